This design comes from an exercise in tuning for small area on the open sky130 flow, not from production work.
Where RTL was checked, it was by simulation tests only, not by an equivalence proof against the original.
The runs stand in the order in which they began. Some may have run side by side, so a run need not build on the results above it, and the first need not be the original design.
Some runs may be left out. An edit can pass the tests and still lose a function that they never use.
Function not checked in runs 1 to 3: the RTL went through the layout flow alone.
Power figures rest on the tool's default switching activity, not on a simulated workload.

<file path="flow/design.v">
package udp_tx_cfg_pkg;
    localparam int unsigned PAYLOAD_BYTES = 18;
    localparam int unsigned FRAME_BYTES = 60;
    localparam int unsigned PREAMBLE_NIBBLES = 16;
    localparam int unsigned FRAME_NIBBLES    = 2 * FRAME_BYTES;
    localparam int unsigned FCS_NIBBLES      = 8;
    localparam int unsigned GAP_NIBBLES      = 24;
    localparam int unsigned NIBBLE_DIVIDER = 4;
    typedef logic [6:0] nibble_idx_t;
    typedef logic [$clog2(NIBBLE_DIVIDER)-1:0] div_count_t;
    typedef enum logic [2:0] {
        PHASE_IDLE,
        PHASE_BUILD,
        PHASE_CHECKSUM,
        PHASE_PREAMBLE,
        PHASE_FRAME,
        PHASE_FCS,
        PHASE_GAP
    } tx_phase_e;
    typedef struct packed {
        logic [31:0] src_ip;
        logic [47:0] src_mac;
        logic [15:0] src_port;
        logic [31:0] dest_ip;
        logic [47:0] dest_mac;
        logic [15:0] dest_port;
    } udp_request_t;
    typedef struct packed {
        logic       en;
        logic       strobe;
        logic [3:0] d;
    } mii_tx_t;
endpackage
import udp_tx_cfg_pkg::*;
module udp_tx_top (
    input  logic                                       clk,
    input  logic                                       reset,
    input  logic                                       send,
    input  udp_tx_cfg_pkg::udp_request_t               request,
    input  logic [udp_tx_cfg_pkg::PAYLOAD_BYTES*8-1:0] payload,
    output logic                                       ready,
    output udp_tx_cfg_pkg::mii_tx_t                    tx
);
    localparam int RING = 336;
    logic [1:0] div;
    logic       tick;
    logic       busy;        
    logic       s1, s2;      
    logic       run;         
    logic [7:0] n;           
    logic [1:0] v;           
    logic [9:0] pos;
    assign pos = {n, div - 2'd1};
    logic accept;
    assign accept = send & ready;
    always_ff @(posedge clk) begin
        if (reset) begin
            div  <= '0;
            tick <= 1'b0;
        end else begin
            div  <= div + 2'd1;
            tick <= (div == 2'd3);
        end
    end
    always_ff @(posedge clk) begin
        if (reset) begin
            ready <= 1'b1;
            busy  <= 1'b0;
            s1    <= 1'b0;
            s2    <= 1'b0;
            run   <= 1'b0;
            n     <= '0;
        end else begin
            s1 <= accept;
            s2 <= s1;
            if (s2) begin
                run <= 1'b1;
            end
            if (run && tick) begin
                if (n == 8'd167) begin
                    run   <= 1'b0;
                    ready <= 1'b1;
                    busy  <= 1'b0;
                    n     <= '0;
                end else begin
                    n <= n + 8'd1;
                end
            end
            if (accept) begin
                ready <= 1'b0;
                busy  <= 1'b1;
            end
        end
    end
    always_ff @(posedge clk) begin
        if (ready) begin
            v <= div;
        end
    end
    logic [1:0] sel;
    assign sel = {v[1], ~v[0]};
    logic [479:0] fdata;
    assign fdata = {request.dest_mac, request.src_mac, 16'h0, 80'h0, 16'h0,
                    request.src_ip, request.dest_ip, request.src_port, request.dest_port,
                    32'h0, payload};
    logic [RING-1:0] ring;
    logic [RING-1:0] ring_in;
    for (genvar q = 0; q < RING; q++) begin : g_map
        localparam int TF = (q < 144) ? (479 - q) : (q < 240) ? (447 - q) : (335 - q);
        assign ring_in[q] = fdata[(59 - TF / 8) * 8 + TF % 8];
    end
    always_ff @(posedge clk) begin
        ring <= ~((ring_in | {RING{busy}}) & ({ring[RING-2:0], ring[RING-1]} | {RING{ready}}));
    end
    logic corr;
    assign corr = pos[0] ^ sel[0];
    logic tap_a, tap_b, tap_c;
    assign tap_a = ring[62 + sel] ^ corr;
    assign tap_b = ring[174 + sel] ^ corr;
    assign tap_c = ring[206 + sel] ^ corr;
    localparam logic [15:0] CSUM_INIT = 16'h4C44;
    logic [15:0] acc;
    logic        cy;
    logic        cs_init, cs_win, cs_d, cs_sum;
    assign cs_init = (pos < 10'd160);
    assign cs_win  = (pos >= 10'd160) && (pos < 10'd224);
    assign cs_d    = cs_win & tap_a;
    assign cs_sum  = acc[0] ^ cs_d ^ cy;
    always_ff @(posedge clk) begin
        acc[14:0] <= acc[15:1];
        if (cs_init) begin
            acc[15] <= CSUM_INIT[pos[3:0]];
            cy      <= 1'b0;
        end else begin
            acc[15] <= cs_sum;
            cy      <= (acc[0] & cs_d) | (acc[0] & cy) | (cs_d & cy);
        end
    end
    logic [8:0] tf;
    assign tf = 9'(pos - 10'd64);
    logic [7:0] kbyte;
    always_comb begin
        case (tf[8:3])
            6'd12:   kbyte = 8'h08;
            6'd14:   kbyte = 8'h45;
            6'd15:   kbyte = 8'h0C;
            6'd17:   kbyte = 8'h2E;
            6'd22:   kbyte = 8'hFF;
            6'd23:   kbyte = 8'h11;
            6'd39:   kbyte = 8'h1A;
            default: kbyte = 8'h00;
        endcase
    end
    logic [31:0] crc;
    logic        s;
    always_comb begin
        if (pos < 10'd64) begin
            s = ~pos[0] | (pos[5:0] == 6'd63);
        end else if (pos < 10'd160) begin
            s = tap_a;
        end else if (pos < 10'd256) begin
            s = kbyte[tf[2:0]];
        end else if (pos < 10'd272) begin
            s = ~acc[0];
        end else if (pos < 10'd368) begin
            s = tap_b;
        end else if (pos < 10'd400) begin
            s = kbyte[tf[2:0]];
        end else if (pos < 10'd544) begin
            s = tap_c;
        end else begin
            s = ~crc[0];
        end
    end
    localparam logic [31:0] POLY = 32'hEDB88320;
    logic in_frame, fb;
    assign in_frame = (pos >= 10'd64) && (pos < 10'd544);
    assign fb       = crc[0] ^ s;
    always_ff @(posedge clk) begin
        for (int i = 0; i < 31; i++) begin
            crc[i] <= crc[i+1] ^ (POLY[i] & in_frame & fb);
        end
        crc[31] <= in_frame ? fb : 1'b1;
    end
    logic [2:0] col;
    logic       sending;
    assign sending = run && (n < 8'd144);
    always_ff @(posedge clk) begin
        col <= {s, col[2:1]};
    end
    always_ff @(posedge clk) begin
        if (reset) begin
            tx <= '0;
        end else begin
            tx.strobe <= tick && sending;
            if (tick) begin
                tx.en <= sending;
                tx.d  <= sending ? {s, col} : 4'h0;
            end
        end
    end
endmodule
</file>
<file path="flow/run.sh">
#!/bin/bash
# synth_recipe.tcl (not shown) runs the flow's synth.tcl, then flattens the netlist and writes it again
# the make line also repeats each setting of config.mk as NAME=value (left out here)
make -C /OpenROAD-flow-scripts/flow DESIGN_CONFIG=/design/flow/config.mk WORK_HOME=/design/flow/orfs CLKGATE_MAP_FILE= SYNTH_SCRIPT=/design/flow/synth_recipe.tcl finish
</file>
<file path="flow/config.mk">
export PLATFORM = sky130hd
export DESIGN_NAME = udp_tx_top
export DESIGN_NICKNAME = udp_tx_top
export VERILOG_FILES = /design/flow/design.v
export SDC_FILE = /design/flow/constraint.sdc
export NUM_CORES = 4
export LEC_CHECK = 0
export CAP_MARGIN = 20
export CORE_MARGIN = 2
export CORE_UTILIZATION = 40
export SLEW_MARGIN = 20
</file>
<file path="flow/constraint.sdc">
create_clock -name core_clock -period 10.0 [get_ports {clk}]
set_input_delay 2.0000 -clock core_clock [delete_from_list [all_inputs] [get_ports {clk}]]
set_output_delay 2.0000 -clock core_clock [all_outputs]
set_load 0.01 [all_outputs]
</file>
==> summary.md, run 1 <==
| Metric | Value |
|---|---|
| Starting Density | 40.5% |
| Avg Synthesized Cell Area | 10.9 um^2 |
| Core area | 32400 um^2 |
| Power, Total | 0.00402 W |
| Required time worst endpoint | 8.00 ns |
| CTS sink count | 412 |
| Cell Rows | 66 |
| Distinct cells, synth | 59 |
| Top-count cell post-synth | dfxtp_1 |
| Die width | 185 um |
| Post-synth top cells | 410 x dfxtp_1, 337 x o22ai_1, 99 x clkbuf_1, 40 x inv_1, 40 x nor4_1 |
| Clock slew seen by the registers of the worst setup and hold paths | 0.06 ns |
| CP Data Arrival Time | 2.27 ns |
| Status | no timing/DRC/antenna violations |
| CTS tree | done |
| WL final | 37100 um |
| Placer congestion estimate | 0.853 |
| Area occupied by multi-input gates | 4240 um^2 |
| Largest net degree at the start of global routing | 250 |
| Post-synth EDFFs | 2 |
| Worst slew pin tran | 1.18 ns |
| Postcts setup bufs | 0 |
| Highest fanout seen on the critical path | 93 |
| Crit-path slowest cell | dfxtp_4 |
| TritonCTS Buffers | 44 |
| Post-synth ARST share | 0% |
| Area leader, netlist | dfxtp_1 |
| Worst hold path class | flop to flop |
| CTS Root Buffer Type | clkbuf_16 |
| Top post-synthesis cells by area | dfxtp_1 63%, o22ai_1 16%, clkbuf_1 2.8% |
| Final clock skew | 0.0207 ns |
| Post-CTS sizing | 0 |
| Synthesized area | 13100 um^2 |
| Gr usage total | 21.2% |
| Post-layout nets | 1843 |
| Slew headroom | 21.3% |
| First-pass GRT wire length | 57100 um |
| LEAKAGE | 6.88 nW |
| Final setup margin | 5.73 ns |
| Multiplexer share of the synthesized area | 0.725% |
| Post-synth top flop | dfxtp_1 |
| Worst skew pair latency | 0.54 ns |
| Initial drt markers | 753 |
| Crit end category | output port |
| Register area | 8280 um^2 |
| Die height | 185 um |
| Yosys reg bits | 412 |
| # fillers | 2834 |
| Mapped Cells | 1205 |
| DPL Wire Length | 24300 um |
| Count of pins over their slew limit | 0 |
| Synth warn | 1 |
| Post-Place Cell Area | 16800 um^2 |
| Number of global-route vias before repair | 10.4k |
| Max-cap viol count | 0 |
| Setup_tns | 0 ns |
| H-tree Lvls | 2 |
| Simple-gate share of the synthesized area | 7.03% |
| Final Instance Area | 18300 um^2 |
| Crit path max-delay family | flip-flops |
| WL per Instance | 18.7 um |
| Min Clock Period, post-route | 4.27 ns |
| Die ar. | 34200 um^2 |
| Top-area cell type share of the netlist area | 62.6% |
| Initial antenna violation count | 13 |
| Number of I/O pins | 346 |
| Sequential element share of the synthesized area | 63.1% |
| Grt total ovfl | 0 |
| Post-DRT Antenna Nets | 0 |
| Slowest stage delay, CP | 1.00 ns |
| DRC | 0 |
| Worst path cell trace | clkdlybuf4s50_1 |
| Final setup fails | 0 |
| XOR/XNOR Fraction of Synth Area | 0.926% |
| RSZ-0062 raised after global routing | false |
| Share of layout cells above drive strength 1 | 6.87% |
| CTS max path bufs | 3 |
| Endpoints failing hold | 0 |
| Fin crit share | 42.7% |
| Largest family of logic cells by synthesized area | compound AO/OA/AOI/OAI gates |
| Area grow syn2layout | 39.7% |
| Drt first pass iters | 5 |
| CP Class | flop to output port |
| Drt via density | 5.35 |
| CP bufs+invs | 1 |
| Pre-CTS setup slack | 6.27 ns |
| IO Port Bufs | 345 |
| Adder-Cell Fraction of Synth Area | 1.11% |
| Max IR drop VDD | 0.168 mV |
| Compound-Gate Fraction of Synth Area | 22.5% |
| Fmax | 234 MHz |
| Final Non-Filler Cells | 1980 |
| PD cells | 219 nW/um^2 |
| Placed insts | 1889 |
| Net Count, Synth | 1555 |
| Hold buffers post-CTS | 0 |
| CP startpoint kind | flop |
| Vias | 10.6k |
[layer usage]
layer | wire (um) | GRT usage (%)
met1 | 15600 | 26.2
met4 | 709 | 6.79
met5 | 23 | 0
met2 | 17500 | 34.1
met3 | 3260 | 8.00
[power breakdown]
group          switching (W)  internal [W]
Combinational       0.000161      0.000238
Sequential         0.0000924       0.00186
Clock               0.000657       0.00101
Total               0.000910       0.00311
[sequential cells by signal (all words and copies together), names as in the netlist, 2 cells and up]
signal,count
v,2
col,3
div,2
tx,6
acc,16
ring,336
crc,32
n,8
[final cells by class]
class,instances,share of cell area [%]
Clock buffer,64,7.31
Inverter,41,0.840
Multi-Input combinational cell,639,23.2
Timing Repair Buffer,355,19.3
Sequential cell,412,45.2
Clock inverter,18,1.06
Tap cell,442,3.02
Antenna cell,9,0.123
[worst register-to-register path, cell delays in order, from the launching register on]
cell,delay (ns)
dfxtp_1,0.72
inv_1,0.23
ha_1,0.47
nand2_1,0.11
o32a_1,0.32
o221ai_2,0.21
o2111ai_4,0.44
or3_4,0.68
a221oi_1,0.36
nand3_1,0.12
[kinds of logic after synthesis]
kind of cell,after synthesis
buffers and inverters,154
DFF,412
xor gates and xnor gates,13
adders and majority gates,11
AOI/OAI and AO/OA,437
and+or+nand+nor,171
muxes,7
[metrics by stage]
stage / utilization [%] / hold slack (ns)
2_1_floorplan: - / 0.310
3_3_place_gp: 51.8 / 0.311
3_5_place_dp: 51.8 / 0.312
4_1_cts: 56.5 / 0.326
5_1_grt: 56.6 / 0.331
6_report: 56.6 / 0.325
[worst paths after layout]
path              startpoint  endpoint  slack, ns  depth (start not counted)
setup reg to reg      div[0]   crc[19]       6.21                          9
hold / removal       acc[11]   acc[10]       0.32                          0
hold reg to reg      acc[11]   acc[10]       0.32                          0
setup / recovery       ready     ready       5.73                          1
[placed cells by master, fill, tap and decap left out, types with 11 or more instances in the layout]
cell type and n:
o22ai_1 337, a221oi_1 23, clkdlybuf4s50_1 345, a21oi_1 17, a31oi_1 14, inv_1 40
a2111oi_0 14, nor4_1 40, clkinv_2 11, nor2_1 24, nand3_1 22, dfxtp_1 408
nor3_1 17, clkbuf_16 46, nand2_1 25, clkbuf_8 12, nand4_1 14
==> run 2: changes to the inputs <==
==> flow/flow/run.sh (new file) <==
#!/bin/bash
set -euo pipefail
export BUFFER_PORTS_ARGS="-buffer_cell sky130_fd_sc_hd__buf_1"
export CTS_ARGS="-sink_clustering_enable -repair_clock_nets -dont_use_dummy_load"
bash standard.sh > flow_make.log 2>&1
==> flow/standard.sh (new file) <==
#!/bin/bash
# synth_recipe.tcl (not shown) runs the flow's synth.tcl, then flattens the netlist and writes it again
# the make line also repeats each setting of config.mk as NAME=value (left out here)
make -C /OpenROAD-flow-scripts/flow DESIGN_CONFIG=/design/flow/config.mk WORK_HOME=/design/flow/orfs CLKGATE_MAP_FILE= SYNTH_SCRIPT=/design/flow/synth_recipe.tcl "${@:-finish}"
removed: flow/run.sh
==> run 2 against run 1 <==
Net effect: clock skew is 0.018 ns higher; first-iteration DRC count fell by 8.8%; die area unchanged; final cell count shrank 2.2%; via count fell by 0.82%; critical path type is now flop to flop.
==> summary.md, run 2 <==
| Metric | Value |
|---|---|
| Net Count, Synth | 1555 |
| Post-Place Cell Area | 14600 um^2 |
| CP Data Arrival Time | 4.18 ns |
| Worst skew pair latency | 0.52 ns |
| Pre-CTS setup slack | 6.24 ns |
| Slowest stage delay, CP | 0.72 ns |
| Starting Density | 40.5% |
| Setup_tns | 0 ns |
| Mapped Cells | 1205 |
| Core area | 32400 um^2 |
| Initial antenna violation count | 2 |
| Drt via density | 5.43 |
| Final setup margin | 6.17 ns |
| Area occupied by multi-input gates | 4240 um^2 |
| Crit end category | flop |
| Clock slew seen by the registers of the worst setup and hold paths | 0.05 ns |
| Post-synth ARST share | 0% |
| Hold buffers post-CTS | 0 |
| Top-area cell type share of the netlist area | 62.6% |
| Cell Rows | 66 |
| Vias | 10.5k |
| Post-synth top flop | dfxtp_1 |
| PD cells | 230 nW/um^2 |
| Post-synth EDFFs | 2 |
| Post-layout nets | 1842 |
| Fin crit share | 38.3% |
| Number of global-route vias before repair | 10.2k |
| Sequential element share of the synthesized area | 63.1% |
| Core Util, Final | 48.6% |
| WL final | 34900 um |
| Post-CTS sizing | 0 |
| First-pass GRT wire length | 54300 um |
| Required time worst endpoint | 10.36 ns |
| DRC | 0 |
| Largest register by flop count | ring |
| Area grow syn2layout | 19.9% |
| Max-cap viol count | 0 |
| Min Clock Period, post-route | 3.83 ns |
| Count of pins over their slew limit | 0 |
| Distinct cells, synth | 59 |
| Worst path cell trace | inv_1, ha_1, nand2_1, o32a_1, o221ai_2, o2111ai_4, or3_4, a221oi_1, nand3_1 |
| Synth warn | 1 |
| Commonest non-fill, non-tap cell in the layout | dfxtp_1 |
| Die ar. | 34200 um^2 |
| Hold_ws | 0.309 ns |
| Area leader, netlist | dfxtp_1 |
| Final setup fails | 0 |
| Highest-count cells in the layout ignoring fill and taps | 408 x dfxtp_1, 345 x buf_1, 337 x o22ai_1, 44 x clkbuf_16 |
| Top post-synthesis cells by area | dfxtp_1 63%, o22ai_1 16%, clkbuf_1 2.8% |
| Number of I/O pins | 346 |
| # fillers | 3069 |
| Max FFs per register | 336 |
| Top-count cell post-synth | dfxtp_1 |
| CTS tree | done |
| Endpoints failing hold | 0 |
| CP startpoint kind | flop |
| WL per Instance | 18.0 um |
| CTS sink count | 412 |
| DPL Wire Length | 22400 um |
| CP bufs+invs | 1 |
| Drt first pass iters | 5 |
| Placer congestion estimate | 0.833 |
| Die height | 185 um |
| Die width | 185 um |
| LEAKAGE | 5.72 nW |
| TritonCTS Buffers | 44 |
| IO Port Bufs | 345 |
| H-tree Lvls | 2 |
| Slew headroom | 24.2% |
| Grt total ovfl | 0 |
| Crit path max-delay family | compound AO/OA/AOI/OAI gates |
| Max IR drop VDD | 0.199 mV |
| Worst slew pin tran | 1.14 ns |
| Avg Synthesized Cell Area | 10.9 um^2 |
| RSZ-0062 raised after global routing | false |
| Yosys reg bits | 412 |
| Fmax | 261 MHz |
| Postcts setup bufs | 0 |
| Highest fanout seen on the critical path | 29 |
| CTS Root Buffer Type | clkbuf_16 |
| Top flop regs | ring x336, crc x32, acc x16 |
| Post-synth top cells | 410 x dfxtp_1, 337 x o22ai_1, 99 x clkbuf_1, 40 x inv_1, 40 x nor4_1 |
| Post-DRT Antenna Nets | 0 |
| Final Instance Area | 15700 um^2 |
| Status | no timing/DRC/antenna violations |
| Initial drt markers | 687 |
| Register area | 8280 um^2 |
| CP Class | flop to flop |
| Final clock skew | 0.0392 ns |
| Share of layout cells above drive strength 1 | 4.83% |
| Crit-path slowest cell | dfxtp_1 |
| Worst hold path class | flop to flop |
| CTS max path bufs | 3 |
| Largest net degree at the start of global routing | 240 |
| Synthesized area | 13100 um^2 |
| Gr usage total | 19.8% |
-- run 2: final timing paths --
kind,cells after the start,from,slack [ns],to
max reg2reg,9,div[0],6.17,crc[26]
max,9,div[0],6.17,crc[26]
min reg2reg,0,acc[8],0.31,acc[7]
min,0,acc[8],0.31,acc[7]
-- run 2: final cells by class --
type | instances | share of cell area [%]
Multi-Input combinational cell | 639 | 27.0
Inverter | 41 | 0.979
Tap cell | 442 | 3.52
Sequential cell | 412 | 52.7
Antenna cell | 4 | 0.0637
Clock buffer | 44 | 7.01
Timing Repair Buffer | 354 | 8.80
-- run 2: stage by stage --
step / std cells / power (W)
finish: 1936 / 0.00361
global route: 1933 / 0.00377
CTS: 1932 / 0.00365
detailed placement: 1888 / 0.00229
global placement: 1888 / 0.00229
floorplan: 1205 / 0.00217
-- run 2: layer usage --
layer	wire, um	vias to the layer above	global-route usage [%]
li1	-	5146	-
met3	2780	64	6.04
met5	0	-	0
met1	14900	4923	25.1
met4	852	0	6.54
met2	16400	377	32.0
-- run 2: cell families after synthesis --
| kind of cell | share of synthesized area [%] |
|---|---|
| XOR/XNOR | 0.926 |
| buffers and inverters | 4.69 |
| flip-flops | 63.1 |
| multiplexers | 0.725 |
| AO/OA/AOI/OAI | 22.5 |
| adder cells (fa/ha/maj) | 1.11 |
| AND/OR/NAND/NOR | 7.03 |
-- run 2: power breakdown --
part           internal (W)  leakage [nW]  switching (W)
Combinational      0.000153          1.72       0.000169
Clock              0.000769         0.542       0.000576
Sequential          0.00186          3.46      0.0000876
Total               0.00278          5.72       0.000833
==> run 3: changes to the inputs <==
==> flow/run.sh (new file) <==
#!/bin/bash
# synth_recipe.tcl (not shown) runs the flow's synth.tcl, then flattens the netlist and writes it again
# the make line also repeats each setting of config.mk as NAME=value (left out here)
make -C /OpenROAD-flow-scripts/flow DESIGN_CONFIG=/design/flow/config.mk WORK_HOME=/design/flow/orfs CLKGATE_MAP_FILE= SYNTH_SCRIPT=/design/flow/synth_recipe.tcl finish
--- a/flow/config.mk
+++ b/flow/config.mk
@@ -6,6 +6,10 @@
 export NUM_CORES = 4
 export LEC_CHECK = 0
+export ABC_AREA = 1
 export CAP_MARGIN = 20
 export CORE_MARGIN = 2
 export CORE_UTILIZATION = 40
+export CTS_BUF_LIST = sky130_fd_sc_hd__clkbuf_8
+export CTS_CLUSTER_DIAMETER = 50
+export CTS_CLUSTER_SIZE = 16
 export SLEW_MARGIN = 20
removed: flow/flow/run.sh
removed: flow/standard.sh
==> run 3 against run 2 <==
Net effect: still clean; via count down 13%; total power is 5.3% lower; register-to-register slack better by 1.0 ns; maximum frequency shrank 10%; die area down 7.5%; utilization up 7.6 points; setup slack got worse by 0.43 ns; cell area is 6.2% higher; sequential power is essentially flat; critical path depth decreased by 8; final cell count decreased by 5.3%; critical endpoint is now ready.
==> summary.md, run 3 <==
| Metric | Value |
|---|---|
| Placed insts | 1761 |
| Top-area cell type share of the netlist area | 67.8% |
| Post-synth ARST share | 0% |
| First-pass GRT wire length | 45900 um |
| Hold buffers post-CTS | 0 |
| CP Data Arrival Time | 2.25 ns |
| Endpoints failing hold | 0 |
| Placer congestion estimate | 0.799 |
| Top-count cell post-synth | dfxtp_1 |
| Gr usage total | 18.2% |
| Fin crit share | 42.5% |
| Area leader, netlist | dfxtp_1 |
| Yosys reg bits | 412 |
| Cell Rows | 63 |
| Vias | 9139 |
| Sequential element share of the synthesized area | 68.3% |
| Crit end category | output port |
| Net Count, Synth | 1454 |
| R2R cell count | 10 |
| Worst path cell trace | clkdlybuf4s50_1 |
| Final setup margin | 5.75 ns |
| Drt via density | 4.99 |
| Largest net degree at the start of global routing | 248 |
| Initial drt markers | 444 |
| Int Pwr | 0.00262 W |
| Hold path cells | 0 |
| Fmax | 235 MHz |
| WL per Instance | 16.2 um |
| Worst slew pin tran | 0.958 ns |
| WL final | 29700 um |
| Largest register by flop count | ring |
| Final setup fails | 0 |
| Hold_ws | 0.314 ns |
| Switch share | 23.3% |
| CP Class | flop to output port |
| Drt first pass iters | 4 |
| Number of I/O pins | 346 |
| Die height | 178 um |
| Worst skew pair latency | 0.55 ns |
| Area grow syn2layout | 37.9% |
| TritonCTS Buffers | 37 |
| Postcts setup bufs | 0 |
| Synth warn | 1 |
| Mapped Cells | 1104 |
| Core Util, Final | 56.1% |
| Die width | 178 um |
| Min Clock Period, post-route | 4.25 ns |
| IO Port Bufs | 345 |
| LEAKAGE | 6.59 nW |
| Required time worst endpoint | 8.00 ns |
| DRC | 0 |
| Max-cap viol count | 0 |
| DPL Wire Length | 20000 um |
| Critical path depth | 1 |
| RSZ-0062 raised after global routing | false |
| CTS max path bufs | 3 |
| Post-layout nets | 1762 |
| H-tree Lvls | 2 |
| Share of layout cells above drive strength 1 | 6.69% |
| Top flop regs | ring x336, crc x32, acc x16 |
| Comb pwr share | 11.0% |
| Slew headroom | 36.2% |
| Slowest stage delay, CP | 0.98 ns |
| Grt total ovfl | 0 |
| CTS sink count | 412 |
| Final clock skew | 0.0343 ns |
| Starting Density | 40.7% |
| Worst hold path class | flop to flop |
| Initial antenna violation count | 9 |
| Post-synth top cells | 410 x dfxtp_1, 339 x o22ai_1, 79 x nand2_1, 73 x clkbuf_1, 58 x inv_1 |
| CTS tree | done |
| Max FFs per register | 336 |
| Status | no timing/DRC/antenna violations |
| CP bufs+invs | 1 |
| Post-synth top flop | dfxtp_1 |
| Highest fanout seen on the critical path | 95 |
| Crit-path slowest cell | dfxtp_4 |
| Highest-count cells in the layout ignoring fill and taps | 408 x dfxtp_1, 345 x clkdlybuf4s50_1, 339 x o22ai_1, 79 x nand2_1, 62 x inv_1 |
| Commonest non-fill, non-tap cell in the layout | dfxtp_1 |
| Final Non-Filler Cells | 1833 |
| Max IR drop VDD | 0.132 mV |
| CP startpoint kind | flop |
| Avg Synthesized Cell Area | 11.0 um^2 |
| Post-synth EDFFs | 2 |
| Top post-synthesis cells by area | dfxtp_1 68%, o22ai_1 18%, nand2_1 2.4% |
| Synthesized area | 12100 um^2 |
| Pre-CTS setup slack | 6.31 ns |
| Sequential share of power | 56.8% |
| Number of global-route vias before repair | 8955 |
| Distinct cells, synth | 36 |
| Clock slew seen by the registers of the worst setup and hold paths | 0.10 ns |
| Count of pins over their slew limit | 0 |
| Crit path max-delay family | flip-flops |
| Die ar. | 31700 um^2 |
| Core area | 29700 um^2 |
| Clock network fraction of design power | 32.3% |
| CTS Root Buffer Type | clkbuf_8 |
| Sw power | 0.000796 W |
| PD cells | 205 nW/um^2 |
| Post-CTS sizing | 0 |
| Setup_tns | 0 ns |
| Post-DRT Antenna Nets | 0 |
## run 3: worst paths after layout
| kind | start | endpoint | slack, ns |
|---|---|---|---|
| worst max-delay path | ready | ready | 5.75 |
| worst min-delay path | crc[3] | crc[2] | 0.31 |
| worst max register to register | div[0] | acc[15] | 7.21 |
| worst min register to register | crc[3] | crc[2] | 0.31 |
## run 3: final cells by class
type / count / area [um^2]
Antenna cell: 8 / 20.0
Clock buffer: 41 / 564
Clock inverter: 21 / 287
Fill cell: 2566 / 13000
Inverter: 62 / 233
Multi-Input combinational cell: 547 / 3270
Sequential cell: 412 / 8280
Tap cell: 390 / 488
Timing Repair Buffer: 352 / 3550
## run 3: cell families after synthesis
group | after synthesis | synth area share [%]
compound gates | 362 | 18.6
xor+xnor | 6 | 0.496
fa+ha+maj | 11 | 1.20
buf+inv | 145 | 4.69
flops | 412 | 68.3
mux | 1 | 0.0827
simple gates | 167 | 6.61
## run 3: power by group through the flow
stage / Sequential, W / Combinational (W) / Clock [W]
floorplan: 0.00193 / 0.000222 / 0
global placement: 0.00198 / 0.000361 / 0
detailed placement: 0.00198 / 0.000367 / 0
CTS: 0.00195 / 0.000368 / 0.00114
global route: 0.00196 / 0.000415 / 0.00121
finish: 0.00194 / 0.000375 / 0.00110
## run 3: per-layer routing
metal | global-route usage [%] | vias up | part of all wire [%]
met5 | 0 | - | 0
met4 | 8.47 | 0 | 3.9
met3 | 6.32 | 66 | 8.7
met2 | 28.3 | 261 | 44
met1 | 22.7 | 4190 | 43
li1 | - | 4622 | -
## run 3: per-stage QoR
stage / total power, W / cell area, um^2
after floorplan: 0.00216 / 12100
after global placement: 0.00234 / 15800
after detailed placement: 0.00235 / 15800
after CTS: 0.00346 / 16600
after global routing: 0.00359 / 16700
final: 0.00342 / 16700
==> run 4: changes to the inputs <==
--- a/flow/design.v
+++ b/flow/design.v
@@ -110,6 +110,15 @@
         assign ring_in[q] = fdata[(59 - TF / 8) * 8 + TF % 8];
     end
-    always_ff @(posedge clk) begin
-        ring <= ~((ring_in | {RING{busy}}) & ({ring[RING-2:0], ring[RING-1]} | {RING{ready}}));
+    localparam int CS_W = 146;
+    logic [RING-1:0] ring_prev;
+    logic            cs_wr, cs_sum;
+    always_comb begin
+        ring_prev = {ring[RING-2:0], ring[RING-1]};
+        if (cs_wr) begin
+            ring_prev[CS_W] = cs_sum;
+        end
+    end
+    always_ff @(posedge clk) begin
+        ring <= ~((ring_in | {RING{busy}}) & (ring_prev | {RING{ready}}));
     end
     logic corr;
@@ -120,21 +129,22 @@
     assign tap_c = ring[206 + sel] ^ corr;
     localparam logic [15:0] CSUM_INIT = 16'h4C44;
-    logic [15:0] acc;
-    logic        cy;
-    logic        cs_init, cs_win, cs_d, cs_sum;
-    assign cs_init = (pos < 10'd160);
-    assign cs_win  = (pos >= 10'd160) && (pos < 10'd224);
-    assign cs_d    = cs_win & tap_a;
-    assign cs_sum  = acc[0] ^ cs_d ^ cy;
-    always_ff @(posedge clk) begin
-        acc[14:0] <= acc[15:1];
+    logic cy;
+    logic cs_init, cs_first, cs_win, cs_d, cs_a;
+    assign cs_init  = (pos < 10'd160);
+    assign cs_first = (pos < 10'd176);
+    assign cs_win   = (pos < 10'd224);
+    assign cs_wr    = !cs_init && (pos < 10'd240);
+    assign cs_d     = cs_win & tap_a;
+    assign cs_a     = cs_first ? CSUM_INIT[pos[3:0]] : ring[CS_W + 15];
+    assign cs_sum   = cs_a ^ cs_d ^ cy;
+    always_ff @(posedge clk) begin
         if (cs_init) begin
-            acc[15] <= CSUM_INIT[pos[3:0]];
-            cy      <= 1'b0;
-        end else begin
-            acc[15] <= cs_sum;
-            cy      <= (acc[0] & cs_d) | (acc[0] & cy) | (cs_d & cy);
-        end
-    end
+            cy <= 1'b0;
+        end else begin
+            cy <= (cs_a & cs_d) | (cs_a & cy) | (cs_d & cy);
+        end
+    end
+    logic cs_out;
+    assign cs_out = ring[CS_W + 31];
     logic [8:0] tf;
     assign tf = 9'(pos - 10'd64);
@@ -162,5 +172,5 @@
             s = kbyte[tf[2:0]];
         end else if (pos < 10'd272) begin
-            s = ~acc[0];
+            s = ~cs_out;
         end else if (pos < 10'd368) begin
             s = tap_b;
==> flow/flow/run.sh (new file) <==
#!/bin/bash
set -euo pipefail
export BUFFER_PORTS_ARGS="-buffer_cell sky130_fd_sc_hd__buf_1"
export CTS_ARGS="-sink_clustering_enable -repair_clock_nets -dont_use_dummy_load -buf_list sky130_fd_sc_hd__clkbuf_8 -sink_clustering_size 16 -sink_clustering_max_diameter 50"
bash standard.sh > flow_make.log 2>&1
==> flow/standard.sh (new file) <==
#!/bin/bash
# synth_recipe.tcl (not shown) runs the flow's synth.tcl, then flattens the netlist and writes it again
# the make line also repeats each setting of config.mk as NAME=value (left out here)
make -C /OpenROAD-flow-scripts/flow DESIGN_CONFIG=/design/flow/config.mk WORK_HOME=/design/flow/orfs CLKGATE_MAP_FILE= SYNTH_SCRIPT=/design/flow/synth_recipe.tcl "${@:-finish}"
--- a/flow/config.mk
+++ b/flow/config.mk
@@ -10,6 +10,3 @@
 export CORE_MARGIN = 2
 export CORE_UTILIZATION = 40
-export CTS_BUF_LIST = sky130_fd_sc_hd__clkbuf_8
-export CTS_CLUSTER_DIAMETER = 50
-export CTS_CLUSTER_SIZE = 16
 export SLEW_MARGIN = 20
removed: flow/run.sh
==> run 4 against run 3 <==
Net effect: maximum frequency up 28%; utilization shrank 8.4 points; register-to-register slack improved by 0.04 ns; total power down 13%; via count shrank 2.5%; largest cell class unchanged; critical path depth unchanged; cell area decreased by 18%; area after synthesis fell by 3.1%.
==> summary.md, run 4 <==
| Metric | Value |
|---|---|
| Area leader, netlist | dfxtp_1 |
| Drt first pass iters | 4 |
| TritonCTS Buffers | 37 |
| Top flop regs | ring x336, crc x32, n x8 |
| Status | no timing/DRC/antenna violations |
| Post-synth ARST share | 0% |
| Worst slew pin tran | 1.06 ns |
| Yosys reg bits | 396 |
| Crit path max-delay family | flip-flops |
| Net Count, Synth | 1434 |
| Share of layout cells above drive strength 1 | 5.62% |
| Switch share | 24.1% |
| Largest register by flop count | ring |
| Final Non-Filler Cells | 1774 |
| Post-layout nets | 1741 |
| Grt total ovfl | 0 |
| Clock slew seen by the registers of the worst setup and hold paths | 0.08 ns |
| First-pass GRT wire length | 44600 um |
| Worst skew pair latency | 0.53 ns |
| Slew headroom | 29.1% |
| Sequential element share of the synthesized area | 67.8% |
| Initial antenna violation count | 1 |
| Postcts setup bufs | 0 |
| Hold buffers post-CTS | 0 |
| Min Clock Period, post-route | 3.32 ns |
| DPL Wire Length | 19200 um |
| Largest net degree at the start of global routing | 115 |
| Int Pwr | 0.00225 W |
| Final setup fails | 0 |
| Sequential share of power | 62.8% |
| Worst path cell trace | buf_1 |
| Worst hold path class | flop to flop |
| Max-cap viol count | 0 |
| Vias | 8912 |
| Final clock skew | 0.0526 ns |
| Area occupied by multi-input gates | 3250 um^2 |
| Post-synth EDFFs | 2 |
| Max FFs per register | 336 |
| Post-CTS sizing | 0 |
| CTS max path bufs | 3 |
| Post-synth top flop | dfxtp_1 |
| Hold_ws | 0.313 ns |
| IO Port Bufs | 345 |
| Synthesized area | 11700 um^2 |
| Post-synth top cells | 394 x dfxtp_1, 340 x o22ai_1, 75 x clkbuf_1, 75 x nand2_1, 45 x inv_1 |
| Die width | 175 um |
| Top-count cell post-synth | dfxtp_1 |
| CTS tree | done |
| Comb pwr share | 9.9% |
| Number of I/O pins | 346 |
| CP Data Arrival Time | 1.32 ns |
| Slowest stage delay, CP | 0.58 ns |
| Starting Density | 40.8% |
| Top-area cell type share of the netlist area | 67.2% |
| CP bufs+invs | 1 |
| RSZ-0062 raised after global routing | false |
| Synth warn | 1 |
| Drt via density | 5.02 |
| WL final | 28100 um |
| Max IR drop VDD | 0.116 mV |
| Distinct cells, synth | 32 |
| Highest-count cells in the layout ignoring fill and taps | 392 x dfxtp_1, 345 x buf_1, 340 x o22ai_1, 75 x nand2_1, 45 x inv_1 |
| Sw power | 0.000716 W |
| Register area | 7960 um^2 |
| LEAKAGE | 5.26 nW |
| PD cells | 216 nW/um^2 |
| Core area | 28800 um^2 |
| Post-DRT Antenna Nets | 0 |
| Commonest non-fill, non-tap cell in the layout | dfxtp_1 |
| Mapped Cells | 1084 |
| # fillers | 2772 |
| Fmax | 301 MHz |
| Top post-synthesis cells by area | dfxtp_1 67%, o22ai_1 18%, clkbuf_1 2.4% |
| Placed insts | 1736 |
| CTS Root Buffer Type | clkbuf_8 |
| Die ar. | 30700 um^2 |
| Initial drt markers | 425 |
| WL per Instance | 15.9 um |
| Avg Synthesized Cell Area | 10.8 um^2 |
| Gr usage total | 17.8% |
| Number of global-route vias before repair | 8761 |
| Fin crit share | 33.2% |
| CTS sink count | 396 |
| Area grow syn2layout | 17.2% |
| Endpoints failing hold | 0 |
| Highest fanout seen on the critical path | 31 |
| Clock network fraction of design power | 27.2% |
| Die height | 175 um |
| Crit end category | output port |
| Required time worst endpoint | 8.00 ns |
| Count of pins over their slew limit | 0 |
| Cell Rows | 62 |
| Placer congestion estimate | 0.856 |
| CP Class | flop to output port |
| CP startpoint kind | flop |
| DRC | 0 |
| Crit-path slowest cell | dfxtp_4 |
| Setup_tns | 0 ns |
| Core Util, Final | 47.8% |
| Power, Total | 0.00297 W |
| H-tree Lvls | 2 |
-- run 4: final timing paths --
path | startpoint | endpoint | slack, ns | cells past startpoint
setup / recovery | ready | ready | 6.68 | 1
hold / removal | crc[29] | crc[28] | 0.31 | 0
hold reg to reg | crc[29] | crc[28] | 0.31 | 0
setup reg to reg | busy | ring[17] | 7.25 | 3
-- run 4: kinds of logic (layout without fill, tap and decap cells) --
group	Yosys count	in the layout	synth area share (%)
simple gates	176	176	7.04
buf+inv	138	443	4.58
xor+xnor	5	5	0.373
other cells	0	1	0
flops	396	396	67.8
compound gates	358	358	19.0
fa+ha+maj	11	11	1.24
-- run 4: area by class of cell --
cell class / instances / share of cell area [%]
diodes: 1 / 0.0182
clock buffers: 37 / 3.71
inverters: 55 / 1.50
multi-input cells: 550 / 23.6
flip-flops and latches: 396 / 57.9
well taps: 384 / 3.50
repair buffers: 351 / 9.78
-- run 4: layer usage --
| metal | routed length (um) | vias to the layer above | share of wire, % | GRT usage (%) |
|---|---|---|---|---|
| met1 | 12100 | 4066 | 43 | 22.7 |
| met4 | 755 | 0 | 2.7 | 5.76 |
| li1 | - | 4536 | - | - |
| met3 | 2220 | 52 | 7.9 | 5.85 |
| met2 | 13100 | 258 | 46 | 28.6 |
| met5 | 0 | - | 0 | 0 |
-- run 4: power by group through the flow --
| stage | combinational [W] | clock [W] | sequential [W] |
|---|---|---|---|
| final | 0.000295 | 0.000809 | 0.00186 |
| after global routing | 0.000335 | 0.000910 | 0.00189 |
| after CTS | 0.000298 | 0.000847 | 0.00187 |
| after detailed placement | 0.000298 | 0 | 0.00190 |
| after global placement | 0.000288 | 0 | 0.00190 |
| after floorplan | 0.000218 | 0 | 0.00187 |
-- run 4: through the flow --
stage | instance area [um^2] | worst slack (ns)
floorplan | 11700 | 7.18
global placement | 13200 | 6.86
detailed placement | 13200 | 6.85
CTS | 13700 | 6.63
global route | 13700 | 6.59
finish | 13700 | 6.68
==> run 5: changes to the inputs <==
==> flow/flow/run.sh (replaced) <==
#!/bin/bash
set -euo pipefail
export BUFFER_PORTS_ARGS="-buffer_cell sky130_fd_sc_hd__buf_1"
export CTS_ARGS="-sink_clustering_enable -repair_clock_nets -dont_use_dummy_load -buf_list sky130_fd_sc_hd__clkbuf_4 -sink_clustering_size 10 -sink_clustering_max_diameter 40"
bash standard.sh > flow_make.log 2>&1
==> run 5 against run 4 <==
Net effect: critical path type unchanged; via count increased by 0.88%; non-clock buffer count stayed put; largest power group unchanged; highest routed layer unchanged; synthesized cell count unchanged.
==> summary.md, run 5 <==
| Metric | Value |
|---|---|
| PD cells | 210 nW/um^2 |
| Fin crit share | 34.2% |
| Die height | 175 um |
| Max-cap viol count | 0 |
| Starting Density | 40.8% |
| RSZ-0062 raised after global routing | false |
| Clock slew seen by the registers of the worst setup and hold paths | 0.10 ns |
| Worst skew pair latency | 0.67 ns |
| Final setup fails | 0 |
| CP Data Arrival Time | 1.42 ns |
| H-tree Lvls | 2 |
| Top-count cell post-synth | dfxtp_1 |
| # fillers | 2817 |
| Min-delay src | crc[23] |
| CTS tree | done |
| Slowest stage delay, CP | 0.58 ns |
| Commonest non-fill, non-tap cell in the layout | dfxtp_1 |
| Crit-path slowest cell | dfxtp_4 |
| DPL Wire Length | 19200 um |
| Post-DRT Antenna Nets | 0 |
| Count of pins over their slew limit | 0 |
| Setup_tns | 0 ns |
| CP startpoint | ready |
| Grt total ovfl | 0 |
| WL final | 28200 um |
| Post-synth EDFFs | 2 |
| CTS max path bufs | 3 |
| Cell Rows | 62 |
| DRC | 0 |
| Crit end category | output port |
| Yosys reg bits | 396 |
| Post-layout nets | 1754 |
| Core Util, Final | 47.3% |
| Die ar. | 30700 um^2 |
| Min Clock Period, post-route | 3.42 ns |
| Largest register by flop count | ring |
| Crit path max-delay family | flip-flops |
| First-pass GRT wire length | 44700 um |
| Top post-synthesis cells by area | dfxtp_1 67%, o22ai_1 18%, clkbuf_1 2.4% |
| Area leader, netlist | dfxtp_1 |
| CP Class | flop to output port |
| Top-area cell type share of the netlist area | 67.2% |
| Gr usage total | 17.9% |
| Distinct cells, synth | 32 |
| IO Port Bufs | 345 |
| TritonCTS Buffers | 50 |
| Status | no timing/DRC/antenna violations |
| Synthesized area | 11700 um^2 |
| Highest fanout seen on the critical path | 31 |
| Largest net degree at the start of global routing | 115 |
| Sequential element share of the synthesized area | 67.8% |
| Core area | 28800 um^2 |
| WL per Instance | 15.8 um |
| Max IR drop VDD | 0.0960 mV |
| Highest-count cells in the layout ignoring fill and taps | 392 x dfxtp_1, 345 x buf_1, 340 x o22ai_1, 75 x nand2_1, 50 x clkbuf_4 |
| Post-synth ARST share | 0% |
| CTS sink count | 396 |
| Post-synth top flop | dfxtp_1 |
| Max FFs per register | 336 |
| Hold buffers post-CTS | 0 |
| Number of I/O pins | 346 |
| Synth warn | 1 |
| CTS Root Buffer Type | clkbuf_4 |
| Worst slew pin tran | 1.06 ns |
| Net Count, Synth | 1434 |
| Endpoints failing hold | 0 |
| Required time worst endpoint | 8.00 ns |
| Post-CTS sizing | 0 |
| Drt via density | 5.03 |
| Top flop regs | ring x336, crc x32, n x8 |
| Worst hold path class | flop to flop |
| Mapped Cells | 1084 |
| LEAKAGE | 5.23 nW |
| Die width | 175 um |
| CP startpoint kind | flop |
| Share of layout cells above drive strength 1 | 6.49% |
| Drt first pass iters | 4 |
| Placer congestion estimate | 0.856 |
| Worst path cell trace | buf_1 |
| Area grow syn2layout | 16.1% |
| Initial antenna violation count | 3 |
| Vias | 8990 |
| Avg Synthesized Cell Area | 10.8 um^2 |
| Post-synth top cells | 394 x dfxtp_1, 340 x o22ai_1, 75 x clkbuf_1, 75 x nand2_1, 45 x inv_1 |
| Fmax | 293 MHz |
| Slew headroom | 29.1% |
| Critical register-to-register path startpoint | busy |
| CP bufs+invs | 1 |
| Number of global-route vias before repair | 8928 |
| Final clock skew | 0.0874 ns |
| Initial drt markers | 375 |
| Postcts setup bufs | 0 |
## run 5: cell counts after synthesis
Identical to the previous run, type by type.
## run 5: cells by family (layout without fill, tap and decap cells)
family                     after synthesis  after routing  share of synthesized area, %
adders and majority gates               11             11                          1.24
AOI/OAI and AO/OA                      358            358                          19.0
other                                    0              3                             0
buffers and inverters                  138            456                          4.58
xor gates and xnor gates                 5              5                         0.373
DFF                                    396            396                          67.8
and+or+nand+nor                        176            176                          7.04
## run 5: layout make-up
class                   instances  area, um^2  share of cell area (%)
multi-input cells             550        3250                    23.8
inverters                      55         206                    1.52
diodes                          3        7.51                  0.0551
flip-flops and latches        396        7960                    58.4
repair buffers                351        1340                    9.87
clock buffers                  50         375                    2.76
well taps                     384         480                    3.53
## run 5: power breakdown
group / internal (W) / switching [W] / leakage [nW]
Clock: 0.000230 / 0.000470 / 0.230
Sequential: 0.00179 / 0.0000761 / 3.33
Combinational: 0.000132 / 0.000163 / 1.67
Total: 0.00215 / 0.000709 / 5.23
## run 5: layer usage
layer / GRT usage (%) / wire length [um] / vias up
met3: 5.98 / 2270 / 72
met4: 6.84 / 886 / 0
li1: - / - / 4586
met2: 28.7 / 13100 / 256
met1: 22.2 / 12000 / 4076
met5: 0 / 0 / -
## run 5: path summary, 6_finish.rpt
| kind | endpoint | slack, ns | depth (start not counted) |
|---|---|---|---|
| worst max-delay path | ready | 6.58 | 1 |
| worst max register to register | ring[23] | 7.36 | 3 |
| worst min register to register | crc[22] | 0.31 | 0 |
| worst min-delay path | crc[22] | 0.31 | 0 |
## run 5: per-stage QoR
step           hold WS (ns)  setup slack, ns  total power, W  instance area, um^2  std cells
3_5_place_dp          0.312             6.85         0.00220                13200       1736
5_1_grt               0.312             6.48         0.00302                13600       1788
3_3_place_gp          0.312             6.86         0.00219                13200       1736
6_report              0.309             6.58         0.00286                13600       1789
4_1_cts               0.312             6.51         0.00290                13600       1786
2_1_floorplan         0.310             7.18         0.00208                11700       1084
==> run 6: changes to the inputs <==
--- a/flow/config.mk
+++ b/flow/config.mk
@@ -7,4 +7,5 @@
 export LEC_CHECK = 0
 export ABC_AREA = 1
+export ABC_CLOCK_PERIOD_IN_PS = 100000
 export CAP_MARGIN = 20
 export CORE_MARGIN = 2
==> run 6 against run 5 <==
Net effect: utilization stayed put; clock skew unchanged; sequential share of layout area is the same; sequential power about the same; setup slack stayed put; maximum frequency is the same; clock power hardly changed; area after synthesis unchanged; global-route usage unchanged; final cell count did not move; highest routed layer unchanged.
==> summary.md, run 6 <==
| Metric | Value |
|---|---|
| Top post-synthesis cells by area | dfxtp_1 67%, o22ai_1 18%, clkbuf_1 2.4% |
| Number of global-route vias before repair | 8928 |
| Die height | 175 um |
| Postcts setup bufs | 0 |
| # fillers | 2817 |
| Post-synth EDFFs | 2 |
| Crit-path slowest cell | dfxtp_4 |
| Met3 wire length | 2270 um |
| Share of layout cells above drive strength 1 | 6.49% |
| Yosys reg bits | 396 |
| Top-area cell type share of the netlist area | 67.2% |
| Required time worst endpoint | 8.00 ns |
| Fin crit share | 34.2% |
| DRC | 0 |
| Pre-CTS setup slack | 6.85 ns |
| Status | no timing/DRC/antenna violations |
| CP startpoint kind | flop |
| Highest fanout seen on the critical path | 31 |
| Highest-count cells in the layout ignoring fill and taps | 392 x dfxtp_1, 345 x buf_1, 340 x o22ai_1, 75 x nand2_1, 50 x clkbuf_4 |
| Number of I/O pins | 346 |
| Die ar. | 30700 um^2 |
| Die width | 175 um |
| First-pass GRT wire length | 44700 um |
| Post-synth ARST share | 0% |
| WL final | 28200 um |
| Initial drt markers | 375 |
| Top-count cell post-synth | dfxtp_1 |
| Crit end category | output port |
| Max FFs per register | 336 |
| Worst path cell trace | buf_1 |
| Final clock skew | 0.0874 ns |
| Net Count, Synth | 1434 |
| Count of pins over their slew limit | 0 |
| CTS tree | done |
| Post-layout nets | 1754 |
| Worst hold path class | flop to flop |
| Avg Synthesized Cell Area | 10.8 um^2 |
| CTS max path bufs | 3 |
| Final setup margin | 6.58 ns |
| Fmax | 293 MHz |
| Drt first pass iters | 4 |
| Top routing layer in use | met4 |
| Crit path max-delay family | flip-flops |
| Gr usage total | 17.9% |
| IO Port Bufs | 345 |
| Commonest non-fill, non-tap cell in the layout | dfxtp_1 |
| Area leader, netlist | dfxtp_1 |
| Final setup fails | 0 |
| RSZ-0062 raised after global routing | false |
| Mapped Cells | 1084 |
| Post-DRT Antenna Nets | 0 |
| Met1 WL | 12000 um |
| Slowest stage delay, CP | 0.58 ns |
| CTS sink count | 396 |
| Top flop regs | ring x336, crc x32, n x8 |
| Post-synth top flop | dfxtp_1 |
| Max-cap viol count | 0 |
| Synth warn | 1 |
| Power, Total | 0.00286 W |
| Core area | 28800 um^2 |
| Sequential element share of the synthesized area | 67.8% |
| Worst slew pin tran | 1.06 ns |
| Post-CTS sizing | 0 |
| CP Class | flop to output port |
| CP Data Arrival Time | 1.42 ns |
| Drt via density | 5.03 |
| Clock slew seen by the registers of the worst setup and hold paths | 0.10 ns |
| LEAKAGE | 5.23 nW |
| H-tree Lvls | 2 |
| Slew headroom | 29.1% |
| Placer congestion estimate | 0.856 |
| Initial antenna violation count | 3 |
| WL per Instance | 15.8 um |
| Starting Density | 40.8% |
| Worst skew pair latency | 0.67 ns |
| Distinct cells, synth | 32 |
| Hold buffers post-CTS | 0 |
| CTS Root Buffer Type | clkbuf_4 |
| Routed length on met2 | 13100 um |
| Post-synth top cells | 394 x dfxtp_1, 340 x o22ai_1, 75 x clkbuf_1, 75 x nand2_1, 45 x inv_1 |
| Largest register by flop count | ring |
| TritonCTS Buffers | 50 |
| Max IR drop VDD | 0.0960 mV |
| Area grow syn2layout | 16.1% |
| Min Clock Period, post-route | 3.42 ns |
| Vias | 8990 |
| CP bufs+invs | 1 |
| Synthesized area | 11700 um^2 |
| PD cells | 210 nW/um^2 |
| DPL Wire Length | 19200 um |
| Endpoints failing hold | 0 |
| Cell Rows | 62 |
| Setup_tns | 0 ns |
| Largest net degree at the start of global routing | 115 |
| Grt total ovfl | 0 |
-- run 6: cell counts in the layout (fill, tap and decap cells not counted) --
Identical to the previous run, type by type.
-- run 6: final cells by class --
type / count / area [um^2] / area share [%]
sequential: 396 / 7960 / 58.4
inverter: 55 / 206 / 1.52
clock buffer: 50 / 375 / 2.76
tap: 384 / 480 / 3.53
multi-input combinational: 550 / 3250 / 23.8
antenna: 3 / 7.51 / 0.0551
timing repair buffer: 351 / 1340 / 9.87
-- run 6: routing by layer --
layer,vias up,GRT usage (%)
met5,-,0
met4,0,6.84
met3,72,5.98
met2,256,28.7
met1,4076,22.2
li1,4586,-
-- run 6: kinds of logic (layout without fill, tap and decap cells) --
kind of cell	after synthesis	count (layout)	share of synthesized area, %
AOI/OAI and AO/OA	358	358	19.0
xor gates and xnor gates	5	5	0.373
adders and majority gates	11	11	1.24
buffers and inverters	138	456	4.58
DFF	396	396	67.8
other	0	3	0
and+or+nand+nor	176	176	7.04
-- run 6: path summary, 6_finish.rpt --
check | startpoint | endpoint | slack, ns | cells past startpoint
setup reg to reg | busy | ring[23] | 7.36 | 3
setup / recovery | ready | ready | 6.58 | 1
hold reg to reg | crc[23] | crc[22] | 0.31 | 0
hold / removal | crc[23] | crc[22] | 0.31 | 0
-- run 6: through the flow --
stage / instance area (um^2) / cells / utilization [%] / hold slack (ns)
after detailed placement: 13200 / 1736 / 46.0 / 0.312
final: 13600 / 1789 / 47.3 / 0.309
after global placement: 13200 / 1736 / 46.0 / 0.312
after global routing: 13600 / 1788 / 47.3 / 0.312
after CTS: 13600 / 1786 / 47.3 / 0.312
after floorplan: 11700 / 1084 / - / 0.310
-- run 6: power breakdown --
group	switching [W]	internal, W
Clock	0.000470	0.000230
Sequential	0.0000761	0.00179
Combinational	0.000163	0.000132
Total	0.000709	0.00215
==> run 7: changes to the inputs <==
--- a/flow/design.v
+++ b/flow/design.v
@@ -46,6 +46,4 @@
     logic       tick;
     logic       busy;        
-    logic       s1, s2;      
-    logic       run;         
     logic [7:0] n;           
     logic [1:0] v;           
@@ -67,27 +65,16 @@
             ready <= 1'b1;
             busy  <= 1'b0;
-            s1    <= 1'b0;
-            s2    <= 1'b0;
-            run   <= 1'b0;
             n     <= '0;
-        end else begin
-            s1 <= accept;
-            s2 <= s1;
-            if (s2) begin
-                run <= 1'b1;
-            end
-            if (run && tick) begin
-                if (n == 8'd167) begin
-                    run   <= 1'b0;
-                    ready <= 1'b1;
-                    busy  <= 1'b0;
-                    n     <= '0;
-                end else begin
-                    n <= n + 8'd1;
-                end
-            end
-            if (accept) begin
-                ready <= 1'b0;
-                busy  <= 1'b1;
+        end else if (accept) begin
+            ready <= 1'b0;
+            busy  <= 1'b1;
+            n     <= {8{div[1]}};
+        end else if (busy && tick) begin
+            if (n == 8'd167) begin
+                ready <= 1'b1;
+                busy  <= 1'b0;
+                n     <= '0;
+            end else begin
+                n <= n + 8'd1;
             end
         end
@@ -195,18 +182,21 @@
     logic [2:0] col;
     logic       sending;
-    assign sending = run && (n < 8'd144);
+    assign sending = busy && (n < 8'd144);
     always_ff @(posedge clk) begin
         col <= {s, col[2:1]};
     end
+    logic en_q;
+    logic [3:0] d_q;
     always_ff @(posedge clk) begin
         if (reset) begin
-            tx <= '0;
-        end else begin
-            tx.strobe <= tick && sending;
-            if (tick) begin
-                tx.en <= sending;
-                tx.d  <= sending ? {s, col} : 4'h0;
-            end
-        end
-    end
+            en_q <= 1'b0;
+            d_q  <= '0;
+        end else if (tick) begin
+            en_q <= sending;
+            d_q  <= sending ? {s, col} : 4'h0;
+        end
+    end
+    assign tx.en     = en_q;
+    assign tx.strobe = en_q && (div == 2'd1);
+    assign tx.d      = d_q;
 endmodule
--- a/flow/config.mk
+++ b/flow/config.mk
@@ -6,6 +6,5 @@
 export NUM_CORES = 4
 export LEC_CHECK = 0
-export ABC_AREA = 1
-export ABC_CLOCK_PERIOD_IN_PS = 100000
+export ABC_AREA = 0
 export CAP_MARGIN = 20
 export CORE_MARGIN = 2
==> run 7 against run 6 <==
Net effect: still clean; area after synthesis shrank 1.2%; final cell count shrank 4.9%; synthesized cell count down 7.6%.
==> summary.md, run 7 <==
| Metric | Value |
|---|---|
| # fillers | 2787 |
| Share of layout cells above drive strength 1 | 5.17% |
| CP Class | flop to output port |
| LEAKAGE | 4.86 nW |
| Cell Rows | 62 |
| Initial drt markers | 395 |
| Max IR drop VDD | 0.118 mV |
| PD cells | 213 nW/um^2 |
| Status | no timing/DRC/antenna violations |
| Post-DRT Antenna Nets | 0 |
| Die height | 174 um |
| Switch share | 24.7% |
| Top-area cell type share of the netlist area | 67.4% |
| Crit-path slowest cell | dfxtp_1 |
| WL final | 28000 um |
| Power, Total | 0.00287 W |
| Post-Place Cell Area | 13100 um^2 |
| Gr usage total | 17.8% |
| Synthesized area | 11600 um^2 |
| Crit end category | output port |
| WL per Instance | 16.5 um |
| Max FFs per register | 336 |
| CTS tree | done |
| CTS sink count | 392 |
| RSZ-0062 raised after global routing | false |
| Hold_ws | 0.316 ns |
| Max-cap viol count | 0 |
| Top post-synthesis cells by area | dfxtp_1 67%, o22ai_1 18%, clkbuf_1 2.5% |
| Synth warn | 1 |
| Starting Density | 40.5% |
| Crit path max-delay family | flip-flops |
| Mapped Cells | 1002 |
| Largest net degree at the start of global routing | 120 |
| Sequential element share of the synthesized area | 67.9% |
| Highest-count cells in the layout ignoring fill and taps | 388 x dfxtp_1, 345 x buf_1, 336 x o22ai_1, 50 x clkbuf_4, 21 x nand2_1 |
| Number of global-route vias before repair | 8491 |
| Die ar. | 30300 um^2 |
| Distinct cells, synth | 56 |
| TritonCTS Buffers | 50 |
| Sequential share of power | 65.4% |
| Endpoints failing hold | 0 |
| Clock network fraction of design power | 24.5% |
| Sw power | 0.000707 W |
| Clock slew seen by the registers of the worst setup and hold paths | 0.10 ns |
| Area leader, netlist | dfxtp_1 |
| Avg Synthesized Cell Area | 11.6 um^2 |
| Register area | 7880 um^2 |
| Final clock skew | 0.101 ns |
| Post-synth ARST share | 0% |
| CP Data Arrival Time | 1.89 ns |
| Slowest stage delay, CP | 0.58 ns |
| Int Pwr | 0.00216 W |
| Area occupied by multi-input gates | 3320 um^2 |
| Yosys reg bits | 392 |
| Die width | 174 um |
| Worst path cell trace | ha_1, and2_1, buf_1 |
| Min Clock Period, post-route | 3.89 ns |
| Setup_tns | 0 ns |
| Count of pins over their slew limit | 0 |
| Post-synth top cells | 390 x dfxtp_1, 336 x o22ai_1, 77 x clkbuf_1, 21 x nand2_1, 19 x nor2_1 |
| Required time worst endpoint | 8.00 ns |
| Worst hold path class | flop to flop |
| Area grow syn2layout | 16.1% |
| Comb pwr share | 10.1% |
| CTS max path bufs | 3 |
| Highest fanout seen on the critical path | 13 |
| Post-layout nets | 1668 |
| Final setup fails | 0 |
| Placer congestion estimate | 0.830 |
| Fmax | 257 MHz |
| Number of I/O pins | 346 |
| Initial antenna violation count | 1 |
| Net Count, Synth | 1353 |
| First-pass GRT wire length | 44000 um |
| Grt total ovfl | 0 |
| Largest register by flop count | ring |
| Post-synth EDFFs | 2 |
| Commonest non-fill, non-tap cell in the layout | dfxtp_1 |
| CP startpoint kind | flop |
| Fin crit share | 38.9% |
| H-tree Lvls | 2 |
| Hold buffers post-CTS | 0 |
| Final Instance Area | 13500 um^2 |
| Vias | 8792 |
| Drt via density | 5.17 |
| CTS Root Buffer Type | clkbuf_4 |
| Post-CTS sizing | 0 |
| Core area | 28600 um^2 |
| Slew headroom | 27.8% |
| DPL Wire Length | 18400 um |
| Drt first pass iters | 5 |
| DRC | 0 |
| Top-count cell post-synth | dfxtp_1 |
| IO Port Bufs | 345 |
| CP bufs+invs | 1 |
| Worst slew pin tran | 1.08 ns |
| Worst skew pair latency | 0.70 ns |
| Top flop regs | ring x336, crc x32, n x8 |
| Post-synth top flop | dfxtp_1 |
| Postcts setup bufs | 0 |
[run 7: changes by cell type after synthesis, moves of 12 or more]
cell / before / now
nand2_2: 15 / 0
nand2_1: 75 / 21
a21oi_1: 3 / 15
nand3_1: 23 / 7
inv_1: 45 / 16
nand4_1: 19 / 1
[run 7: worst register-to-register path: cells and delay by family, from the launching register on]
| family | cells | cell delay [ns] |
|---|---|---|
| AND/OR/NAND/NOR | 3 | 0.67 |
| multiplexers | 1 | 0.60 |
| flip-flops | 1 | 0.54 |
| AO/OA/AOI/OAI | 2 | 0.50 |
| XOR/XNOR | 2 | 0.36 |
| adder cells (fa/ha/maj) | 1 | 0.29 |
| buffers and inverters | 1 | 0.14 |
[run 7: cell type report]
type / count / share of cell area, %
sequential: 392 / 58.5
multi-input combinational: 506 / 24.6
timing repair buffer: 351 / 9.99
clock buffer: 50 / 2.79
antenna: 2 / 0.0372
inverter: 16 / 0.446
tap: 384 / 3.57
[run 7: cells by family (layout without fill, tap and decap cells)]
family          count (synthesis)  count (layout)  synth area share [%]
compound gates                395             395                  21.7
xor+xnor                       19              19                  1.44
fa+ha+maj                      12              12                  1.36
buf+inv                       104             417                  3.49
flops                         392             392                  67.9
mux                             6               6                 0.842
other cells                     0               2                     0
simple gates                   74              74                  3.30
[run 7: power groups by stage]
stage | Sequential (W) | Combinational [W] | Clock, W
floorplan | 0.00187 | 0.000215 | 0
global placement | 0.00191 | 0.000282 | 0
detailed placement | 0.00191 | 0.000290 | 0
CTS | 0.00188 | 0.000293 | 0.000740
global route | 0.00190 | 0.000326 | 0.000801
finish | 0.00187 | 0.000290 | 0.000701
[run 7: worst paths after layout]
check	from	endpoint	slack (ns)	depth (start not counted)
setup / recovery	div[0]	tx[4]	6.11	3
hold / removal	col[2]	col[1]	0.32	0
setup reg to reg	n[4]	crc[5]	6.71	10
hold reg to reg	col[2]	col[1]	0.32	0
[run 7: layer usage]
layer  wire length, um  vias to the layer above  global-route usage, %
met5                 0                        -                      0
met4               866                        0                   6.90
met3              2330                       71                   5.75
met2             12000                      321                   26.4
met1             12800                     4022                   24.1
li1                  -                     4378                      -
[run 7: through the flow]
| step | cells | util (%) | worst slack [ns] |
|---|---|---|---|
| 6_report | 1701 | 47.0 | 6.11 |
| 5_1_grt | 1700 | 47.0 | 5.95 |
| 4_1_cts | 1699 | 47.0 | 6.05 |
| 3_5_place_dp | 1649 | 45.7 | 6.71 |
| 3_3_place_gp | 1649 | 45.7 | 6.77 |
| 2_1_floorplan | 1002 | - | 7.18 |
==> run 8: changes to the inputs <==
--- a/flow/config.mk
+++ b/flow/config.mk
@@ -6,5 +6,5 @@
 export NUM_CORES = 4
 export LEC_CHECK = 0
-export ABC_AREA = 0
+export ABC_AREA = 1
 export CAP_MARGIN = 20
 export CORE_MARGIN = 2
==> run 8 against run 7 <==
Net effect: cell area is 1.3% higher; via count grew 4.7%; clock power hardly changed; setup slack improved by 0.18 ns; total power rose by 4.6%; first-iteration DRC count rose by 28%; global-route usage rose by 0.99 points; largest cell class unchanged; final cell count rose by 5.8%; clock-buffer cell count unchanged; maximum frequency grew 4.9%; highest routed layer is now met5; worst hold slack worse by 0.024 ns; critical path type unchanged; clock skew decreased by 0.024 ns.
==> summary.md, run 8 <==
| Metric | Value |
|---|---|
| Largest family of logic cells by synthesized area | compound AO/OA/AOI/OAI gates |
| Simple-gate share of the synthesized area | 6.28% |
| Drt first pass iters | 5 |
| Max FFs per register | 336 |
| Multiplexer share of the synthesized area | 0% |
| CTS sink count | 392 |
| Net Count, Synth | 1446 |
| Crit path max-delay family | flip-flops |
| Post-synth top flop | dfxtp_1 |
| Worst skew pair latency | 0.69 ns |
| CP bufs+invs | 1 |
| CTS max path bufs | 3 |
| Top-area cell type share of the netlist area | 66.5% |
| CP Class | flop to output port |
| Power, Total | 0.00300 W |
| Met1 WL | 13200 um |
| Final clock skew | 0.0776 ns |
| PD cells | 220 nW/um^2 |
| Fin crit share | 37.1% |
| Post-synth top cells | 390 x dfxtp_1, 336 x o22ai_1, 85 x nand2_1, 76 x clkbuf_1, 52 x inv_1 |
| Vias | 9202 |
| DRC | 0 |
| Max-cap viol count | 0 |
| Worst hold path class | flop to flop |
| FF-to-FF setup slack | 7.08 ns |
| # fillers | 2842 |
| Die width | 175 um |
| Top flop regs | ring x336, crc x32, n x8 |
| Crit end category | output port |
| Synth warn | 1 |
| Status | no timing/DRC/antenna violations |
| Top post-synthesis cells by area | dfxtp_1 67%, o22ai_1 18%, nand2_1 2.7% |
| Compound-Gate Fraction of Synth Area | 20.2% |
| Endpoints failing hold | 0 |
| First-pass GRT wire length | 46600 um |
| Postcts setup bufs | 0 |
| Gr usage total | 18.8% |
| Placer congestion estimate | 0.883 |
| Post-layout nets | 1766 |
| Post-DRT Antenna Nets | 0 |
| Starting Density | 40.8% |
| XOR/XNOR Fraction of Synth Area | 0.512% |
| CP startpoint kind | flop |
| Core area | 28800 um^2 |
| LEAKAGE | 5.25 nW |
| Highest fanout seen on the critical path | 63 |
| Initial antenna violation count | 4 |
| Met3 wire length | 2790 um |
| RSZ-0062 raised after global routing | false |
| Final setup fails | 0 |
| Highest-count cells in the layout ignoring fill and taps | 388 x dfxtp_1, 345 x buf_1, 336 x o22ai_1, 85 x nand2_1, 52 x inv_1 |
| Cell Rows | 62 |
| Top routing layer in use | met5 |
| Avg Synthesized Cell Area | 10.7 um^2 |
| TritonCTS Buffers | 50 |
| Adder-Cell Fraction of Synth Area | 1.34% |
| Area grow syn2layout | 16.1% |
| CP Data Arrival Time | 1.71 ns |
| Area leader, netlist | dfxtp_1 |
| WL per Instance | 16.8 um |
| Largest register by flop count | ring |
| Distinct cells, synth | 35 |
| Post-CTS sizing | 0 |
| Number of I/O pins | 346 |
| CTS Root Buffer Type | clkbuf_4 |
| H-tree Lvls | 2 |
| Critical register-to-register path startpoint | busy |
| Die height | 175 um |
| Setup_tns | 0 ns |
| Required time worst endpoint | 8.00 ns |
| Commonest non-fill, non-tap cell in the layout | dfxtp_1 |
| Hold buffers post-CTS | 0 |
| Crit-path slowest cell | dfxtp_4 |
| Post-synth ARST share | 0% |
| Count of pins over their slew limit | 0 |
| Worst slew pin tran | 0.974 ns |
| Largest net degree at the start of global routing | 118 |
| Max IR drop VDD | 0.116 mV |
| Share of layout cells above drive strength 1 | 5.59% |
| Routed length on met2 | 13400 um |
| Number of global-route vias before repair | 8969 |
| Fmax | 270 MHz |
| Mapped Cells | 1095 |
| Synthesized area | 11700 um^2 |
| Post-synth EDFFs | 2 |
| DPL Wire Length | 20800 um |
| R2R cell count | 3 |
| WL final | 30200 um |
| Clock slew seen by the registers of the worst setup and hold paths | 0.11 ns |
| Die ar. | 30700 um^2 |
| Hold path cells | 0 |
| CTS tree | done |
| Min-delay src | crc[18] |
| Yosys reg bits | 392 |
| Grt total ovfl | 0 |
| Min Clock Period, post-route | 3.71 ns |
| Slowest stage delay, CP | 0.78 ns |
| Drt via density | 5.11 |
| Initial drt markers | 506 |
| Worst path cell trace | buf_1 |
| R2r endpoint | ring[70] |
| Hold path endpoint | crc[17] |
| Top-count cell post-synth | dfxtp_1 |
| Sequential element share of the synthesized area | 67.0% |
| IO Port Bufs | 345 |
| Slew headroom | 35.0% |
-- run 8: changes by cell type in the layout (fill, tap and decap cells not counted), sizes merged, moves of 8 or more --
cell and change:
nand2 +77, inv +38, nand4 +15, nand3 +9, nor2 +9, xor2 -8
-- run 8: through the flow --
stage                     cell area (um^2)  setup WS [ns]  utilization, %  hold slack (ns)  std cells
final                                13600           6.29            47.3            0.292       1800
after global routing                 13600           6.15            47.3            0.305       1800
after CTS                            13600           6.16            47.3            0.294       1797
after detailed placement             13200           6.57            46.0            0.312       1747
after global placement               13200           6.67            46.0            0.310       1747
after floorplan                      11700           7.00               -            0.310       1095
-- run 8: worst reg2reg max path: cells and delay by family, from the launching register on --
kind                   cells  cell delay [ns]
flip-flops                 1             0.79
buffers and inverters      2             1.70
AO/OA/AOI/OAI              1             0.23
-- run 8: cell families after synthesis --
kind of cell             Yosys count
flip-flops                       392
XOR/XNOR                           6
AND/OR/NAND/NOR                  163
adder cells (fa/ha/maj)           12
AO/OA/AOI/OAI                    383
buffers and inverters            139
-- run 8: area by class of cell --
class | instances | area [um^2] | area share [%]
Antenna cell | 3 | 7.51 | 0.0551
Clock buffer | 50 | 375 | 2.75
Inverter | 55 | 206 | 1.52
Multi-Input combinational cell | 564 | 3330 | 24.4
Sequential cell | 392 | 7880 | 57.8
Tap cell | 384 | 480 | 3.53
Timing Repair Buffer | 352 | 1350 | 9.92
-- run 8: routing by layer --
| layer | track usage [%] | vias up |
|---|---|---|
| li1 | - | 4646 |
| met1 | 23.6 | 4160 |
| met2 | 30.1 | 336 |
| met3 | 6.62 | 58 |
| met4 | 6.53 | 2 |
| met5 | 0 | - |
-- run 8: power by group --
part	internal (W)	leakage [nW]	switching [W]
Sequential	0.00181	3.30	0.0000997
Clock	0.000229	0.230	0.000474
Combinational	0.000161	1.72	0.000226
-- run 8: worst max-delay path by stage --
stage / from / to / slack [ns] / depth (start not counted)
global placement: send / n[0] / 6.67 / 5
detailed placement: send / n[5] / 6.57 / 5
global route: ready / ready / 6.15 / 1
CTS: ready / ready / 6.16 / 1
finish: ready / ready / 6.29 / 1
floorplan: send / n[0] / 7.00 / 4
==> run 9: changes to the inputs <==
==> flow/flow/run.sh (replaced) <==
#!/bin/bash
set -euo pipefail
export BUFFER_PORTS_ARGS="-buffer_cell sky130_fd_sc_hd__buf_1"
export CTS_ARGS="-sink_clustering_enable -repair_clock_nets -dont_use_dummy_load -buf_list sky130_fd_sc_hd__clkbuf_4 -sink_clustering_size 12 -sink_clustering_max_diameter 40"
bash standard.sh > flow_make.log 2>&1
--- a/flow/config.mk
+++ b/flow/config.mk
@@ -6,7 +6,7 @@
 export NUM_CORES = 4
 export LEC_CHECK = 0
-export ABC_AREA = 1
+export ABC_AREA = 0
 export CAP_MARGIN = 20
 export CORE_MARGIN = 2
-export CORE_UTILIZATION = 40
+export CORE_UTILIZATION = 60
 export SLEW_MARGIN = 20
==> run 9 against run 8 <==
Net effect: global-route usage grew 6.0 points; register-to-register slack lost 0.30 ns; cell area shrank 2.9%; setup slack lost 0.14 ns; clock-buffer cell count shrank 9; sequential share of layout area grew 1.7 points; clock power shrank 9.8%; clock skew shrank 0.022 ns; critical path depth grew 2; worst hold slack lost 0.014 ns; wire length shrank 14%; sequential power is essentially flat; critical path type unchanged; critical endpoint is now tx[4]; highest routed layer is now met4.
==> summary.md, run 9 <==
| Metric | Value |
|---|---|
| Status | no timing/DRC/antenna violations |
| Drt first pass iters | 5 |
| Top-count cell post-synth | dfxtp_1 |
| CP Class | flop to output port |
| Highest-count cells in the layout ignoring fill and taps | 388 x dfxtp_1, 345 x buf_1, 336 x o22ai_1, 41 x clkbuf_4, 21 x nand2_1 |
| Largest net degree at the start of global routing | 120 |
| Final Non-Filler Cells | 1568 |
| R2r endpoint | crc[5] |
| Crit end category | output port |
| CTS tree | done |
| Max-cap viol count | 0 |
| Die ar. | 20400 um^2 |
| Cell Rows | 50 |
| Post-DRT Antenna Nets | 0 |
| DRC | 0 |
| Post-synth EDFFs | 2 |
| R2R cell count | 10 |
| Final setup fails | 0 |
| Drt via density | 5.50 |
| Required time worst endpoint | 8.00 ns |
| Initial drt markers | 368 |
| Hold path cells | 0 |
| Mapped Cells | 1002 |
| DPL Wire Length | 17300 um |
| Post-CTS sizing | 0 |
| PD cells | 211 nW/um^2 |
| Synth warn | 1 |
| Post-synth top flop | dfxtp_1 |
| H-tree Lvls | 2 |
| Min-delay src | crc[5] |
| Max IR drop VDD | 0.143 mV |
| Core area | 18800 um^2 |
| LEAKAGE | 4.82 nW |
| Share of layout cells above drive strength 1 | 4.52% |
| Commonest non-fill, non-tap cell in the layout | dfxtp_1 |
| Min Clock Period, post-route | 3.85 ns |
| Placed insts | 1525 |
| Post-synth top cells | 390 x dfxtp_1, 336 x o22ai_1, 77 x clkbuf_1, 21 x nand2_1, 19 x nor2_1 |
| Gr usage total | 24.8% |
| Post-layout nets | 1659 |
| WL final | 26000 um |
| Slew headroom | 30.0% |
| Worst skew pair latency | 0.64 ns |
| Area leader, netlist | dfxtp_1 |
| Count of pins over their slew limit | 0 |
| Die height | 143 um |
| Worst slew pin tran | 1.05 ns |
| TritonCTS Buffers | 41 |
| Post-synth ARST share | 0% |
| Avg Synthesized Cell Area | 11.6 um^2 |
| CP startpoint kind | flop |
| Number of global-route vias before repair | 8242 |
| Sequential element share of the synthesized area | 67.9% |
| Grt total ovfl | 0 |
| Endpoints failing hold | 0 |
| WL per Instance | 16.6 um |
| Net Count, Synth | 1353 |
| Starting Density | 61.5% |
| Area grow syn2layout | 14.2% |
| IO Port Bufs | 345 |
| Number of I/O pins | 346 |
| Highest fanout seen on the critical path | 13 |
| Yosys reg bits | 392 |
| CTS max path bufs | 3 |
| Fin crit share | 38.5% |
| Core Util, Final | 70.3% |
| Distinct cells, synth | 56 |
| Die width | 143 um |
| Clock slew seen by the registers of the worst setup and hold paths | 0.11 ns |
| CP Data Arrival Time | 1.85 ns |
| First-pass GRT wire length | 40600 um |
| CTS Root Buffer Type | clkbuf_4 |
| RSZ-0062 raised after global routing | false |
| Max FFs per register | 336 |
| CTS sink count | 392 |
| FF-to-FF setup slack | 6.78 ns |
| Initial antenna violation count | 1 |
| Top flop regs | ring x336, crc x32, n x8 |
| Top post-synthesis cells by area | dfxtp_1 67%, o22ai_1 18%, clkbuf_1 2.5% |
| Largest register by flop count | ring |
| Critical register-to-register path startpoint | n[4] |
| Synthesized area | 11600 um^2 |
| Top-area cell type share of the netlist area | 67.4% |
| Vias | 8623 |
| Final clock skew | 0.0558 ns |
| Hold path endpoint | crc[4] |
| Postcts setup bufs | 0 |
| Hold buffers post-CTS | 0 |
| Fmax | 260 MHz |
| Placer congestion estimate | 0.893 |
| Setup_tns | 0 ns |
| Worst hold path class | flop to flop |
## run 9: metal layers
metal  vias up  GRT usage (%)  share of wire, %
li1       4353              -                 -
met3        54           8.99               9.9
met2       328           38.2                44
met5         -              0                 0
met1      3888           32.4                43
met4         0           9.17               2.8
## run 9: critical path, stage by stage (launching register included)
cell and delay [ns]:
dfxtp_1 0.61, ha_1 0.28, and2_1 0.14, buf_1 0.18
## run 9: logic make-up after synthesis
family                     share of synthesized area [%]
AOI/OAI and AO/OA                                   21.7
xor gates and xnor gates                            1.44
adders and majority gates                           1.36
buffers and inverters                               3.49
DFF                                                 67.9
muxes                                              0.842
and+or+nand+nor                                     3.30
## run 9: report_power, final
group          total, W  leakage, nW  internal (W)  switching [W]
clock          0.000634        0.189      0.000190       0.000444
combinational  0.000284         1.32      0.000143       0.000141
sequential      0.00188         3.30       0.00179      0.0000887
## run 9: final cells by class
| type | instances | area, um^2 |
|---|---|---|
| Sequential cell | 392 | 7880 |
| Fill cell | 1500 | 5600 |
| Multi-Input combinational cell | 506 | 3320 |
| Timing Repair Buffer | 351 | 1340 |
| Tap cell | 260 | 325 |
| Clock buffer | 41 | 308 |
| Inverter | 16 | 60.1 |
| Antenna cell | 2 | 5.00 |
## run 9: how the worst max path moves through the flow
stage,cells past startpoint,from,end
5_1_grt,3,div[0],tx[4]
3_5_place_dp,10,n[4],crc[15]
2_1_floorplan,5,send,n[3]
6_report,3,div[0],tx[4]
4_1_cts,3,div[0],tx[4]
3_3_place_gp,3,div[0],tx[4]
## run 9: per-stage QoR
stage / total power, W / setup slack, ns / hold slack, ns / area, um^2
floorplan: 0.00209 / 7.18 / 0.310 / 11600
global placement: 0.00218 / 6.84 / 0.312 / 12900
detailed placement: 0.00219 / 6.81 / 0.312 / 12900
CTS: 0.00282 / 6.11 / 0.280 / 13200
global route: 0.00294 / 6.01 / 0.271 / 13200
finish: 0.00279 / 6.15 / 0.278 / 13200
==> run 10: changes to the inputs <==
--- a/flow/design.v
+++ b/flow/design.v
@@ -49,7 +49,12 @@
     logic [1:0] v;           
     logic [9:0] pos;
-    assign pos = {n, div - 2'd1};
+    assign pos = {n, div[1] ~^ div[0], ~div[0]};
     logic accept;
     assign accept = send & ready;
+    logic [7:0] n_inc;
+    assign n_inc[0] = ~n[0];
+    for (genvar i = 1; i < 8; i++) begin : g_inc
+        assign n_inc[i] = n[i] ^ (&n[i-1:0]);
+    end
     always_ff @(posedge clk) begin
         if (reset) begin
@@ -57,5 +62,5 @@
             tick <= 1'b0;
         end else begin
-            div  <= div + 2'd1;
+            div  <= {div[1] ^ div[0], ~div[0]};
             tick <= (div == 2'd3);
         end
@@ -76,5 +81,5 @@
                 n     <= '0;
             end else begin
-                n <= n + 8'd1;
+                n <= n_inc;
             end
         end
@@ -134,16 +139,14 @@
     logic cs_out;
     assign cs_out = ring[CS_W + 31];
-    logic [8:0] tf;
-    assign tf = 9'(pos - 10'd64);
     logic [7:0] kbyte;
     always_comb begin
-        case (tf[8:3])
-            6'd12:   kbyte = 8'h08;
-            6'd14:   kbyte = 8'h45;
-            6'd15:   kbyte = 8'h0C;
-            6'd17:   kbyte = 8'h2E;
-            6'd22:   kbyte = 8'hFF;
-            6'd23:   kbyte = 8'h11;
-            6'd39:   kbyte = 8'h1A;
+        case (pos[9:3])
+            7'd20:   kbyte = 8'h08;
+            7'd22:   kbyte = 8'h45;
+            7'd23:   kbyte = 8'h0C;
+            7'd25:   kbyte = 8'h2E;
+            7'd30:   kbyte = 8'hFF;
+            7'd31:   kbyte = 8'h11;
+            7'd47:   kbyte = 8'h1A;
             default: kbyte = 8'h00;
         endcase
@@ -157,5 +160,5 @@
             s = tap_a;
         end else if (pos < 10'd256) begin
-            s = kbyte[tf[2:0]];
+            s = kbyte[pos[2:0]];
         end else if (pos < 10'd272) begin
             s = ~cs_out;
@@ -163,5 +166,5 @@
             s = tap_b;
         end else if (pos < 10'd400) begin
-            s = kbyte[tf[2:0]];
+            s = kbyte[pos[2:0]];
         end else if (pos < 10'd544) begin
             s = tap_c;
==> run 10 against run 9 <==
Net effect: highest routed layer unchanged; total power rose by 1.8%; global-route usage barely moved; largest power group unchanged; area after synthesis fell by 1.2%; setup slack improved by 0.11 ns; clock skew fell by 0.0086 ns; combinational power rose by 8.5%; sequential power barely moved.
==> summary.md, run 10 <==
| Metric | Value |
|---|---|
| WL final | 25900 um |
| Hold path cells | 0 |
| CP startpoint kind | flop |
| Area leader, netlist | dfxtp_1 |
| GRT Max-Usage Layer | met2 |
| # fillers | 1532 |
| IO Port Bufs | 345 |
| Endpoints failing hold | 0 |
| Top-count cell post-synth | dfxtp_1 |
| Largest register by flop count | ring |
| Die height | 142 um |
| Top-area cell type share of the netlist area | 68.2% |
| Highest-count cells in the layout ignoring fill and taps | 388 x dfxtp_1, 345 x buf_1, 337 x o22ai_1, 41 x clkbuf_4, 19 x nor2_1 |
| Post-layout nets | 1639 |
| Die ar. | 20200 um^2 |
| Avg Synthesized Cell Area | 11.6 um^2 |
| Cell Rows | 50 |
| DPL Wire Length | 17100 um |
| CTS Root Buffer Type | clkbuf_4 |
| Crit end category | output port |
| Critical register-to-register path startpoint | div[0] |
| Highest fanout seen on the critical path | 13 |
| CTS tree | done |
| Slowest stage delay, CP | 0.61 ns |
| Crit-path slowest cell | dfxtp_1 |
| Drt first pass iters | 5 |
| Postcts setup bufs | 0 |
| First-pass GRT wire length | 40500 um |
| Worst hold path class | flop to flop |
| Initial antenna violation count | 1 |
| Commonest non-fill, non-tap cell in the layout | dfxtp_1 |
| Clock slew seen by the registers of the worst setup and hold paths | 0.12 ns |
| Crit path max-delay family | flip-flops |
| Post-synth top cells | 390 x dfxtp_1, 337 x o22ai_1, 79 x clkbuf_1, 19 x nor2_1, 18 x nand2_1 |
| DRC | 0 |
| Count of pins over their slew limit | 0 |
| Mapped Cells | 987 |
| CP Data Arrival Time | 1.74 ns |
| Required time worst endpoint | 8.00 ns |
| Top post-synthesis cells by area | dfxtp_1 68%, o22ai_1 18%, clkbuf_1 2.6% |
| Initial drt markers | 553 |
| Final setup fails | 0 |
| Status | no timing/DRC/antenna violations |
| Number of I/O pins | 346 |
| Die width | 142 um |
| CP Class | flop to output port |
| Post-synth top flop | dfxtp_1 |
| Number of global-route vias before repair | 8293 |
| Area grow syn2layout | 13.9% |
| R2r endpoint | crc[27] |
| TritonCTS Buffers | 41 |
| Max IR drop VDD | 0.126 mV |
| Drt via density | 5.60 |
| Synth warn | 1 |
| Sequential element share of the synthesized area | 68.7% |
| Power, Total | 0.00285 W |
| Routing usage on met1 | 33.3% |
| LEAKAGE | 4.80 nW |
| Net Count, Synth | 1333 |
| Hold path endpoint | crc[3] |
| H-tree Lvls | 2 |
| CTS sink count | 392 |
| PD cells | 218 nW/um^2 |
| RSZ-0062 raised after global routing | false |
| Post-synth ARST share | 0% |
| M3 GR Usage | 8.65% |
| Worst skew pair latency | 0.64 ns |
| Starting Density | 61.2% |
| R2R cell count | 9 |
| Post-DRT Antenna Nets | 0 |
| Final clock skew | 0.0472 ns |
| Vias | 8545 |
| Slew headroom | 30.5% |
| Core area | 18700 um^2 |
| GR met2 Demand/Resource | 37.2% |
| FF-to-FF setup slack | 6.80 ns |
| Worst path cell trace | ha_1, and2_1, buf_1 |
| Fin crit share | 37.4% |
| Distinct cells, synth | 48 |
| Gr usage total | 24.8% |
| CTS max path bufs | 3 |
| Max FFs per register | 336 |
| Top flop regs | ring x336, crc x32, n x8 |
| Setup_tns | 0 ns |
| Min Clock Period, post-route | 3.74 ns |
| Max-cap viol count | 0 |
| Placer congestion estimate | 0.855 |
| Synthesized area | 11400 um^2 |
| CP bufs+invs | 1 |
| Post-synth EDFFs | 2 |
| Worst slew pin tran | 1.04 ns |
| WL per Instance | 17.0 um |
| Largest net degree at the start of global routing | 129 |
| Min-delay src | crc[4] |
| Hold_ws | 0.318 ns |
| Share of layout cells above drive strength 1 | 4.34% |
| Post-CTS sizing | 0 |
| Hold buffers post-CTS | 0 |
| Grt total ovfl | 0 |
| Yosys reg bits | 392 |
| Fmax | 267 MHz |
run 10: cell types whose count changed in the layout (fill, tap and decap cells not counted), sizes merged, moves of 4 or more:
cell and change:
o21ai -7, o211ai -4, or3 +4, xnor2 +10
xor2 -13, ha -5
run 10: cell type report:
type                            count  area, um^2  share of cell area, %
Timing Repair Buffer              351        1340                   10.3
Clock buffer                       41         308                   2.36
Sequential cell                   392        7880                   60.4
Inverter                           13        48.8                  0.374
Antenna cell                        1        2.50                 0.0192
Tap cell                          234         293                   2.25
Multi-Input combinational cell    494        3170                   24.3
run 10: worst max-delay path by stage:
stage / startpoint / to / cells past startpoint
6_report: div[0] / tx[4] / 3
5_1_grt: div[0] / tx[4] / 3
4_1_cts: div[0] / tx[4] / 3
3_5_place_dp: send / n[4] / 6
3_3_place_gp: send / n[2] / 6
2_1_floorplan: send / n[6] / 6
run 10: logic make-up after synthesis:
logic type | count (synthesis) | synth area share [%]
adder cells (fa/ha/maj) | 7 | 0.831
XOR/XNOR | 16 | 1.22
buffers and inverters | 101 | 3.59
AND/OR/NAND/NOR | 80 | 3.49
multiplexers | 8 | 0.995
flip-flops | 392 | 68.7
AO/OA/AOI/OAI | 383 | 21.1
run 10: where the power goes:
part | internal, W | total, W | switching [W]
registers | 0.00180 | 0.00190 | 0.000100
clock network | 0.000190 | 0.000635 | 0.000444
logic | 0.000160 | 0.000308 | 0.000147
total | 0.00215 | 0.00285 | 0.000692
run 10: metrics by stage:
stage | instance area (um^2) | worst slack (ns) | util (%) | cells
after global placement | 12700 | 6.86 | 68.0 | 1484
after CTS | 13000 | 6.21 | 69.7 | 1525
after global routing | 13000 | 6.14 | 69.7 | 1526
after detailed placement | 12700 | 6.78 | 68.1 | 1484
after floorplan | 11400 | 7.04 | - | 987
final | 13000 | 6.26 | 69.7 | 1526
run 10: metal layers:
metal / part of all wire, % / vias to the layer above
li1: - / 4299
met1: 44 / 3883
met2: 44 / 310
met3: 8.9 / 53
met4: 2.9 / 0
met5: 0 / -
==> run 11: changes to the inputs <==
==> flow/flow/run.sh (replaced) <==
#!/bin/bash
# The standard layout (standard.sh) with three changes:
#  - synthesis is the standard flow's script, but ABC maps with flow/area.abc for area
#  - the port buffers are buf_1 cells
#  - CTS uses clkbuf_4 cells and adds no dummy loads
# Each tool's full output is in orfs/logs; make's output is in flow_make.log.
set -euo pipefail
W=$(pwd)
export BUFFER_PORTS_ARGS="-buffer_cell sky130_fd_sc_hd__buf_1"
export CTS_ARGS="-sink_clustering_enable -repair_clock_nets -dont_use_dummy_load -buf_list sky130_fd_sc_hd__clkbuf_4 -sink_clustering_size 12 -sink_clustering_max_diameter 40"
export MY_ABC_SCRIPT="$W/flow/area.abc"
cat "$W/flow/abc_override.tcl" "$W/synth_recipe.tcl" > "$W/own_synth.tcl"
sed "s#SYNTH_SCRIPT=[^ ]*#SYNTH_SCRIPT=$W/own_synth.tcl#" "$W/standard.sh" > "$W/own_standard.sh"
grep -q "SYNTH_SCRIPT=$W/own_synth.tcl" "$W/own_standard.sh"
bash "$W/own_standard.sh" > flow_make.log 2>&1
==> flow/flow/abc_override.tcl (new file) <==
# Runs ABC with this flow's own mapping script (flow/area.abc) and no delay
# target in place of ORFS's; everything else in synthesis is the standard flow's.
proc abc {args} {
  set i [lsearch -exact $args -script]
  if { $i >= 0 } {
    set args [lreplace $args $i [expr {$i + 1}] -script $::env(MY_ABC_SCRIPT)]
  }
  set i [lsearch -exact $args -D]
  if { $i >= 0 } {
    set args [lreplace $args $i [expr {$i + 1}]]
  }
  yosys abc {*}$args
}
==> flow/flow/area.abc (new file) <==
strash; dc2; dc2; strash; &get -n; &dch -f; &nf -R 1000; &put; topo; dnsize
==> run 11 against run 10 <==
Net effect: sequential share of layout area grew 0.72 points; flip-flop and latch count is the same; combinational power is essentially flat.
==> summary.md, run 11 <==
| Metric | Value |
|---|---|
| Clock slew seen by the registers of the worst setup and hold paths | 0.12 ns |
| Share of layout cells above drive strength 1 | 4.10% |
| CTS max path bufs | 3 |
| DRC | 0 |
| Min Clock Period, post-route | 3.78 ns |
| Setup_tns | 0 ns |
| Largest register by flop count | ring |
| Count of pins over their slew limit | 0 |
| Slowest stage delay, CP | 0.83 ns |
| WL final | 26700 um |
| CP Class | flop to output port |
| Final clock skew | 0.0579 ns |
| Sequential element share of the synthesized area | 71.9% |
| Number of global-route vias before repair | 8186 |
| Worst hold path class | flop to flop |
| CTS sink count | 392 |
| Max FFs per register | 336 |
| Drt first pass iters | 5 |
| Distinct cells, synth | 36 |
| Crit-path slowest cell | dfxtp_4 |
| Placer congestion estimate | 0.855 |
| Post-synth top flop | dfxtp_1 |
| Worst slew pin tran | 1.10 ns |
| Post-layout nets | 1617 |
| Die height | 139 um |
| Worst skew pair latency | 0.65 ns |
| Endpoints failing hold | 0 |
| CP bufs+invs | 1 |
| Top post-synthesis cells by area | dfxtp_1 71%, o22ai_1 19%, xor2_1 1.2% |
| CP startpoint kind | flop |
| Crit end category | output port |
| CTS tree | done |
| RSZ-0062 raised after global routing | false |
| Net Count, Synth | 1224 |
| Initial drt markers | 543 |
| Required time worst endpoint | 8.00 ns |
| Max IR drop VDD | 0.136 mV |
| CP Data Arrival Time | 1.78 ns |
| Highest-count cells in the layout ignoring fill and taps | 388 x dfxtp_1, 345 x buf_1, 336 x o22ai_1, 42 x clkbuf_4, 21 x a21oi_1 |
| IO Port Bufs | 345 |
| Hold_ws | 0.286 ns |
| Top flop regs | ring x336, crc x32, n x8 |
| Largest net degree at the start of global routing | 264 |
| Postcts setup bufs | 0 |
| Max-cap viol count | 0 |
| Gr usage total | 26.5% |
| Post-synth top cells | 390 x dfxtp_1, 336 x o22ai_1, 21 x a21oi_1, 19 x nand2_1, 16 x nor2_1 |
| LEAKAGE | 4.71 nW |
| Vias | 8480 |
| Fin crit share | 37.8% |
| Number of I/O pins | 346 |
| Avg Synthesized Cell Area | 12.5 um^2 |
| Hold buffers post-CTS | 0 |
| PD cells | 221 nW/um^2 |
| Drt via density | 5.66 |
| Worst path cell trace | buf_1 |
| Mapped Cells | 878 |
| Final setup fails | 0 |
| Area grow syn2layout | 17.8% |
| Slew headroom | 26.5% |
| WL per Instance | 17.8 um |
| Grt total ovfl | 0 |
| First-pass GRT wire length | 41300 um |
| Die ar. | 19300 um^2 |
| Area leader, netlist | dfxtp_1 |
| Fmax | 264 MHz |
| Yosys reg bits | 392 |
| CTS Root Buffer Type | clkbuf_4 |
| TritonCTS Buffers | 42 |
| DPL Wire Length | 18000 um |
| Top-count cell post-synth | dfxtp_1 |
| Synth warn | 1 |
| Synthesized area | 10900 um^2 |
| Highest fanout seen on the critical path | 76 |
| H-tree Lvls | 2 |
| Post-CTS sizing | 0 |
| Core area | 17900 um^2 |
| Initial antenna violation count | 1 |
| Post-synth ARST share | 0% |
| Post-DRT Antenna Nets | 0 |
| Crit path max-delay family | flip-flops |
| Post-synth EDFFs | 2 |
| Cell Rows | 49 |
| Die width | 139 um |
| Commonest non-fill, non-tap cell in the layout | dfxtp_1 |
| Starting Density | 61.1% |
| Top-area cell type share of the netlist area | 71.4% |
| Status | no timing/DRC/antenna violations |
run 11: kinds of logic (layout without fill, tap and decap cells):
kind of cell / Yosys count / count (layout) / share of synthesized area (%)
multiplexers: 3 / 3 / 0.618
XOR/XNOR: 18 / 18 / 1.44
AO/OA/AOI/OAI: 387 / 387 / 22.2
other: 0 / 1 / 0
buffers and inverters: 10 / 401 / 0.378
flip-flops: 392 / 392 / 71.9
AND/OR/NAND/NOR: 61 / 61 / 2.57
adder cells (fa/ha/maj): 7 / 7 / 0.869
run 11: layer usage:
layer  vias to the layer above  GRT usage [%]  wire length, um  part of all wire [%]
met5                         -              0                0                     0
met4                         0           9.89              914                   3.4
met3                        64           9.08             2360                   8.8
met2                       313           42.7            12400                    46
met1                      3877           33.3            11000                    41
li1                       4226              -                -                     -
run 11: power breakdown:
group          leakage, nW  internal, W  switching [W]
clock network        0.193     0.000195       0.000444
logic                 1.21     0.000155       0.000154
registers             3.30      0.00180      0.0000987
run 11: path summary, 6_finish.rpt:
check | from | slack [ns] | cells after the start | to
max | ready | 6.22 | 1 | ready
min | crc[26] | 0.29 | 0 | crc[25]
max reg2reg | div[0] | 6.75 | 13 | crc[19]
min reg2reg | crc[26] | 0.29 | 0 | crc[25]
run 11: layout make-up:
class | instances | area [um^2]
fillers | 1394 | 5020
diodes | 1 | 2.50
multi-input cells | 476 | 3030
flip-flops and latches | 392 | 7880
clock buffers | 42 | 315
well taps | 229 | 287
inverters | 9 | 33.8
repair buffers | 350 | 1350
run 11: metrics by stage:
step / util (%) / instances / worst slack, ns / total power (W) / instance area, um^2
2_1_floorplan: - / 878 / 2.22 / 0.00214 / 10900
3_3_place_gp: 70.2 / 1456 / 6.59 / 0.00223 / 12600
3_5_place_dp: 70.2 / 1456 / 6.56 / 0.00224 / 12600
4_1_cts: 72.0 / 1498 / 6.17 / 0.00287 / 12900
5_1_grt: 72.0 / 1499 / 6.11 / 0.00299 / 12900
6_report: 72.0 / 1499 / 6.22 / 0.00285 / 12900
==> run 12: changes to the inputs <==
--- a/flow/config.mk
+++ b/flow/config.mk
@@ -9,4 +9,5 @@
 export CAP_MARGIN = 20
 export CORE_MARGIN = 2
-export CORE_UTILIZATION = 60
+export CORE_UTILIZATION = 70
+export PLACE_DENSITY = 0.8
 export SLEW_MARGIN = 20
==> run 12 against run 11 <==
Net effect: clock skew shrank 0.028 ns; area after synthesis did not move; total power is 0.22% higher; die area decreased by 14%; critical path depth rose by 3; via count is 3.5% higher; still clean; utilization up 12 points; flip-flop and latch count unchanged; largest power group unchanged.
==> summary.md, run 12 <==
| Metric | Value |
|---|---|
| Max FFs per register | 336 |
| # fillers | 892 |
| CP Class | flop to output port |
| Highest-count cells in the layout ignoring fill and taps | 388 x dfxtp_1, 345 x buf_1, 336 x o22ai_1, 40 x clkbuf_4, 21 x a21oi_1 |
| First-pass GRT wire length | 41300 um |
| Final clock skew | 0.0304 ns |
| Mapped Cells | 878 |
| Setup_tns | 0 ns |
| Avg Synthesized Cell Area | 12.5 um^2 |
| Worst skew pair latency | 0.64 ns |
| H-tree Lvls | 2 |
| Status | no timing/DRC/antenna violations |
| WL per Instance | 18.6 um |
| Commonest non-fill, non-tap cell in the layout | dfxtp_1 |
| Initial drt markers | 613 |
| Post-layout nets | 1617 |
| Slew headroom | 26.7% |
| Required time worst endpoint | 8.00 ns |
| Starting Density | 71.7% |
| Die width | 129 um |
| IO Port Bufs | 345 |
| Endpoints failing hold | 0 |
| Drt first pass iters | 5 |
| Final setup fails | 0 |
| Top post-synthesis cells by area | dfxtp_1 71%, o22ai_1 19%, xor2_1 1.2% |
| Number of I/O pins | 346 |
| Cell Rows | 45 |
| Post-synth EDFFs | 2 |
| Initial antenna violation count | 1 |
| Largest family of logic cells by synthesized area | compound AO/OA/AOI/OAI gates |
| Multiplexer share of the synthesized area | 0.618% |
| TritonCTS Buffers | 40 |
| Highest fanout seen on the critical path | 5 |
| Worst slew pin tran | 1.10 ns |
| DRC | 0 |
| CTS Root Buffer Type | clkbuf_4 |
| Largest register by flop count | ring |
| DPL Wire Length | 18900 um |
| Crit end category | output port |
| Drt via density | 5.92 |
| XOR/XNOR Fraction of Synth Area | 1.44% |
| Synthesized area | 10900 um^2 |
| Area grow syn2layout | 17.8% |
| CP Data Arrival Time | 1.64 ns |
| LEAKAGE | 4.71 nW |
| Hold buffers post-CTS | 0 |
| Area leader, netlist | dfxtp_1 |
| Worst hold path class | flop to flop |
| Core area | 15300 um^2 |
| Fin crit share | 36.4% |
| Compound-Gate Fraction of Synth Area | 22.2% |
| Synth warn | 1 |
| Post-DRT Antenna Nets | 0 |
| Share of layout cells above drive strength 1 | 4.10% |
| Grt total ovfl | 0 |
| Fmax | 275 MHz |
| Post-synth ARST share | 0% |
| Net Count, Synth | 1224 |
| Min Clock Period, post-route | 3.64 ns |
| Count of pins over their slew limit | 0 |
| PD cells | 222 nW/um^2 |
| Adder-Cell Fraction of Synth Area | 0.869% |
| Die height | 129 um |
| Top-area cell type share of the netlist area | 71.4% |
| Routing usage on met1 | 39.7% |
| GRT Max-Usage Layer | met2 |
| Hold_ws | 0.324 ns |
| WL final | 27500 um |
| Max-cap viol count | 0 |
| Worst path cell trace | clkinv_1, ha_1, and2_0, buf_1 |
| Vias | 8778 |
| RSZ-0062 raised after global routing | false |
| Largest net degree at the start of global routing | 120 |
| Simple-gate share of the synthesized area | 2.57% |
| Post-synth top flop | dfxtp_1 |
| Post-synth top cells | 390 x dfxtp_1, 336 x o22ai_1, 21 x a21oi_1, 19 x nand2_1, 16 x nor2_1 |
| Postcts setup bufs | 0 |
| Sequential element share of the synthesized area | 71.9% |
| Register area | 7880 um^2 |
| CP startpoint kind | flop |
| Top-count cell post-synth | dfxtp_1 |
| CTS tree | done |
| Distinct cells, synth | 36 |
| Top flop regs | ring x336, crc x32, n x8 |
| Area occupied by multi-input gates | 3030 um^2 |
| GR met2 Demand/Resource | 52.3% |
| Crit-path slowest cell | dfxtp_1 |
| Max IR drop VDD | 0.170 mV |
| Slowest stage delay, CP | 0.43 ns |
| FF-to-FF setup slack | 6.53 ns |
| Die ar. | 16600 um^2 |
| Clock slew seen by the registers of the worst setup and hold paths | 0.11 ns |
| Gr usage total | 31.8% |
| Number of global-route vias before repair | 8295 |
| Placer congestion estimate | 0.907 |
| Post-CTS sizing | 0 |
| Yosys reg bits | 392 |
| M3 GR Usage | 8.44% |
| CTS sink count | 392 |
| CTS max path bufs | 3 |
==> run 12: cell type report <==
cell class | instances | area share (%)
diodes | 4 | 0.0777
clock buffers | 40 | 2.33
inverters | 9 | 0.262
multi-input cells | 476 | 23.5
flip-flops and latches | 392 | 61.1
well taps | 211 | 2.05
repair buffers | 352 | 10.6
==> run 12: path summary, 6_finish.rpt <==
path                            endpoint  cells past startpoint   start
worst max-delay path               tx[4]                      4  div[1]
worst min register to register    crc[2]                      0  crc[3]
worst max register to register   crc[30]                     13  div[0]
worst min-delay path              crc[2]                      0  crc[3]
==> run 12: routing by layer <==
layer  up-vias  wire [um]  part of all wire, %
met1      4099      11000                   40
li1       4229          -                    -
met5         -          0                    0
met2       364      13200                   48
met4         0       1120                  4.1
met3        86       2180                  7.9
==> run 12: critical path: cells and delay by family, from the launching register on <==
kind / cells / cell delay [ns]
adders and majority gates: 1 / 0.20
buffers and inverters: 2 / 0.24
DFF: 1 / 0.43
and+or+nand+nor: 1 / 0.14
==> run 12: where the power goes <==
group | total, W | leakage [nW] | switching (W) | internal (W)
combinational | 0.000324 | 1.23 | 0.000168 | 0.000156
sequential | 0.00190 | 3.30 | 0.0000999 | 0.00180
clock | 0.000627 | 0.184 | 0.000441 | 0.000186
total | 0.00286 | 4.71 | 0.000710 | 0.00215
==> run 12: metrics by stage <==
stage	cell area (um^2)	utilization [%]	total power [W]	setup slack [ns]	std cells
floorplan	10900	-	0.00214	2.22	878
global placement	12500	82.2	0.00223	6.58	1439
detailed placement	12500	82.2	0.00225	6.58	1439
CTS	12800	84.2	0.00286	6.31	1479
global route	12900	84.4	0.00298	6.24	1481
finish	12900	84.4	0.00286	6.36	1484
==> run 12: cells by family (layout without fill, tap and decap cells) <==
kind of cell / after synthesis / after routing
other cells: 0 / 4
mux: 3 / 3
xor+xnor: 18 / 18
compound gates: 387 / 387
flops: 392 / 392
buf+inv: 10 / 401
fa+ha+maj: 7 / 7
simple gates: 61 / 61
==> run 13: changes to the inputs <==
--- a/flow/design.v
+++ b/flow/design.v
@@ -44,5 +44,4 @@
     localparam int RING = 336;
     logic [1:0] div;
-    logic       tick;
     logic       busy;        
     logic [7:0] n;           
@@ -52,17 +51,20 @@
     logic accept;
     assign accept = send & ready;
-    logic [7:0] n_inc;
-    assign n_inc[0] = ~n[0];
+    logic tick;
+    assign tick = (div == 2'd0);
+    logic [7:0] n_step;
+    assign n_step[0] = n[0] ^ tick;
     for (genvar i = 1; i < 8; i++) begin : g_inc
-        assign n_inc[i] = n[i] ^ (&n[i-1:0]);
+        assign n_step[i] = n[i] ^ (tick & (&n[i-1:0]));
     end
     always_ff @(posedge clk) begin
         if (reset) begin
-            div  <= '0;
-            tick <= 1'b0;
+            div <= '0;
         end else begin
-            div  <= {div[1] ^ div[0], ~div[0]};
-            tick <= (div == 2'd3);
-        end
+            div <= {div[1] ^ div[0], ~div[0]};
+        end
+    end
+    always_ff @(posedge clk) begin
+        n <= accept ? {8{div[1]}} : n_step;
     end
     always_ff @(posedge clk) begin
@@ -70,17 +72,10 @@
             ready <= 1'b1;
             busy  <= 1'b0;
-            n     <= '0;
         end else if (accept) begin
             ready <= 1'b0;
             busy  <= 1'b1;
-            n     <= {8{div[1]}};
-        end else if (busy && tick) begin
-            if (n == 8'd167) begin
-                ready <= 1'b1;
-                busy  <= 1'b0;
-                n     <= '0;
-            end else begin
-                n <= n_inc;
-            end
+        end else if (busy && tick && n == 8'd167) begin
+            ready <= 1'b1;
+            busy  <= 1'b0;
         end
     end
@@ -155,5 +150,5 @@
     logic        s;
     always_comb begin
-        if (pos < 10'd64) begin
+        if (ready || pos < 10'd64) begin
             s = ~pos[0] | (pos[5:0] == 6'd63);
         end else if (pos < 10'd160) begin
--- a/flow/flow/run.sh
+++ b/flow/flow/run.sh
@@ -8,5 +8,5 @@
 W=$(pwd)
 export BUFFER_PORTS_ARGS="-buffer_cell sky130_fd_sc_hd__buf_1"
-export CTS_ARGS="-sink_clustering_enable -repair_clock_nets -dont_use_dummy_load -buf_list sky130_fd_sc_hd__clkbuf_4 -sink_clustering_size 12 -sink_clustering_max_diameter 40"
+export CTS_ARGS="-sink_clustering_enable -repair_clock_nets -dont_use_dummy_load -buf_list sky130_fd_sc_hd__clkbuf_8 -sink_clustering_size 22 -sink_clustering_max_diameter 60"
 export MY_ABC_SCRIPT="$W/flow/area.abc"
 cat "$W/flow/abc_override.tcl" "$W/synth_recipe.tcl" > "$W/own_synth.tcl"
--- a/flow/config.mk
+++ b/flow/config.mk
@@ -9,5 +9,4 @@
 export CAP_MARGIN = 20
 export CORE_MARGIN = 2
-export CORE_UTILIZATION = 70
-export PLACE_DENSITY = 0.8
+export CORE_UTILIZATION = 60
 export SLEW_MARGIN = 20
==> run 13 against run 12 <==
Net effect: still clean; clock power is 2% higher; critical path depth shrank 1; area after synthesis shrank 0.49%; largest power group unchanged.
==> summary.md, run 13 <==
| Metric | Value |
|---|---|
| Hold_ws | 0.272 ns |
| Grt total ovfl | 0 |
| WL per Instance | 17.5 um |
| Cell Rows | 49 |
| Highest-count cells in the layout ignoring fill and taps | 387 x dfxtp_1, 345 x buf_1, 337 x o22ai_1, 23 x clkbuf_8 |
| Final setup fails | 0 |
| Placer congestion estimate | 0.827 |
| CP Data Arrival Time | 1.57 ns |
| Post-CTS sizing | 0 |
| Pre-CTS setup slack | 6.73 ns |
| TritonCTS Buffers | 23 |
| Die height | 139 um |
| Vias | 8241 |
| DPL Wire Length | 17400 um |
| Area grow syn2layout | 18.0% |
| Top flop regs | ring x336, crc x32, n x8 |
| Required time worst endpoint | 8.00 ns |
| Final setup margin | 6.43 ns |
| # fillers | 1393 |
| H-tree Lvls | 1 |
| Largest register by flop count | ring |
| Core area | 17900 um^2 |
| Die width | 139 um |
| Slew headroom | 33.1% |
| CTS Root Buffer Type | clkbuf_8 |
| CP startpoint kind | flop |
| Max IR drop VDD | 0.176 mV |
| Worst skew pair latency | 0.57 ns |
| LEAKAGE | 4.66 nW |
| Slowest stage delay, CP | 0.55 ns |
| Avg Synthesized Cell Area | 12.6 um^2 |
| Starting Density | 60.8% |
| Switch share | 24.7% |
| CTS max path bufs | 3 |
| Sequential share of power | 65.8% |
| Endpoints failing hold | 0 |
| Fmax | 280 MHz |
| Synthesized area | 10900 um^2 |
| Worst slew pin tran | 1.00 ns |
| Drt via density | 5.60 |
| Postcts setup bufs | 0 |
| Highest fanout seen on the critical path | 10 |
| Count of pins over their slew limit | 0 |
| Commonest non-fill, non-tap cell in the layout | dfxtp_1 |
| Crit end category | output port |
| CTS sink count | 391 |
| Max FFs per register | 336 |
| Max-cap viol count | 0 |
| Clock network fraction of design power | 22.0% |
| Top post-synthesis cells by area | dfxtp_1 72%, o22ai_1 19%, xor2_1 1.2% |
| Hold buffers post-CTS | 0 |
| Post-layout nets | 1586 |
| Min Clock Period, post-route | 3.57 ns |
| PD cells | 226 nW/um^2 |
| Die ar. | 19200 um^2 |
| Sw power | 0.000718 W |
| IO Port Bufs | 345 |
| Initial antenna violation count | 3 |
| Int Pwr | 0.00219 W |
| Share of layout cells above drive strength 1 | 2.82% |
| Worst hold path class | flop to flop |
| Yosys reg bits | 391 |
| Final clock skew | 0.0724 ns |
| Setup_tns | 0 ns |
| WL final | 25700 um |
| Post-synth ARST share | 0% |
| Synth warn | 1 |
| Mapped Cells | 865 |
| Clock slew seen by the registers of the worst setup and hold paths | 0.12 ns |
| Sequential element share of the synthesized area | 72.1% |
| DRC | 0 |
| Comb pwr share | 12.3% |
| Crit-path slowest cell | dfxtp_1 |
| Status | no timing/DRC/antenna violations |
| Distinct cells, synth | 35 |
| Drt first pass iters | 4 |
| Post-synth top cells | 389 x dfxtp_1, 337 x o22ai_1, 15 x nor2_1, 15 x xor2_1 |
| Crit path max-delay family | flip-flops |
| CP bufs+invs | 1 |
| Post-DRT Antenna Nets | 0 |
| Top-area cell type share of the netlist area | 71.6% |
| Area leader, netlist | dfxtp_1 |
| Number of I/O pins | 346 |
| Post-synth EDFFs | 2 |
| Number of global-route vias before repair | 7898 |
| RSZ-0062 raised after global routing | false |
| Net Count, Synth | 1210 |
| Fin crit share | 35.7% |
| Post-synth top flop | dfxtp_1 |
| Worst path cell trace | ha_1, and2_0, buf_1 |
| Initial drt markers | 426 |
| CP Class | flop to output port |
| Largest net degree at the start of global routing | 118 |
| CTS tree | done |
| First-pass GRT wire length | 40200 um |
| Gr usage total | 25.6% |
| Top-count cell post-synth | dfxtp_1 |
-- run 13: metrics by stage --
stage / std cells / area (um^2) / total power (W) / utilization (%)
2_1_floorplan: 865 / 10900 / 0.00218 / -
3_3_place_gp: 1445 / 12500 / 0.00229 / 69.9
3_5_place_dp: 1445 / 12500 / 0.00230 / 69.9
4_1_cts: 1468 / 12800 / 0.00293 / 71.7
5_1_grt: 1470 / 12800 / 0.00305 / 71.7
6_report: 1471 / 12800 / 0.00291 / 71.8
-- run 13: worst reg2reg max path, cell delays in order, from the launching register on --
cell and delay (ns):
dfxtp_1 0.55, clkinv_1 0.23, ha_1 0.40, a21oi_1 0.24, o211ai_1 0.11, nand2_1 0.10
o21ai_0 0.09, a22oi_1 0.17, o22ai_1 0.10, mux2_1 0.29, mux2i_1 0.30, xnor2_1 0.19
nor2_1 0.06, buf_4 0.20, xor2_1 0.16
-- run 13: cell families (layout without fill, tap and decap cells) --
kind of cell | Yosys count | count (layout) | share of synthesized area [%]
DFF | 391 | 391 | 72.1
muxes | 7 | 7 | 1.00
other | 0 | 3 | 0
buffers and inverters | 9 | 383 | 0.345
xor gates and xnor gates | 20 | 20 | 1.61
and+or+nand+nor | 47 | 47 | 2.08
adders and majority gates | 6 | 6 | 0.759
AOI/OAI and AO/OA | 385 | 385 | 22.1
-- run 13: path summary, 6_finish.rpt --
path,start,end,slack [ns],cells after the start
setup / recovery,div[0],tx[4],6.43,3
hold / removal,crc[15],crc[14],0.27,0
setup reg to reg,div[0],crc[15],6.67,14
hold reg to reg,crc[15],crc[14],0.27,0
-- run 13: layer usage --
layer	global-route usage (%)	vias to the layer above	wire length (um)
met1	34.0	3766	11100
met2	39.4	286	11600
met4	10.1	0	954
met3	8.05	63	2090
li1	-	4126	-
met5	0	-	0
-- run 13: cell type report --
| type | count | area, um^2 | share of cell area [%] |
|---|---|---|---|
| Inverter | 8 | 30.0 | 0.234 |
| Multi-Input combinational cell | 465 | 3000 | 23.3 |
| Sequential cell | 391 | 7860 | 61.2 |
| Clock buffer | 23 | 317 | 2.46 |
| Tap cell | 229 | 287 | 2.23 |
| Antenna cell | 3 | 7.51 | 0.0584 |
| Timing Repair Buffer | 352 | 1350 | 10.5 |
-- run 13: power by group through the flow --
stage               logic [W]  registers, W  clock network [W]
finish               0.000356       0.00191           0.000639
global route         0.000403       0.00194           0.000707
CTS                  0.000358       0.00191           0.000660
detailed placement   0.000356       0.00194                  0
global placement     0.000345       0.00194                  0
floorplan            0.000233       0.00195                  0
==> run 14: changes to the inputs <==
--- a/flow/flow/run.sh
+++ b/flow/flow/run.sh
@@ -8,5 +8,5 @@
 W=$(pwd)
 export BUFFER_PORTS_ARGS="-buffer_cell sky130_fd_sc_hd__buf_1"
-export CTS_ARGS="-sink_clustering_enable -repair_clock_nets -dont_use_dummy_load -buf_list sky130_fd_sc_hd__clkbuf_8 -sink_clustering_size 22 -sink_clustering_max_diameter 60"
+export CTS_ARGS="-sink_clustering_enable -repair_clock_nets -dont_use_dummy_load -buf_list sky130_fd_sc_hd__clkbuf_4 -sink_clustering_size 12 -sink_clustering_max_diameter 70"
 export MY_ABC_SCRIPT="$W/flow/area.abc"
 cat "$W/flow/abc_override.tcl" "$W/synth_recipe.tcl" > "$W/own_synth.tcl"
==> run 14 against run 13 <==
Net effect: area after synthesis stayed put; final cell count is 1.1% higher; first-iteration DRC count is 4.5% higher; synthesized cell count stayed put; clock power is 3.1% lower; total power is 0.72% lower; maximum frequency is 2.0% lower; critical path depth stayed put; cell area is 0.22% lower; wire length is 0.53% higher; highest routed layer unchanged.
==> summary.md, run 14 <==
| Metric | Value |
|---|---|
| Count of pins over their slew limit | 0 |
| Cell Rows | 49 |
| Distinct cells, synth | 35 |
| Hold path cells | 0 |
| Share of layout cells above drive strength 1 | 3.99% |
| Avg Synthesized Cell Area | 12.6 um^2 |
| Grt total ovfl | 0 |
| Net Count, Synth | 1210 |
| Max-cap viol count | 0 |
| Fin crit share | 36.4% |
| Largest net degree at the start of global routing | 118 |
| Top flop regs | ring x336, crc x32, n x8 |
| RSZ-0062 raised after global routing | false |
| Sw power | 0.000729 W |
| TritonCTS Buffers | 38 |
| Clock network fraction of design power | 21.4% |
| Core Util, Final | 71.6% |
| CTS max path bufs | 3 |
| Hold path endpoint | crc[7] |
| Post-CTS sizing | 0 |
| Status | no timing/DRC/antenna violations |
| Synth warn | 1 |
| Slew headroom | 33.6% |
| Max FFs per register | 336 |
| DPL Wire Length | 17400 um |
| Placer congestion estimate | 0.827 |
| Commonest non-fill, non-tap cell in the layout | dfxtp_1 |
| Vias | 8336 |
| Comb pwr share | 12.3% |
| Initial antenna violation count | 4 |
| Largest register by flop count | ring |
| Final setup fails | 0 |
| CP Data Arrival Time | 1.64 ns |
| Final Instance Area | 12800 um^2 |
| WL final | 25900 um |
| Clock slew seen by the registers of the worst setup and hold paths | 0.11 ns |
| CP startpoint kind | flop |
| Worst slew pin tran | 0.996 ns |
| # fillers | 1415 |
| Final clock skew | 0.0424 ns |
| Min Clock Period, post-route | 3.64 ns |
| Drt first pass iters | 4 |
| Number of global-route vias before repair | 8018 |
| DRC | 0 |
| Highest fanout seen on the critical path | 10 |
| Postcts setup bufs | 0 |
| Post-synth top cells | 389 x dfxtp_1, 337 x o22ai_1, 15 x nor2_1, 15 x xor2_1 |
| R2r endpoint | crc[30] |
| Initial drt markers | 445 |
| Post-DRT Antenna Nets | 0 |
| Post-Place Cell Area | 12500 um^2 |
| Yosys reg bits | 391 |
| Switch share | 25.3% |
| Synthesized area | 10900 um^2 |
| IO Port Bufs | 345 |
| First-pass GRT wire length | 40500 um |
| R2R cell count | 14 |
| Post-layout nets | 1601 |
| Drt via density | 5.61 |
| Fmax | 275 MHz |
| Die height | 139 um |
| Starting Density | 60.8% |
| Sequential share of power | 66.2% |
| H-tree Lvls | 2 |
| Die ar. | 19200 um^2 |
| CTS Root Buffer Type | clkbuf_4 |
| PD cells | 225 nW/um^2 |
| CTS sink count | 391 |
| Post-synth top flop | dfxtp_1 |
| Min-delay src | crc[8] |
| Top post-synthesis cells by area | dfxtp_1 72%, o22ai_1 19%, xor2_1 1.2% |
| WL per Instance | 17.4 um |
| Post-synth EDFFs | 2 |
| Mapped Cells | 865 |
| Setup_tns | 0 ns |
| FF-to-FF setup slack | 6.72 ns |
| Area grow syn2layout | 17.8% |
| Highest-count cells in the layout ignoring fill and taps | 387 x dfxtp_1, 345 x buf_1, 337 x o22ai_1, 38 x clkbuf_4 |
| Int Pwr | 0.00216 W |
| Worst skew pair latency | 0.64 ns |
| Critical register-to-register path startpoint | div[0] |
| CP Class | flop to output port |
| Core area | 17900 um^2 |
| Top-area cell type share of the netlist area | 71.6% |
| Number of I/O pins | 346 |
| Worst hold path class | flop to flop |
| Area leader, netlist | dfxtp_1 |
| Pre-CTS setup slack | 6.73 ns |
| Final setup margin | 6.36 ns |
| Post-synth ARST share | 0% |
| LEAKAGE | 4.67 nW |
| Hold buffers post-CTS | 0 |
| Gr usage total | 25.9% |
| Endpoints failing hold | 0 |
| Top-count cell post-synth | dfxtp_1 |
| CTS tree | done |
| Crit end category | output port |
| Max IR drop VDD | 0.146 mV |
| Die width | 139 um |
| Sequential element share of the synthesized area | 72.1% |
| Required time worst endpoint | 8.00 ns |
## run 14: cell types whose count changed in the layout (fill, tap and decap cells not counted), sizes merged
| cell | delta |
|---|---|
| diode | +1 |
| clkbuf | +15 |
## run 14: power by group through the flow
stage / clock network (W) / registers, W / logic, W
finish: 0.000619 / 0.00191 / 0.000356
CTS: 0.000639 / 0.00191 / 0.000357
global placement: 0 / 0.00194 / 0.000345
global route: 0.000691 / 0.00194 / 0.000402
detailed placement: 0 / 0.00194 / 0.000356
floorplan: 0 / 0.00195 / 0.000233
## run 14: stage by stage
| step | hold slack (ns) | power [W] | instances |
|---|---|---|---|
| after CTS | 0.329 | 0.00291 | 1483 |
| after global routing | 0.343 | 0.00303 | 1486 |
| after floorplan | 0.310 | 0.00218 | 865 |
| after global placement | 0.312 | 0.00229 | 1445 |
| final | 0.315 | 0.00289 | 1487 |
| after detailed placement | 0.312 | 0.00230 | 1445 |
## run 14: routing by layer
layer | up-vias | GRT usage, % | wire length (um)
li1 | 4164 | - | -
met1 | 3822 | 34.0 | 11100
met2 | 299 | 40.1 | 11800
met3 | 51 | 8.74 | 2220
met4 | 0 | 10.4 | 728
met5 | - | 0 | 0
## run 14: final cells by class
cell class              count  area (um^2)  area share (%)
diodes                      4         10.0          0.0781
clock buffers              38          285            2.23
inverters                   8         30.0           0.234
multi-input cells         465         3000            23.4
flip-flops and latches    391         7860            61.3
well taps                 229          287            2.24
repair buffers            352         1350            10.5
## run 14: logic make-up after synthesis
group                    synth area share [%]
flip-flops                               72.1
adder cells (fa/ha/maj)                 0.759
buffers and inverters                   0.345
XOR/XNOR                                 1.61
AND/OR/NAND/NOR                          2.08
multiplexers                             1.00
AO/OA/AOI/OAI                            22.1
## run 14: how the worst max path moves through the flow
stage	startpoint	to	slack, ns	cells past startpoint
6_report	div[0]	tx[4]	6.36	3
5_1_grt	div[0]	tx[4]	6.20	3
4_1_cts	div[0]	tx[4]	6.27	3
3_5_place_dp	div[0]	crc[8]	6.73	14
3_3_place_gp	div[0]	crc[19]	6.82	14
2_1_floorplan	ready	crc[15]	2.17	5
## run 14: critical path, stage by stage (launching register included)
cell and delay (ns):
dfxtp_1 0.55, ha_1 0.22, and2_0 0.12, buf_1 0.15
==> run 15: changes to the inputs <==
--- a/flow/flow/run.sh
+++ b/flow/flow/run.sh
@@ -8,5 +8,5 @@
 W=$(pwd)
 export BUFFER_PORTS_ARGS="-buffer_cell sky130_fd_sc_hd__buf_1"
-export CTS_ARGS="-sink_clustering_enable -repair_clock_nets -dont_use_dummy_load -buf_list sky130_fd_sc_hd__clkbuf_4 -sink_clustering_size 12 -sink_clustering_max_diameter 70"
+export CTS_ARGS="-sink_clustering_enable -repair_clock_nets -dont_use_dummy_load -buf_list sky130_fd_sc_hd__clkbuf_4 -sink_clustering_size 12 -sink_clustering_max_diameter 40"
 export MY_ABC_SCRIPT="$W/flow/area.abc"
 cat "$W/flow/abc_override.tcl" "$W/synth_recipe.tcl" > "$W/own_synth.tcl"
==> run 15 against run 14 <==
Net effect: clock power grew 1%; critical path depth is the same; sequential power hardly changed; global-route usage about the same; total power up 0.27%; clock-buffer cell count rose by 2; register-to-register slack is essentially flat; first-iteration DRC count down 12%; sequential share of layout area is 0.060 points lower; area after synthesis stayed put; critical path type unchanged; largest cell class unchanged; largest power group unchanged; highest routed layer unchanged.
==> summary.md, run 15 <==
| Metric | Value |
|---|---|
| CTS sink count | 391 |
| Largest register by flop count | ring |
| Sequential share of power | 66.1% |
| Hold path cells | 0 |
| Final clock skew | 0.103 ns |
| LEAKAGE | 4.68 nW |
| Endpoints failing hold | 0 |
| Number of I/O pins | 346 |
| Top-count cell post-synth | dfxtp_1 |
| Avg Synthesized Cell Area | 12.6 um^2 |
| Commonest non-fill, non-tap cell in the layout | dfxtp_1 |
| Crit-path slowest cell | dfxtp_1 |
| Setup_tns | 0 ns |
| Synthesized area | 10900 um^2 |
| Area grow syn2layout | 17.9% |
| Count of pins over their slew limit | 0 |
| Share of layout cells above drive strength 1 | 4.14% |
| CP Class | flop to output port |
| Top flop regs | ring x336, crc x32, n x8 |
| Largest net degree at the start of global routing | 118 |
| Hold buffers post-CTS | 0 |
| Die width | 139 um |
| Vias | 8359 |
| CTS tree | done |
| Sequential element share of the synthesized area | 72.1% |
| Required time worst endpoint | 8.00 ns |
| First-pass GRT wire length | 40500 um |
| Post-synth ARST share | 0% |
| Int Pwr | 0.00217 W |
| Gr usage total | 26.0% |
| Core area | 17900 um^2 |
| Die ar. | 19200 um^2 |
| Worst path cell trace | ha_1, and2_0, buf_1 |
| Placer congestion estimate | 0.827 |
| Slew headroom | 34.0% |
| Distinct cells, synth | 35 |
| Top post-synthesis cells by area | dfxtp_1 72%, o22ai_1 19%, xor2_1 1.2% |
| Initial drt markers | 392 |
| Cell Rows | 49 |
| Fmax | 274 MHz |
| Min Clock Period, post-route | 3.65 ns |
| WL final | 25800 um |
| IO Port Bufs | 345 |
| Final Instance Area | 12800 um^2 |
| Post-synth top cells | 389 x dfxtp_1, 337 x o22ai_1, 15 x nor2_1, 15 x xor2_1 |
| WL per Instance | 17.4 um |
| Switch share | 25.2% |
| Status | no timing/DRC/antenna violations |
| Worst slew pin tran | 0.991 ns |
| Worst hold path class | flop to flop |
| Net Count, Synth | 1210 |
| Hold_ws | 0.323 ns |
| CTS Root Buffer Type | clkbuf_4 |
| Max IR drop VDD | 0.145 mV |
| TritonCTS Buffers | 40 |
| Comb pwr share | 12.3% |
| Worst skew pair latency | 0.66 ns |
| Synth warn | 1 |
| CP Data Arrival Time | 1.65 ns |
| Drt via density | 5.62 |
| Post-DRT Antenna Nets | 0 |
| CTS max path bufs | 3 |
| Mapped Cells | 865 |
| Post-Place Cell Area | 12500 um^2 |
| Post-synth top flop | dfxtp_1 |
| Slowest stage delay, CP | 0.56 ns |
| DPL Wire Length | 17400 um |
| Drt first pass iters | 5 |
| Initial antenna violation count | 3 |
| Highest fanout seen on the critical path | 10 |
| Post-CTS sizing | 0 |
| DRC | 0 |
| Clock slew seen by the registers of the worst setup and hold paths | 0.11 ns |
| Post-synth EDFFs | 2 |
| PD cells | 226 nW/um^2 |
| Yosys reg bits | 391 |
| RSZ-0062 raised after global routing | false |
| Starting Density | 60.8% |
| Die height | 139 um |
| Highest-count cells in the layout ignoring fill and taps | 387 x dfxtp_1, 345 x buf_1, 337 x o22ai_1, 40 x clkbuf_4 |
| Sw power | 0.000728 W |
| Clock network fraction of design power | 21.6% |
| Core Util, Final | 71.7% |
| Postcts setup bufs | 0 |
| Final setup fails | 0 |
| Max-cap viol count | 0 |
| Top-area cell type share of the netlist area | 71.6% |
| Grt total ovfl | 0 |
| Fin crit share | 36.5% |
| H-tree Lvls | 2 |
| Max FFs per register | 336 |
| R2R cell count | 14 |
| Crit end category | output port |
| CP startpoint kind | flop |
| Number of global-route vias before repair | 8065 |
| Post-layout nets | 1603 |
| Area leader, netlist | dfxtp_1 |
[run 15: cell counts after synthesis]
Identical to the previous run, type by type.
[run 15: layer usage]
layer,vias to the layer above,part of all wire (%),global-route usage (%)
li1,4174,-,-
met1,3820,43,33.5
met2,309,45,40.0
met3,56,8.4,8.91
met4,0,3.4,11.4
met5,-,0,0
[run 15: kinds of logic after synthesis]
kind of cell	Yosys count	synth area share [%]
compound gates	385	22.1
xor+xnor	20	1.61
fa+ha+maj	6	0.759
buf+inv	9	0.345
flops	391	72.1
mux	7	1.00
simple gates	47	2.08
[run 15: power groups by stage]
stage / clock network (W) / registers, W / logic, W
floorplan: 0 / 0.00195 / 0.000233
global placement: 0 / 0.00194 / 0.000345
detailed placement: 0 / 0.00194 / 0.000356
CTS: 0.000647 / 0.00191 / 0.000358
global route: 0.000700 / 0.00194 / 0.000402
finish: 0.000626 / 0.00191 / 0.000356
[run 15: final cells by class]
class	instances	area [um^2]
sequential	391	7860
fill	1399	5070
multi-input combinational	465	3000
timing repair buffer	352	1350
clock buffer	40	300
tap	229	287
inverter	8	30.0
antenna	3	7.51
[run 15: through the flow]
stage,power [W],worst slack (ns),cells
6_report,0.00289,6.35,1488
5_1_grt,0.00304,6.21,1487
4_1_cts,0.00292,6.28,1485
3_5_place_dp,0.00230,6.73,1445
3_3_place_gp,0.00229,6.82,1445
2_1_floorplan,0.00218,2.17,865
[run 15: path summary, 6_finish.rpt]
kind                            startpoint      end  slack, ns
worst max register to register      div[0]  crc[30]       6.71
worst min-delay path               crc[17]  crc[16]       0.32
worst min register to register     crc[17]  crc[16]       0.32
worst max-delay path                div[0]    tx[4]       6.35
[run 15: critical path, delay by kind of cell, from the launching register on]
kind                       cells  cell delay, ns
buffers and inverters          1            0.15
DFF                            1            0.56
and+or+nand+nor                1            0.12
adders and majority gates      1            0.22
==> run 16: changes to the inputs <==
--- a/flow/design.v
+++ b/flow/design.v
@@ -75,5 +75,5 @@
             ready <= 1'b0;
             busy  <= 1'b1;
-        end else if (busy && tick && n == 8'd167) begin
+        end else if (busy && tick && n[7] && !n[6] && n[5] && (&n[2:0])) begin
             ready <= 1'b1;
             busy  <= 1'b0;
@@ -117,32 +117,39 @@
     localparam logic [15:0] CSUM_INIT = 16'h4C44;
     logic cy;
-    logic cs_init, cs_first, cs_win, cs_d, cs_a;
-    assign cs_init  = (pos < 10'd160);
-    assign cs_first = (pos < 10'd176);
-    assign cs_win   = (pos < 10'd224);
-    assign cs_wr    = !cs_init && (pos < 10'd240);
+    logic cs_first, cs_win, cs_d, cs_a;
+    logic [5:0] m;
+    assign m = n[7:2];
+    assign cs_wr    = !m[5] && !m[4] && m[3] && (m[2:0] != 3'd0) && (m[2:0] != 3'd1) &&
+                      (m[2:0] != 3'd7);
+    assign cs_first = !m[0] && !m[2];
+    assign cs_win   = !(m[2] && m[1]);
     assign cs_d     = cs_win & tap_a;
     assign cs_a     = cs_first ? CSUM_INIT[pos[3:0]] : ring[CS_W + 15];
     assign cs_sum   = cs_a ^ cs_d ^ cy;
     always_ff @(posedge clk) begin
-        if (cs_init) begin
+        if (cs_wr) begin
+            cy <= (cs_a & cs_d) | (cs_a & cy) | (cs_d & cy);
+        end else begin
             cy <= 1'b0;
-        end else begin
-            cy <= (cs_a & cs_d) | (cs_a & cy) | (cs_d & cy);
         end
     end
     logic cs_out;
     assign cs_out = ring[CS_W + 31];
-    logic [7:0] kbyte;
+    logic [3:0] kn;
     always_comb begin
-        case (pos[9:3])
-            7'd20:   kbyte = 8'h08;
-            7'd22:   kbyte = 8'h45;
-            7'd23:   kbyte = 8'h0C;
-            7'd25:   kbyte = 8'h2E;
-            7'd30:   kbyte = 8'hFF;
-            7'd31:   kbyte = 8'h11;
-            7'd47:   kbyte = 8'h1A;
-            default: kbyte = 8'h00;
+        case (n[5:0])
+            6'd40:   kn = 4'h8;
+            6'd44:   kn = 4'h5;
+            6'd45:   kn = 4'h4;
+            6'd46:   kn = 4'hC;
+            6'd50:   kn = 4'hE;
+            6'd51:   kn = 4'h2;
+            6'd60:   kn = 4'hF;
+            6'd61:   kn = 4'hF;
+            6'd62:   kn = 4'h1;
+            6'd63:   kn = 4'h1;
+            6'd30:   kn = 4'hA;
+            6'd31:   kn = 4'h1;
+            default: kn = 4'h0;
         endcase
     end
@@ -150,25 +157,25 @@
     logic        s;
     always_comb begin
-        if (ready || pos < 10'd64) begin
+        if (ready || m < 6'd4) begin
             s = ~pos[0] | (pos[5:0] == 6'd63);
-        end else if (pos < 10'd160) begin
+        end else if (m[5]) begin
+            s = m[1] ? ~crc[0] : tap_c;
+        end else if (m < 6'd10) begin
             s = tap_a;
-        end else if (pos < 10'd256) begin
-            s = kbyte[pos[2:0]];
-        end else if (pos < 10'd272) begin
+        end else if (m < 6'd16) begin
+            s = kn[pos[1:0]];
+        end else if (m == 6'd16) begin
             s = ~cs_out;
-        end else if (pos < 10'd368) begin
+        end else if (m < 6'd23) begin
             s = tap_b;
-        end else if (pos < 10'd400) begin
-            s = kbyte[pos[2:0]];
-        end else if (pos < 10'd544) begin
+        end else if (m < 6'd25) begin
+            s = kn[pos[1:0]];
+        end else begin
             s = tap_c;
-        end else begin
-            s = ~crc[0];
         end
     end
     localparam logic [31:0] POLY = 32'hEDB88320;
     logic in_frame, fb;
-    assign in_frame = (pos >= 10'd64) && (pos < 10'd544);
+    assign in_frame = m[5] ? !m[1] : (m[4:2] != 3'd0);
     assign fb       = crc[0] ^ s;
     always_ff @(posedge clk) begin
==> run 16 against run 15 <==
Net effect: clock skew down 0.064 ns; sequential share of layout area down 0.072 points; clock-buffer cell count up 1; maximum frequency down 1.4%; total power increased by 0.58%; flip-flop and latch count stayed put; critical path type unchanged; critical endpoint unchanged.
==> summary.md, run 16 <==
| Metric | Value |
|---|---|
| Highest-count cells in the layout ignoring fill and taps | 387 x dfxtp_1, 345 x buf_1, 337 x o22ai_1, 41 x clkbuf_4, 19 x nand2_1 |
| Top routing layer in use | met5 |
| DPL Wire Length | 18200 um |
| Drt via density | 5.63 |
| Largest register by flop count | ring |
| Required time worst endpoint | 8.00 ns |
| Crit-path slowest cell | dfxtp_1 |
| Post-layout nets | 1606 |
| # fillers | 1428 |
| Met3 wire length | 2620 um |
| Core area | 17800 um^2 |
| Multiplexer share of the synthesized area | 0.715% |
| Max-cap viol count | 0 |
| Worst skew pair latency | 0.65 ns |
| Cell Rows | 49 |
| Sequential element share of the synthesized area | 72.3% |
| Distinct cells, synth | 33 |
| Crit end category | output port |
| DRC | 0 |
| Status | no timing/DRC/antenna violations |
| PD cells | 227 nW/um^2 |
| CTS sink count | 391 |
| XOR/XNOR Fraction of Synth Area | 1.69% |
| Crit path max-delay family | flip-flops |
| Yosys reg bits | 391 |
| Power, Total | 0.00291 W |
| Final clock skew | 0.0391 ns |
| Hold buffers post-CTS | 0 |
| IO Port Bufs | 345 |
| Max IR drop VDD | 0.146 mV |
| Area leader, netlist | dfxtp_1 |
| Endpoints failing hold | 0 |
| Compound-Gate Fraction of Synth Area | 21.5% |
| Post-synth ARST share | 0% |
| Largest net degree at the start of global routing | 119 |
| Largest family of logic cells by synthesized area | compound AO/OA/AOI/OAI gates |
| Number of global-route vias before repair | 7902 |
| Initial drt markers | 569 |
| Final setup fails | 0 |
| CTS Root Buffer Type | clkbuf_4 |
| Hold path cells | 0 |
| CP startpoint kind | flop |
| Drt first pass iters | 6 |
| Setup_tns | 0 ns |
| Post-CTS sizing | 0 |
| Top flop regs | ring x336, crc x32, n x8 |
| Clock slew seen by the registers of the worst setup and hold paths | 0.11 ns |
| Top-count cell post-synth | dfxtp_1 |
| TritonCTS Buffers | 41 |
| RSZ-0062 raised after global routing | false |
| Commonest non-fill, non-tap cell in the layout | dfxtp_1 |
| Post-synth EDFFs | 2 |
| CP Data Arrival Time | 1.71 ns |
| R2R cell count | 15 |
| Post-DRT Antenna Nets | 0 |
| CP Class | flop to output port |
| Worst path cell trace | ha_1, and2_0, buf_1 |
| Slew headroom | 30.1% |
| WL final | 27400 um |
| Critical path depth | 3 |
| Met1 WL | 11300 um |
| Grt total ovfl | 0 |
| Adder-Cell Fraction of Synth Area | 0.761% |
| Postcts setup bufs | 0 |
| Min Clock Period, post-route | 3.71 ns |
| Net Count, Synth | 1211 |
| Worst hold path class | flop to flop |
| Die height | 139 um |
| Fin crit share | 37.1% |
| Slowest stage delay, CP | 0.55 ns |
| Gr usage total | 27.2% |
| CTS tree | done |
| Placer congestion estimate | 0.867 |
| Post-synth top cells | 389 x dfxtp_1, 337 x o22ai_1, 19 x nand2_1, 17 x xor2_1, 15 x nor2_1 |
| Highest fanout seen on the critical path | 10 |
| Count of pins over their slew limit | 0 |
| Max FFs per register | 336 |
| CTS max path bufs | 3 |
| Top post-synthesis cells by area | dfxtp_1 72%, o22ai_1 19%, xor2_1 1.4% |
| Top-area cell type share of the netlist area | 71.7% |
| Share of layout cells above drive strength 1 | 4.37% |
| Avg Synthesized Cell Area | 12.5 um^2 |
| WL per Instance | 18.4 um |
| Simple-gate share of the synthesized area | 2.78% |
| Die width | 139 um |
| Initial antenna violation count | 4 |
| Mapped Cells | 866 |
| H-tree Lvls | 2 |
| Routed length on met2 | 12500 um |
| Synth warn | 1 |
| Die ar. | 19200 um^2 |
| Number of I/O pins | 346 |
| LEAKAGE | 4.67 nW |
| CP bufs+invs | 1 |
| First-pass GRT wire length | 41600 um |
| Area grow syn2layout | 18.3% |
| Starting Density | 60.8% |
| Post-synth top flop | dfxtp_1 |
| Worst slew pin tran | 1.05 ns |
| Fmax | 270 MHz |
| Vias | 8396 |
| Synthesized area | 10900 um^2 |
## run 16: cell types whose count changed after synthesis, sizes merged, moves of 2 or more
cell	previous run	this run
nand3	0	6
a21oi	13	10
o21bai	2	0
o21a	2	0
nand2b	2	4
mux2i	3	1
clkinv	8	6
nand2	13	19
nor3	0	5
o21ai	13	11
o31ai	4	2
xor2	15	17
nor2b	5	2
## run 16: logic make-up (layout without fill, tap and decap cells)
group | after synthesis | in the layout
compound gates | 374 | 374
xor+xnor | 21 | 21
fa+ha+maj | 6 | 6
buf+inv | 7 | 400
flops | 391 | 391
mux | 4 | 4
other cells | 0 | 3
simple gates | 63 | 63
## run 16: final cells by class
type	instances	area, um^2	area share, %
Sequential cell	391	7860	61.2
Multi-Input combinational cell	468	2980	23.2
Timing Repair Buffer	353	1380	10.8
Clock buffer	41	308	2.40
Tap cell	229	287	2.23
Inverter	6	22.5	0.175
Antenna cell	3	7.51	0.0585
## run 16: power by group
group	internal (W)	leakage, nW	switching (W)
registers	0.00181	3.30	0.000103
logic	0.000174	1.19	0.000189
clock network	0.000190	0.189	0.000449
## run 16: worst paths after layout
check / from / to / slack [ns]
worst min register to register: crc[29] / crc[28] / 0.30
worst max-delay path: div[0] / tx[4] / 6.29
worst max register to register: div[0] / crc[29] / 6.36
worst min-delay path: crc[29] / crc[28] / 0.30
## run 16: metal layers
metal,GRT usage [%],up-vias
li1,-,4183
met5,0,-
met3,10.1,63
met4,10.7,2
met1,34.9,3841
met2,42.1,307
## run 16: metrics by stage
step	setup WS, ns	hold WS (ns)	utilization [%]	area (um^2)	instances
6_report	6.29	0.301	72.0	12800	1491
5_1_grt	5.95	0.297	72.0	12800	1491
4_1_cts	6.24	0.300	71.8	12800	1487
3_5_place_dp	6.43	0.312	70.0	12500	1446
3_3_place_gp	6.52	0.311	70.0	12500	1446
2_1_floorplan	1.62	0.310	-	10900	866
==> run 17: changes to the inputs <==
==> flow/design.v: back to that of run 13 <==
--- a/flow/flow/run.sh
+++ b/flow/flow/run.sh
@@ -8,5 +8,5 @@
 W=$(pwd)
 export BUFFER_PORTS_ARGS="-buffer_cell sky130_fd_sc_hd__buf_1"
-export CTS_ARGS="-sink_clustering_enable -repair_clock_nets -dont_use_dummy_load -buf_list sky130_fd_sc_hd__clkbuf_4 -sink_clustering_size 12 -sink_clustering_max_diameter 40"
+export CTS_ARGS="-sink_clustering_enable -repair_clock_nets -dont_use_dummy_load -buf_list sky130_fd_sc_hd__clkbuf_4 -sink_clustering_size 14 -sink_clustering_max_diameter 25"
 export MY_ABC_SCRIPT="$W/flow/area.abc"
 cat "$W/flow/abc_override.tcl" "$W/synth_recipe.tcl" > "$W/own_synth.tcl"
==> run 17 against run 16 <==
Net effect: still clean on timing, DRC and antenna; utilization is 1.0 points higher; area after synthesis is 0.27% higher; non-clock buffer count is 1 lower; clock power is 28% higher; largest cell class unchanged; largest power group unchanged.
==> summary.md, run 17 <==
| Metric | Value |
|---|---|
| Number of I/O pins | 346 |
| Synthesized area | 10900 um^2 |
| Worst skew pair latency | 0.66 ns |
| Die width | 139 um |
| Max IR drop VDD | 0.132 mV |
| DRC | 0 |
| Gr usage total | 26.4% |
| Post-DRT Antenna Nets | 0 |
| TritonCTS Buffers | 73 |
| Area grow syn2layout | 20.1% |
| Post-synth ARST share | 0% |
| CP Data Arrival Time | 1.65 ns |
| DPL Wire Length | 17400 um |
| WL per Instance | 17.3 um |
| CTS Root Buffer Type | clkbuf_4 |
| Clock slew seen by the registers of the worst setup and hold paths | 0.09 ns |
| Final Non-Filler Cells | 1520 |
| IO Port Bufs | 345 |
| Sw power | 0.000768 W |
| Crit-path slowest cell | dfxtp_1 |
| Slew headroom | 34.8% |
| Post-synth top flop | dfxtp_1 |
| Highest fanout seen on the critical path | 10 |
| Avg Synthesized Cell Area | 12.6 um^2 |
| Post-synth EDFFs | 2 |
| Final clock skew | 0.0750 ns |
| CTS tree | done |
| Number of global-route vias before repair | 8313 |
| Yosys reg bits | 391 |
| Post-synth top cells | 389 x dfxtp_1, 337 x o22ai_1, 15 x nor2_1, 15 x xor2_1 |
| Sequential share of power | 62.0% |
| Max FFs per register | 336 |
| Clock network fraction of design power | 26.4% |
| Required time worst endpoint | 8.00 ns |
| Count of pins over their slew limit | 0 |
| CP startpoint kind | flop |
| Fin crit share | 36.5% |
| R2R cell count | 14 |
| Worst slew pin tran | 0.978 ns |
| Slowest stage delay, CP | 0.53 ns |
| CTS max path bufs | 3 |
| First-pass GRT wire length | 41100 um |
| Post-layout nets | 1636 |
| Status | no timing/DRC/antenna violations |
| Top flop regs | ring x336, crc x32, n x8 |
| Endpoints failing hold | 0 |
| Worst hold path class | flop to flop |
| Drt first pass iters | 4 |
| Hold buffers post-CTS | 0 |
| Final Instance Area | 13100 um^2 |
| Top-area cell type share of the netlist area | 71.6% |
| Area leader, netlist | dfxtp_1 |
| Post-Place Cell Area | 12500 um^2 |
| Fmax | 274 MHz |
| Sequential element share of the synthesized area | 72.1% |
| Mapped Cells | 865 |
| H-tree Lvls | 3 |
| Die ar. | 19200 um^2 |
| Drt via density | 5.58 |
| Share of layout cells above drive strength 1 | 6.59% |
| Cell Rows | 49 |
| Setup_tns | 0 ns |
| Worst path cell trace | ha_1, and2_0, buf_1 |
| Vias | 8477 |
| Final setup fails | 0 |
| Largest register by flop count | ring |
| CTS sink count | 391 |
| Largest net degree at the start of global routing | 118 |
| WL final | 26300 um |
| Placed insts | 1445 |
| Distinct cells, synth | 35 |
| Die height | 139 um |
| Commonest non-fill, non-tap cell in the layout | dfxtp_1 |
| Core Util, Final | 73.0% |
| Crit end category | output port |
| Synth warn | 1 |
| Highest-count cells in the layout ignoring fill and taps | 387 x dfxtp_1, 345 x buf_1, 337 x o22ai_1, 73 x clkbuf_4 |
| Int Pwr | 0.00232 W |
| Switch share | 24.9% |
| RSZ-0062 raised after global routing | false |
| Initial drt markers | 423 |
| PD cells | 236 nW/um^2 |
| Top-count cell post-synth | dfxtp_1 |
| Grt total ovfl | 0 |
| Placer congestion estimate | 0.827 |
| Postcts setup bufs | 0 |
| Net Count, Synth | 1210 |
| Top post-synthesis cells by area | dfxtp_1 72%, o22ai_1 19%, xor2_1 1.2% |
| CP Class | flop to output port |
| Initial antenna violation count | 2 |
| Comb pwr share | 11.5% |
| Hold path cells | 0 |
| LEAKAGE | 4.83 nW |
| Starting Density | 60.8% |
| Post-CTS sizing | 0 |
| Core area | 17900 um^2 |
| Max-cap viol count | 0 |
| Min Clock Period, post-route | 3.65 ns |
## run 17: cell count changes after synthesis, moves of 3 or more
| cell | before | now |
|---|---|---|
| nor3_1 | 5 | 0 |
| nand3_1 | 6 | 0 |
| nand2_1 | 19 | 13 |
| a21oi_1 | 10 | 13 |
| nor2b_1 | 2 | 5 |
## run 17: cells by family (layout without fill, tap and decap cells)
family          after synthesis  after routing  synth area share, %
flops                       391            391                 72.1
compound gates              385            385                 22.1
simple gates                 47             47                 2.08
xor+xnor                     20             20                 1.61
buf+inv                       9            433                0.345
mux                           7              7                 1.00
fa+ha+maj                     6              6                0.759
other cells                   0              2                    0
## run 17: worst paths after layout
path,start,to,slack [ns]
setup / recovery,div[0],tx[4],6.35
hold reg to reg,crc[29],crc[28],0.27
hold / removal,crc[29],crc[28],0.27
setup reg to reg,div[0],crc[30],6.70
## run 17: stage by stage
| step | power [W] | hold WS [ns] | setup WS, ns |
|---|---|---|---|
| 6_report | 0.00309 | 0.270 | 6.35 |
| 5_1_grt | 0.00325 | 0.279 | 6.19 |
| 4_1_cts | 0.00311 | 0.272 | 6.25 |
| 3_5_place_dp | 0.00230 | 0.312 | 6.73 |
| 3_3_place_gp | 0.00229 | 0.312 | 6.82 |
| 2_1_floorplan | 0.00218 | 0.310 | 2.17 |
## run 17: power groups by stage
stage | Sequential [W] | Clock, W | Combinational [W]
after floorplan | 0.00195 | 0 | 0.000233
after detailed placement | 0.00194 | 0 | 0.000356
final | 0.00191 | 0.000815 | 0.000356
after global routing | 0.00194 | 0.000904 | 0.000402
after CTS | 0.00191 | 0.000842 | 0.000357
after global placement | 0.00194 | 0 | 0.000345
## run 17: final cells by class
class,instances,area [um^2]
fillers,1391,4830
clock buffers,73,548
repair buffers,352,1350
inverters,8,30.0
well taps,229,287
diodes,2,5.00
multi-input cells,465,3000
flip-flops and latches,391,7860
## run 17: critical path, delay by kind of cell (launching register included)
| kind | cells | cell delay, ns |
|---|---|---|
| fa+ha+maj | 1 | 0.21 |
| buf+inv | 1 | 0.15 |
| flops | 1 | 0.53 |
| simple gates | 1 | 0.12 |
## run 17: metal layers
metal / vias up / part of all wire [%] / track usage (%)
li1: 4246 / - / -
met1: 3837 / 42 / 33.2
met2: 330 / 46 / 40.4
met3: 64 / 8.5 / 9.70
met4: 0 / 3.7 / 13.5
met5: - / 0 / 0
==> run 18: changes to the inputs <==
--- a/flow/flow/run.sh
+++ b/flow/flow/run.sh
@@ -8,5 +8,5 @@
 W=$(pwd)
 export BUFFER_PORTS_ARGS="-buffer_cell sky130_fd_sc_hd__buf_1"
-export CTS_ARGS="-sink_clustering_enable -repair_clock_nets -dont_use_dummy_load -buf_list sky130_fd_sc_hd__clkbuf_4 -sink_clustering_size 14 -sink_clustering_max_diameter 25"
+export CTS_ARGS="-sink_clustering_enable -repair_clock_nets -dont_use_dummy_load -buf_list sky130_fd_sc_hd__clkbuf_4 -sink_clustering_size 12 -sink_clustering_max_diameter 40"
 export MY_ABC_SCRIPT="$W/flow/area.abc"
 cat "$W/flow/abc_override.tcl" "$W/synth_recipe.tcl" > "$W/own_synth.tcl"
--- a/flow/config.mk
+++ b/flow/config.mk
@@ -10,3 +10,4 @@
 export CORE_MARGIN = 2
 export CORE_UTILIZATION = 60
+export GPL_TIMING_DRIVEN = 0
 export SLEW_MARGIN = 20
==> run 18 against run 17 <==
Net effect: combinational power is 3% higher; first-iteration DRC count is 3.8% lower; sequential power is essentially flat; area after synthesis unchanged; critical endpoint is now ready; highest routed layer is now met5.
==> summary.md, run 18 <==
| Metric | Value |
|---|---|
| PD cells | 224 nW/um^2 |
| Drt via density | 5.58 |
| WL final | 26100 um |
| Area occupied by multi-input gates | 3000 um^2 |
| Min Clock Period, post-route | 3.97 ns |
| Net Count, Synth | 1210 |
| Die ar. | 19200 um^2 |
| Commonest non-fill, non-tap cell in the layout | dfxtp_1 |
| Crit path max-delay family | flip-flops |
| Placer congestion estimate | 0.839 |
| Final Instance Area | 13000 um^2 |
| Gr usage total | 26.3% |
| Sequential element share of the synthesized area | 72.1% |
| Worst path cell trace | buf_16, buf_1 |
| Top post-synthesis cells by area | dfxtp_1 72%, o22ai_1 19%, xor2_1 1.2% |
| CTS max path bufs | 3 |
| WL per Instance | 17.5 um |
| Crit end category | output port |
| # fillers | 1422 |
| Hold_ws | 0.318 ns |
| Worst skew pair latency | 0.69 ns |
| Endpoints failing hold | 0 |
| Count of pins over their slew limit | 0 |
| Top-area cell type share of the netlist area | 71.6% |
| Post-synth top flop | dfxtp_1 |
| Number of I/O pins | 346 |
| Post-DRT Antenna Nets | 0 |
| Number of global-route vias before repair | 8152 |
| LEAKAGE | 4.76 nW |
| Grt total ovfl | 0 |
| Crit-path slowest cell | dfxtp_4 |
| Hold buffers post-CTS | 0 |
| Cell Rows | 49 |
| Post-synth ARST share | 0% |
| Avg Synthesized Cell Area | 12.6 um^2 |
| Fmax | 252 MHz |
| Post-Place Cell Area | 12700 um^2 |
| Register area | 7860 um^2 |
| CTS Root Buffer Type | clkbuf_4 |
| CP startpoint kind | flop |
| Max IR drop VDD | 0.142 mV |
| CP bufs+invs | 2 |
| Fin crit share | 39.7% |
| Final setup fails | 0 |
| Post-layout nets | 1606 |
| Post-synth top cells | 389 x dfxtp_1, 337 x o22ai_1, 15 x nor2_1, 15 x xor2_1 |
| Die height | 139 um |
| Starting Density | 60.8% |
| Met3 wire length | 2340 um |
| Placed insts | 1447 |
| Top flop regs | ring x336, crc x32, n x8 |
| Share of layout cells above drive strength 1 | 4.45% |
| Status | no timing/DRC/antenna violations |
| Max-cap viol count | 0 |
| Area leader, netlist | dfxtp_1 |
| Int Pwr | 0.00218 W |
| RSZ-0062 raised after global routing | false |
| TritonCTS Buffers | 41 |
| Post-synth EDFFs | 2 |
| Highest-count cells in the layout ignoring fill and taps | 387 x dfxtp_1, 345 x buf_1, 337 x o22ai_1, 41 x clkbuf_4, 15 x xor2_1 |
| DRC | 0 |
| Required time worst endpoint | 8.00 ns |
| Postcts setup bufs | 0 |
| Switch share | 25.3% |
| Largest register by flop count | ring |
| Vias | 8331 |
| Drt first pass iters | 4 |
| CP Data Arrival Time | 1.97 ns |
| Core area | 17900 um^2 |
| Worst slew pin tran | 0.790 ns |
| Synthesized area | 10900 um^2 |
| H-tree Lvls | 2 |
| Post-CTS sizing | 0 |
| Final Non-Filler Cells | 1492 |
| First-pass GRT wire length | 41200 um |
| Met1 WL | 11000 um |
| Mapped Cells | 865 |
| Routed length on met2 | 12100 um |
| CP Class | flop to output port |
| Clock slew seen by the registers of the worst setup and hold paths | 0.12 ns |
| DPL Wire Length | 17600 um |
| Initial drt markers | 407 |
| Slew headroom | 47.3% |
| CTS tree | done |
| IO Port Bufs | 345 |
| Top routing layer in use | met5 |
| Top-count cell post-synth | dfxtp_1 |
| Yosys reg bits | 391 |
| Synth warn | 1 |
| Clock network fraction of design power | 22.0% |
| Worst hold path class | flop to flop |
| Largest net degree at the start of global routing | 81 |
| Highest fanout seen on the critical path | 63 |
| Distinct cells, synth | 35 |
| Setup_tns | 0 ns |
| Comb pwr share | 12.5% |
| Final clock skew | 0.0517 ns |
| CTS sink count | 391 |
| Area grow syn2layout | 19.6% |
| Sw power | 0.000740 W |
| Slowest stage delay, CP | 0.80 ns |
| Die width | 139 um |
| Sequential share of power | 65.5% |
| Initial antenna violation count | 4 |
| Max FFs per register | 336 |
==> run 18: cell counts after synthesis <==
No cell type changed its count.
==> run 18: cells by family (layout without fill, tap and decap cells) <==
logic type	after synthesis	in the layout	synth area share (%)
compound gates	385	385	22.1
xor+xnor	20	20	1.61
buf+inv	9	403	0.345
fa+ha+maj	6	6	0.759
mux	7	7	1.00
other cells	0	4	0
flops	391	391	72.1
simple gates	47	47	2.08
==> run 18: final cells by class <==
cell class	count	share of cell area, %
timing repair buffer	353	11.6
inverter	8	0.231
clock buffer	41	2.37
buffer	1	0.0577
antenna	4	0.0769
sequential	391	60.4
multi-input combinational	465	23.1
tap	229	2.20
==> run 18: stage by stage <==
step | power [W] | setup WS, ns | util [%]
global route | 0.00306 | 5.86 | 72.7
global placement | 0.00232 | -0.793 | 69.6
floorplan | 0.00218 | 2.17 | -
finish | 0.00292 | 6.03 | 72.7
CTS | 0.00294 | 5.97 | 72.6
detailed placement | 0.00231 | 6.34 | 70.9
==> run 18: worst paths after layout <==
check / start / endpoint / slack [ns] / depth (start not counted)
worst max-delay path: ready / ready / 6.03 / 2
worst min register to register: crc[14] / crc[13] / 0.32 / 0
worst max register to register: div[0] / crc[19] / 6.33 / 13
worst min-delay path: crc[14] / crc[13] / 0.32 / 0
==> run 18: power by group through the flow <==
stage / logic [W] / registers (W) / clock network, W
5_1_grt: 0.000414 / 0.00194 / 0.000711
4_1_cts: 0.000369 / 0.00191 / 0.000657
3_5_place_dp: 0.000366 / 0.00194 / 0
2_1_floorplan: 0.000233 / 0.00195 / 0
6_report: 0.000366 / 0.00191 / 0.000641
3_3_place_gp: 0.000321 / 0.00200 / 0
==> run 18: metal layers <==
| layer | vias up | GRT usage [%] |
|---|---|---|
| met5 | - | 0 |
| met4 | 2 | 9.99 |
| met3 | 40 | 9.94 |
| met2 | 278 | 41.6 |
| met1 | 3833 | 33.2 |
| li1 | 4178 | - |
==> run 19: changes to the inputs <==
--- a/flow/config.mk
+++ b/flow/config.mk
@@ -7,7 +7,6 @@
 export LEC_CHECK = 0
 export ABC_AREA = 0
-export CAP_MARGIN = 20
+export CAP_MARGIN = 5
 export CORE_MARGIN = 2
 export CORE_UTILIZATION = 60
-export GPL_TIMING_DRIVEN = 0
-export SLEW_MARGIN = 20
+export SLEW_MARGIN = 5
==> run 19 against run 18 <==
Net effect: still clean; synthesized cell count stayed put; total power is 0.90% lower; flip-flop and latch count stayed put; via count is 0.18% lower; sequential power hardly changed; worst hold slack better by 0.0048 ns; combinational power is 3% lower; area after synthesis stayed put; wire length is 1.3% lower.
==> summary.md, run 19 <==
| Metric | Value |
|---|---|
| Status | no timing/DRC/antenna violations |
| Largest register by flop count | ring |
| Clock network fraction of design power | 21.6% |
| Highest fanout seen on the critical path | 10 |
| First-pass GRT wire length | 40500 um |
| Post-synth top cells | 389 x dfxtp_1, 337 x o22ai_1, 15 x nor2_1, 15 x xor2_1 |
| Crit end category | output port |
| Top-count cell post-synth | dfxtp_1 |
| CTS max path bufs | 3 |
| R2r endpoint | crc[30] |
| CP startpoint kind | flop |
| Worst slew pin tran | 1.10 ns |
| Critical path depth | 3 |
| IO Port Bufs | 345 |
| WL per Instance | 17.3 um |
| Commonest non-fill, non-tap cell in the layout | dfxtp_1 |
| RSZ-0062 raised after global routing | false |
| Hold path cells | 0 |
| Post-synth top flop | dfxtp_1 |
| Top-area cell type share of the netlist area | 71.6% |
| Hold buffers post-CTS | 0 |
| Drt first pass iters | 4 |
| Postcts setup bufs | 0 |
| Worst hold path class | flop to flop |
| Mapped Cells | 865 |
| CP Class | flop to output port |
| Crit path max-delay family | flip-flops |
| LEAKAGE | 4.68 nW |
| CP bufs+invs | 1 |
| Vias | 8316 |
| Slew headroom | 26.7% |
| Switch share | 25.1% |
| Worst path cell trace | ha_1, and2_0, buf_1 |
| FF-to-FF setup slack | 6.73 ns |
| Initial antenna violation count | 3 |
| Final clock skew | 0.102 ns |
| Min Clock Period, post-route | 3.64 ns |
| CP Data Arrival Time | 1.64 ns |
| Max IR drop VDD | 0.144 mV |
| Post-CTS sizing | 0 |
| Post-DRT Antenna Nets | 0 |
| Highest-count cells in the layout ignoring fill and taps | 387 x dfxtp_1, 345 x buf_1, 337 x o22ai_1, 40 x clkbuf_4 |
| Largest net degree at the start of global routing | 118 |
| Worst skew pair latency | 0.66 ns |
| Int Pwr | 0.00217 W |
| DRC | 0 |
| Net Count, Synth | 1210 |
| WL final | 25800 um |
| Clock slew seen by the registers of the worst setup and hold paths | 0.11 ns |
| Sw power | 0.000726 W |
| Top flop regs | ring x336, crc x32, n x8 |
| CTS sink count | 391 |
| Fin crit share | 36.4% |
| Yosys reg bits | 391 |
| PD cells | 226 nW/um^2 |
| Synth warn | 1 |
| Slowest stage delay, CP | 0.55 ns |
| Core area | 17900 um^2 |
| Comb pwr share | 12.3% |
| Area leader, netlist | dfxtp_1 |
| Setup_tns | 0 ns |
| Endpoints failing hold | 0 |
| Fmax | 275 MHz |
| Post-synth EDFFs | 2 |
| Final setup fails | 0 |
| Area grow syn2layout | 17.8% |
| CTS tree | done |
| Number of global-route vias before repair | 8065 |
| Post-layout nets | 1603 |
| R2R cell count | 14 |
| Gr usage total | 26.0% |
| Power, Total | 0.00289 W |
| Die width | 139 um |
| Top post-synthesis cells by area | dfxtp_1 72%, o22ai_1 19%, xor2_1 1.2% |
| Die ar. | 19200 um^2 |
| Synthesized area | 10900 um^2 |
| Die height | 139 um |
| Grt total ovfl | 0 |
| TritonCTS Buffers | 40 |
| Avg Synthesized Cell Area | 12.6 um^2 |
| Max-cap viol count | 0 |
| Share of layout cells above drive strength 1 | 4.14% |
| Max FFs per register | 336 |
| Hold path endpoint | crc[16] |
| Sequential share of power | 66.1% |
| Post-synth ARST share | 0% |
| Sequential element share of the synthesized area | 72.1% |
| Placer congestion estimate | 0.827 |
| Count of pins over their slew limit | 0 |
| H-tree Lvls | 2 |
| CTS Root Buffer Type | clkbuf_4 |
| Starting Density | 60.8% |
| Cell Rows | 49 |
| Drt via density | 5.59 |
| Number of I/O pins | 346 |
| DPL Wire Length | 17400 um |
| Required time worst endpoint | 8.00 ns |
| Initial drt markers | 386 |
| Critical register-to-register path startpoint | div[0] |
| Distinct cells, synth | 35 |
| Crit-path slowest cell | dfxtp_1 |
| Min-delay src | crc[17] |
run 19: cell counts after synthesis:
No cell type changed its count.
run 19: layout make-up:
type | count | area [um^2]
fill | 1400 | 5080
multi-input combinational | 465 | 3000
inverter | 8 | 30.0
tap | 229 | 287
timing repair buffer | 352 | 1350
sequential | 391 | 7860
clock buffer | 40 | 300
antenna | 3 | 7.51
run 19: cells by family after synthesis:
logic type	share of synthesized area [%]
compound gates	22.1
xor+xnor	1.61
fa+ha+maj	0.759
buf+inv	0.345
flops	72.1
mux	1.00
simple gates	2.08
run 19: worst max path at each step:
stage          startpoint      end  slack, ns
6_report           div[0]    tx[4]       6.36
5_1_grt            div[0]    tx[4]       6.21
4_1_cts            div[0]    tx[4]       6.28
3_5_place_dp       div[0]   crc[8]       6.73
3_3_place_gp       div[0]  crc[19]       6.82
2_1_floorplan       ready  crc[15]       2.17
run 19: stage by stage:
step / std cells / utilization (%) / area (um^2) / hold slack, ns / setup slack (ns)
3_5_place_dp: 1445 / 69.9 / 12500 / 0.312 / 6.73
6_report: 1488 / 71.6 / 12800 / 0.322 / 6.36
2_1_floorplan: 865 / - / 10900 / 0.310 / 2.17
4_1_cts: 1485 / 71.6 / 12800 / 0.331 / 6.28
5_1_grt: 1487 / 71.6 / 12800 / 0.343 / 6.21
3_3_place_gp: 1445 / 69.9 / 12500 / 0.312 / 6.82
run 19: power by group through the flow:
stage / sequential [W] / combinational, W / clock [W]
3_3_place_gp: 0.00194 / 0.000345 / 0
2_1_floorplan: 0.00195 / 0.000233 / 0
3_5_place_dp: 0.00194 / 0.000356 / 0
5_1_grt: 0.00194 / 0.000402 / 0.000700
4_1_cts: 0.00191 / 0.000358 / 0.000647
6_report: 0.00191 / 0.000356 / 0.000625
run 19: worst register-to-register path: stages (launching register included):
cell	delay, ns
dfxtp_1	0.55
clkinv_1	0.23
ha_1	0.41
a21oi_1	0.23
o211ai_1	0.10
nand2_1	0.10
o21ai_0	0.09
a22oi_1	0.17
o22ai_1	0.10
mux2_1	0.29
mux2i_1	0.31
xnor2_1	0.19
nor2_1	0.06
buf_4	0.20
xor2_1	0.16
run 19: routing by layer:
| metal | track usage [%] | part of all wire [%] |
|---|---|---|
| met1 | 33.5 | 43 |
| met5 | 0 | 0 |
| met2 | 40.0 | 45 |
| met4 | 11.4 | 3.5 |
| met3 | 8.91 | 8.5 |
==> run 20: changes to the inputs <==
==> flow/design.v: back to that of run 16 <==
==> flow/flow/area.abc (replaced) <==
strash; dc2; dch -f; dc2; dch -f; strash; &get -n; &dch -f; &nf -R 1000; &put; topo; dnsize
--- a/flow/config.mk
+++ b/flow/config.mk
@@ -7,6 +7,6 @@
 export LEC_CHECK = 0
 export ABC_AREA = 0
-export CAP_MARGIN = 5
+export CAP_MARGIN = 20
 export CORE_MARGIN = 2
 export CORE_UTILIZATION = 60
-export SLEW_MARGIN = 5
+export SLEW_MARGIN = 20
==> run 20 against run 19 <==
Net effect: register-to-register slack gained 0.28 ns; maximum frequency shrank 2.3%; die area shrank 0.56%; clock skew shrank 0.061 ns.
==> summary.md, run 20 <==
| Metric | Value |
|---|---|
| Status | no timing/DRC/antenna violations |
| Net Count, Synth | 1201 |
| H-tree Lvls | 2 |
| Starting Density | 60.6% |
| Post-DRT Antenna Nets | 0 |
| Fin crit share | 37.3% |
| Avg Synthesized Cell Area | 12.6 um^2 |
| Hold path endpoint | crc[10] |
| Top-count cell post-synth | dfxtp_1 |
| Core area | 17800 um^2 |
| Die height | 138 um |
| Vias | 8244 |
| DPL Wire Length | 17300 um |
| Gr usage total | 26.1% |
| WL final | 26000 um |
| FF-to-FF setup slack | 7.01 ns |
| Hold path cells | 0 |
| Top post-synthesis cells by area | dfxtp_1 72%, o22ai_1 19%, xor2_1 1.2% |
| R2r endpoint | crc[8] |
| Setup_tns | 0 ns |
| Share of layout cells above drive strength 1 | 4.17% |
| Drt first pass iters | 5 |
| Area grow syn2layout | 18.0% |
| Number of I/O pins | 346 |
| Worst skew pair latency | 0.64 ns |
| Final clock skew | 0.0411 ns |
| R2R cell count | 12 |
| Initial antenna violation count | 4 |
| Required time worst endpoint | 8.00 ns |
| Endpoints failing hold | 0 |
| Initial drt markers | 459 |
| CP startpoint | ready |
| Post-synth EDFFs | 2 |
| Fmax | 268 MHz |
| Post-synth top cells | 389 x dfxtp_1, 337 x o22ai_1, 17 x nand2_1, 15 x xor2_1, 14 x o21ai_0 |
| Drt via density | 5.58 |
| CP startpoint kind | flop |
| Top flop regs | ring x336, crc x32, n x8 |
| Largest net degree at the start of global routing | 122 |
| Min-delay src | crc[11] |
| Postcts setup bufs | 0 |
| Post-layout nets | 1593 |
| Power, Total | 0.00289 W |
| Crit end category | output port |
| Hold_ws | 0.338 ns |
| IO Port Bufs | 345 |
| Clock slew seen by the registers of the worst setup and hold paths | 0.11 ns |
| Max IR drop VDD | 0.147 mV |
| Worst path cell trace | buf_1 |
| CP Data Arrival Time | 1.73 ns |
| Post-synth top flop | dfxtp_1 |
| Crit-path slowest cell | dfxtp_4 |
| Die width | 138 um |
| CP Class | flop to output port |
| CTS Root Buffer Type | clkbuf_4 |
| First-pass GRT wire length | 40200 um |
| Highest fanout seen on the critical path | 72 |
| Synth warn | 1 |
| Final setup fails | 0 |
| Mapped Cells | 856 |
| Count of pins over their slew limit | 0 |
| Highest-count cells in the layout ignoring fill and taps | 387 x dfxtp_1, 345 x buf_1, 337 x o22ai_1, 40 x clkbuf_4, 17 x nand2_1 |
| RSZ-0062 raised after global routing | false |
| Number of global-route vias before repair | 7848 |
| PD cells | 226 nW/um^2 |
| Core Util, Final | 71.6% |
| LEAKAGE | 4.64 nW |
| Area leader, netlist | dfxtp_1 |
| WL per Instance | 17.6 um |
| Max-cap viol count | 0 |
| Worst hold path class | flop to flop |
| Pre-CTS setup slack | 6.92 ns |
| Grt total ovfl | 0 |
| Worst slew pin tran | 1.07 ns |
| Slew headroom | 28.4% |
| CTS sink count | 391 |
| Hold buffers post-CTS | 0 |
| Die ar. | 19100 um^2 |
| Top-area cell type share of the netlist area | 72.0% |
| Slowest stage delay, CP | 0.85 ns |
| CTS tree | done |
| Max FFs per register | 336 |
| CTS max path bufs | 3 |
| Placer congestion estimate | 0.828 |
| Crit path max-delay family | flip-flops |
| Final setup margin | 6.27 ns |
| CP bufs+invs | 1 |
| Commonest non-fill, non-tap cell in the layout | dfxtp_1 |
| Yosys reg bits | 391 |
| DRC | 0 |
| Min Clock Period, post-route | 3.73 ns |
| Post-CTS sizing | 0 |
| Sequential element share of the synthesized area | 72.5% |
| Critical path depth | 1 |
| Cell Rows | 49 |
| Distinct cells, synth | 35 |
| Post-synth ARST share | 0% |
| Synthesized area | 10800 um^2 |
| Critical register-to-register path startpoint | div[0] |
| TritonCTS Buffers | 40 |
| Largest register by flop count | ring |
[run 20: cell count changes after synthesis, moves of 4 or more]
cell	before	now
nor3_1	0	4
nand2_1	13	17
a21oi_1	13	8
nor2_1	15	11
nor2b_1	5	1
[run 20: cell families (layout without fill, tap and decap cells)]
| family | count (synthesis) | count (layout) | share of synthesized area (%) |
|---|---|---|---|
| compound gates | 379 | 379 | 22.0 |
| xor+xnor | 21 | 21 | 1.70 |
| fa+ha+maj | 6 | 6 | 0.763 |
| buf+inv | 6 | 396 | 0.243 |
| flops | 391 | 391 | 72.5 |
| mux | 3 | 3 | 0.624 |
| other cells | 0 | 3 | 0 |
| simple gates | 50 | 50 | 2.19 |
[run 20: stage by stage]
stage,instance area [um^2],cells
floorplan,10800,856
global placement,12500,1435
detailed placement,12500,1435
CTS,12800,1475
global route,12800,1477
finish,12800,1478
[run 20: cell type report]
cell class,instances,area (um^2)
sequential,391,7860
fill,1437,5070
multi-input combinational,459,2950
timing repair buffer,351,1350
clock buffer,40,300
tap,229,287
inverter,5,18.8
antenna,3,7.51
[run 20: worst max path at each step]
stage / slack, ns / end
2_1_floorplan: 1.79 / crc[15]
3_3_place_gp: 6.95 / ready
3_5_place_dp: 6.92 / ring[88]
4_1_cts: 6.19 / ready
5_1_grt: 6.14 / ready
6_report: 6.27 / ready
[run 20: power breakdown]
| group | total [W] | switching [W] | internal, W |
|---|---|---|---|
| registers | 0.00192 | 0.000114 | 0.00181 |
| clock network | 0.000632 | 0.000446 | 0.000186 |
| logic | 0.000338 | 0.000168 | 0.000170 |
| total | 0.00289 | 0.000728 | 0.00216 |
[run 20: metal layers]
layer	vias to the layer above	track usage, %	wire length (um)
met5	-	0	30
met2	298	39.5	11800
met3	55	9.70	2340
met4	4	10.2	711
met1	3746	34.4	11200
li1	4141	-	-
==> run 21: changes to the inputs <==
--- a/flow/flow/run.sh
+++ b/flow/flow/run.sh
@@ -8,5 +8,5 @@
 W=$(pwd)
 export BUFFER_PORTS_ARGS="-buffer_cell sky130_fd_sc_hd__buf_1"
-export CTS_ARGS="-sink_clustering_enable -repair_clock_nets -dont_use_dummy_load -buf_list sky130_fd_sc_hd__clkbuf_4 -sink_clustering_size 12 -sink_clustering_max_diameter 40"
+export CTS_ARGS="-sink_clustering_enable -repair_clock_nets -dont_use_dummy_load -buf_list sky130_fd_sc_hd__clkbuf_4 -sink_clustering_size 10 -sink_clustering_max_diameter 40"
 export MY_ABC_SCRIPT="$W/flow/area.abc"
 cat "$W/flow/abc_override.tcl" "$W/synth_recipe.tcl" > "$W/own_synth.tcl"
==> run 21 against run 20 <==
Net effect: still clean on timing, DRC and antenna; utilization increased by 0.21 points; clock power is 5.2% higher; global-route usage grew 0.062 points; final cell count up 0.34%; flip-flop and latch count unchanged; clock-buffer cell count up 5; sequential share of layout area fell by 0.18 points; critical path type unchanged.
==> summary.md, run 21 <==
| Metric | Value |
|---|---|
| Largest net degree at the start of global routing | 122 |
| Worst hold path class | flop to flop |
| Post-synth ARST share | 0% |
| Starting Density | 60.6% |
| Die ar. | 19100 um^2 |
| CTS sink count | 391 |
| Worst path cell trace | buf_1 |
| Post-Place Cell Area | 12500 um^2 |
| Endpoints failing hold | 0 |
| H-tree Lvls | 2 |
| WL final | 26100 um |
| Core area | 17800 um^2 |
| PD cells | 228 nW/um^2 |
| Share of layout cells above drive strength 1 | 4.56% |
| Placed insts | 1435 |
| Final clock skew | 0.0574 ns |
| Clock network fraction of design power | 22.8% |
| Number of global-route vias before repair | 7858 |
| First-pass GRT wire length | 40400 um |
| Critical register-to-register path startpoint | div[0] |
| Yosys reg bits | 391 |
| Post-layout nets | 1598 |
| Final Instance Area | 12800 um^2 |
| Fmax | 265 MHz |
| Largest register by flop count | ring |
| Required time worst endpoint | 8.00 ns |
| Area leader, netlist | dfxtp_1 |
| Distinct cells, synth | 35 |
| # fillers | 1446 |
| Final setup fails | 0 |
| R2R cell count | 12 |
| Core Util, Final | 71.8% |
| Comb pwr share | 11.6% |
| CP startpoint | ready |
| Setup_tns | 0 ns |
| Commonest non-fill, non-tap cell in the layout | dfxtp_1 |
| Slew headroom | 28.8% |
| RSZ-0062 raised after global routing | false |
| Initial drt markers | 432 |
| Gr usage total | 26.2% |
| Postcts setup bufs | 0 |
| DPL Wire Length | 17300 um |
| LEAKAGE | 4.66 nW |
| Cell Rows | 49 |
| Int Pwr | 0.00218 W |
| Area grow syn2layout | 18.3% |
| Crit end category | output port |
| IO Port Bufs | 345 |
| CP bufs+invs | 1 |
| Avg Synthesized Cell Area | 12.6 um^2 |
| Crit path max-delay family | flip-flops |
| Worst skew pair latency | 0.67 ns |
| R2r endpoint | crc[19] |
| Final Non-Filler Cells | 1483 |
| Hold buffers post-CTS | 0 |
| Fin crit share | 37.7% |
| Hold_ws | 0.322 ns |
| Worst slew pin tran | 1.07 ns |
| Slowest stage delay, CP | 0.85 ns |
| Mapped Cells | 856 |
| Crit-path slowest cell | dfxtp_4 |
| Area occupied by multi-input gates | 2950 um^2 |
| Initial antenna violation count | 5 |
| Sw power | 0.000739 W |
| Max-cap viol count | 0 |
| Max IR drop VDD | 0.129 mV |
| TritonCTS Buffers | 45 |
| CP startpoint kind | flop |
| Switch share | 25.3% |
| Die height | 138 um |
| Post-DRT Antenna Nets | 0 |
| Min-delay src | crc[13] |
| Worst setup path endpoint | ready |
| Top post-synthesis cells by area | dfxtp_1 72%, o22ai_1 19%, xor2_1 1.2% |
| CTS tree | done |
| Net Count, Synth | 1201 |
| CP Data Arrival Time | 1.77 ns |
| CTS max path bufs | 3 |
| Max FFs per register | 336 |
| Synthesized area | 10800 um^2 |
| Hold path cells | 0 |
| Register area | 7860 um^2 |
| Sequential element share of the synthesized area | 72.5% |
| Clock slew seen by the registers of the worst setup and hold paths | 0.10 ns |
| Highest-count cells in the layout ignoring fill and taps | 387 x dfxtp_1, 345 x buf_1, 337 x o22ai_1, 45 x clkbuf_4, 17 x nand2_1 |
| Post-synth top flop | dfxtp_1 |
| Vias | 8293 |
| Post-CTS sizing | 0 |
| Min Clock Period, post-route | 3.77 ns |
| Number of I/O pins | 346 |
| Drt first pass iters | 5 |
| Grt total ovfl | 0 |
| DRC | 0 |
| Die width | 138 um |
| WL per Instance | 17.6 um |
| Drt via density | 5.59 |
| Post-synth EDFFs | 2 |
| Critical path depth | 1 |
| CTS Root Buffer Type | clkbuf_4 |
| Post-synth top cells | 389 x dfxtp_1, 337 x o22ai_1, 17 x nand2_1, 15 x xor2_1, 14 x o21ai_0 |
| FF-to-FF setup slack | 7.03 ns |
| Sequential share of power | 65.7% |
| Top-count cell post-synth | dfxtp_1 |
| CP Class | flop to output port |
| Count of pins over their slew limit | 0 |
| Placer congestion estimate | 0.828 |
| Top flop regs | ring x336, crc x32, n x8 |
| Highest fanout seen on the critical path | 72 |
| Status | no timing/DRC/antenna violations |
| Synth warn | 1 |
| Top-area cell type share of the netlist area | 72.0% |
-- run 21: worst register-to-register path, delay by kind of cell (launching register included) --
kind	cells	cell delay (ns)
and+or+nand+nor	1	0.07
buffers and inverters	2	0.45
DFF	1	0.53
AOI/OAI and AO/OA	6	1.14
adders and majority gates	1	0.41
xor gates and xnor gates	2	0.33
-- run 21: routing by layer --
metal	wire (um)	GRT usage, %	vias to the layer above	share of wire [%]
met5	44	0	-	0.17
met4	706	9.18	6	2.7
met3	2460	10.5	55	9.4
met2	11800	39.3	304	45
met1	11100	34.6	3778	42
li1	-	-	4150	-
-- run 21: area by class of cell --
type | count | area share [%]
Clock buffer | 45 | 2.64
Multi-Input combinational cell | 459 | 23.1
Timing Repair Buffer | 351 | 10.5
Sequential cell | 391 | 61.3
Tap cell | 229 | 2.24
Inverter | 5 | 0.147
Antenna cell | 3 | 0.0586
-- run 21: how the worst min path moves through the flow --
stage / endpoint / slack (ns)
2_1_floorplan: crc[0] / 0.31
3_3_place_gp: crc[25] / 0.31
3_5_place_dp: crc[4] / 0.31
4_1_cts: crc[16] / 0.31
5_1_grt: crc[16] / 0.34
6_report: crc[12] / 0.32
-- run 21: per-stage QoR --
| step | total power, W | setup WS, ns |
|---|---|---|
| after floorplan | 0.00217 | 1.79 |
| after global placement | 0.00227 | 6.95 |
| after detailed placement | 0.00229 | 6.92 |
| after CTS | 0.00294 | 6.18 |
| after global routing | 0.00307 | 6.11 |
| final | 0.00292 | 6.23 |
-- run 21: logic make-up after synthesis --
group           count (synthesis)  synth area share [%]
flops                         391                  72.5
buf+inv                         6                 0.243
simple gates                   50                  2.19
fa+ha+maj                       6                 0.763
mux                             3                 0.624
compound gates                379                  22.0
xor+xnor                       21                  1.70
-- run 21: power groups by stage --
stage | logic, W | registers (W) | clock network (W)
2_1_floorplan | 0.000223 | 0.00195 | 0
3_3_place_gp | 0.000324 | 0.00195 | 0
3_5_place_dp | 0.000338 | 0.00195 | 0
4_1_cts | 0.000340 | 0.00192 | 0.000683
5_1_grt | 0.000380 | 0.00194 | 0.000744
6_report | 0.000338 | 0.00192 | 0.000665

-- afterwards: timing with drivers on the ports --
No port has a modelled driver above. Below, the same layouts with a new extraction and two added sets of constraints.
Step 1 assumes that a clkbuf_16 drives the clock port and a buf_2 every other input.
Step 2 also shifts input and output timing later by t, the mid clock arrival at the registers, as if the neighbouring blocks saw the same clock.
a / b / c = ideal ports / drivers / drivers and shift; a / b = the first two.
| run | t (ns) | setup slack, ns | hold WS [ns] | latest minus earliest clock arrival (ns) | slew at the worst register clock pin (ns) |
|---|---|---|---|---|---|
| run 1 | 0.586 | 5.728 / 5.674 / 6.206 | 0.325 / 0.325 / 0.325 | 0.022 / 0.022 | 0.06 / 0.06 |
| run 2 | 0.559 | 6.174 / 6.174 / 6.174 | 0.309 / 0.309 / 0.309 | 0.053 / 0.053 | 0.06 / 0.06 |
| run 3 | 0.579 | 5.745 / 5.701 / 6.279 | 0.314 / 0.314 / 0.314 | 0.034 / 0.035 | 0.10 / 0.10 |
| run 4 | 0.561 | 6.681 / 6.636 / 6.786 | 0.313 / 0.313 / 0.313 | 0.074 / 0.074 | 0.10 / 0.10 |
| run 5 | 0.676 | 6.582 / 6.541 / 6.771 | 0.309 / 0.309 / 0.309 | 0.108 / 0.108 | 0.10 / 0.10 |
| run 6 | 0.676 | 6.582 / 6.541 / 6.771 | 0.309 / 0.309 / 0.309 | 0.108 / 0.108 | 0.10 / 0.10 |
| run 7 | 0.697 | 6.107 / 6.063 / 6.711 | 0.316 / 0.316 / 0.316 | 0.101 / 0.101 | 0.12 / 0.12 |
| run 8 | 0.702 | 6.290 / 6.243 / 6.563 | 0.292 / 0.292 / 0.292 | 0.078 / 0.077 | 0.11 / 0.11 |
| run 9 | 0.654 | 6.150 / 6.108 / 6.762 | 0.278 / 0.278 / 0.278 | 0.056 / 0.056 | 0.12 / 0.12 |
| run 10 | 0.665 | 6.259 / 6.216 / 6.739 | 0.318 / 0.318 / 0.318 | 0.065 / 0.064 | 0.12 / 0.12 |
| run 11 | 0.658 | 6.218 / 6.179 / 6.508 | 0.286 / 0.286 / 0.286 | 0.059 / 0.059 | 0.12 / 0.12 |
| run 12 | 0.657 | 6.357 / 6.314 / 6.535 | 0.324 / 0.324 / 0.324 | 0.049 / 0.049 | 0.12 / 0.12 |
| run 13 | 0.579 | 6.433 / 6.392 / 6.673 | 0.272 / 0.272 / 0.272 | 0.074 / 0.073 | 0.12 / 0.12 |
| run 14 | 0.663 | 6.360 / 6.319 / 6.716 | 0.315 / 0.315 / 0.315 | 0.053 / 0.053 | 0.12 / 0.12 |
| run 15 | 0.652 | 6.348 / 6.306 / 6.712 | 0.323 / 0.323 / 0.323 | 0.110 / 0.111 | 0.12 / 0.12 |
| run 16 | 0.680 | 6.295 / 6.251 / 6.358 | 0.301 / 0.301 / 0.301 | 0.056 / 0.056 | 0.12 / 0.12 |
| run 17 | 0.666 | 6.347 / 6.308 / 6.696 | 0.270 / 0.270 / 0.270 | 0.093 / 0.093 | 0.12 / 0.12 |
| run 18 | 0.696 | 6.027 / 5.988 / 6.333 | 0.318 / 0.318 / 0.318 | 0.079 / 0.078 | 0.12 / 0.12 |
| run 19 | 0.653 | 6.358 / 6.316 / 6.729 | 0.322 / 0.322 / 0.322 | 0.108 / 0.109 | 0.12 / 0.12 |
| run 20 | 0.670 | 6.271 / 6.229 / 6.900 | 0.338 / 0.338 / 0.338 | 0.064 / 0.065 | 0.12 / 0.12 |
| run 21 | 0.684 | 6.232 / 6.190 / 6.874 | 0.322 / 0.322 / 0.322 | 0.062 / 0.062 | 0.10 / 0.10 |
After both steps setup and hold are still met in every run listed.
